Source: an optimization exercise on an open RTL-to-GDS flow (aim: small area). Production flows keep margins and buffers that such runs may drop.
Where RTL was checked, it was by simulation tests only, not by an equivalence proof against the original.
Order is by start time. A run may have started before the one above it ended, and the first run may already hold edits.
Not every run is shown, and edits may drop behaviour that the tests do not exercise.
The RTL of runs 5, 8 to 11 and 19 was laid out without a check of its function.
No activity file was given, so power comes from the tool's default toggle rates.

==> config.mk <==
export PLATFORM = sky130hd
export DESIGN_NAME = dcache
export DESIGN_NICKNAME = dcache
export VERILOG_FILES = /design/flow/design.v
export SDC_FILE = /design/flow/constraint.sdc
export NUM_CORES = 4
export LEC_CHECK = 0
export CAP_MARGIN = 20
export CORE_MARGIN = 2
export CORE_UTILIZATION = 30
export PLACE_DENSITY = 0.35
export SLEW_MARGIN = 20
==> constraint.sdc <==
create_clock -name core_clock -period 12.0 [get_ports {CLK}]
set_input_delay 2.4000 -clock core_clock [delete_from_list [all_inputs] [get_ports {CLK}]]
set_output_delay 2.4000 -clock core_clock [all_outputs]
set_load 0.01 [all_outputs]
==> design.v <==
module dcache #(
  parameter int IDX_W = 3
) (
  input  logic        CLK,
  input  logic        nRST,
  input  logic        halt,
  input  logic        dmemREN,
  input  logic        dmemWEN,
  input  logic [31:0] dmemaddr,
  input  logic [31:0] dmemstore,
  output logic        dhit,
  output logic [31:0] dmemload,
  output logic        flushed,
  output logic        dREN,
  output logic        dWEN,
  output logic [31:0] daddr,
  output logic [31:0] dstore,
  input  logic [31:0] dload,
  input  logic        dwait
);
  localparam int SETS  = 1 << IDX_W;
  localparam int TAG_W = 29 - IDX_W;
  localparam logic [IDX_W-1:0] LAST_IDX = '1;
  typedef enum logic [3:0] {
    IDLE, WB0, WB1, LD0, LD1, FL_CHK, FL0, FL1, DONE
  } state_t;
  state_t              r_state, w_next;
  logic [IDX_W-1:0]    r_fidx;
  logic [IDX_W-1:0]    r_req_idx;
  logic [TAG_W-1:0]    r_req_tag;
  logic [SETS-1:0]     r_valid;
  logic [SETS-1:0]     r_dirty;
  logic [TAG_W-1:0]    r_tag   [SETS];
  logic [31:0]         r_word0 [SETS];
  logic [31:0]         r_word1 [SETS];
  logic [TAG_W-1:0]    w_tag;
  logic [IDX_W-1:0]    w_idx;
  logic                w_off;
  logic                w_req;
  logic                w_hit;
  logic                w_miss;
  logic                w_unused;
  assign w_tag    = dmemaddr[31:3+IDX_W];
  assign w_idx    = dmemaddr[2+IDX_W:3];
  assign w_off    = dmemaddr[2];
  assign w_req    = dmemREN | dmemWEN;
  assign w_unused = &{1'b0, dmemaddr[1:0]};
  assign w_hit  = (r_state == IDLE) && !halt && w_req &&
                  r_valid[w_idx] && (r_tag[w_idx] == w_tag);
  assign w_miss = (r_state == IDLE) && !halt && w_req && !w_hit;
  always_comb begin
    w_next   = r_state;
    dhit     = 1'b0;
    dmemload = 32'h0;
    flushed  = 1'b0;
    dREN     = 1'b0;
    dWEN     = 1'b0;
    daddr    = 32'h0;
    dstore   = 32'h0;
    case (r_state)
      IDLE: begin
        if (halt) begin
          w_next = FL_CHK;
        end else if (w_hit) begin
          dhit = 1'b1;
          if (!dmemWEN) dmemload = w_off ? r_word1[w_idx] : r_word0[w_idx];
        end else if (w_req) begin
          w_next = (r_valid[w_idx] && r_dirty[w_idx]) ? WB0 : LD0;
        end
      end
      WB0: begin
        dWEN   = 1'b1;
        daddr  = {r_tag[r_req_idx], r_req_idx, 3'b000};
        dstore = r_word0[r_req_idx];
        if (!dwait) w_next = WB1;
      end
      WB1: begin
        dWEN   = 1'b1;
        daddr  = {r_tag[r_req_idx], r_req_idx, 3'b100};
        dstore = r_word1[r_req_idx];
        if (!dwait) w_next = LD0;
      end
      LD0: begin
        dREN  = 1'b1;
        daddr = {r_req_tag, r_req_idx, 3'b000};
        if (!dwait) w_next = LD1;
      end
      LD1: begin
        dREN  = 1'b1;
        daddr = {r_req_tag, r_req_idx, 3'b100};
        if (!dwait) w_next = IDLE;
      end
      FL_CHK: begin
        if (r_valid[r_fidx] && r_dirty[r_fidx]) w_next = FL0;
        else if (r_fidx == LAST_IDX)            w_next = DONE;
      end
      FL0: begin
        dWEN   = 1'b1;
        daddr  = {r_tag[r_fidx], r_fidx, 3'b000};
        dstore = r_word0[r_fidx];
        if (!dwait) w_next = FL1;
      end
      FL1: begin
        dWEN   = 1'b1;
        daddr  = {r_tag[r_fidx], r_fidx, 3'b100};
        dstore = r_word1[r_fidx];
        if (!dwait) w_next = (r_fidx == LAST_IDX) ? DONE : FL_CHK;
      end
      DONE: begin
        flushed = 1'b1;
      end
      default: w_next = IDLE;
    endcase
  end
  always_ff @(posedge CLK or negedge nRST) begin
    if (!nRST) begin
      r_state   <= IDLE;
      r_fidx    <= '0;
      r_req_idx <= '0;
      r_req_tag <= '0;
      r_valid   <= '0;
      r_dirty   <= '0;
      for (int i = 0; i < SETS; i++) begin
        r_tag[i]   <= '0;
        r_word0[i] <= '0;
        r_word1[i] <= '0;
      end
    end else begin
      r_state <= w_next;
      case (r_state)
        IDLE: begin
          if (halt) begin
            r_fidx <= '0;
          end else if (w_hit && dmemWEN) begin
            if (w_off) r_word1[w_idx] <= dmemstore;
            else       r_word0[w_idx] <= dmemstore;
            r_dirty[w_idx] <= 1'b1;
          end else if (w_miss) begin
            r_req_idx <= w_idx;
            r_req_tag <= w_tag;
          end
        end
        LD0: if (!dwait) r_word0[r_req_idx] <= dload;
        LD1: begin
          if (!dwait) begin
            r_word1[r_req_idx] <= dload;
            r_tag[r_req_idx]   <= r_req_tag;
            r_valid[r_req_idx] <= 1'b1;
            r_dirty[r_req_idx] <= 1'b0;
          end
        end
        FL_CHK: begin
          if (!(r_valid[r_fidx] && r_dirty[r_fidx]) && (r_fidx != LAST_IDX))
            r_fidx <= r_fidx + 1'b1;
        end
        FL1: begin
          if (!dwait) begin
            r_dirty[r_fidx] <= 1'b0;
            if (r_fidx != LAST_IDX) r_fidx <= r_fidx + 1'b1;
          end
        end
        default: ;
      endcase
    end
  end
endmodule
==> run.sh <==
#!/bin/bash
# synth_recipe.tcl (not shown) runs the flow's synth.tcl, then flattens the netlist and writes it again
# the make line also repeats each setting of config.mk as NAME=value (left out here)
make -C /OpenROAD-flow-scripts/flow DESIGN_CONFIG=/design/flow/config.mk WORK_HOME=/design/flow/orfs CLKGATE_MAP_FILE= SYNTH_SCRIPT=/design/flow/synth_recipe.tcl finish
==> results of run 1 <==
[flip-flops by register name, indices dropped and copies added (netlist names)]
register	count
r_tag	208
r_req_tag	26
r_state	4
r_word0	256
r_req_idx	3
r_dirty	8
r_valid	8
r_word1	256
r_fidx	3
[final cells by class]
| class | count | area (sq um) | area share |
|---|---|---|---|
| inverter | 32 | 134 | 0.00248 |
| clock buffer | 155 | 2990 | 0.0554 |
| tap | 2044 | 2560 | 0.0473 |
| antenna | 1 | 2.50 | 0.0000463 |
| clock inverter | 19 | 164 | 0.00303 |
| sequential | 772 | 19300 | 0.358 |
| multi-input combinational | 3065 | 25800 | 0.478 |
| timing repair buffer | 310 | 3000 | 0.0556 |
[where the power goes]
group	internal, W	total, W	leakage, nW	switching [W]
Sequential	0.00371	0.00504	9.79	0.00133
Clock	0.00172	0.00299	1.56	0.00128
Combinational	0.00295	0.00725	9.95	0.00430
[synthesized netlist by cell type (28+ instances only)]
| master | n | area, sq um |
|---|---|---|
| mux2i_1 | 258 | 2580 |
| o22a_1 | 39 | 342 |
| a222oi_1 | 178 | 1780 |
| mux2_2 | 948 | 10700 |
| inv_1 | 28 | 105 |
| o21ai_0 | 131 | 656 |
| or4_1 | 30 | 225 |
| clkbuf_1 | 309 | 1160 |
| buf_1 | 37 | 139 |
| a221oi_1 | 107 | 937 |
| buf_4 | 45 | 338 |
| a31oi_1 | 41 | 257 |
| nor2_1 | 138 | 518 |
| a21oi_1 | 299 | 1500 |
| o221ai_1 | 88 | 771 |
| nand2_1 | 322 | 1210 |
| a22oi_1 | 153 | 1150 |
| dfrtp_1 | 772 | 19300 |
[per-layer routing]
metal | vias up | share of wire | global-route usage
met5 | - | 0.00022 | 0
met4 | 4 | 0.046 | 0.122
met3 | 493 | 0.064 | 0.0408
met2 | 2032 | 0.46 | 0.479
met1 | 21300 | 0.43 | 0.398
li1 | 16700 | - | -
[kinds of logic after synthesis]
group,Yosys count,share of synthesized area
other,1,0.0000803
muxes,1231,0.291
buffers and inverters,452,0.0422
AOI/OAI and AO/OA,1201,0.189
adders and majority gates,20,0.00536
xor gates and xnor gates,14,0.00263
and+or+nand+nor,597,0.0563
DFF,772,0.414
[metrics by stage]
stage	std cells	hold WS, ns
after floorplan	4289	0.444
after global placement	6222	0.474
after detailed placement	6223	0.478
after CTS	6397	0.491
after global routing	6397	0.505
final	6398	0.492
[path summary, 6_finish.rpt]
path | from | to | slack [ns] | cells after the start
worst max register to register | r_state[1]$_DFFE_PN0P_ | r_word0[4][17]$_DFFE_PN0P_ | 5.89 | 10
worst max-delay path | dmemaddr[3] | dmemload[12] | 0.98 | 15
max in group asynchronous | nRST | r_word1[1][6]$_DFFE_PN0P_ | 8.03 | 3
min in group asynchronous | nRST | r_tag[5][14]$_DFFE_PN0P_ | 1.69 | 1
worst min register to register | r_valid[5]$_DFFE_PN0P_ | r_valid[5]$_DFFE_PN0P_ | 0.49 | 1
worst min-delay path | r_valid[5]$_DFFE_PN0P_ | r_valid[5]$_DFFE_PN0P_ | 0.49 | 1
==> flow_metrics.tcl, run 1 <==
set metrics [dict create \
    avgViaCountPerCell 6.33 \
    irDropWorstVdd_mv 0.193 \
    core_area_sq_mm 0.154 \
    crit_family "simple AND/OR/NAND/NOR gates" \
    rsz0062_at_grt "false" \
    gr-total-overflow 0 \
    start_util 0.302 \
    cts.path.max_buffers 3 \
    slowest_stage "or4_2" \
    p_total_w 0.0153 \
    area_growth_pct 15.7 \
    p_leak_nw 21.3 \
    synth_area_sq_mm 0.0467 \
    cp_max_fo 20 \
    clkSlewWorstSetupHoldPaths_ns 0.06 \
    antenna_found_initial 10 \
    ys_ff_latch 772 \
    io_pins 202 \
    die_w_um 399 \
    period_share 0.918 \
    pwr_density_cell_mw_per_mm2 283 \
    ys_types 74 \
    postCtsResizedCells 0 \
    synth_edf_count 0 \
    cts_setup_buffers 0 \
    hold_viol 0 \
    fin_nets 4403 \
    cts_buffers 100 \
    routedWlPerCell_um 37.7 \
    route.detailed.drc 0 \
    track_usage 0.297 \
    place_area_sq_mm 0.0509 \
    drtPass1Iterations 10 \
    die-area_sq_mm 0.159 \
    final_core_util 0.350 \
    layout_common_cells "948 x mux2_2, 770 x dfrtp_1, 317 x nand2_1, 295 x a21oi_1, 258 x mux2i_1" \
    hpwl_mm 130 \
    slew_headroom 0.215 \
    crit_type "in2out" \
    cts_tree "done" \
    layout_commonest_cell "mux2_2" \
    grt_pass1_wl_mm 334 \
    io_buffers 197 \
    syn_avg_cell_area_sq_um 10.9 \
    cp-end-kind "output pin" \
    gp_congestion 0.795 \
    cts-root-buf "clkbuf_16" \
    drt_wl_total_mm 241 \
    htree_levels 3 \
    slowest_delay_ns 0.90 \
    num_vias 40500 \
    drtIter0Drc 4806 \
    die_h_um 399 \
    slew_violations 0 \
    fin_skew_ns 0.0225 \
    ys_warn_count 4 \
    fmax_ghz 0.0907 \
    start_kind "input pin" \
    final_antenna_net_count 0 \
    n_fill_cell 15400 \
    netlist_instances 4288 \
    place_ws_ns 1.04 \
    setup_viol 0 \
    critPathRequiredTime_ns 9.60 \
    crit_chain "clkdlybuf4s50_1 > inv_1 > ha_1 > ha_4 > or4_2 > buf_4 > nor2_1 > a31oi_1 > xnor2_1 > nand4_1 > nor3_1 > and3_1 > nand2_2 > a21oi_1 > clkdlybuf4s50_1" \
    core.rowCount 144 \
    max-cap-violations 0 \
    fin_ws_ns 0.979 \
    final.min_clock_period_ns 11.02 \
    fin_setup_tns_ns 0 \
    hold_buffers 0 \
    grt_pass1_vias 40500 \
    run_status "no timing/DRC/antenna violations" \
    path_buf_inv 4 \
    tightest_slew_ns 1.18 \
    hp-class "reg2reg" \
    cp_common_cell "clkdlybuf4s50_1" \
    grt_max_degree 146 \
    worstPathArrival_ns 8.62 \
    synth_top_flop_cell "dfrtp_1" \
    insertion_delay_ns 0.72 \
    fin_area_sq_mm 0.0540 \
    yosysSeqAreaShare 0.414 \
    ys_async_sr_fraction 1.00 \
    cts.sinks 772 \
    drive_gt1_frac 0.297 \
]
==> run 2: changes to the inputs <==
==> design.v (replaced) <==
module dcache #(
  parameter int IDX_W = 3
) (
  input  logic        CLK,
  input  logic        nRST,
  input  logic        halt,
  input  logic        dmemREN,
  input  logic        dmemWEN,
  input  logic [31:0] dmemaddr,
  input  logic [31:0] dmemstore,
  output logic        dhit,
  output logic [31:0] dmemload,
  output logic        flushed,
  output logic        dREN,
  output logic        dWEN,
  output logic [31:0] daddr,
  output logic [31:0] dstore,
  input  logic [31:0] dload,
  input  logic        dwait
);
  localparam int SETS  = 1 << IDX_W;
  localparam int TAG_W = 29 - IDX_W;
  logic                r_w, r_f, r_h, r_r;
  logic                n_w, n_f, n_h, n_r;
  logic [IDX_W-1:0]    r_fidx;
  logic [SETS-1:0]     r_valid;
  logic [SETS-1:0]     r_dirty;
  logic [TAG_W-1:0]    r_tag   [SETS];
  logic [31:0]         r_word0 [SETS];
  logic [31:0]         r_word1 [SETS];
  logic                w_idle, w_done, w_fchk, w_fl1;
  logic [IDX_W-1:0]    w_idx;
  logic [TAG_W-1:0]    w_tag_rd;
  logic                w_vd, w_hit, w_sthit, w_miss, w_last;
  logic                w_rsel, w_wsel, w_wr;
  logic [31:0]         w_wdata;
  logic                w_unused;
  assign w_unused = &{1'b0, dmemaddr[1:0]};
  assign w_idle = ~(r_w | r_f | r_r);
  assign w_done = r_f & r_h & ~r_w;
  assign w_fchk = r_f & ~r_h & ~r_w;
  assign w_fl1  = r_f & r_h & r_w;
  assign w_last = &r_fidx;
  assign w_idx    = r_f ? r_fidx : dmemaddr[2+IDX_W:3];
  assign w_tag_rd = r_tag[w_idx];
  assign w_vd     = r_valid[w_idx] & r_dirty[w_idx];
  assign w_rsel   = w_idle ? dmemaddr[2] : r_h;
  assign dmemload = w_rsel ? r_word1[w_idx] : r_word0[w_idx];
  assign dstore   = dmemload;
  assign w_hit   = w_idle & ~halt & (dmemREN | dmemWEN) &
                   r_valid[w_idx] & (w_tag_rd == dmemaddr[31:3+IDX_W]);
  assign w_miss  = w_idle & ~halt & (dmemREN | dmemWEN) & ~w_hit;
  assign w_sthit = w_hit & dmemWEN;
  assign dhit    = w_hit;
  assign dREN    = r_r;
  assign dWEN    = r_w;
  assign flushed = w_done;
  assign daddr   = {r_w ? w_tag_rd : dmemaddr[31:3+IDX_W], w_idx, r_h, 2'b00};
  always_comb begin
    {n_w, n_f, n_h, n_r} = {r_w, r_f, r_h, r_r};
    if (w_idle) begin
      if (halt)        {n_w, n_f, n_h, n_r} = 4'b0100;
      else if (w_miss) {n_w, n_f, n_h, n_r} = w_vd ? 4'b1000 : 4'b0001;
    end else if (w_fchk) begin
      if (w_vd)        {n_w, n_f, n_h, n_r} = 4'b1100;
      else if (w_last) {n_w, n_f, n_h, n_r} = 4'b0110;
    end else if (!w_done && !dwait) begin
      if (!r_h)        n_h = 1'b1;                           
      else if (r_r)    {n_w, n_f, n_h, n_r} = 4'b0000;       
      else if (!r_f)   {n_w, n_f, n_h, n_r} = 4'b0001;       
      else             {n_w, n_f, n_h, n_r} = w_last ? 4'b0110 : 4'b0100;  
    end
  end
  always_ff @(posedge CLK or negedge nRST) begin
    if (!nRST) {r_w, r_f, r_h, r_r} <= 4'b0000;
    else       {r_w, r_f, r_h, r_r} <= {n_w, n_f, n_h, n_r};
  end
  always_ff @(posedge CLK) begin
    if (!r_f)                                  r_fidx <= '0;
    else if ((w_fchk & ~w_vd) | (w_fl1 & ~dwait)) r_fidx <= r_fidx + 1'b1;
  end
  assign w_wr    = r_r | w_sthit;
  assign w_wsel  = r_r ? r_h : dmemaddr[2];
  assign w_wdata = r_r ? dload : dmemstore;
  always_ff @(posedge CLK or negedge nRST) begin
    if (!nRST) r_valid <= '0;
    else if (r_r) r_valid[w_idx] <= 1'b1;
  end
  always_ff @(posedge CLK) begin
    if (w_wr) r_dirty[w_idx] <= ~r_r;
    if (r_r)  r_tag[w_idx]   <= dmemaddr[31:3+IDX_W];
    if (w_wr & ~w_wsel) r_word0[w_idx] <= w_wdata;
    if (w_wr &  w_wsel) r_word1[w_idx] <= w_wdata;
  end
endmodule
==> run 2 against run 1 <==
- via count fell by 55%
- still clean
- design area down 33%
- largest cell class is now flip-flops and latches
- maximum frequency increased by 19%
- total power is 35% lower
- largest power group unchanged
==> flow_metrics.tcl, run 2 <==
set metrics [dict create \
    run_status "no timing/DRC/antenna violations" \
    num_vias 18300 \
    place_area_sq_mm 0.0334 \
    synthMuxAreaShare 0.0324 \
    fin_ws_ns 2.77 \
    htree_levels 3 \
    grt_pass1_vias 18500 \
    crit_type "in2out" \
    drtPass1Iterations 5 \
    critPathRequiredTime_ns 9.60 \
    drt_wl_total_mm 101 \
    p_leak_nw 11.6 \
    final.min_clock_period_ns 9.23 \
    setup_viol 0 \
    max-cap-violations 0 \
    synth_area_sq_mm 0.0298 \
    p_int_w 0.00613 \
    core.rowCount 115 \
    fin_setup_tns_ns 0 \
    cp-end-kind "output pin" \
    die_h_um 319 \
    synth-simple-area-share 0.0566 \
    synth_common_cells "728 x edfxtp_1, 168 x nand2_1, 132 x a21oi_1" \
    ys_warn_count 1 \
    yosysSeqAreaShare 0.745 \
    synth_top_flop_cell "edfxtp_1" \
    slew_headroom 0.266 \
    synth_edf_count 728 \
    cts-root-buf "clkbuf_16" \
    gp_congestion 0.714 \
    fin_nets 2253 \
    cts_buffers 86 \
    netlist_instances 1957 \
    pwr_density_cell_mw_per_mm2 274 \
    synth-compound-area-share 0.133 \
    drtIter0Drc 1666 \
    io_buffers 197 \
    gr-total-overflow 0 \
    start_kind "input pin" \
    insertion_delay_ns 0.66 \
    ys_top_cells_by_area "edfxtp_1 73%, a22oi_1 2.4%, a21oi_1 2.2%" \
    tightest_slew_ns 1.10 \
    irDropWorstVdd_mv 0.150 \
    antenna_found_initial 2 \
    fin_area_sq_mm 0.0361 \
    clkSlewWorstSetupHoldPaths_ns 0.05 \
    hpwl_mm 54.6 \
    netSwitchingPower_w 0.00379 \
    final_antenna_net_count 0 \
    ys_async_sr_fraction 0.0162 \
    fmax_ghz 0.108 \
    grt_max_degree 84 \
    cts.sinks 743 \
    track_usage 0.195 \
    die_w_um 319 \
    fin_skew_ns 0.0243 \
    grt_pass1_wl_mm 142 \
    hp-class "reg2reg" \
    layout_common_cells "728 x edfxtp_1, 197 x clkdlybuf4s50_1, 165 x nand2_1, 129 x a21oi_1, 94 x a22oi_1" \
    pwr-share-comb 0.418 \
    avgViaCountPerCell 5.24 \
    routedWlPerCell_um 28.9 \
    synthXorXnorAreaFrac 0.00176 \
    postCtsResizedCells 0 \
    route.detailed.drc 0 \
    syn_avg_cell_area_sq_um 15.2 \
    place_ws_ns 2.70 \
    io_pins 202 \
    cts_tree "done" \
    cp_max_fo 45 \
    rsz0062_at_grt "false" \
    area_growth_pct 21.2 \
    period_share 0.769 \
    p_seq_frac 0.323 \
    yosys.cell_count.top_type "edfxtp_1" \
    ys_types 68 \
    worstPathArrival_ns 6.83 \
    synth_comb_area_leader "compound AO/OA/AOI/OAI gates" \
    reg_top3 "r_word0 x256, r_word1 x256, r_tag x208" \
    die-area_sq_mm 0.102 \
    synth.top_cell.area_share 0.733 \
    drive_gt1_frac 0.115 \
    netlist.top_cell.by_area "edfxtp_1" \
    slew_violations 0 \
    p_sw_frac 0.382 \
    cts_setup_buffers 0 \
    ys_ff_latch 743 \
    cts.path.max_buffers 3 \
    diodes 0 \
    p_clk_frac 0.259 \
    synthAdderAreaFrac 0.00210 \
    core_area_sq_mm 0.0984 \
    start_util 0.303 \
    layout_commonest_cell "edfxtp_1" \
    hold_viol 0 \
    hold_buffers 0 \
]
run 2: power groups by stage:
| stage | clock (W) | combinational, W | sequential (W) |
|---|---|---|---|
| final | 0.00257 | 0.00415 | 0.00321 |
| after global routing | 0.00273 | 0.00449 | 0.00322 |
| after CTS | 0.00263 | 0.00424 | 0.00321 |
| after detailed placement | 0 | 0.00423 | 0.00326 |
| after global placement | 0 | 0.00422 | 0.00326 |
| after floorplan | 0 | 0.00234 | 0.00323 |
run 2: final timing paths:
path	startpoint	end	slack (ns)	cells past startpoint
worst min register to register	r_valid[4]$_DFFE_PN0P_	r_valid[4]$_DFFE_PN0P_	0.46	1
worst max-delay path	dmemaddr[5]	dmemload[2]	2.77	9
worst min-delay path	r_valid[4]$_DFFE_PN0P_	r_valid[4]$_DFFE_PN0P_	0.46	1
worst max register to register	r_f$_DFFE_PN0P_	r_word1[7][28]$_DFFE_PP_	5.26	12
min in group asynchronous	nRST	r_valid[4]$_DFFE_PN0P_	2.12	1
max in group asynchronous	nRST	r_r$_DFFE_PN0P_	9.42	1
run 2: area by class of cell:
type	count	area [sq um]
Clock buffer	104	2240
Clock inverter	49	485
Fill cell	9399	62300
Inverter	30	118
Multi-Input combinational cell	1029	6990
Sequential cell	743	22200
Tap cell	1287	1610
Timing Repair Buffer	256	2470
run 2: logic make-up (layout without fill, tap and decap cells):
group | Yosys count | in the layout
adder cells (fa/ha/maj) | 5 | 5
flip-flops | 743 | 743
other | 1 | 2
buffers and inverters | 186 | 439
multiplexers | 92 | 92
XOR/XNOR | 6 | 6
AO/OA/AOI/OAI | 554 | 554
AND/OR/NAND/NOR | 370 | 370
run 2: worst max-delay path: stages:
cell	delay [ns]
clkdlybuf4s50_1	0.52
or3_1	0.69
nand2_4	0.65
buf_4	0.78
a221oi_1	0.21
nor2_1	0.12
nor2_1	0.05
a211oi_1	0.68
clkdlybuf4s50_1	0.68
run 2: through the flow:
stage               instances  hold WS (ns)   util  total power (W)
CTS                      3496         0.459  0.367           0.0101
finish                   3498         0.458  0.367          0.00992
global placement         3343         0.441  0.339          0.00748
global route             3498         0.470  0.367           0.0104
floorplan                1958         0.429      -          0.00557
detailed placement       3343         0.447  0.339          0.00749
run 2: routing by layer:
metal  global-route usage  routed length [um]
met1                0.265               45700
met2                0.333               49800
met3               0.0272                3900
met4               0.0399                1730
met5                    0                   0
==> run 3: changes to the inputs <==
--- a/design.v
+++ b/design.v
@@ -33,5 +33,5 @@
   logic [TAG_W-1:0]    w_tag_rd;
   logic                w_vd, w_hit, w_sthit, w_miss, w_last;
-  logic                w_rsel, w_wsel, w_wr;
+  logic                w_rsel, w_wsel, w_wr, w_tagwr;
   logic [31:0]         w_wdata;
   logic                w_unused;
@@ -56,5 +56,5 @@
   assign dWEN    = r_w;
   assign flushed = w_done;
-  assign daddr   = {r_w ? w_tag_rd : dmemaddr[31:3+IDX_W], w_idx, r_h, 2'b00};
+  assign daddr   = {w_tag_rd, w_idx, r_h, 2'b00};
   always_comb begin
     {n_w, n_f, n_h, n_r} = {r_w, r_f, r_h, r_r};
@@ -83,11 +83,12 @@
   assign w_wsel  = r_r ? r_h : dmemaddr[2];
   assign w_wdata = r_r ? dload : dmemstore;
+  assign w_tagwr = (w_miss & ~w_vd) | (r_w & r_h & ~r_f & ~dwait);
   always_ff @(posedge CLK or negedge nRST) begin
     if (!nRST) r_valid <= '0;
-    else if (r_r) r_valid[w_idx] <= 1'b1;
+    else if (w_tagwr) r_valid[w_idx] <= 1'b1;
   end
   always_ff @(posedge CLK) begin
-    if (w_wr) r_dirty[w_idx] <= ~r_r;
-    if (r_r)  r_tag[w_idx]   <= dmemaddr[31:3+IDX_W];
+    if (w_wr)    r_dirty[w_idx] <= ~r_r;
+    if (w_tagwr) r_tag[w_idx]   <= dmemaddr[31:3+IDX_W];
     if (w_wr & ~w_wsel) r_word0[w_idx] <= w_wdata;
     if (w_wr &  w_wsel) r_word1[w_idx] <= w_wdata;
==> run 3 against run 2 <==
- clock skew increased by 0.00089 ns
- global-route usage increased by 0.17 points
- highest routed layer is now met5
- core utilization decreased by 0.077 points
- clock power about the same
==> flow_metrics.tcl, run 3 <==
set metrics [dict create \
    fin_skew_ns 0.0252 \
    core.rowCount 115 \
    layout_common_cells "728 x edfxtp_1, 197 x clkdlybuf4s50_1, 155 x nand2_1, 90 x clkbuf_16, 79 x a21oi_1" \
    r2r_setup_slack_ns 5.34 \
    die_w_um 318 \
    insertion_delay_ns 0.65 \
    fmax_ghz 0.105 \
    drive_gt1_frac 0.124 \
    final_antenna_net_count 0 \
    start_kind "input pin" \
    avgViaCountPerCell 5.26 \
    pwr_density_cell_mw_per_mm2 288 \
    drtPass1Iterations 7 \
    reg2reg_from "r_f$_DFFE_PN0P_" \
    crit_type "in2out" \
    grt_pass1_wl_mm 141 \
    cts-root-buf "clkbuf_16" \
    worstPathArrival_ns 7.15 \
    gp_congestion 0.726 \
    ys_ff_latch 743 \
    layout_commonest_cell "edfxtp_1" \
    clkSlewWorstSetupHoldPaths_ns 0.05 \
    yosysSeqAreaShare 0.753 \
    cts.path.max_buffers 3 \
    cts_buffers 87 \
    dp_cells 3260 \
    holdPathEnd "r_valid[3]$_DFFE_PN0N_" \
    start_util 0.301 \
    synth.top_cell.area_share 0.741 \
    p_leak_nw 11.5 \
    final.min_clock_period_ns 9.55 \
    slowest_stage "clkdlybuf4s50_1" \
    postCtsResizedCells 0 \
    grt_pass1_vias 18300 \
    gr-total-overflow 0 \
    hold_start "r_valid[3]$_DFFE_PN0N_" \
    antenna_found_initial 3 \
    synth_area_sq_mm 0.0295 \
    critPathRequiredTime_ns 9.60 \
    die-area_sq_mm 0.101 \
    io_pins 202 \
    stdcell_count 3416 \
    synth_edf_count 728 \
    hold_buffers 0 \
    yosys.cell_count.top_type "edfxtp_1" \
    area_growth_pct 21.7 \
    period_share 0.796 \
    holdPathStages 1 \
    ys_async_sr_fraction 0.0162 \
    rsz0062_at_grt "false" \
    grt_busiest_layer "met2" \
    ys_warn_count 1 \
    htree_levels 3 \
    syn_avg_cell_area_sq_um 15.9 \
    drtIter0Drc 1637 \
    ys_types 77 \
    cts.sinks 743 \
    diodes 0 \
    path_buf_inv 4 \
    setup_viol 0 \
    grt_max_degree 66 \
    io_buffers 197 \
    reg_top3 "r_word0 x256, r_word1 x256, r_tag x208" \
    drt_wl_total_mm 101 \
    grtUsageMet1 0.258 \
    r2r_cells 14 \
    met3_usage 0.0285 \
    run_status "no timing/DRC/antenna violations" \
    hold_viol 0 \
    hpwl_mm 56.5 \
    cp-end-kind "output pin" \
    synth_top_flop_cell "edfxtp_1" \
    netlist_instances 1852 \
    routedWlPerCell_um 29.6 \
    crit_family "buffers and inverters" \
    crit_chain "clkdlybuf4s50_1 > mux2i_4 > buf_4 > buf_4 > nand2_1 > a32o_1 > o21ai_0 > o211a_1 > and4b_1 > and4b_1 > clkdlybuf4s50_1" \
    slew_violations 0 \
    fin_nets 2170 \
    slowest_delay_ns 0.71 \
    route.detailed.drc 0 \
    slew_headroom 0.229 \
    whs_ns 0.470 \
    worstReg2RegEnd "r_word1[7][3]$_DFFE_PP_" \
    fin_setup_tns_ns 0 \
    crit_start "dmemaddr[3]" \
    die_h_um 318 \
    grtUsageMet2 0.340 \
    tightest_slew_ns 1.16 \
    synth_common_cells "728 x edfxtp_1, 157 x nand2_1, 84 x nor2_1" \
    core_area_sq_mm 0.0980 \
    cp_max_fo 38 \
    netlist.top_cell.by_area "edfxtp_1" \
    cts_tree "done" \
    ys_top_cells_by_area "edfxtp_1 74%, nand2_1 2.0%, a222oi_1 1.9%" \
    cts_setup_buffers 0 \
    max-cap-violations 0 \
    irDropWorstVdd_mv 0.163 \
    hp-class "reg2reg" \
    num_vias 18000 \
    track_usage 0.197 \
]
## run 3: cell types whose count changed in the layout (fill, tap and decap cells not counted), sizes merged, moves of 12 or more
cell	change
a21o	-24
a21oi	-53
a221oi	-12
a222oi	+34
a22oi	-32
a31oi	+15
a32o	+21
a32oi	-25
buf	+12
inv	-12
nand3	-38
## run 3: how the worst max path moves through the flow
stage | to | slack, ns | depth (start not counted)
3_3_place_gp | dhit | 2.48 | 11
5_1_grt | dhit | 2.31 | 12
2_1_floorplan | dstore[27] | 4.83 | 13
6_report | dhit | 2.45 | 11
3_5_place_dp | dhit | 2.42 | 11
4_1_cts | dhit | 2.43 | 11
## run 3: where the power goes
group,switching (W),internal (W)
logic,0.00283,0.00159
registers,0.0000814,0.00327
clock network,0.00105,0.00152
total,0.00396,0.00639
## run 3: cell families after synthesis
| logic type | synth area share |
|---|---|
| flip-flops | 0.753 |
| AO/OA/AOI/OAI | 0.125 |
| AND/OR/NAND/NOR | 0.0570 |
| buffers and inverters | 0.0284 |
| multiplexers | 0.0317 |
| XOR/XNOR | 0.00208 |
| adder cells (fa/ha/maj) | 0.00254 |
| other | 0.000127 |
## run 3: final cells by class
class | instances | area, sq um
Multi-Input combinational cell | 944 | 6710
Fill cell | 9220 | 62100
Tap cell | 1287 | 1610
Sequential cell | 743 | 22200
Inverter | 18 | 72.6
Clock inverter | 43 | 388
Clock buffer | 113 | 2350
Timing Repair Buffer | 268 | 2550
## run 3: routing by layer
| layer | routed length, um | vias to the layer above |
|---|---|---|
| li1 | - | 7921 |
| met4 | 2140 | 4 |
| met5 | 25 | - |
| met3 | 5010 | 125 |
| met2 | 50000 | 537 |
| met1 | 44000 | 9390 |
## run 3: stage by stage
stage | total power (W) | cell area (sq um) | utilization | setup WS, ns
floorplan | 0.00577 | 29500 | - | 4.83
global placement | 0.00791 | 33100 | 0.338 | 2.48
detailed placement | 0.00792 | 33200 | 0.338 | 2.42
CTS | 0.0105 | 35900 | 0.366 | 2.43
global route | 0.0109 | 35900 | 0.366 | 2.31
finish | 0.0103 | 35900 | 0.366 | 2.45
==> run 4: changes to the inputs <==
--- a/design.v
+++ b/design.v
@@ -32,4 +32,6 @@
   logic [IDX_W-1:0]    w_idx;
   logic [TAG_W-1:0]    w_tag_rd;
+  logic [SETS-1:0]     w_oh8;
+  logic [2*SETS-1:0]   w_oh16;
   logic                w_vd, w_hit, w_sthit, w_miss, w_last;
   logic                w_rsel, w_wsel, w_wr, w_tagwr;
@@ -43,9 +45,29 @@
   assign w_last = &r_fidx;
   assign w_idx    = r_f ? r_fidx : dmemaddr[2+IDX_W:3];
-  assign w_tag_rd = r_tag[w_idx];
   assign w_vd     = r_valid[w_idx] & r_dirty[w_idx];
   assign w_rsel   = w_idle ? dmemaddr[2] : r_h;
-  assign dmemload = w_rsel ? r_word1[w_idx] : r_word0[w_idx];
-  assign dstore   = dmemload;
+  always_comb begin
+    for (int i = 0; i < SETS; i++) begin
+      w_oh8[i]        = (w_idx == i);
+      w_oh16[2*i]     = w_oh8[i] & ~w_rsel;
+      w_oh16[2*i + 1] = w_oh8[i] &  w_rsel;
+    end
+  end
+  for (genvar b = 0; b < TAG_W; b++) begin : g_tag_rd
+    logic [SETS-1:0] col;
+    for (genvar i = 0; i < SETS; i++) begin : g_i
+      assign col[i] = r_tag[i][b];
+    end
+    dcache_rd8 u_rd (.oh(w_oh8), .d(col), .q(w_tag_rd[b]));
+  end
+  for (genvar b = 0; b < 32; b++) begin : g_word_rd
+    logic [2*SETS-1:0] col;
+    for (genvar i = 0; i < SETS; i++) begin : g_i
+      assign col[2*i]     = r_word0[i][b];
+      assign col[2*i + 1] = r_word1[i][b];
+    end
+    dcache_rd16 u_rd (.oh(w_oh16), .d(col), .q(dmemload[b]));
+  end
+  assign dstore = dmemload;
   assign w_hit   = w_idle & ~halt & (dmemREN | dmemWEN) &
                    r_valid[w_idx] & (w_tag_rd == dmemaddr[31:3+IDX_W]);
@@ -95,2 +117,57 @@
   end
 endmodule
+module dcache_aoi222 (
+  input  logic a0, a1, b0, b1, c0, c1,
+  output logic y
+);
+  assign y = ~((a0 & a1) | (b0 & b1) | (c0 & c1));
+endmodule
+module dcache_aoi22 (
+  input  logic a0, a1, b0, b1,
+  output logic y
+);
+  assign y = ~((a0 & a1) | (b0 & b1));
+endmodule
+module dcache_nand2 (
+  input  logic a, b,
+  output logic y
+);
+  assign y = ~(a & b);
+endmodule
+module dcache_nand3 (
+  input  logic [2:0] a,
+  output logic       y
+);
+  assign y = ~&a;
+endmodule
+module dcache_nand6 (
+  input  logic [5:0] a,
+  output logic       y
+);
+  assign y = ~&a;
+endmodule
+module dcache_rd8 (
+  input  logic [7:0] oh,
+  input  logic [7:0] d,
+  output logic       q
+);
+  logic [2:0] t;
+  dcache_aoi222 u0 (.a0(oh[0]), .a1(d[0]), .b0(oh[1]), .b1(d[1]), .c0(oh[2]), .c1(d[2]), .y(t[0]));
+  dcache_aoi222 u1 (.a0(oh[3]), .a1(d[3]), .b0(oh[4]), .b1(d[4]), .c0(oh[5]), .c1(d[5]), .y(t[1]));
+  dcache_aoi22  u2 (.a0(oh[6]), .a1(d[6]), .b0(oh[7]), .b1(d[7]), .y(t[2]));
+  dcache_nand3  u3 (.a(t), .y(q));
+endmodule
+module dcache_rd16 (
+  input  logic [15:0] oh,
+  input  logic [15:0] d,
+  output logic        q
+);
+  logic [5:0] t;
+  dcache_aoi222 u0 (.a0(oh[0]),  .a1(d[0]),  .b0(oh[1]),  .b1(d[1]),  .c0(oh[2]),  .c1(d[2]),  .y(t[0]));
+  dcache_aoi222 u1 (.a0(oh[3]),  .a1(d[3]),  .b0(oh[4]),  .b1(d[4]),  .c0(oh[5]),  .c1(d[5]),  .y(t[1]));
+  dcache_aoi222 u2 (.a0(oh[6]),  .a1(d[6]),  .b0(oh[7]),  .b1(d[7]),  .c0(oh[8]),  .c1(d[8]),  .y(t[2]));
+  dcache_aoi222 u3 (.a0(oh[9]),  .a1(d[9]),  .b0(oh[10]), .b1(d[10]), .c0(oh[11]), .c1(d[11]), .y(t[3]));
+  dcache_aoi222 u4 (.a0(oh[12]), .a1(d[12]), .b0(oh[13]), .b1(d[13]), .c0(oh[14]), .c1(d[14]), .y(t[4]));
+  dcache_nand2  u5 (.a(oh[15]), .b(d[15]), .y(t[5]));
+  dcache_nand6  u6 (.a(t), .y(q));
+endmodule
==> flow/run.sh (new file) <==
#!/bin/bash
# Standard ORFS layout, with small port buffers and a clock tree built from
# small clock buffers without dummy loads. ORFS writes each tool's full log
# under orfs/logs/; the make output goes to flow_make.log here.
set -euo pipefail
export BUFFER_PORTS_ARGS="-buffer_cell sky130_fd_sc_hd__buf_1"
export CTS_ARGS="-sink_clustering_enable -repair_clock_nets -dont_use_dummy_load -root_buf sky130_fd_sc_hd__clkbuf_4 -buf_list {sky130_fd_sc_hd__clkbuf_4} -sink_clustering_size 10 -sink_clustering_max_diameter 50"
bash standard.sh finish > flow_make.log 2>&1
==> standard.sh (new file) <==
#!/bin/bash
# synth_recipe.tcl (not shown) runs the flow's synth.tcl, then flattens the netlist and writes it again
# the make line also repeats each setting of config.mk as NAME=value (left out here)
make -C /OpenROAD-flow-scripts/flow DESIGN_CONFIG=/design/flow/config.mk WORK_HOME=/design/flow/orfs CLKGATE_MAP_FILE= SYNTH_SCRIPT=/design/flow/synth_recipe.tcl "${@:-finish}"
--- a/config.mk
+++ b/config.mk
@@ -8,5 +8,7 @@
 export CAP_MARGIN = 20
 export CORE_MARGIN = 2
-export CORE_UTILIZATION = 30
-export PLACE_DENSITY = 0.35
+export CORE_UTILIZATION = 50
+export PLACE_DENSITY = 0.6
 export SLEW_MARGIN = 20
+export SYNTH_HIERARCHICAL = 1
+export SYNTH_MINIMUM_KEEP_SIZE = 0
removed: run.sh
==> run 4 against run 3 <==
- via count is 14% lower
- worst hold slack hardly changed
- synthesized cell count is 24% lower
- critical path type unchanged
- die area is 44% lower
==> flow_metrics.tcl, run 4 <==
set metrics [dict create \
    run_status "no timing/DRC/antenna violations" \
    cts.sinks 743 \
    irDropWorstVdd_mv 0.160 \
    cts.path.max_buffers 3 \
    fin_nets 1807 \
    netlist.top_cell.by_area "edfxtp_1" \
    cp_max_fo 26 \
    rsz0062_at_grt "false" \
    hp-class "reg2reg" \
    drtIter0Drc 2153 \
    drt_wl_total_mm 65.9 \
    area_growth_pct 9.54 \
    final.min_clock_period_ns 8.65 \
    io_buffers 197 \
    synth_common_cells "728 x edfxtp_1, 212 x a222oi_1, 67 x nand2_1" \
    layout_common_cells "728 x edfxtp_1, 212 x a222oi_1, 197 x buf_1, 86 x clkbuf_4, 67 x nand2_1" \
    p_int_w 0.00397 \
    hold_buffers 0 \
    cts-root-buf "clkbuf_4" \
    pwr_density_cell_mw_per_mm2 206 \
    yosysSeqAreaShare 0.808 \
    ys_top_cells_by_area "edfxtp_1 79%, a222oi_1 7.7%, mux2_2 1.4%" \
    syn_avg_cell_area_sq_um 19.5 \
    ys_async_sr_fraction 0.0162 \
    io_pins 202 \
    ys_warn_count 7 \
    reg_top3 "r_word0 x256, r_word1 x256, r_tag x208" \
    core.rowCount 85 \
    drtPass1Iterations 8 \
    fin_setup_tns_ns 0 \
    grt_max_degree 47 \
    postCtsResizedCells 0 \
    final_antenna_net_count 0 \
    max-cap-violations 0 \
    slew_headroom 0.256 \
    ys_ff_latch 743 \
    synth_top_flop_cell "edfxtp_1" \
    grt_pass1_wl_mm 97.0 \
    whs_ns 0.470 \
    layout_commonest_cell "edfxtp_1" \
    setup_viol 0 \
    fin_skew_ns 0.0914 \
    p_sw_frac 0.360 \
    critPathRequiredTime_ns 9.60 \
    p_clk_frac 0.173 \
    gr-total-overflow 0 \
    gp_congestion 0.763 \
    period_share 0.720 \
    start_util 0.508 \
    num_vias 15400 \
    htree_levels 3 \
    fmax_ghz 0.116 \
    hold_viol 0 \
    insertion_delay_ns 0.85 \
    cp-end-kind "output pin" \
    die-area_sq_mm 0.0569 \
    hpwl_mm 33.6 \
    drive_gt1_frac 0.143 \
    route.detailed.drc 0 \
    grt_pass1_vias 15300 \
    p_leak_nw 9.06 \
    track_usage 0.234 \
    p_seq_frac 0.468 \
    tightest_slew_ns 1.12 \
    cts_setup_buffers 0 \
    crit_type "in2out" \
    stdcell_count 2393 \
    synth_edf_count 728 \
    place_area_sq_mm 0.0294 \
    start_kind "input pin" \
    synth.top_cell.area_share 0.794 \
    yosys.cell_count.top_type "edfxtp_1" \
    avgViaCountPerCell 6.43 \
    cts_buffers 86 \
    slew_violations 0 \
    routedWlPerCell_um 27.5 \
    pwr-share-comb 0.359 \
    netlist_instances 1414 \
    core_area_sq_mm 0.0541 \
    cts_tree "done" \
    antenna_found_initial 2 \
    synth_area_sq_mm 0.0275 \
    clkSlewWorstSetupHoldPaths_ns 0.09 \
    ys_types 57 \
    netSwitchingPower_w 0.00223 \
    worstPathArrival_ns 6.25 \
    die_w_um 239 \
    dp_cells 2303 \
    die_h_um 239 \
    fin_area_sq_mm 0.0301 \
]
run 4: critical path: stages:
cell and delay, ns:
buf_1 0.12, a21boi_0 0.51, inv_1 0.19, ha_1 0.28, nand2_1 0.22, inv_1 0.07
buf_4 0.27, a222oi_1 0.42, nand3_1 0.20, xor2_1 0.18, nor4_1 0.66, nand2_1 0.11
nor4_1 0.41, buf_1 0.20
run 4: kinds of logic (layout without fill, tap and decap cells):
group	count (synthesis)	after routing	share of synthesized area
buffers and inverters	67	347	0.0148
muxes	44	44	0.0179
and+or+nand+nor	240	240	0.0455
adders and majority gates	8	8	0.00364
AOI/OAI and AO/OA	285	285	0.102
DFF	743	743	0.808
xor gates and xnor gates	26	26	0.00828
other	1	4	0.000136
run 4: metrics by stage:
step / power (W) / util / setup slack, ns
after floorplan: 0.00447 / - / 3.25
after global placement: 0.00517 / 0.542 / 3.40
after detailed placement: 0.00520 / 0.544 / 3.32
after CTS: 0.00625 / 0.556 / 3.31
after global routing: 0.00653 / 0.557 / 3.16
final: 0.00620 / 0.557 / 3.35
run 4: power groups by stage:
stage	Clock, W	Combinational (W)	Sequential, W
3_5_place_dp	0	0.00224	0.00296
5_1_grt	0.00120	0.00243	0.00291
4_1_cts	0.00111	0.00224	0.00290
2_1_floorplan	0	0.00152	0.00295
3_3_place_gp	0	0.00221	0.00296
6_report	0.00107	0.00222	0.00290
run 4: Yosys stat by module, one instance, submodules excluded, excerpt:
module,copies in the design,flops+latches,cells inside
dcache_aoi22,26,0,1
dcache_nand6,32,0,2
dcache,1,743,1054
dcache_aoi222,212,0,1
dcache_nand3,26,0,1
dcache_nand2,32,0,1
run 4: layout make-up:
type,instances,area [sq um]
Timing Repair Buffer,243,1200
Clock buffer,86,646
Fill cell,4262,24000
Tap cell,696,871
Sequential cell,743,22200
Antenna cell,2,5.00
Multi-Input combinational cell,605,5130
Inverter,18,72.6
run 4: metal layers:
layer / global-route usage / vias to the layer above / part of all wire
li1: - / 6713 / -
met1: 0.319 / 7828 / 0.40
met2: 0.381 / 720 / 0.48
met3: 0.0445 / 120 / 0.092
met4: 0.0788 / 0 / 0.026
met5: 0 / - / 0
run 4: final timing paths:
| check | end | slack (ns) | cells past startpoint | from |
|---|---|---|---|---|
| setup / recovery | dhit | 3.35 | 14 | dmemaddr[4] |
| hold / removal | r_valid[0]$_DFFE_PN0P_ | 0.47 | 2 | r_valid[0]$_DFFE_PN0P_ |
| setup reg to reg | r_word0[2][5]$_DFFE_PP_ | 5.02 | 17 | r_f$_DFFE_PN0P_ |
| hold reg to reg | r_valid[0]$_DFFE_PN0P_ | 0.47 | 2 | r_valid[0]$_DFFE_PN0P_ |
| max in group asynchronous | r_r$_DFFE_PN0P_ | 9.91 | 1 | nRST |
| min in group asynchronous | r_f$_DFFE_PN0P_ | 1.56 | 1 | nRST |
==> run 5: changes to the inputs <==
--- a/design.v
+++ b/design.v
@@ -123,10 +123,4 @@
   assign y = ~((a0 & a1) | (b0 & b1) | (c0 & c1));
 endmodule
-module dcache_aoi22 (
-  input  logic a0, a1, b0, b1,
-  output logic y
-);
-  assign y = ~((a0 & a1) | (b0 & b1));
-endmodule
 module dcache_nand2 (
   input  logic a, b,
@@ -135,6 +129,6 @@
   assign y = ~(a & b);
 endmodule
-module dcache_nand3 (
-  input  logic [2:0] a,
+module dcache_nand4 (
+  input  logic [3:0] a,
   output logic       y
 );
@@ -152,9 +146,10 @@
   output logic       q
 );
-  logic [2:0] t;
+  logic [3:0] t;
   dcache_aoi222 u0 (.a0(oh[0]), .a1(d[0]), .b0(oh[1]), .b1(d[1]), .c0(oh[2]), .c1(d[2]), .y(t[0]));
   dcache_aoi222 u1 (.a0(oh[3]), .a1(d[3]), .b0(oh[4]), .b1(d[4]), .c0(oh[5]), .c1(d[5]), .y(t[1]));
-  dcache_aoi22  u2 (.a0(oh[6]), .a1(d[6]), .b0(oh[7]), .b1(d[7]), .y(t[2]));
-  dcache_nand3  u3 (.a(t), .y(q));
+  dcache_nand2  u2 (.a(oh[6]), .b(d[6]), .y(t[2]));
+  dcache_nand2  u3 (.a(oh[7]), .b(d[7]), .y(t[3]));
+  dcache_nand4  u4 (.a(t), .y(q));
 endmodule
 module dcache_rd16 (
--- a/config.mk
+++ b/config.mk
@@ -6,9 +6,9 @@
 export NUM_CORES = 4
 export LEC_CHECK = 0
-export CAP_MARGIN = 20
+export CAP_MARGIN = 5
 export CORE_MARGIN = 2
 export CORE_UTILIZATION = 50
 export PLACE_DENSITY = 0.6
-export SLEW_MARGIN = 20
+export SLEW_MARGIN = 5
 export SYNTH_HIERARCHICAL = 1
 export SYNTH_MINIMUM_KEEP_SIZE = 0
==> run 5 against run 4 <==
- clock-buffer cell count is 2 higher
- synthesized cell count is 1.8% higher
- combinational power is 2% lower
- register-to-register slack better by 0.15 ns
- die area is 0.35% lower
- sequential share of layout area is 0.56 points higher
- worst hold slack better by 0.0060 ns
- critical endpoint unchanged
- wire length is 0.20% lower
==> flow_metrics.tcl, run 5 <==
set metrics [dict create \
    drive_gt1_frac 0.125 \
    cp-end-kind "output pin" \
    area_growth_pct 9.10 \
    synth_top_flop_cell "edfxtp_1" \
    setup_viol 0 \
    grt_pass1_vias 15500 \
    avgViaCountPerCell 6.35 \
    whs_ns 0.476 \
    run_status "no timing/DRC/antenna violations" \
    worstReg2RegEnd "r_word0[2][29]$_DFFE_PP_" \
    hold_viol 0 \
    synth_area_sq_mm 0.0274 \
    insertion_delay_ns 0.87 \
    clkSlewWorstSetupHoldPaths_ns 0.06 \
    place_area_sq_mm 0.0293 \
    num_vias 15300 \
    cts_setup_buffers 0 \
    antenna_found_initial 3 \
    die_w_um 238 \
    period_share 0.723 \
    grt_max_degree 47 \
    io_pins 202 \
    hold_buffers 0 \
    grt_busiest_layer "met2" \
    layout_commonest_cell "edfxtp_1" \
    die-area_sq_mm 0.0567 \
    cts_tree "done" \
    ys_warn_count 7 \
    final_antenna_net_count 0 \
    drtPass1Iterations 6 \
    gr-total-overflow 0 \
    reg2reg_from "r_f$_DFFE_PN0P_" \
    gp_congestion 0.790 \
    drtIter0Drc 1946 \
    yosysSeqAreaShare 0.810 \
    holdPathStages 1 \
    r2r_cells 17 \
    pwr_density_cell_mw_per_mm2 206 \
    synth.top_cell.area_share 0.797 \
    core_area_sq_mm 0.0540 \
    cts.path.max_buffers 3 \
    fmax_ghz 0.115 \
    critPathRequiredTime_ns 9.60 \
    cts-root-buf "clkbuf_4" \
    ys_top_cells_by_area "edfxtp_1 80%, a222oi_1 7.7%, nand2_1 1.6%" \
    syn_avg_cell_area_sq_um 19.0 \
    postCtsResizedCells 0 \
    cts_buffers 88 \
    layout_common_cells "728 x edfxtp_1, 212 x a222oi_1, 197 x buf_1, 119 x nand2_1, 88 x clkbuf_4" \
    die_h_um 238 \
    rsz0062_at_grt "false" \
    yosys.cell_count.top_type "edfxtp_1" \
    route.detailed.drc 0 \
    fin_skew_ns 0.113 \
    ys_types 56 \
    fin_setup_tns_ns 0 \
    ys_ff_latch 743 \
    p_leak_nw 9.01 \
    slew_violations 0 \
    io_buffers 197 \
    cp_max_fo 26 \
    final-seq-area_sq_mm 0.0222 \
    netlist_instances 1440 \
    met3_usage 0.0519 \
    synth_common_cells "728 x edfxtp_1, 212 x a222oi_1, 119 x nand2_1" \
    hp-class "reg2reg" \
    drt_wl_total_mm 65.8 \
    htree_levels 3 \
    routedWlPerCell_um 27.2 \
    worstPathArrival_ns 6.27 \
    n_fill_cell 4245 \
    core.rowCount 85 \
    hpwl_mm 33.7 \
    grt_pass1_wl_mm 96.6 \
    fin_nets 1831 \
    final.min_clock_period_ns 8.67 \
    hold_start "r_valid[7]$_DFFE_PN0P_" \
    grtUsageMet1 0.309 \
    tightest_slew_ns 1.25 \
    grtUsageMet2 0.389 \
    synth_edf_count 728 \
    start_util 0.508 \
    multi_input_area_sq_mm 0.00503 \
    cts.sinks 743 \
    ys_async_sr_fraction 0.0162 \
    netlist.top_cell.by_area "edfxtp_1" \
    irDropWorstVdd_mv 0.173 \
    track_usage 0.234 \
    fin_area_sq_mm 0.0299 \
    holdPathEnd "r_valid[7]$_DFFE_PN0P_" \
    slew_headroom 0.168 \
    max-cap-violations 0 \
    crit_type "in2out" \
    reg_top3 "r_word0 x256, r_word1 x256, r_tag x208" \
    r2r_setup_slack_ns 5.17 \
    start_kind "input pin" \
]
==> run 5: cell types whose count changed after synthesis <==
cell | previous run | this run
nand4_1 | 2 | 28
a22oi_2 | 26 | 0
nand2_1 | 67 | 119
nand3_1 | 60 | 34
==> run 5: cells by family after synthesis <==
kind of cell / count (synthesis) / share of synthesized area
buffers and inverters: 67 / 0.0148
adders and majority gates: 8 / 0.00365
AOI/OAI and AO/OA: 259 / 0.0908
DFF: 743 / 0.810
muxes: 44 / 0.0180
and+or+nand+nor: 292 / 0.0539
xor gates and xnor gates: 26 / 0.00830
other: 1 / 0.000137
==> run 5: critical path, stage by stage <==
cell	delay, ns
buf_1	0.13
a21boi_0	0.52
inv_1	0.19
ha_1	0.28
nand2_1	0.23
inv_1	0.08
buf_4	0.26
a222oi_1	0.39
nand4_1	0.21
xor2_1	0.19
nor4_1	0.66
nand2_1	0.12
nor4_1	0.39
buf_1	0.21
==> run 5: worst max-delay path by stage <==
stage                 from                 endpoint  slack [ns]  depth (start not counted)
6_report       dmemaddr[4]                     dhit        3.33                         14
5_1_grt        dmemaddr[4]                     dhit        3.09                         14
4_1_cts        dmemaddr[4]                     dhit        3.27                         14
3_5_place_dp   dmemaddr[4]                     dhit        3.28                         14
3_3_place_gp   dmemaddr[4]                     dhit        3.35                         14
2_1_floorplan  dmemaddr[3]  r_word0[1][0]$_DFFE_PP_        3.42                         15
==> run 5: routing by layer <==
layer	up-vias	share of wire	routed length [um]
li1	6771	-	-
met1	7741	0.39	25800
met2	701	0.49	32300
met3	124	0.090	5920
met4	2	0.025	1670
met5	-	0.00020	13
==> run 5: stage by stage <==
stage | setup WS (ns) | total power [W] | cells | utilization
after floorplan | 3.42 | 0.00444 | 1441 | -
after global routing | 3.09 | 0.00650 | 2417 | 0.554
after CTS | 3.27 | 0.00622 | 2415 | 0.554
after global placement | 3.35 | 0.00515 | 2327 | 0.541
final | 3.33 | 0.00616 | 2417 | 0.554
after detailed placement | 3.28 | 0.00516 | 2327 | 0.541
==> run 5: cell type report <==
cell class,count,area share
Sequential cell,743,0.743
Tap cell,696,0.0291
Timing Repair Buffer,239,0.0353
Inverter,18,0.00243
Multi-Input combinational cell,631,0.168
Antenna cell,2,0.000167
Clock buffer,88,0.0221
==> run 5: modules after synthesis, one instance, submodules excluded, a selection <==
module | times used | flip-flops and latches | area [sq um] | cells inside
dcache_nand2 | 84 | 0 | 3.75 | 1
dcache | 1 | 743 | 24400 | 1054
dcache_aoi222 | 212 | 0 | 10.0 | 1
dcache_nand6 | 32 | 0 | 13.8 | 2
dcache_nand4 | 26 | 0 | 6.26 | 1
==> run 5: where the power goes <==
group / switching (W) / total, W / internal [W]
registers: 0.0000235 / 0.00290 / 0.00288
clock network: 0.000747 / 0.00108 / 0.000337
logic: 0.00146 / 0.00217 / 0.000717
==> run 6: changes to the inputs <==
--- a/design.v
+++ b/design.v
@@ -35,5 +35,5 @@
   logic [2*SETS-1:0]   w_oh16;
   logic                w_vd, w_hit, w_sthit, w_miss, w_last;
-  logic                w_rsel, w_wsel, w_wr, w_tagwr;
+  logic                w_rsel, w_wr, w_tagwr;
   logic [31:0]         w_wdata;
   logic                w_unused;
@@ -45,5 +45,5 @@
   assign w_last = &r_fidx;
   assign w_idx    = r_f ? r_fidx : dmemaddr[2+IDX_W:3];
-  assign w_vd     = r_valid[w_idx] & r_dirty[w_idx];
+  assign w_vd     = |(w_oh8 & r_valid & r_dirty);
   assign w_rsel   = w_idle ? dmemaddr[2] : r_h;
   always_comb begin
@@ -71,5 +71,5 @@
   assign dstore = dmemload;
   assign w_hit   = w_idle & ~halt & (dmemREN | dmemWEN) &
-                   r_valid[w_idx] & (w_tag_rd == dmemaddr[31:3+IDX_W]);
+                   (|(w_oh8 & r_valid)) & (w_tag_rd == dmemaddr[31:3+IDX_W]);
   assign w_miss  = w_idle & ~halt & (dmemREN | dmemWEN) & ~w_hit;
   assign w_sthit = w_hit & dmemWEN;
@@ -103,16 +103,17 @@
   end
   assign w_wr    = r_r | w_sthit;
-  assign w_wsel  = r_r ? r_h : dmemaddr[2];
   assign w_wdata = r_r ? dload : dmemstore;
   assign w_tagwr = (w_miss & ~w_vd) | (r_w & r_h & ~r_f & ~dwait);
   always_ff @(posedge CLK or negedge nRST) begin
     if (!nRST) r_valid <= '0;
-    else if (w_tagwr) r_valid[w_idx] <= 1'b1;
+    else       r_valid <= r_valid | (w_oh8 & {SETS{w_tagwr}});
   end
   always_ff @(posedge CLK) begin
-    if (w_wr)    r_dirty[w_idx] <= ~r_r;
-    if (w_tagwr) r_tag[w_idx]   <= dmemaddr[31:3+IDX_W];
-    if (w_wr & ~w_wsel) r_word0[w_idx] <= w_wdata;
-    if (w_wr &  w_wsel) r_word1[w_idx] <= w_wdata;
+    for (int i = 0; i < SETS; i++) begin
+      if (w_oh8[i] & w_wr)        r_dirty[i] <= ~r_r;
+      if (w_oh8[i] & w_tagwr)     r_tag[i]   <= dmemaddr[31:3+IDX_W];
+      if (w_oh16[2*i] & w_wr)     r_word0[i] <= w_wdata;
+      if (w_oh16[2*i + 1] & w_wr) r_word1[i] <= w_wdata;
+    end
   end
 endmodule
--- a/config.mk
+++ b/config.mk
@@ -6,9 +6,9 @@
 export NUM_CORES = 4
 export LEC_CHECK = 0
-export CAP_MARGIN = 5
+export CAP_MARGIN = 0
 export CORE_MARGIN = 2
 export CORE_UTILIZATION = 50
 export PLACE_DENSITY = 0.6
-export SLEW_MARGIN = 5
+export SLEW_MARGIN = 0
 export SYNTH_HIERARCHICAL = 1
 export SYNTH_MINIMUM_KEEP_SIZE = 0
==> run 6 against run 5 <==
- still clean
- sequential share of layout area increased by 0.32 points
- worst hold slack improved by 0.013 ns
- clock power about the same
- clock-buffer cell count decreased by 1
- flip-flop and latch count unchanged
- critical path depth increased by 1
- first-iteration DRC count increased by 19%
- critical path type unchanged
- largest power group unchanged
==> flow_metrics.tcl, run 6 <==
set metrics [dict create \
    run_status "no timing/DRC/antenna violations" \
    p_clk_frac 0.179 \
    die-area_sq_mm 0.0565 \
    rsz0062_at_grt "false" \
    route.detailed.drc 0 \
    start_kind "input pin" \
    core_area_sq_mm 0.0539 \
    p_sw_frac 0.354 \
    pwr-share-comb 0.330 \
    yosys.cell_count.top_type "edfxtp_1" \
    crit_type "in2out" \
    synth_top_flop_cell "edfxtp_1" \
    cp_num_cells 15 \
    netlist.top_cell.by_area "edfxtp_1" \
    pwr_density_cell_mw_per_mm2 203 \
    worstPathArrival_ns 6.35 \
    grt_pass1_vias 15200 \
    cts_tree "done" \
    hpwl_mm 34.6 \
    io_buffers 197 \
    area_growth_pct 9.03 \
    ys_top_cells_by_area "edfxtp_1 80%, a222oi_1 7.8%, nand2_1 1.5%" \
    p_total_w 0.00603 \
    postCtsResizedCells 0 \
    slowest_delay_ns 0.43 \
    synth_common_cells "728 x edfxtp_1, 212 x a222oi_1, 107 x nand2_1" \
    fin_skew_ns 0.0672 \
    hp-class "reg2reg" \
    multi_input_area_sq_mm 0.00494 \
    place_ws_ns 3.19 \
    routedWlPerCell_um 28.3 \
    cts_buffers 87 \
    yosysSeqAreaShare 0.813 \
    core.rowCount 85 \
    cts-root-buf "clkbuf_4" \
    avgViaCountPerCell 6.42 \
    fin_ws_ns 3.25 \
    layout_commonest_cell "edfxtp_1" \
    cp-end-kind "output pin" \
    final-seq-area_sq_mm 0.0222 \
    crit_family "simple AND/OR/NAND/NOR gates" \
    irDropWorstVdd_mv 0.145 \
    grt_pass1_wl_mm 98.2 \
    cts.sinks 743 \
    insertion_delay_ns 0.83 \
    p_int_w 0.00390 \
    drive_gt1_frac 0.129 \
    syn_avg_cell_area_sq_um 19.2 \
    hold_viol 0 \
    clkSlewWorstSetupHoldPaths_ns 0.11 \
    p_seq_frac 0.491 \
    hold_buffers 0 \
    ys_ff_latch 743 \
    netlist_instances 1422 \
    synth.top_cell.area_share 0.800 \
    grt_max_degree 42 \
    synth_edf_count 728 \
    fin_setup_tns_ns 0 \
    period_share 0.729 \
    die_h_um 238 \
    synth_area_sq_mm 0.0273 \
    final_antenna_net_count 0 \
    n_fill_cell 4202 \
    gp_congestion 0.777 \
    ys_async_sr_fraction 0.0162 \
    netSwitchingPower_w 0.00214 \
    critPathRequiredTime_ns 9.60 \
    drtIter0Drc 2307 \
    io_pins 202 \
    ys_types 60 \
    reg_top3 "r_word0 x256, r_word1 x256, r_tag x208" \
    max-cap-violations 0 \
    htree_levels 3 \
    slowest_stage "nand2_1" \
    cts.path.max_buffers 3 \
    track_usage 0.240 \
    gr-total-overflow 0 \
    tightest_slew_ns 1.27 \
    setup_viol 0 \
    drtPass1Iterations 6 \
    r2r_cells 17 \
    fmax_ghz 0.114 \
    ys_warn_count 10 \
    cts_setup_buffers 0 \
    holdPathStages 1 \
    cp_max_fo 17 \
    drt_wl_total_mm 67.8 \
    p_leak_nw 8.80 \
    final.min_clock_period_ns 8.75 \
    start_util 0.507 \
    die_w_um 238 \
    slew_headroom 0.150 \
    slew_violations 0 \
    path_buf_inv 5 \
    antenna_found_initial 1 \
    fin_nets 1802 \
    crit_chain "buf_1 > nor2_1 > or2_1 > clkinv_8 > nand2_1 > inv_1 > buf_4 > a222oi_1 > nand4_1 > xnor2_1 > nand4_1 > nor4_1 > nand3_2 > nor2_2 > buf_1" \
    layout_common_cells "728 x edfxtp_1, 212 x a222oi_1, 197 x buf_1, 107 x nand2_1, 87 x clkbuf_4" \
    num_vias 15400 \
]
-- run 6: changes by cell type after synthesis, moves of 4 or more --
cell	previous run	this run
a21boi_1	0	4
a32o_1	5	0
buf_2	0	4
ha_1	8	2
inv_1	17	11
mux2i_1	8	3
nand2_1	119	107
nand4_1	28	40
nand4b_1	0	4
nor2_2	0	8
nor3_1	8	2
o21ai_0	6	2
xnor2_1	2	26
xor2_1	24	1
-- run 6: worst paths after layout --
kind	start	end	slack, ns
max in group asynchronous	nRST	r_r$_DFFE_PN0P_	9.81
hold reg to reg	r_valid[3]$_DFF_PN0_	r_valid[3]$_DFF_PN0_	0.49
hold / removal	r_valid[3]$_DFF_PN0_	r_valid[3]$_DFF_PN0_	0.49
min in group asynchronous	nRST	r_f$_DFFE_PN0P_	1.62
setup reg to reg	r_f$_DFFE_PN0P_	r_word0[2][15]$_DFFE_PP_	5.55
setup / recovery	dmemaddr[3]	dhit	3.25
-- run 6: cells by family (layout without fill, tap and decap cells) --
group / Yosys count / in the layout / share of synthesized area
flip-flops: 743 / 743 / 0.813
multiplexers: 38 / 38 / 0.0155
XOR/XNOR: 27 / 27 / 0.00866
buffers and inverters: 62 / 335 / 0.0149
adder cells (fa/ha/maj): 2 / 2 / 0.000916
other: 1 / 6 / 0.000137
AO/OA/AOI/OAI: 251 / 251 / 0.0894
AND/OR/NAND/NOR: 298 / 298 / 0.0571
-- run 6: Yosys stat by module (local to each module, per instance), a selection --
module,copies in the design,flip-flops and latches
dcache_aoi222,212,0
dcache,1,743
dcache_nand2,84,0
dcache_nand4,26,0
dcache_nand6,32,0
-- run 6: cell type report --
class	count	area share
diodes	4	0.000336
clock buffers	87	0.0219
inverters	12	0.00193
multi-input cells	618	0.166
flip-flops and latches	743	0.746
well taps	696	0.0292
repair buffers	236	0.0347
-- run 6: metal layers --
| layer | vias to the layer above | GRT usage | routed length (um) |
|---|---|---|---|
| met5 | - | 0 | 0 |
| met4 | 0 | 0.0625 | 1210 |
| met3 | 93 | 0.0582 | 7100 |
| met2 | 811 | 0.377 | 31800 |
| met1 | 7763 | 0.338 | 27700 |
| li1 | 6717 | - | - |
-- run 6: power by group through the flow --
stage          registers (W)  clock network [W]  logic, W
3_3_place_gp         0.00302                  0   0.00198
6_report             0.00296            0.00108   0.00199
2_1_floorplan        0.00300                  0   0.00133
3_5_place_dp         0.00302                  0   0.00199
4_1_cts              0.00296            0.00112   0.00200
5_1_grt              0.00297            0.00122   0.00213
-- run 6: stage by stage --
step	instance area [sq um]	cells	hold WS, ns	util
after global routing	29800	2393	0.502	0.552
final	29800	2396	0.489	0.552
after CTS	29800	2392	0.494	0.552
after global placement	29100	2305	0.458	0.540
after detailed placement	29100	2305	0.465	0.540
after floorplan	27300	1423	0.435	-
==> run 7: changes to the inputs <==
--- a/config.mk
+++ b/config.mk
@@ -6,9 +6,9 @@
 export NUM_CORES = 4
 export LEC_CHECK = 0
-export CAP_MARGIN = 0
+export CAP_MARGIN = 5
 export CORE_MARGIN = 2
 export CORE_UTILIZATION = 50
 export PLACE_DENSITY = 0.6
-export SLEW_MARGIN = 0
+export SLEW_MARGIN = 5
 export SYNTH_HIERARCHICAL = 1
 export SYNTH_MINIMUM_KEEP_SIZE = 0
==> run 7 against run 6 <==
- flip-flop and latch count did not move
- synthesized cell count stayed put
- core utilization unchanged
- wire length did not move
- largest cell class unchanged
- final cell count did not move
- area after synthesis unchanged
- non-clock buffer count is the same
- design area did not move
- largest power group unchanged
==> flow_metrics.tcl, run 7 <==
set metrics [dict create \
    run_status "no timing/DRC/antenna violations" \
    rsz0062_at_grt "false" \
    worstPathArrival_ns 6.35 \
    core_area_sq_mm 0.0539 \
    ys_ff_latch 743 \
    die-area_sq_mm 0.0565 \
    slew_violations 0 \
    fin_skew_ns 0.0672 \
    irDropWorstVdd_mv 0.145 \
    start_kind "input pin" \
    slowest_stage "nand2_1" \
    clkSlewWorstSetupHoldPaths_ns 0.11 \
    yosys.cell_count.top_type "edfxtp_1" \
    cts_tree "done" \
    hold_viol 0 \
    dp_cells 2305 \
    period_share 0.729 \
    netlist_instances 1422 \
    cts.sinks 743 \
    drt_wl_total_mm 67.8 \
    fin_nets 1802 \
    cts.path.max_buffers 3 \
    gp_congestion 0.777 \
    synth_area_sq_mm 0.0273 \
    fin_setup_tns_ns 0 \
    insertion_delay_ns 0.83 \
    drive_gt1_frac 0.129 \
    yosysSeqAreaShare 0.813 \
    io_buffers 197 \
    synth_edf_count 728 \
    synth_common_cells "728 x edfxtp_1, 212 x a222oi_1, 107 x nand2_1" \
    cp-end-kind "output pin" \
    ys_warn_count 10 \
    synth.top_cell.area_share 0.800 \
    postCtsResizedCells 0 \
    ys_top_cells_by_area "edfxtp_1 80%, a222oi_1 7.8%, nand2_1 1.5%" \
    drtPass1Iterations 6 \
    io_pins 202 \
    layout_common_cells "728 x edfxtp_1, 212 x a222oi_1, 197 x buf_1, 107 x nand2_1, 87 x clkbuf_4" \
    syn_avg_cell_area_sq_um 19.2 \
    max-cap-violations 0 \
    die_w_um 238 \
    grt_max_degree 42 \
    track_usage 0.240 \
    cp_max_fo 17 \
    multi_input_area_sq_mm 0.00494 \
    p_leak_nw 8.80 \
    synth_top_flop_cell "edfxtp_1" \
    route.detailed.drc 0 \
    slew_headroom 0.150 \
    layout_commonest_cell "edfxtp_1" \
    die_h_um 238 \
    pwr_density_cell_mw_per_mm2 203 \
    slowest_delay_ns 0.43 \
    final_antenna_net_count 0 \
    cts_setup_buffers 0 \
    final-seq-area_sq_mm 0.0222 \
    setup_viol 0 \
    routedWlPerCell_um 28.3 \
    final.min_clock_period_ns 8.75 \
    htree_levels 3 \
    avgViaCountPerCell 6.42 \
    crit_chain "buf_1 > nor2_1 > or2_1 > clkinv_8 > nand2_1 > inv_1 > buf_4 > a222oi_1 > nand4_1 > xnor2_1 > nand4_1 > nor4_1 > nand3_2 > nor2_2 > buf_1" \
    crit_type "in2out" \
    reg_top3 "r_word0 x256, r_word1 x256, r_tag x208" \
    drtIter0Drc 2307 \
    hold_buffers 0 \
    fmax_ghz 0.114 \
    tightest_slew_ns 1.27 \
    antenna_found_initial 1 \
    grt_pass1_wl_mm 98.2 \
    crit_family "simple AND/OR/NAND/NOR gates" \
    cts-root-buf "clkbuf_4" \
    grt_pass1_vias 15200 \
    hp-class "reg2reg" \
    stdcell_count 2396 \
    ys_async_sr_fraction 0.0162 \
    critPathRequiredTime_ns 9.60 \
    cts_buffers 87 \
    ys_types 60 \
    start_util 0.507 \
    num_vias 15400 \
    gr-total-overflow 0 \
    n_fill_cell 4202 \
    hpwl_mm 34.6 \
    core.rowCount 85 \
    path_buf_inv 5 \
    area_growth_pct 9.03 \
    netlist.top_cell.by_area "edfxtp_1" \
]
run 7: cell counts after synthesis:
Identical to the previous run, type by type.
run 7: cell type report:
| cell class | count | share of cell area |
|---|---|---|
| clock buffer | 87 | 0.0219 |
| inverter | 12 | 0.00193 |
| timing repair buffer | 236 | 0.0347 |
| antenna | 4 | 0.000336 |
| sequential | 743 | 0.746 |
| multi-input combinational | 618 | 0.166 |
| tap | 696 | 0.0292 |
run 7: kinds of logic (layout without fill, tap and decap cells):
| family | after synthesis | in the layout | share of synthesized area |
|---|---|---|---|
| DFF | 743 | 743 | 0.813 |
| and+or+nand+nor | 298 | 298 | 0.0571 |
| AOI/OAI and AO/OA | 251 | 251 | 0.0894 |
| buffers and inverters | 62 | 335 | 0.0149 |
| muxes | 38 | 38 | 0.0155 |
| xor gates and xnor gates | 27 | 27 | 0.00866 |
| adders and majority gates | 2 | 2 | 0.000916 |
| other | 1 | 6 | 0.000137 |
run 7: power breakdown:
part	internal [W]	total [W]	switching, W
Clock	0.000334	0.00108	0.000748
Sequential	0.00293	0.00296	0.0000308
Combinational	0.000634	0.00199	0.00136
Total	0.00390	0.00603	0.00214
run 7: worst paths after layout:
path / depth (start not counted) / startpoint / slack [ns] / endpoint
min reg2reg: 1 / r_valid[3]$_DFF_PN0_ / 0.49 / r_valid[3]$_DFF_PN0_
max in group asynchronous: 1 / nRST / 9.81 / r_r$_DFFE_PN0P_
max reg2reg: 17 / r_f$_DFFE_PN0P_ / 5.55 / r_word0[2][15]$_DFFE_PP_
min in group asynchronous: 1 / nRST / 1.62 / r_f$_DFFE_PN0P_
min: 1 / r_valid[3]$_DFF_PN0_ / 0.49 / r_valid[3]$_DFF_PN0_
max: 15 / dmemaddr[3] / 3.25 / dhit
run 7: worst register-to-register path, delay by kind of cell, from the launching register on:
family	cells	cell delay (ns)
and+or+nand+nor	9	2.86
xor gates and xnor gates	1	0.42
DFF	1	0.34
AOI/OAI and AO/OA	2	0.71
buffers and inverters	5	1.71
run 7: Yosys stat by module (local to each module, per instance), a selection:
module	area, sq um	copies in the design	cells inside
dcache	24300	1	1036
dcache_nand6	13.8	32	2
dcache_aoi222	10.0	212	1
dcache_nand4	6.26	26	1
dcache_nand2	3.75	84	1
run 7: metrics by stage:
stage                     setup slack [ns]  total power (W)  hold WS, ns  instance area, sq um   util
after floorplan                       4.66          0.00433        0.435                 27300      -
after global placement                3.25          0.00500        0.458                 29100  0.540
after detailed placement              3.19          0.00501        0.465                 29100  0.540
after CTS                             3.18          0.00608        0.494                 29800  0.552
after global routing                  2.93          0.00632        0.502                 29800  0.552
final                                 3.25          0.00603        0.489                 29800  0.552
run 7: layer usage:
metal | global-route usage | share of wire | vias to the layer above | wire, um
met5 | 0 | 0 | - | 0
met4 | 0.0625 | 0.018 | 0 | 1210
met3 | 0.0582 | 0.10 | 93 | 7100
met2 | 0.377 | 0.47 | 811 | 31800
met1 | 0.338 | 0.41 | 7763 | 27700
li1 | - | - | 6717 | -
==> run 8: changes to the inputs <==
--- a/design.v
+++ b/design.v
@@ -103,5 +103,5 @@
   end
   assign w_wr    = r_r | w_sthit;
-  assign w_wdata = r_r ? dload : dmemstore;
+  assign w_wdata = ~(r_r ? dload : dmemstore);    
   assign w_tagwr = (w_miss & ~w_vd) | (r_w & r_h & ~r_f & ~dwait);
   always_ff @(posedge CLK or negedge nRST) begin
@@ -136,9 +136,9 @@
   assign y = ~&a;
 endmodule
-module dcache_nand6 (
+module dcache_and6 (
   input  logic [5:0] a,
   output logic       y
 );
-  assign y = ~&a;
+  assign y = &a;
 endmodule
 module dcache_rd8 (
@@ -166,4 +166,4 @@
   dcache_aoi222 u4 (.a0(oh[12]), .a1(d[12]), .b0(oh[13]), .b1(d[13]), .c0(oh[14]), .c1(d[14]), .y(t[4]));
   dcache_nand2  u5 (.a(oh[15]), .b(d[15]), .y(t[5]));
-  dcache_nand6  u6 (.a(t), .y(q));
+  dcache_and6   u6 (.a(t), .y(q));
 endmodule
--- a/flow/run.sh
+++ b/flow/run.sh
@@ -5,4 +5,5 @@
 set -euo pipefail
 export BUFFER_PORTS_ARGS="-buffer_cell sky130_fd_sc_hd__buf_1"
+export RECOVER_POWER=100
 export CTS_ARGS="-sink_clustering_enable -repair_clock_nets -dont_use_dummy_load -root_buf sky130_fd_sc_hd__clkbuf_4 -buf_list {sky130_fd_sc_hd__clkbuf_4} -sink_clustering_size 10 -sink_clustering_max_diameter 50"
 bash standard.sh finish > flow_make.log 2>&1
==> run 8 against run 7 <==
- now fails the layout checks on capacitance limit, slew limit
- clock-buffer cell count shrank 1
- combinational power grew 5%
- critical endpoint is now r_word0[2][4]$_DFFE_PP_
- highest routed layer is now met5
- die area down 0.37%
- global-route usage fell by 0.82 points
- sequential power down 2%
- synthesized cell count rose by 2.0%
==> flow_metrics.tcl, run 8 <==
set metrics [dict create \
    synth_common_cells "728 x edfxtp_1, 213 x a222oi_1, 139 x nand2_1" \
    die-area_sq_mm 0.0563 \
    drive_gt1_frac 0.0842 \
    core_area_sq_mm 0.0538 \
    synthXorXnorAreaFrac 0.00869 \
    rsz0062_at_grt "false" \
    hpwl_mm 34.6 \
    synth_top_flop_cell "edfxtp_1" \
    clkSlewWorstSetupHoldPaths_ns 0.10 \
    ys_async_sr_fraction 0.0162 \
    fin_nets 1840 \
    grt_max_degree 40 \
    io_buffers 197 \
    max-cap-violations 27 \
    grt_pass1_wl_mm 94.9 \
    ys_ff_latch 743 \
    yosysSeqAreaShare 0.816 \
    critPathRequiredTime_ns 12.44 \
    final.min_clock_period_ns 10.03 \
    setup_viol 0 \
    fmax_ghz 0.0997 \
    gp_congestion 0.777 \
    crit_chain "buf_1 > mux2i_1 > clkinvlp_2 > nand2_1 > inv_1 > clkbuf_1 > a222oi_1 > nand4_1 > xor2_1 > nor4_1 > nand4_1 > o41a_1 > nand2b_1 > nor2_1 > clkbuf_1" \
    slowest_delay_ns 1.70 \
    hp-class "reg2reg" \
    cts.sinks 743 \
    synth_edf_count 728 \
    drtIter0Drc 2162 \
    start_kind "input pin" \
    track_usage 0.231 \
    cts_tree "done" \
    antenna_found_initial 4 \
    yosys.cell_count.top_type "edfxtp_1" \
    layout_common_cells "728 x edfxtp_1, 213 x a222oi_1, 170 x buf_1, 139 x nand2_1, 86 x clkbuf_4" \
    syn_avg_cell_area_sq_um 18.8 \
    synthMuxAreaShare 0.0170 \
    die_w_um 237 \
    hold_buffers 0 \
    slew_headroom -1.32 \
    reg_top3 "r_word0 x256, r_word1 x256, r_tag x208" \
    cp-end-kind "register" \
    irDropWorstVdd_mv 0.119 \
    r2r_setup_slack_ns 2.72 \
    layout_commonest_cell "edfxtp_1" \
    drtPass1Iterations 8 \
    crit_type "in2reg" \
    p_leak_nw 8.94 \
    ys_top_cells_by_area "edfxtp_1 80%, a222oi_1 7.8%, nand2_1 1.9%" \
    area_growth_pct 8.54 \
    final_antenna_net_count 0 \
    tightest_slew_ns 3.46 \
    synth.top_cell.area_share 0.803 \
    routedWlPerCell_um 26.7 \
    core.rowCount 85 \
    synth_area_sq_mm 0.0272 \
    cts_buffers 86 \
    insertion_delay_ns 0.85 \
    hold_viol 0 \
    violatedChecks "capacitance limit, slew limit" \
    cts_setup_buffers 0 \
    synthAdderAreaFrac 0.000919 \
    avgViaCountPerCell 6.22 \
    ys_types 52 \
    pwr_density_cell_mw_per_mm2 205 \
    fin_skew_ns 0.0928 \
    cts-root-buf "clkbuf_4" \
    num_vias 15100 \
    io_pins 202 \
    start_util 0.506 \
    fin_setup_tns_ns 0 \
    slew_violations 676 \
    netlist.top_cell.by_area "edfxtp_1" \
    period_share 0.836 \
    gr-total-overflow 0 \
    synth-compound-area-share 0.0891 \
    synth_comb_area_leader "compound AO/OA/AOI/OAI gates" \
    cp_max_fo 17 \
    wl_met3_mm 5.09 \
    highest_layer "met5" \
    synth-simple-area-share 0.0529 \
    grt_pass1_vias 15100 \
    ys_warn_count 10 \
    slowest_stage "nor2_1" \
    worstPathArrival_ns 10.47 \
    run_status "finished with violations" \
    die_h_um 237 \
    drt_wl_total_mm 65.0 \
    netlist_instances 1451 \
    cts.path.max_buffers 3 \
    htree_levels 3 \
    wl_met2_mm 32.6 \
    p_total_w 0.00606 \
    postCtsResizedCells 0 \
    route.detailed.drc 0 \
    wl_met1_mm 25.8 \
]
-- run 8: cell types whose count changed in the layout (fill, tap and decap cells not counted), sizes merged, moves of 15 or more --
| cell | previous run | this run |
|---|---|---|
| clkbuf | 87 | 140 |
| buf | 236 | 189 |
| nor2 | 50 | 86 |
| mux2i | 3 | 38 |
| and4 | 32 | 0 |
| mux2 | 35 | 3 |
| nand2 | 108 | 139 |
| nand3 | 36 | 5 |
| nand4 | 40 | 61 |
| xnor2 | 26 | 11 |
| xor2 | 1 | 16 |
-- run 8: Yosys stat by module, one instance, submodules excluded, excerpt --
module	copies in the design	cell area, sq um
dcache_nand4	26	6.26
dcache	1	24200
dcache_and6	32	13.8
dcache_nand2	84	3.75
dcache_aoi222	212	10.0
-- run 8: report_power, final --
part | switching (W) | internal [W] | total (W)
registers | 0.0000290 | 0.00287 | 0.00290
logic | 0.00141 | 0.000676 | 0.00208
clock network | 0.000744 | 0.000330 | 0.00107
-- run 8: logic make-up (layout without fill, tap and decap cells) --
logic type,count (synthesis),after routing
and+or+nand+nor,315,315
adders and majority gates,2,2
DFF,743,743
muxes,43,43
AOI/OAI and AO/OA,253,253
buffers and inverters,67,349
xor gates and xnor gates,27,27
other,1,4
-- run 8: worst max-delay path: cells and delay by family --
family,cells,cell delay [ns]
AOI/OAI and AO/OA,2,1.05
xor gates and xnor gates,1,0.20
and+or+nand+nor,6,3.75
buffers and inverters,5,2.65
muxes,1,0.40
-- run 8: path summary, 6_finish.rpt --
path / start / to / depth (start not counted)
setup / recovery: dmemaddr[3] / r_word0[2][4]$_DFFE_PP_ / 15
hold / removal: r_valid[6]$_DFF_PN0_ / r_valid[6]$_DFF_PN0_ / 1
setup reg to reg: r_f$_DFFE_PN0P_ / r_word0[2][4]$_DFFE_PP_ / 14
hold reg to reg: r_valid[6]$_DFF_PN0_ / r_valid[6]$_DFF_PN0_ / 1
max in group asynchronous: nRST / r_r$_DFFE_PN0P_ / 1
min in group asynchronous: nRST / r_h$_DFFE_PN0P_ / 1
-- run 8: final cells by class --
| type | instances | area [sq um] |
|---|---|---|
| clock buffer | 86 | 646 |
| timing repair buffer | 243 | 983 |
| inverter | 20 | 76.3 |
| antenna | 2 | 5.00 |
| fill | 4257 | 24300 |
| tap | 696 | 871 |
| multi-input combinational | 642 | 4740 |
| sequential | 743 | 22200 |
-- run 8: metrics by stage --
step	utilization	hold WS [ns]	area, sq um	setup slack, ns	std cells
5_1_grt	0.549	0.532	29500	1.37	2432
3_5_place_dp	0.541	0.482	29100	2.89	2344
3_3_place_gp	0.541	0.486	29100	2.96	2344
4_1_cts	0.553	0.508	29700	2.89	2430
6_report	0.549	0.510	29500	1.97	2432
2_1_floorplan	-	0.452	27200	4.39	1452
-- run 8: routing by layer --
| layer | vias up | GRT usage |
|---|---|---|
| met5 | - | 0 |
| met4 | 4 | 0.0694 |
| met3 | 116 | 0.0448 |
| met2 | 662 | 0.396 |
| met1 | 7580 | 0.303 |
| li1 | 6772 | - |
==> run 9: changes to the inputs <==
--- a/flow/run.sh
+++ b/flow/run.sh
@@ -5,5 +5,4 @@
 set -euo pipefail
 export BUFFER_PORTS_ARGS="-buffer_cell sky130_fd_sc_hd__buf_1"
-export RECOVER_POWER=100
 export CTS_ARGS="-sink_clustering_enable -repair_clock_nets -dont_use_dummy_load -root_buf sky130_fd_sc_hd__clkbuf_4 -buf_list {sky130_fd_sc_hd__clkbuf_4} -sink_clustering_size 10 -sink_clustering_max_diameter 50"
 bash standard.sh finish > flow_make.log 2>&1
==> run 9 against run 8 <==
- the run now finishes clean
- via count up 0.73%
- core utilization grew 0.40 points
- die area stayed put
- critical path type is now in2out
- critical endpoint is now dhit
- largest cell class unchanged
- highest routed layer unchanged
==> flow_metrics.tcl, run 9 <==
set metrics [dict create \
    synth_common_cells "728 x edfxtp_1, 213 x a222oi_1, 139 x nand2_1" \
    final_antenna_net_count 0 \
    wl_met3_mm 5.50 \
    place_ws_ns 2.89 \
    fin_skew_ns 0.0927 \
    die-area_sq_mm 0.0563 \
    antenna_found_initial 3 \
    start_util 0.506 \
    ys_async_sr_fraction 0.0162 \
    whs_ns 0.511 \
    ys_warn_count 10 \
    slew_headroom 0.105 \
    pwr_density_cell_mw_per_mm2 204 \
    core_area_sq_mm 0.0538 \
    synth_area_sq_mm 0.0272 \
    netlist.top_cell.by_area "edfxtp_1" \
    period_share 0.748 \
    irDropWorstVdd_mv 0.119 \
    reg2reg_from "r_f$_DFFE_PN0P_" \
    grt_pass1_vias 15100 \
    hpwl_mm 34.6 \
    worstPathArrival_ns 6.57 \
    syn_avg_cell_area_sq_um 18.8 \
    htree_levels 3 \
    gp_congestion 0.777 \
    n_fill_cell 4220 \
    wl_met2_mm 32.3 \
    crit_type "in2out" \
    ys_top_cells_by_area "edfxtp_1 80%, a222oi_1 7.8%, nand2_1 1.9%" \
    cts_setup_buffers 0 \
    route.detailed.drc 0 \
    layout_commonest_cell "edfxtp_1" \
    tightest_slew_ns 1.30 \
    cts_buffers 86 \
    setup_viol 0 \
    grt_pass1_wl_mm 94.9 \
    cts.sinks 743 \
    yosys.cell_count.top_type "edfxtp_1" \
    num_vias 15200 \
    r2r_cells 14 \
    ys_ff_latch 743 \
    routedWlPerCell_um 26.8 \
    multi_input_area_sq_mm 0.00485 \
    netlist_instances 1451 \
    io_buffers 197 \
    wl_met1_mm 25.6 \
    p_leak_nw 9.06 \
    run_status "no timing/DRC/antenna violations" \
    hp-class "reg2reg" \
    ys_types 52 \
    avgViaCountPerCell 6.27 \
    slew_violations 0 \
    cts-root-buf "clkbuf_4" \
    fin_setup_tns_ns 0 \
    max-cap-violations 0 \
    yosysSeqAreaShare 0.816 \
    area_growth_pct 9.33 \
    grt_max_degree 40 \
    critPathRequiredTime_ns 9.60 \
    io_pins 202 \
    start_kind "input pin" \
    die_w_um 237 \
    fin_ws_ns 3.03 \
    final.min_clock_period_ns 8.97 \
    highest_layer "met5" \
    final_core_util 0.553 \
    insertion_delay_ns 0.85 \
    fmax_ghz 0.111 \
    postCtsResizedCells 0 \
    hold_viol 0 \
    track_usage 0.231 \
    die_h_um 237 \
    clkSlewWorstSetupHoldPaths_ns 0.09 \
    core.rowCount 85 \
    rsz0062_at_grt "false" \
    reg_top3 "r_word0 x256, r_word1 x256, r_tag x208" \
    fin_area_sq_mm 0.0298 \
    drtIter0Drc 2087 \
    drive_gt1_frac 0.111 \
    hold_start "r_valid[6]$_DFF_PN0_" \
    fin_nets 1840 \
    r2r_setup_slack_ns 4.99 \
    drtPass1Iterations 8 \
    holdPathEnd "r_valid[6]$_DFF_PN0_" \
    place_area_sq_mm 0.0291 \
    layout_common_cells "728 x edfxtp_1, 213 x a222oi_1, 197 x buf_1, 139 x nand2_1, 86 x clkbuf_4" \
    synth.top_cell.area_share 0.803 \
    synth_edf_count 728 \
    synth_top_flop_cell "edfxtp_1" \
    cts_tree "done" \
    drt_wl_total_mm 65.1 \
    cts.path.max_buffers 3 \
    cp_max_fo 15 \
    final-seq-area_sq_mm 0.0222 \
    worstReg2RegEnd "r_word0[2][24]$_DFFE_PP_" \
    holdPathStages 1 \
    gr-total-overflow 0 \
    hold_buffers 0 \
    cp-end-kind "output pin" \
]
==> run 9: changes by cell type in the layout (fill, tap and decap cells not counted), sizes merged <==
cell	before	now
buf	189	243
clkbuf	140	86
clkinvlp	1	0
inv	19	20
==> run 9: modules after synthesis, one instance, submodules excluded, a selection <==
module         flops+latches  cell area [sq um]
dcache_nand4               0               6.26
dcache_aoi222              0               10.0
dcache_and6                0               13.8
dcache                   743              24200
dcache_nand2               0               3.75
==> run 9: worst max-delay path: stages <==
cell and delay, ns:
buf_1 0.08, mux2i_2 0.35, inv_4 0.14, nand2_1 0.47, inv_1 0.42, buf_4 0.34
a222oi_1 0.35, nand4_1 0.19, xor2_1 0.20, nor4_1 0.53, nand4_1 0.35, or3_4 0.46
inv_2 0.11, buf_1 0.16
==> run 9: logic make-up (layout without fill, tap and decap cells) <==
kind of cell	count (synthesis)	count (layout)	share of synthesized area
AOI/OAI and AO/OA	253	253	0.0891
and+or+nand+nor	315	315	0.0529
muxes	43	43	0.0170
buffers and inverters	67	349	0.0149
adders and majority gates	2	2	0.000919
DFF	743	743	0.816
xor gates and xnor gates	27	27	0.00869
other	1	4	0.000138
==> run 9: layout make-up <==
class	instances	share of cell area
Antenna cell	2	0.000168
Clock buffer	86	0.0217
Inverter	20	0.00261
Multi-Input combinational cell	642	0.163
Sequential cell	743	0.747
Tap cell	696	0.0293
Timing Repair Buffer	243	0.0365
==> run 9: layer usage <==
metal / global-route usage / up-vias
met1: 0.303 / 7637
met5: 0 / -
met2: 0.396 / 713
met4: 0.0694 / 2
met3: 0.0448 / 125
li1: - / 6767
==> run 9: report_power, final <==
group	leakage, nW	switching, W	total (W)	internal [W]
sequential	6.71	0.0000293	0.00290	0.00287
combinational	1.95	0.00142	0.00210	0.000680
clock	0.396	0.000746	0.00108	0.000330
total	9.06	0.00219	0.00607	0.00388
==> run 9: worst max path at each step <==
| stage | startpoint | end | slack [ns] | depth (start not counted) |
|---|---|---|---|---|
| final | dmemaddr[3] | dhit | 3.03 | 14 |
| after global routing | dmemaddr[3] | dhit | 2.72 | 14 |
| after CTS | dmemaddr[3] | dhit | 2.89 | 14 |
| after detailed placement | dmemaddr[3] | dhit | 2.89 | 14 |
| after global placement | dmemaddr[3] | dhit | 2.96 | 14 |
| after floorplan | dmemaddr[3] | dhit | 4.39 | 11 |
==> run 9: stage by stage <==
step / std cells / power [W]
after floorplan: 1452 / 0.00439
after global placement: 2344 / 0.00508
after detailed placement: 2344 / 0.00508
after CTS: 2430 / 0.00614
after global routing: 2432 / 0.00640
final: 2432 / 0.00607
==> run 10: changes to the inputs <==
--- a/config.mk
+++ b/config.mk
@@ -8,6 +8,6 @@
 export CAP_MARGIN = 5
 export CORE_MARGIN = 2
-export CORE_UTILIZATION = 50
-export PLACE_DENSITY = 0.6
+export CORE_UTILIZATION = 60
+export PLACE_DENSITY = 0.7
 export SLEW_MARGIN = 5
 export SYNTH_HIERARCHICAL = 1
==> run 10 against run 9 <==
- still clean on timing, DRC and antenna
- wire length decreased by 3.9%
- die area down 16%
- sequential power barely moved
- critical path depth stayed put
- flip-flop and latch count did not move
- non-clock buffer count decreased by 6
- first-iteration DRC count is 20% higher
- largest cell class unchanged
==> flow_metrics.tcl, run 10 <==
set metrics [dict create \
    insertion_delay_ns 0.84 \
    run_status "no timing/DRC/antenna violations" \
    synth_common_cells "728 x edfxtp_1, 213 x a222oi_1, 139 x nand2_1" \
    ys_ff_latch 743 \
    cp-end-kind "output pin" \
    ys_warn_count 10 \
    r2r_cells 14 \
    netlist.top_cell.by_area "edfxtp_1" \
    tightest_slew_ns 1.31 \
    period_share 0.714 \
    start_kind "input pin" \
    synth_area_sq_mm 0.0272 \
    track_usage 0.267 \
    cts_setup_buffers 0 \
    core_area_sq_mm 0.0451 \
    synth_edf_count 728 \
    drive_gt1_frac 0.108 \
    grt_pass1_vias 14900 \
    yosysSeqAreaShare 0.816 \
    fin_setup_tns_ns 0 \
    drtIter0Drc 2501 \
    crit_start "dmemaddr[3]" \
    final_core_util 0.656 \
    layout_common_cells "728 x edfxtp_1, 213 x a222oi_1, 197 x buf_1, 139 x nand2_1, 85 x clkbuf_4" \
    layout_commonest_cell "edfxtp_1" \
    postCtsResizedCells 0 \
    drtPass1Iterations 8 \
    grt_max_degree 40 \
    die_h_um 217 \
    die_w_um 217 \
    fin_nets 1833 \
    final_antenna_net_count 0 \
    hpwl_mm 31.5 \
    antenna_found_initial 1 \
    p_leak_nw 9.02 \
    cts.sinks 743 \
    area_growth_pct 8.70 \
    drt_wl_total_mm 62.6 \
    hp-class "reg2reg" \
    worstReg2RegEnd "r_word0[1][22]$_DFFE_PP_" \
    r2r_setup_slack_ns 5.56 \
    routedWlPerCell_um 26.9 \
    avgViaCountPerCell 6.53 \
    final.min_clock_period_ns 8.57 \
    grt_pass1_wl_mm 91.6 \
    cts_tree "done" \
    core.rowCount 78 \
    fmax_ghz 0.117 \
    num_vias 15200 \
    pwr_density_cell_mw_per_mm2 204 \
    setup_viol 0 \
    ys_async_sr_fraction 0.0162 \
    clkSlewWorstSetupHoldPaths_ns 0.11 \
    slew_violations 0 \
    n_fill_cell 3069 \
    rsz0062_at_grt "false" \
    start_util 0.604 \
    yosys.cell_count.top_type "edfxtp_1" \
    crit_end "dhit" \
    synth.top_cell.area_share 0.803 \
    netlist_instances 1451 \
    slew_headroom 0.105 \
    ys_types 52 \
    ys_top_cells_by_area "edfxtp_1 80%, a222oi_1 7.8%, nand2_1 1.9%" \
    cts_buffers 85 \
    cp_max_fo 26 \
    max-cap-violations 0 \
    crit_type "in2out" \
    io_buffers 197 \
    reg2reg_from "r_f$_DFFE_PN0P_" \
    htree_levels 3 \
    io_pins 202 \
    gr-total-overflow 0 \
    critPathRequiredTime_ns 9.60 \
    cts.path.max_buffers 3 \
    irDropWorstVdd_mv 0.147 \
    syn_avg_cell_area_sq_um 18.8 \
    cts-root-buf "clkbuf_4" \
    route.detailed.drc 0 \
    fin_skew_ns 0.116 \
    p_total_w 0.00603 \
    worstPathArrival_ns 6.17 \
    hold_viol 0 \
    gp_congestion 0.858 \
    hold_buffers 0 \
    die-area_sq_mm 0.0471 \
    reg_top3 "r_word0 x256, r_word1 x256, r_tag x208" \
    synth_top_flop_cell "edfxtp_1" \
]
[run 10: cell count changes in the layout (fill, tap and decap cells not counted), sizes merged]
| cell | delta |
|---|---|
| buf | -6 |
| diode | -1 |
| clkbuf | -1 |
[run 10: how the worst min path moves through the flow]
| stage | endpoint | slack [ns] | from | cells after the start |
|---|---|---|---|---|
| 4_1_cts | r_valid[5]$_DFF_PN0_ | 0.51 | r_valid[5]$_DFF_PN0_ | 1 |
| 6_report | r_valid[5]$_DFF_PN0_ | 0.51 | r_valid[5]$_DFF_PN0_ | 1 |
| 3_5_place_dp | r_valid[5]$_DFF_PN0_ | 0.48 | r_valid[5]$_DFF_PN0_ | 1 |
| 5_1_grt | r_valid[1]$_DFF_PN0_ | 0.54 | r_valid[1]$_DFF_PN0_ | 1 |
| 3_3_place_gp | r_valid[4]$_DFF_PN0_ | 0.47 | r_valid[4]$_DFF_PN0_ | 1 |
| 2_1_floorplan | r_valid[4]$_DFF_PN0_ | 0.45 | r_valid[4]$_DFF_PN0_ | 1 |
[run 10: area by class of cell]
class | instances | area [sq um] | share of cell area
antenna | 1 | 2.50 | 0.0000846
multi-input combinational | 642 | 4850 | 0.164
sequential | 743 | 22200 | 0.751
clock buffer | 85 | 638 | 0.0216
timing repair buffer | 237 | 1040 | 0.0351
inverter | 20 | 77.6 | 0.00262
tap | 600 | 751 | 0.0254
[run 10: routing by layer]
layer  wire length [um]  track usage  vias up
li1                   -            -     6741
met1              24000        0.359     7552
met2              30900        0.444      812
met3               6150       0.0586      107
met4               1500       0.0811        0
met5                  0            0        -
[run 10: logic make-up after synthesis]
group	count (synthesis)	synth area share
flops	743	0.816
simple gates	315	0.0529
compound gates	253	0.0891
buf+inv	67	0.0149
other cells	1	0.000138
fa+ha+maj	2	0.000919
xor+xnor	27	0.00869
mux	43	0.0170
[run 10: where the power goes]
group / switching [W] / internal [W] / leakage (nW) / total, W
clock: 0.000729 / 0.000326 / 0.391 / 0.00106
combinational: 0.00140 / 0.000678 / 1.92 / 0.00208
sequential: 0.0000282 / 0.00287 / 6.71 / 0.00290
total: 0.00216 / 0.00387 / 9.02 / 0.00603
[run 10: worst max-delay path, cell delays in order]
cell and delay [ns]:
buf_1 0.08, mux2i_2 0.37, inv_4 0.14, nand2_1 0.45
inv_1 0.08, buf_4 0.27, a222oi_1 0.38, nand4_1 0.24
xor2_1 0.20, nor4_1 0.46, nand4_1 0.36, or3_4 0.45
inv_2 0.11, buf_1 0.16
[run 10: stage by stage]
stage                     setup slack, ns  hold WS [ns]  instance area [sq um]  cells
after detailed placement             3.42         0.478                  28900   2242
after global routing                 3.20         0.541                  29600   2328
final                                3.43         0.506                  29600   2328
after CTS                            3.40         0.508                  29600   2327
after global placement               3.37         0.470                  28900   2242
after floorplan                      4.39         0.452                  27200   1452
[run 10: per-module statistics from Yosys (local to each module, per instance), excerpt]
module / cells / cell area [sq um] / times used / flip-flops and latches
dcache: 1033 / 24200 / 1 / 743
dcache_and6: 3 / 13.8 / 32 / 0
dcache_aoi222: 1 / 10.0 / 212 / 0
dcache_nand2: 1 / 3.75 / 84 / 0
dcache_nand4: 1 / 6.26 / 26 / 0
==> run 11: changes to the inputs <==
--- a/config.mk
+++ b/config.mk
@@ -8,6 +8,7 @@
 export CAP_MARGIN = 5
 export CORE_MARGIN = 2
-export CORE_UTILIZATION = 60
-export PLACE_DENSITY = 0.7
+export CORE_UTILIZATION = 50
+export GPL_TIMING_DRIVEN = 0
+export PLACE_DENSITY = 0.6
 export SLEW_MARGIN = 5
 export SYNTH_HIERARCHICAL = 1
==> run 11 against run 10 <==
- still clean
- wire length up 7.0%
- core utilization fell by 8.4 points
- non-clock buffer count is 51 higher
- clock-buffer cell count is 3 higher
- combinational power rose by 15%
- die area increased by 20%
- sequential power about the same
- total power rose by 6.0%
- final cell count grew 6.4%
- critical path depth fell by 1
- first-iteration DRC count down 13%
- flip-flop and latch count unchanged
- largest cell class unchanged
- highest routed layer is now met5
==> flow_metrics.tcl, run 11 <==
set metrics [dict create \
    run_status "no timing/DRC/antenna violations" \
    holdPathStages 1 \
    synthXorXnorAreaFrac 0.00869 \
    die_h_um 237 \
    stdcell_count 2478 \
    gp_congestion 0.804 \
    fin_nets 1887 \
    cts_setup_buffers 0 \
    final_antenna_net_count 0 \
    netlist_instances 1451 \
    yosysSeqAreaShare 0.816 \
    multi_input_area_sq_mm 0.00491 \
    hold_start "r_valid[5]$_DFF_PN0_" \
    fin_ws_ns 2.66 \
    gr-total-overflow 0 \
    synth_top_flop_cell "edfxtp_1" \
    reg2reg_from "r_f$_DFFE_PN0P_" \
    cp_max_fo 26 \
    hpwl_mm 40.6 \
    dp_cells 2388 \
    cts-root-buf "clkbuf_4" \
    synthAdderAreaFrac 0.000919 \
    ys_warn_count 10 \
    area_growth_pct 13.2 \
    synthMuxAreaShare 0.0170 \
    drt_wl_total_mm 66.9 \
    io_pins 202 \
    cp-end-kind "output pin" \
    drtPass1Iterations 5 \
    pwr_density_cell_mw_per_mm2 208 \
    cts.sinks 743 \
    setup_viol 0 \
    max-cap-violations 0 \
    grt_max_degree 27 \
    final_core_util 0.573 \
    insertion_delay_ns 0.86 \
    final-seq-area_sq_mm 0.0222 \
    htree_levels 3 \
    start_kind "input pin" \
    ys_types 52 \
    hold_buffers 0 \
    crit_start "dmemaddr[3]" \
    hp-class "reg2reg" \
    rsz0062_at_grt "false" \
    synth-compound-area-share 0.0891 \
    reg_top3 "r_word0 x256, r_word1 x256, r_tag x208" \
    start_util 0.506 \
    ys_top_cells_by_area "edfxtp_1 80%, a222oi_1 7.8%, nand2_1 1.9%" \
    drtIter0Drc 2168 \
    synth_area_sq_mm 0.0272 \
    grt_pass1_wl_mm 97.4 \
    r2r_cells 15 \
    layout_common_cells "728 x edfxtp_1, 213 x a222oi_1, 202 x buf_1, 139 x nand2_1, 88 x clkbuf_4" \
    final.min_clock_period_ns 9.34 \
    grt_pass1_vias 15300 \
    cts_tree "done" \
    layout_commonest_cell "edfxtp_1" \
    syn_avg_cell_area_sq_um 18.8 \
    die-area_sq_mm 0.0563 \
    synth_comb_area_leader "compound AO/OA/AOI/OAI gates" \
    num_vias 15600 \
    ys_ff_latch 743 \
    synth_common_cells "728 x edfxtp_1, 213 x a222oi_1, 139 x nand2_1" \
    critPathRequiredTime_ns 9.60 \
    postCtsResizedCells 0 \
    fin_skew_ns 0.106 \
    netlist.top_cell.by_area "edfxtp_1" \
    slew_violations 0 \
    clkSlewWorstSetupHoldPaths_ns 0.10 \
    route.detailed.drc 0 \
    period_share 0.778 \
    synth_edf_count 728 \
    irDropWorstVdd_mv 0.160 \
    place_ws_ns 2.58 \
    crit_type "in2out" \
    fmax_ghz 0.107 \
    io_buffers 197 \
    place_area_sq_mm 0.0301 \
    routedWlPerCell_um 27.0 \
    yosys.cell_count.top_type "edfxtp_1" \
    ys_async_sr_fraction 0.0162 \
    tightest_slew_ns 1.31 \
    core.rowCount 85 \
    n_fill_cell 4137 \
    track_usage 0.237 \
    fin_area_sq_mm 0.0308 \
    r2r_setup_slack_ns 5.48 \
    cts.path.max_buffers 3 \
    synth.top_cell.area_share 0.803 \
    avgViaCountPerCell 6.28 \
    p_leak_nw 9.45 \
    drive_gt1_frac 0.133 \
    slew_headroom 0.106 \
    core_area_sq_mm 0.0538 \
    hold_viol 0 \
    worstPathArrival_ns 6.94 \
    die_w_um 237 \
    fin_setup_tns_ns 0 \
    antenna_found_initial 2 \
    cts_buffers 88 \
    synth-simple-area-share 0.0529 \
]
## run 11: cell count changes in the layout (fill, tap and decap cells not counted), sizes merged
cell	before	now
buf	237	287
clkbuf	85	89
## run 11: cells by family after synthesis
group           count (synthesis)
flops                         743
fa+ha+maj                       2
other cells                     1
buf+inv                        67
mux                            43
compound gates                253
xor+xnor                       27
simple gates                  315
## run 11: cell type report
type,count,share of cell area
inverter,20,0.00252
antenna,1,0.0000812
multi-input combinational,642,0.159
timing repair buffer,241,0.0568
clock buffer,88,0.0214
buffer,47,0.0106
sequential,743,0.721
tap,696,0.0283
## run 11: worst paths after layout
path                                            end
setup / recovery                               dhit
hold reg to reg                r_valid[5]$_DFF_PN0_
max in group asynchronous           r_f$_DFFE_PN0P_
min in group asynchronous           r_w$_DFFE_PN0P_
hold / removal                 r_valid[5]$_DFF_PN0_
setup reg to reg           r_word0[1][19]$_DFFE_PP_
## run 11: per-layer routing
metal	wire, um	track usage	up-vias
li1	-	-	6855
met1	26400	0.312	7803
met2	32800	0.402	773
met3	5710	0.0374	130
met4	2010	0.0863	2
met5	13	0	-
## run 11: power breakdown
part / switching, W / internal [W]
registers: 0.0000271 / 0.00287
logic: 0.00149 / 0.000915
clock network: 0.000758 / 0.000337
total: 0.00228 / 0.00412
## run 11: worst max-delay path: stages
cell and delay [ns]:
buf_1 0.08, mux2i_2 0.38, inv_4 0.14, nand2_1 0.51, inv_1 0.70, a222oi_1 0.51, nand4_1 0.21, xor2_1 0.20
nor4_1 0.65, nand4_1 0.41, or3_4 0.47, inv_2 0.11, buf_1 0.16
## run 11: Yosys stat by module, one instance, submodules excluded, a selection
module / copies in the design / cell area, sq um
dcache: 1 / 24200
dcache_and6: 32 / 13.8
dcache_aoi222: 212 / 10.0
dcache_nand4: 26 / 6.26
dcache_nand2: 84 / 3.75
## run 11: stage by stage
stage / total power [W] / hold WS [ns]
after floorplan: 0.00439 / 0.452
after global placement: 0.00523 / 0.480
after detailed placement: 0.00538 / 0.489
after CTS: 0.00645 / 0.511
after global routing: 0.00673 / 0.521
final: 0.00640 / 0.511
==> run 12: changes to the inputs <==
--- a/design.v
+++ b/design.v
@@ -33,5 +33,7 @@
   logic [TAG_W-1:0]    w_tag_rd;
   logic [SETS-1:0]     w_oh8;
-  logic [2*SETS-1:0]   w_oh16;
+  logic [2*SETS-1:0]   w_oh16, w_we16;
+  logic [SETS-1:0]     w_wetag;
+  logic [1:0]          w_wsel;
   logic                w_vd, w_hit, w_sthit, w_miss, w_last;
   logic                w_rsel, w_wr, w_tagwr;
@@ -48,9 +50,13 @@
   assign w_rsel   = w_idle ? dmemaddr[2] : r_h;
   always_comb begin
-    for (int i = 0; i < SETS; i++) begin
-      w_oh8[i]        = (w_idx == i);
-      w_oh16[2*i]     = w_oh8[i] & ~w_rsel;
-      w_oh16[2*i + 1] = w_oh8[i] &  w_rsel;
-    end
+    for (int i = 0; i < SETS; i++) w_oh8[i] = (w_idx == i);
+  end
+  assign w_wsel = {w_wr & w_rsel, w_wr & ~w_rsel};
+  for (genvar i = 0; i < SETS; i++) begin : g_sel
+    dcache_and2 u_r0 (.a(w_oh8[i]), .b(~w_rsel),   .y(w_oh16[2*i]));
+    dcache_and2 u_r1 (.a(w_oh8[i]), .b(w_rsel),    .y(w_oh16[2*i + 1]));
+    dcache_and2 u_w0 (.a(w_oh8[i]), .b(w_wsel[0]), .y(w_we16[2*i]));
+    dcache_and2 u_w1 (.a(w_oh8[i]), .b(w_wsel[1]), .y(w_we16[2*i + 1]));
+    dcache_and2 u_wt (.a(w_oh8[i]), .b(w_tagwr),   .y(w_wetag[i]));
   end
   for (genvar b = 0; b < TAG_W; b++) begin : g_tag_rd
@@ -107,14 +113,20 @@
   always_ff @(posedge CLK or negedge nRST) begin
     if (!nRST) r_valid <= '0;
-    else       r_valid <= r_valid | (w_oh8 & {SETS{w_tagwr}});
+    else       r_valid <= r_valid | w_wetag;
   end
   always_ff @(posedge CLK) begin
     for (int i = 0; i < SETS; i++) begin
-      if (w_oh8[i] & w_wr)        r_dirty[i] <= ~r_r;
-      if (w_oh8[i] & w_tagwr)     r_tag[i]   <= dmemaddr[31:3+IDX_W];
-      if (w_oh16[2*i] & w_wr)     r_word0[i] <= w_wdata;
-      if (w_oh16[2*i + 1] & w_wr) r_word1[i] <= w_wdata;
+      if (w_oh8[i] & w_wr)  r_dirty[i] <= ~r_r;
+      if (w_wetag[i])       r_tag[i]   <= dmemaddr[31:3+IDX_W];
+      if (w_we16[2*i])      r_word0[i] <= w_wdata;
+      if (w_we16[2*i + 1])  r_word1[i] <= w_wdata;
     end
   end
+endmodule
+module dcache_and2 (
+  input  logic a, b,
+  output logic y
+);
+  assign y = a & b;
 endmodule
 module dcache_aoi222 (
--- a/config.mk
+++ b/config.mk
@@ -9,5 +9,4 @@
 export CORE_MARGIN = 2
 export CORE_UTILIZATION = 50
-export GPL_TIMING_DRIVEN = 0
 export PLACE_DENSITY = 0.6
 export SLEW_MARGIN = 5
==> run 12 against run 11 <==
- global-route usage is 0.44 points lower
- sequential power is 7% higher
- largest power group unchanged
- design area fell by 4.5%
- still clean
- clock skew grew 0.0063 ns
- critical path type unchanged
- setup slack gained 0.79 ns
- highest routed layer unchanged
==> flow_metrics.tcl, run 12 <==
set metrics [dict create \
    run_status "no timing/DRC/antenna violations" \
    ys_types 58 \
    cp_max_fo 17 \
    critPathRequiredTime_ns 9.60 \
    cts.sinks 743 \
    hp-class "reg2reg" \
    slew_headroom 0.140 \
    place_ws_ns 3.39 \
    hold_buffers 0 \
    crit_type "in2out" \
    setup_viol 0 \
    synth_area_sq_mm 0.0272 \
    netlist_instances 1430 \
    fmax_ghz 0.117 \
    start_kind "input pin" \
    core.rowCount 85 \
    clkSlewWorstSetupHoldPaths_ns 0.07 \
    p_total_w 0.00642 \
    synth.top_cell.area_share 0.804 \
    yosysSeqAreaShare 0.817 \
    worstPathArrival_ns 6.15 \
    tightest_slew_ns 1.25 \
    grt_max_degree 43 \
    final_core_util 0.547 \
    synth-simple-area-share 0.0581 \
    period_share 0.712 \
    ys_top_cells_by_area "edfxtp_1 80%, a222oi_1 7.8%, nand2_1 1.8%" \
    layout_commonest_cell "edfxtp_1" \
    area_growth_pct 8.20 \
    die_h_um 237 \
    cp-end-kind "output pin" \
    syn_avg_cell_area_sq_um 19.0 \
    gp_congestion 0.762 \
    synth_top_flop_cell "edfxtp_1" \
    io_pins 202 \
    grt_pass1_wl_mm 95.3 \
    postCtsResizedCells 0 \
    cts_buffers 88 \
    synth_edf_count 728 \
    netlist.top_cell.by_area "edfxtp_1" \
    cts_tree "done" \
    cts_setup_buffers 0 \
    synthXorXnorAreaFrac 0.00869 \
    max-cap-violations 0 \
    n_fill_cell 4217 \
    cts-root-buf "clkbuf_4" \
    drive_gt1_frac 0.108 \
    reg_top3 "r_word0 x256, r_word1 x256, r_tag x208" \
    synthMuxAreaShare 0.0168 \
    synth-compound-area-share 0.0859 \
    gr-total-overflow 0 \
    insertion_delay_ns 0.85 \
    yosys.cell_count.top_type "edfxtp_1" \
    synth_common_cells "728 x edfxtp_1, 212 x a222oi_1, 130 x nand2_1" \
    stdcell_count 2394 \
    antenna_found_initial 3 \
    synth_comb_area_leader "compound AO/OA/AOI/OAI gates" \
    start_util 0.506 \
    io_buffers 197 \
    slew_violations 0 \
    fin_skew_ns 0.112 \
    synthAdderAreaFrac 0.000920 \
    drtIter0Drc 2377 \
    htree_levels 3 \
    pwr_density_cell_mw_per_mm2 218 \
    die_w_um 237 \
    num_vias 15200 \
    hpwl_mm 32.9 \
    fin_ws_ns 3.45 \
    ys_async_sr_fraction 0.0162 \
    cts.path.max_buffers 3 \
    drtPass1Iterations 9 \
    dp_cells 2305 \
    hold_viol 0 \
    avgViaCountPerCell 6.33 \
    die-area_sq_mm 0.0563 \
    track_usage 0.233 \
    rsz0062_at_grt "false" \
    multi_input_area_sq_mm 0.00471 \
    layout_common_cells "728 x edfxtp_1, 212 x a222oi_1, 197 x buf_1, 130 x nand2_1, 88 x clkbuf_4" \
    routedWlPerCell_um 27.4 \
    final_antenna_net_count 0 \
    p_leak_nw 9.03 \
    fin_setup_tns_ns 0 \
    fin_nets 1803 \
    irDropWorstVdd_mv 0.182 \
    core_area_sq_mm 0.0538 \
    ys_warn_count 10 \
    final-seq-area_sq_mm 0.0222 \
    grt_pass1_vias 15100 \
    route.detailed.drc 0 \
    ys_ff_latch 743 \
    final.min_clock_period_ns 8.55 \
    drt_wl_total_mm 65.5 \
]
run 12: metrics by stage:
step                      instance area, sq um  hold slack, ns
final                                    29400           0.486
after global routing                     29400           0.538
after CTS                                29400           0.488
after detailed placement                 28800           0.465
after global placement                   28800           0.477
after floorplan                          27200           0.446
run 12: worst paths after layout:
| kind | depth (start not counted) | to | startpoint | slack [ns] |
|---|---|---|---|---|
| hold reg to reg | 1 | r_valid[2]$_DFF_PN0_ | r_valid[2]$_DFF_PN0_ | 0.49 |
| max in group asynchronous | 1 | r_r$_DFFE_PN0P_ | nRST | 9.86 |
| setup reg to reg | 12 | r_word0[7][12]$_DFFE_PP_ | r_f$_DFFE_PN0P_ | 5.59 |
| min in group asynchronous | 1 | r_valid[4]$_DFF_PN0_ | nRST | 1.59 |
| hold / removal | 1 | r_valid[2]$_DFF_PN0_ | r_valid[2]$_DFF_PN0_ | 0.49 |
| setup / recovery | 12 | dhit | dmemaddr[4] | 3.45 |
run 12: worst max-delay path, stage by stage:
cell     delay [ns]
buf_1          0.24
and3b_1        0.21
a31oi_1        0.10
nor2_2         0.77
buf_4          0.41
nand2_1        0.09
nand4_1        0.13
xor2_1         0.09
nor4_1         0.75
nand4_1        0.36
nor4_4         0.38
buf_1          0.20
run 12: cells by family after synthesis:
kind of cell	after synthesis
mux	42
compound gates	239
fa+ha+maj	2
flops	743
simple gates	322
xor+xnor	27
buf+inv	54
other cells	1
run 12: per-layer routing:
metal,GRT usage,part of all wire
met4,0.0760,0.022
met2,0.382,0.49
met1,0.311,0.39
met5,0,0.00017
met3,0.0520,0.095
run 12: area by class of cell:
class / instances / share of cell area
clock buffer: 88 / 0.0224
timing repair buffer: 221 / 0.0312
tap: 696 / 0.0296
antenna: 1 / 0.0000850
sequential: 743 / 0.755
multi-input combinational: 634 / 0.160
inverter: 11 / 0.00149
run 12: Yosys stat by module, one instance, submodules excluded, excerpt:
module,flops+latches,times used,area (sq um),cells
dcache,743,1,23900,972
dcache_and2,0,40,6.26,1
dcache_and6,0,32,13.8,3
dcache_aoi222,0,212,10.0,1
dcache_nand2,0,84,3.75,1
dcache_nand4,0,26,6.26,1
run 12: power breakdown:
group          total [W]  switching [W]  internal [W]
sequential       0.00309      0.0000420       0.00305
clock            0.00109       0.000749      0.000337
combinational    0.00225        0.00155      0.000696
==> run 13: changes to the inputs <==
--- a/config.mk
+++ b/config.mk
@@ -8,6 +8,6 @@
 export CAP_MARGIN = 5
 export CORE_MARGIN = 2
-export CORE_UTILIZATION = 50
-export PLACE_DENSITY = 0.6
+export CORE_UTILIZATION = 60
+export PLACE_DENSITY = 0.7
 export SLEW_MARGIN = 5
 export SYNTH_HIERARCHICAL = 1
==> run 13 against run 12 <==
- sequential share of layout area is 0.38 points higher
- critical path depth unchanged
- register-to-register slack improved by 0.15 ns
- clock power about the same
- total power is 0.35% lower
- maximum frequency grew 1.9%
- core utilization rose by 10 points
- synthesized cell count is the same
- critical endpoint unchanged
==> flow_metrics.tcl, run 13 <==
set metrics [dict create \
    yosysSeqAreaShare 0.817 \
    p_int_w 0.00407 \
    n_fill_cell 3176 \
    crit_chain "buf_1 > nor2_1 > a32oi_1 > nor2_2 > buf_4 > a222oi_1 > nand4_1 > xor2_1 > nor4_1 > nand4_1 > nor4_4 > buf_1" \
    ys_top_cells_by_area "edfxtp_1 80%, a222oi_1 7.8%, nand2_1 1.8%" \
    netlist.top_cell.by_area "edfxtp_1" \
    route.detailed.drc 0 \
    p_leak_nw 9.00 \
    max-cap-violations 0 \
    netlist_instances 1430 \
    insertion_delay_ns 0.89 \
    cts-root-buf "clkbuf_4" \
    p_clk_frac 0.167 \
    synth_area_sq_mm 0.0272 \
    synthXorXnorAreaFrac 0.00869 \
    num_vias 15300 \
    drt_wl_total_mm 63.6 \
    hp-class "reg2reg" \
    grt_max_degree 33 \
    rsz0062_at_grt "false" \
    cts_tree "done" \
    synthAdderAreaFrac 0.000920 \
    ys_ff_latch 743 \
    htree_levels 3 \
    drtPass1Iterations 7 \
    run_status "no timing/DRC/antenna violations" \
    die_h_um 217 \
    synth-simple-area-share 0.0581 \
    hold_start "r_valid[2]$_DFF_PN0_" \
    fin_area_sq_mm 0.0293 \
    io_buffers 197 \
    fin_skew_ns 0.0905 \
    critPathRequiredTime_ns 9.60 \
    synthMuxAreaShare 0.0168 \
    cp-end-kind "output pin" \
    avgViaCountPerCell 6.64 \
    crit_type "in2out" \
    antenna_found_initial 3 \
    synth_top_flop_cell "edfxtp_1" \
    crit_start "dmemaddr[4]" \
    synth-compound-area-share 0.0859 \
    hpwl_mm 31.6 \
    ys_async_sr_fraction 0.0162 \
    fin_setup_tns_ns 0 \
    multi_input_area_sq_mm 0.00471 \
    core_area_sq_mm 0.0451 \
    ys_types 58 \
    cts_buffers 85 \
    pwr-share-comb 0.349 \
    gr-total-overflow 0 \
    final.min_clock_period_ns 8.38 \
    cts.path.max_buffers 3 \
    core.rowCount 78 \
    irDropWorstVdd_mv 0.267 \
    reg_top3 "r_word0 x256, r_word1 x256, r_tag x208" \
    final_antenna_net_count 0 \
    tightest_slew_ns 1.26 \
    routedWlPerCell_um 27.7 \
    gp_congestion 0.785 \
    slew_headroom 0.136 \
    grt_pass1_vias 15200 \
    yosys.cell_count.top_type "edfxtp_1" \
    track_usage 0.272 \
    drtIter0Drc 2505 \
    synth_comb_area_leader "compound AO/OA/AOI/OAI gates" \
    postCtsResizedCells 0 \
    worstPathArrival_ns 5.98 \
    p_total_w 0.00640 \
    syn_avg_cell_area_sq_um 19.0 \
    drive_gt1_frac 0.104 \
    cts_setup_buffers 0 \
    slew_violations 0 \
    clkSlewWorstSetupHoldPaths_ns 0.07 \
    layout_commonest_cell "edfxtp_1" \
    place_ws_ns 3.49 \
    fin_nets 1799 \
    pwr_density_cell_mw_per_mm2 219 \
    die_w_um 217 \
    io_pins 202 \
    hold_viol 0 \
    cts.sinks 743 \
    reg2reg_from "r_f$_DFFE_PN0P_" \
    start_kind "input pin" \
    fmax_ghz 0.119 \
    synth_edf_count 728 \
    slowest_delay_ns 0.76 \
    p_seq_frac 0.484 \
    start_util 0.603 \
    area_growth_pct 7.65 \
    final-seq-area_sq_mm 0.0222 \
    dp_cells 2204 \
    netSwitchingPower_w 0.00233 \
    p_sw_frac 0.364 \
    place_area_sq_mm 0.0286 \
    setup_viol 0 \
    synth.top_cell.area_share 0.804 \
    grt_pass1_wl_mm 93.1 \
    ys_warn_count 10 \
    die-area_sq_mm 0.0471 \
    hold_buffers 0 \
    slowest_stage "nor4_1" \
    synth_common_cells "728 x edfxtp_1, 212 x a222oi_1, 130 x nand2_1" \
    layout_common_cells "728 x edfxtp_1, 212 x a222oi_1, 197 x buf_1, 130 x nand2_1, 85 x clkbuf_4" \
    cp_max_fo 31 \
    fin_ws_ns 3.62 \
    stdcell_count 2297 \
    period_share 0.699 \
]
## run 13: cell counts after synthesis
No cell type changed its count.
## run 13: metrics by stage
step | hold WS, ns | utilization
3_5_place_dp | 0.480 | 0.634
2_1_floorplan | 0.446 | -
6_report | 0.501 | 0.650
4_1_cts | 0.505 | 0.648
3_3_place_gp | 0.484 | 0.634
5_1_grt | 0.517 | 0.649
## run 13: modules after synthesis, one instance, submodules excluded, a selection
module / times used / cell area [sq um]
dcache_nand4: 26 / 6.26
dcache_nand2: 84 / 3.75
dcache_aoi222: 212 / 10.0
dcache_and6: 32 / 13.8
dcache: 1 / 23900
dcache_and2: 40 / 6.26
## run 13: worst paths after layout
check,slack (ns),depth (start not counted),end
worst max register to register,5.74,13,r_word1[0][24]$_DFFE_PP_
worst min-delay path,0.50,1,r_valid[2]$_DFF_PN0_
max in group asynchronous,9.90,1,r_valid[7]$_DFF_PN0_
worst min register to register,0.50,1,r_valid[2]$_DFF_PN0_
worst max-delay path,3.62,12,dhit
min in group asynchronous,1.58,1,r_valid[4]$_DFF_PN0_
## run 13: cell type report
cell class                 count  share of cell area
antenna                        4            0.000342
multi-input combinational    634               0.161
inverter                      11             0.00150
tap                          600              0.0256
timing repair buffer         220              0.0311
sequential                   743               0.759
clock buffer                  85              0.0218
## run 13: power groups by stage
stage	combinational (W)	clock, W	sequential, W
after floorplan	0.00156	0	0.00313
after global placement	0.00220	0	0.00315
after detailed placement	0.00222	0	0.00316
after CTS	0.00223	0.00109	0.00310
after global routing	0.00242	0.00119	0.00311
final	0.00223	0.00107	0.00310
## run 13: cell families after synthesis
family          count (synthesis)
simple gates                  322
flops                         743
compound gates                239
fa+ha+maj                       2
other cells                     1
mux                            42
xor+xnor                       27
buf+inv                        54
## run 13: worst max-delay path: cells and delay by family
| kind | cells | cell delay [ns] |
|---|---|---|
| AND/OR/NAND/NOR | 6 | 1.80 |
| AO/OA/AOI/OAI | 2 | 0.86 |
| buffers and inverters | 3 | 0.71 |
| XOR/XNOR | 1 | 0.21 |
## run 13: routing by layer
layer  global-route usage  share of wire
met1                0.364           0.37
met2                0.442           0.48
met3               0.0633           0.11
met4                0.103          0.033
met5                    0              0
==> run 14: changes to the inputs <==
--- a/design.v
+++ b/design.v
@@ -35,4 +35,5 @@
   logic [2*SETS-1:0]   w_oh16, w_we16;
   logic [SETS-1:0]     w_wetag;
+  logic [SETS/2-1:0]   w_pre4;
   logic [1:0]          w_wsel;
   logic                w_vd, w_hit, w_sthit, w_miss, w_last;
@@ -50,5 +51,12 @@
   assign w_rsel   = w_idle ? dmemaddr[2] : r_h;
   always_comb begin
-    for (int i = 0; i < SETS; i++) w_oh8[i] = (w_idx == i);
+    for (int i = 0; i < SETS/2; i++) w_pre4[i] = (w_idx[IDX_W-1:1] == i);
+  end
+  for (genvar i = 0; i < SETS; i++) begin : g_dec
+    if (i % 2 == 0) begin : g_even
+      dcache_and2 u_d (.a(w_pre4[i/2]), .b(~w_idx[0]), .y(w_oh8[i]));
+    end else begin : g_odd
+      dcache_and2 u_d (.a(w_pre4[i/2]), .b(w_idx[0]),  .y(w_oh8[i]));
+    end
   end
   assign w_wsel = {w_wr & w_rsel, w_wr & ~w_rsel};
==> flow/run.sh (replaced) <==
#!/bin/bash
# Standard ORFS layout with: small port buffers; drivers of high-fanout
# enable/select nets sized before placement (flow/presize.tcl); a clock tree
# built from small clock buffers without dummy loads. ORFS writes each
# tool's full log under orfs/logs/; the make output goes to flow_make.log.
set -euo pipefail
export BUFFER_PORTS_ARGS="-buffer_cell sky130_fd_sc_hd__buf_1"
export PRE_GLOBAL_PLACE_TCL="$PWD/flow/presize.tcl"
export CTS_ARGS="-sink_clustering_enable -repair_clock_nets -dont_use_dummy_load -root_buf sky130_fd_sc_hd__clkbuf_4 -buf_list {sky130_fd_sc_hd__clkbuf_4} -sink_clustering_size 10 -sink_clustering_max_diameter 50"
bash standard.sh finish > flow_make.log 2>&1
==> flow/presize.tcl (new file) <==
set n_up 0
set n_down 0
foreach inst [[ord::get_db_block] getInsts] {
  set m [[$inst getMaster] getName]
  if {![regexp {^sky130_fd_sc_hd__([a-z0-9]+)_([0-9]+)$} $m -> fn drive]} { continue }
  if {[regexp {^(df|edf|sdf|dl|clk|buf|conb|tap|fill|decap|diode|ha|fa)} $fn]} { continue }
  set fo 0
  foreach it [$inst getITerms] {
    if {[$it isOutputSignal] && [$it getNet] != "NULL"} {
      set fo [expr {[llength [[$it getNet] getITerms]] - 1}]
    }
  }
  if {$fn == "and2" && $fo >= 12 && $drive != 4} {
    replace_cell [$inst getName] sky130_fd_sc_hd__and2_4
    incr n_up
  } elseif {$drive > 1 && $fo <= 4} {
    set small sky130_fd_sc_hd__${fn}_1
    if {[llength [get_lib_cells -quiet $small]] > 0} {
      replace_cell [$inst getName] $small
      incr n_down
    }
  }
}
puts "presize: $n_up drivers sized up, $n_down gates sized down"
==> run 14 against run 13 <==
- via count decreased by 1.1%
- clock skew grew 0.0053 ns
- sequential share of layout area increased by 0.68 points
- clock-buffer cell count shrank 1
- worst hold slack improved by 0.0013 ns
- highest routed layer unchanged
- area after synthesis fell by 0.39%
- final cell count fell by 2.3%
==> flow_metrics.tcl, run 14 <==
set metrics [dict create \
    drive_gt1_frac 0.0848 \
    track_usage 0.264 \
    reg_top3 "r_word0 x256, r_word1 x256, r_tag x208" \
    io_buffers 197 \
    syn_avg_cell_area_sq_um 19.2 \
    gp_congestion 0.738 \
    drtPass1Iterations 6 \
    area_growth_pct 7.11 \
    hold_buffers 0 \
    ys_async_sr_fraction 0.0162 \
    grt_max_degree 40 \
    start_kind "input pin" \
    fin_setup_tns_ns 0 \
    fin_area_sq_mm 0.0290 \
    layout_common_cells "728 x edfxtp_1, 212 x a222oi_1, 197 x buf_1, 122 x nand2_1, 84 x clkbuf_4" \
    cp_num_cells 14 \
    crit_chain "buf_1 > mux2i_1 > inv_1 > and2_4 > a222oi_1 > nand4_1 > xor2_1 > nor4_1 > nand4_1 > a2111oi_1 > buf_4 > nand2_1 > nor2_1 > buf_1" \
    avgViaCountPerCell 6.72 \
    num_vias 15100 \
    slew_violations 0 \
    run_status "no timing/DRC/antenna violations" \
    synth_common_cells "728 x edfxtp_1, 212 x a222oi_1, 122 x nand2_1" \
    cts-root-buf "clkbuf_4" \
    cts_tree "done" \
    postCtsResizedCells 0 \
    synth_edf_count 728 \
    cts.path.max_buffers 3 \
    synth_top_flop_cell "edfxtp_1" \
    die_w_um 217 \
    start_util 0.610 \
    hpwl_mm 30.4 \
    synth.top_cell.area_share 0.807 \
    period_share 0.681 \
    max-cap-violations 0 \
    r2r_cells 13 \
    gr-total-overflow 0 \
    core_area_sq_mm 0.0444 \
    cts.sinks 743 \
    ys_types 41 \
    ys_warn_count 10 \
    cp_max_fo 34 \
    setup_viol 0 \
    final.min_clock_period_ns 8.18 \
    cts_buffers 84 \
    crit_family "simple AND/OR/NAND/NOR gates" \
    reg2reg_from "r_f$_DFFE_PN0P_" \
    die-area_sq_mm 0.0469 \
    rsz0062_at_grt "false" \
    irDropWorstVdd_mv 0.245 \
    synth_area_sq_mm 0.0271 \
    cts_setup_buffers 0 \
    critPathRequiredTime_ns 9.60 \
    hp-class "reg2reg" \
    layout_commonest_cell "edfxtp_1" \
    htree_levels 3 \
    final_antenna_net_count 0 \
    p_total_w 0.00676 \
    cp-end-kind "output pin" \
    crit_start "dmemaddr[3]" \
    slowest_delay_ns 0.46 \
    core.rowCount 77 \
    routedWlPerCell_um 27.6 \
    netlist.top_cell.by_area "edfxtp_1" \
    netlist_instances 1408 \
    route.detailed.drc 0 \
    tightest_slew_ns 1.26 \
    fin_nets 1757 \
    ys_top_cells_by_area "edfxtp_1 81%, a222oi_1 7.8%, nand2_1 1.7%" \
    drt_wl_total_mm 62.0 \
    drtIter0Drc 2358 \
    insertion_delay_ns 0.82 \
    slew_headroom 0.139 \
    place_area_sq_mm 0.0284 \
    crit_end "dhit" \
    antenna_found_initial 2 \
    yosysSeqAreaShare 0.820 \
    hold_viol 0 \
    fin_skew_ns 0.0958 \
    slowest_stage "a222oi_1" \
    grt_pass1_vias 15100 \
    p_leak_nw 8.85 \
    grt_pass1_wl_mm 90.6 \
    hold_start "r_valid[2]$_DFF_PN0_" \
    yosys.cell_count.top_type "edfxtp_1" \
    fmax_ghz 0.122 \
    path_buf_inv 4 \
    crit_type "in2out" \
    clkSlewWorstSetupHoldPaths_ns 0.10 \
    io_pins 202 \
    worstPathArrival_ns 5.78 \
    r2r_setup_slack_ns 6.60 \
    worstReg2RegEnd "r_word0[1][26]$_DFFE_PP_" \
    ys_ff_latch 743 \
    pwr_density_cell_mw_per_mm2 233 \
    die_h_um 217 \
]
## run 14: cell count changes in the layout (fill, tap and decap cells not counted), sizes merged, moves of 4 or more
cell   before  now
nand2     130  122
buf       220  200
xor2       26   22
nor2b       4    9
and2       41   48
nor2       58   46
inv        11    7
xnor2       1    5
## run 14: cells by family (layout without fill, tap and decap cells)
| logic type | Yosys count | after routing | synth area share |
|---|---|---|---|
| and+or+nand+nor | 307 | 307 | 0.0563 |
| DFF | 743 | 743 | 0.820 |
| AOI/OAI and AO/OA | 240 | 240 | 0.0874 |
| other | 1 | 4 | 0.000138 |
| xor gates and xnor gates | 27 | 27 | 0.00873 |
| buffers and inverters | 49 | 291 | 0.0120 |
| adders and majority gates | 2 | 2 | 0.000923 |
| muxes | 39 | 39 | 0.0146 |
## run 14: stage by stage
step                      instances  hold WS, ns  setup WS, ns  utilization
after global placement         2158        0.470          3.89        0.639
after global routing           2245        0.517          3.60        0.654
after detailed placement       2158        0.476          3.80        0.639
final                          2245        0.502          3.82        0.654
after CTS                      2242        0.504          3.78        0.653
after floorplan                1409        0.452          4.57            -
## run 14: routing by layer
layer  vias up  wire length (um)  track usage
li1       6534                 -            -
met1      7552             23300        0.349
met2       890             30500        0.439
met3       114              6680       0.0567
met4         0              1600       0.0890
met5         -                 0            0
## run 14: report_power, final
group	internal (W)	switching [W]	total (W)
Sequential	0.00308	0.0000426	0.00312
Combinational	0.000809	0.00178	0.00259
Clock	0.000323	0.000725	0.00105
Total	0.00421	0.00255	0.00676
## run 14: worst min path at each step
stage / cells past startpoint / end
finish: 1 / r_valid[2]$_DFF_PN0_
global route: 1 / r_valid[0]$_DFF_PN0_
CTS: 1 / r_valid[2]$_DFF_PN0_
detailed placement: 1 / r_valid[2]$_DFF_PN0_
global placement: 1 / r_valid[0]$_DFF_PN0_
floorplan: 1 / r_valid[2]$_DFF_PN0_
## run 14: cell type report
| cell class | count | area (sq um) |
|---|---|---|
| Tap cell | 592 | 741 |
| Antenna cell | 2 | 5.00 |
| Timing Repair Buffer | 200 | 762 |
| Multi-Input combinational cell | 617 | 4640 |
| Fill cell | 3077 | 15400 |
| Clock buffer | 84 | 631 |
| Sequential cell | 743 | 22200 |
| Inverter | 7 | 26.3 |
## run 14: Yosys stat by module, one instance, submodules excluded, a selection
module | flops+latches | area, sq um | copies in the design
dcache_nand4 | 0 | 6.26 | 26
dcache | 743 | 23800 | 1
dcache_and6 | 0 | 13.8 | 32
dcache_and2 | 0 | 6.26 | 48
dcache_nand2 | 0 | 3.75 | 84
dcache_aoi222 | 0 | 10.0 | 212
==> run 15: changes to the inputs <==
==> flow/run.sh (replaced) <==
#!/bin/bash
# Standard ORFS layout, with small port buffers and a clock tree built from
# small clock buffers without dummy loads. ORFS writes each tool's full log
# under orfs/logs/; the make output goes to flow_make.log here.
set -euo pipefail
export BUFFER_PORTS_ARGS="-buffer_cell sky130_fd_sc_hd__buf_1"
export CTS_ARGS="-sink_clustering_enable -repair_clock_nets -dont_use_dummy_load -root_buf sky130_fd_sc_hd__clkbuf_4 -buf_list {sky130_fd_sc_hd__clkbuf_4} -sink_clustering_size 10 -sink_clustering_max_diameter 50"
bash standard.sh finish > flow_make.log 2>&1
removed: flow/presize.tcl
==> run 15 against run 14 <==
- still clean
- combinational power rose by 2%
- sequential power about the same
- flip-flop and latch count unchanged
- clock power barely moved
- area after synthesis unchanged
- wire length rose by 1.1%
- design area increased by 0.56%
==> flow_metrics.tcl, run 15 <==
set metrics [dict create \
    rsz0062_at_grt "false" \
    period_share 0.715 \
    gr-total-overflow 0 \
    netlist.top_cell.by_area "edfxtp_1" \
    wl_met3_mm 7.11 \
    hold_viol 0 \
    wl_met1_mm 23.4 \
    synth_edf_count 728 \
    fmax_ghz 0.117 \
    irDropWorstVdd_mv 0.191 \
    gp_congestion 0.777 \
    whs_ns 0.500 \
    ys_ff_latch 743 \
    slew_violations 0 \
    crit_start "dmemaddr[4]" \
    ys_async_sr_fraction 0.0162 \
    die_h_um 217 \
    io_pins 202 \
    reg_top3 "r_word0 x256, r_word1 x256, r_tag x208" \
    avgViaCountPerCell 6.69 \
    die-area_sq_mm 0.0469 \
    final.min_clock_period_ns 8.58 \
    cp-end-kind "output pin" \
    reg2reg_from "r_f$_DFFE_PN0P_" \
    cts_tree "done" \
    cts_buffers 84 \
    clkSlewWorstSetupHoldPaths_ns 0.06 \
    cts.sinks 743 \
    yosysSeqAreaShare 0.820 \
    io_buffers 197 \
    wl_met2_mm 30.4 \
    ys_types 41 \
    fin_nets 1786 \
    synth_common_cells "728 x edfxtp_1, 212 x a222oi_1, 122 x nand2_1" \
    holdPathStages 1 \
    worstPathArrival_ns 6.18 \
    layout_common_cells "728 x edfxtp_1, 212 x a222oi_1, 197 x buf_1, 122 x nand2_1, 84 x clkbuf_4" \
    synth_area_sq_mm 0.0271 \
    grt_pass1_wl_mm 91.6 \
    core_area_sq_mm 0.0444 \
    cts_setup_buffers 0 \
    ys_top_cells_by_area "edfxtp_1 81%, a222oi_1 7.8%, nand2_1 1.7%" \
    synth_top_flop_cell "edfxtp_1" \
    cts.path.max_buffers 3 \
    drtIter0Drc 2344 \
    r2r_cells 14 \
    pwr_density_cell_mw_per_mm2 233 \
    cts-root-buf "clkbuf_4" \
    fin_setup_tns_ns 0 \
    core.rowCount 77 \
    setup_viol 0 \
    tightest_slew_ns 1.26 \
    run_status "no timing/DRC/antenna violations" \
    grt_max_degree 40 \
    hpwl_mm 31.2 \
    drt_wl_total_mm 62.7 \
    ys_warn_count 10 \
    area_growth_pct 7.71 \
    max-cap-violations 0 \
    layout_commonest_cell "edfxtp_1" \
    htree_levels 3 \
    crit_type "in2out" \
    die_w_um 217 \
    routedWlPerCell_um 27.6 \
    hp-class "reg2reg" \
    start_kind "input pin" \
    antenna_found_initial 2 \
    p_total_w 0.00681 \
    grt_pass1_vias 15100 \
    track_usage 0.267 \
    netlist_instances 1408 \
    final_antenna_net_count 0 \
    slew_headroom 0.135 \
    critPathRequiredTime_ns 9.60 \
    route.detailed.drc 0 \
    drtPass1Iterations 6 \
    postCtsResizedCells 0 \
    start_util 0.610 \
    syn_avg_cell_area_sq_um 19.2 \
    hold_start "r_valid[0]$_DFF_PN0_" \
    yosys.cell_count.top_type "edfxtp_1" \
    highest_layer "met4" \
    num_vias 15200 \
    fin_skew_ns 0.0933 \
    hold_buffers 0 \
    synth.top_cell.area_share 0.807 \
    cp_max_fo 18 \
    insertion_delay_ns 0.82 \
    drive_gt1_frac 0.0911 \
    p_leak_nw 8.96 \
]
## run 15: cell types whose count changed in the layout (fill, tap and decap cells not counted), sizes merged
cell / delta
buf: +29
## run 15: path summary, 6_finish.rpt
kind	endpoint	slack (ns)
min in group asynchronous	r_valid[1]$_DFF_PN0_	1.63
setup reg to reg	r_word0[0][3]$_DFFE_PP_	5.92
max in group asynchronous	r_r$_DFFE_PN0P_	9.83
hold / removal	r_valid[0]$_DFF_PN0_	0.50
hold reg to reg	r_valid[0]$_DFF_PN0_	0.50
setup / recovery	dhit	3.42
## run 15: kinds of logic after synthesis
logic type / count (synthesis) / share of synthesized area
flops: 743 / 0.820
simple gates: 307 / 0.0563
compound gates: 240 / 0.0874
buf+inv: 49 / 0.0120
mux: 39 / 0.0146
xor+xnor: 27 / 0.00873
fa+ha+maj: 2 / 0.000923
other cells: 1 / 0.000138
## run 15: where the power goes
| part | total [W] | internal (W) | switching, W |
|---|---|---|---|
| Clock | 0.00105 | 0.000323 | 0.000729 |
| Sequential | 0.00312 | 0.00308 | 0.0000434 |
| Combinational | 0.00263 | 0.000826 | 0.00180 |
## run 15: final cells by class
type	count	area [sq um]
diodes	2	5.00
clock buffers	84	631
fillers	3038	15200
inverters	7	26.3
multi-input cells	617	4580
flip-flops and latches	743	22200
well taps	592	741
repair buffers	229	980
## run 15: layer usage
| layer | global-route usage | up-vias |
|---|---|---|
| met5 | 0 | - |
| met4 | 0.0911 | 0 |
| met3 | 0.0602 | 129 |
| met2 | 0.440 | 948 |
| met1 | 0.357 | 7559 |
| li1 | - | 6587 |
## run 15: metrics by stage
step,setup WS [ns],std cells,area (sq um),utilization
after floorplan,4.57,1409,27100,-
after global placement,3.51,2188,28600,0.643
after detailed placement,3.52,2188,28600,0.643
after CTS,3.50,2272,29200,0.657
after global routing,3.25,2274,29200,0.657
final,3.42,2274,29200,0.657
## run 15: modules after synthesis, one instance, submodules excluded, a selection
module | cells | cell area, sq um | times used | flops+latches
dcache | 942 | 23800 | 1 | 743
dcache_and6 | 3 | 13.8 | 32 | 0
dcache_aoi222 | 1 | 10.0 | 212 | 0
dcache_and2 | 1 | 6.26 | 48 | 0
dcache_nand4 | 1 | 6.26 | 26 | 0
dcache_nand2 | 1 | 3.75 | 84 | 0
## run 15: critical path: stages
cell and delay, ns:
buf_1 0.07, mux2i_1 0.23, inv_1 0.12, nor2_1 0.13, and2_1 0.83, buf_4 0.42, a222oi_1 0.15, nand4_1 0.17
xor2_1 0.09, nor4_1 0.31, nand4_1 0.33, a2111oi_4 0.53, nand2_1 0.11, nor2_1 0.12, buf_1 0.16
==> run 16: changes to the inputs <==
--- a/design.v
+++ b/design.v
@@ -156,9 +156,15 @@
   assign y = ~&a;
 endmodule
-module dcache_and6 (
-  input  logic [5:0] a,
+module dcache_nand3 (
+  input  logic [2:0] a,
   output logic       y
 );
-  assign y = &a;
+  assign y = ~&a;
+endmodule
+module dcache_aoi211 (
+  input  logic a0, a1, b, c,
+  output logic y
+);
+  assign y = ~((a0 & a1) | b | c);
 endmodule
 module dcache_rd8 (
@@ -179,5 +185,6 @@
   output logic        q
 );
-  logic [5:0] t;
+  logic [4:0] t;
+  logic [1:0] n;
   dcache_aoi222 u0 (.a0(oh[0]),  .a1(d[0]),  .b0(oh[1]),  .b1(d[1]),  .c0(oh[2]),  .c1(d[2]),  .y(t[0]));
   dcache_aoi222 u1 (.a0(oh[3]),  .a1(d[3]),  .b0(oh[4]),  .b1(d[4]),  .c0(oh[5]),  .c1(d[5]),  .y(t[1]));
@@ -185,5 +192,6 @@
   dcache_aoi222 u3 (.a0(oh[9]),  .a1(d[9]),  .b0(oh[10]), .b1(d[10]), .c0(oh[11]), .c1(d[11]), .y(t[3]));
   dcache_aoi222 u4 (.a0(oh[12]), .a1(d[12]), .b0(oh[13]), .b1(d[13]), .c0(oh[14]), .c1(d[14]), .y(t[4]));
-  dcache_nand2  u5 (.a(oh[15]), .b(d[15]), .y(t[5]));
-  dcache_and6   u6 (.a(t), .y(q));
+  dcache_nand3  u5 (.a(t[2:0]), .y(n[0]));
+  dcache_nand2  u6 (.a(t[3]), .b(t[4]), .y(n[1]));
+  dcache_aoi211 u7 (.a0(oh[15]), .a1(d[15]), .b(n[0]), .c(n[1]), .y(q));
 endmodule
==> flow/run.sh (replaced) <==
#!/bin/bash
# Standard ORFS layout with: small port buffers; drivers of high-fanout
# enable/select nets sized before placement (flow/presize.tcl); a clock tree
# built from small clock buffers without dummy loads. ORFS writes each
# tool's full log under orfs/logs/; the make output goes to flow_make.log.
set -euo pipefail
export BUFFER_PORTS_ARGS="-buffer_cell sky130_fd_sc_hd__buf_1"
export PRE_GLOBAL_PLACE_TCL="$PWD/flow/presize.tcl"
export CTS_ARGS="-sink_clustering_enable -repair_clock_nets -dont_use_dummy_load -root_buf sky130_fd_sc_hd__clkbuf_4 -buf_list {sky130_fd_sc_hd__clkbuf_4} -sink_clustering_size 10 -sink_clustering_max_diameter 50"
bash standard.sh finish > flow_make.log 2>&1
==> flow/presize.tcl (new file) <==
set n_up 0
set n_down 0
foreach inst [[ord::get_db_block] getInsts] {
  set m [[$inst getMaster] getName]
  if {![regexp {^sky130_fd_sc_hd__([a-z0-9]+)_([0-9]+)$} $m -> fn drive]} { continue }
  if {[regexp {^(df|edf|sdf|dl|clk|buf|conb|tap|fill|decap|diode|ha|fa)} $fn]} { continue }
  set fo 0
  foreach it [$inst getITerms] {
    if {[$it isOutputSignal] && [$it getNet] != "NULL"} {
      set fo [expr {[llength [[$it getNet] getITerms]] - 1}]
    }
  }
  if {$fn == "and2" && $fo >= 12 && $drive != 4} {
    replace_cell [$inst getName] sky130_fd_sc_hd__and2_4
    incr n_up
  } elseif {$drive > 1 && $fo <= 10} {
    set small sky130_fd_sc_hd__${fn}_1
    if {[llength [get_lib_cells -quiet $small]] > 0} {
      replace_cell [$inst getName] $small
      incr n_down
    }
  }
}
puts "presize: $n_up drivers sized up, $n_down gates sized down"
==> run 16 against run 15 <==
- die area grew 0.43%
- via count shrank 1.8%
- area after synthesis grew 0.44%
- core utilization shrank 1.4 points
- register-to-register slack gained 0.05 ns
- largest cell class unchanged
- critical path depth shrank 2
- clock skew grew 0.013 ns
- setup slack lost 0.17 ns
- still clean
- non-clock buffer count shrank 27
- design area shrank 0.69%
- flip-flop and latch count is the same
- wire length shrank 1.6%
==> flow_metrics.tcl, run 16 <==
set metrics [dict create \
    run_status "no timing/DRC/antenna violations" \
    fin_nets 1728 \
    cts.path.max_buffers 3 \
    hp-class "reg2reg" \
    place_ws_ns 3.21 \
    critPathRequiredTime_ns 9.60 \
    irDropWorstVdd_mv 0.175 \
    worstPathArrival_ns 6.35 \
    final_antenna_net_count 0 \
    hold_viol 0 \
    htree_levels 3 \
    hpwl_mm 30.3 \
    netlist_instances 1376 \
    yosysSeqAreaShare 0.816 \
    postCtsResizedCells 0 \
    p_leak_nw 8.87 \
    fmax_ghz 0.114 \
    cts_buffers 85 \
    synth_common_cells "728 x edfxtp_1, 212 x a222oi_1, 90 x nand2_1" \
    period_share 0.729 \
    drt_wl_total_mm 61.8 \
    slowest_delay_ns 0.86 \
    crit_chain "buf_1 > mux2i_1 > inv_1 > and2_4 > a222oi_1 > nand4_1 > xor2_1 > nor4_1 > nand4_1 > a2111oi_1 > nand2_1 > nor2_1 > buf_1" \
    crit_family "simple AND/OR/NAND/NOR gates" \
    die_h_um 217 \
    max-cap-violations 0 \
    synth_edf_count 728 \
    final.min_clock_period_ns 8.75 \
    path_buf_inv 3 \
    netlist.top_cell.by_area "edfxtp_1" \
    routedWlPerCell_um 27.8 \
    insertion_delay_ns 0.82 \
    reg_top3 "r_word0 x256, r_word1 x256, r_tag x208" \
    crit_type "in2out" \
    ys_types 42 \
    fin_skew_ns 0.106 \
    netSwitchingPower_w 0.00254 \
    crit_start "dmemaddr[3]" \
    slew_headroom 0.114 \
    slew_violations 0 \
    pwr-share-comb 0.383 \
    avgViaCountPerCell 6.72 \
    drtIter0Drc 2480 \
    route.detailed.drc 0 \
    cts-root-buf "clkbuf_4" \
    gr-total-overflow 0 \
    clkSlewWorstSetupHoldPaths_ns 0.11 \
    n_fill_cell 3183 \
    gp_congestion 0.745 \
    layout_common_cells "728 x edfxtp_1, 212 x a222oi_1, 197 x buf_1, 90 x nand2_1, 85 x clkbuf_4" \
    p_seq_frac 0.461 \
    drive_gt1_frac 0.0869 \
    layout_commonest_cell "edfxtp_1" \
    io_pins 202 \
    fin_ws_ns 3.25 \
    io_buffers 197 \
    antenna_found_initial 2 \
    core_area_sq_mm 0.0451 \
    area_growth_pct 6.49 \
    ys_ff_latch 743 \
    whs_ns 0.507 \
    pwr_density_cell_mw_per_mm2 233 \
    synth_top_flop_cell "edfxtp_1" \
    yosys.cell_count.top_type "edfxtp_1" \
    cts_setup_buffers 0 \
    hold_start "r_valid[0]$_DFF_PN0_" \
    start_util 0.604 \
    synth.top_cell.area_share 0.803 \
    stdcell_count 2223 \
    rsz0062_at_grt "false" \
    grt_pass1_vias 14800 \
    ys_top_cells_by_area "edfxtp_1 80%, a222oi_1 7.8%, a211oi_2 1.5%" \
    cp_max_fo 34 \
    r2r_setup_slack_ns 5.97 \
    cts_tree "done" \
    dp_cells 2135 \
    p_int_w 0.00423 \
    start_kind "input pin" \
    p_sw_frac 0.375 \
    setup_viol 0 \
    place_area_sq_mm 0.0283 \
    hold_buffers 0 \
    p_clk_frac 0.155 \
    syn_avg_cell_area_sq_um 19.8 \
    ys_async_sr_fraction 0.0162 \
    slowest_stage "a2111oi_1" \
    tightest_slew_ns 1.29 \
    synth_area_sq_mm 0.0272 \
    reg2reg_from "r_f$_DFFE_PN0P_" \
    fin_area_sq_mm 0.0290 \
    die-area_sq_mm 0.0471 \
    drtPass1Iterations 8 \
    grt_max_degree 41 \
    num_vias 14900 \
    die_w_um 217 \
    fin_setup_tns_ns 0 \
    cts.sinks 743 \
    ys_warn_count 10 \
    cp-end-kind "output pin" \
    core.rowCount 78 \
    track_usage 0.262 \
    grt_pass1_wl_mm 90.0 \
]
==> run 16: changes by cell type in the layout (fill, tap and decap cells not counted), moves of 3 or more <==
cell	before	now
nand4_1	61	29
and2_2	20	0
nor2_1	46	14
a211oi_1	0	32
or2_2	8	0
buf_4	32	5
nand2_1	122	90
and2_4	0	48
and2_1	28	0
nor4_1	3	6
nand3_1	1	33
or2_1	0	8
==> run 16: power by group through the flow <==
stage | Combinational, W | Sequential [W] | Clock, W
detailed placement | 0.00260 | 0.00318 | 0
CTS | 0.00261 | 0.00312 | 0.00108
global route | 0.00282 | 0.00313 | 0.00117
global placement | 0.00257 | 0.00317 | 0
floorplan | 0.00193 | 0.00316 | 0
finish | 0.00259 | 0.00312 | 0.00105
==> run 16: layout make-up <==
class,instances,area (sq um),area share
diodes,1,2.50,0.0000863
inverters,7,26.3,0.000907
well taps,600,751,0.0259
flip-flops and latches,743,22200,0.767
multi-input cells,585,4570,0.158
clock buffers,85,638,0.0220
repair buffers,202,777,0.0268
==> run 16: kinds of logic (layout without fill, tap and decap cells) <==
family | Yosys count | count (layout) | share of synthesized area
AOI/OAI and AO/OA | 272 | 272 | 0.102
adders and majority gates | 2 | 2 | 0.000919
xor gates and xnor gates | 27 | 27 | 0.00869
and+or+nand+nor | 243 | 243 | 0.0457
other | 1 | 3 | 0.000138
muxes | 39 | 39 | 0.0145
DFF | 743 | 743 | 0.816
buffers and inverters | 49 | 294 | 0.0119
==> run 16: modules after synthesis (local to each module, per instance), excerpt <==
module / area (sq um) / times used / cells / flip-flops and latches
dcache_aoi211: 12.5 / 32 / 1 / 0
dcache_aoi222: 10.0 / 212 / 1 / 0
dcache_nand2: 3.75 / 84 / 1 / 0
dcache_nand4: 6.26 / 26 / 1 / 0
dcache_and2: 6.26 / 48 / 1 / 0
dcache: 23800 / 1 / 942 / 743
dcache_nand3: 5.00 / 32 / 1 / 0
==> run 16: worst paths after layout <==
check / to / depth (start not counted)
min in group asynchronous: r_f$_DFFE_PN0P_ / 1
max in group asynchronous: r_r$_DFFE_PN0P_ / 1
setup reg to reg: r_word1[4][31]$_DFFE_PP_ / 13
hold / removal: r_valid[0]$_DFF_PN0_ / 1
setup / recovery: dhit / 13
hold reg to reg: r_valid[0]$_DFF_PN0_ / 1
==> run 16: per-stage QoR <==
step / utilization / total power, W
after global routing: 0.643 / 0.00712
after CTS: 0.642 / 0.00681
after detailed placement: 0.628 / 0.00578
final: 0.643 / 0.00677
after global placement: 0.628 / 0.00574
after floorplan: - / 0.00509
==> run 16: worst register-to-register path, stage by stage (launching register included) <==
cell,delay [ns]
dfrtp_1,0.60
mux2i_1,0.47
inv_1,0.19
and2_4,0.32
a222oi_1,0.47
nand4_1,0.21
xor2_1,0.20
nor4_1,0.55
nand4_1,0.28
a2111oi_1,0.87
a31oi_1,0.22
buf_4,0.23
nor2_1,0.35
and2_4,0.70
==> run 16: metal layers <==
| metal | track usage | vias up | part of all wire |
|---|---|---|---|
| li1 | - | 6470 | - |
| met1 | 0.358 | 7500 | 0.38 |
| met2 | 0.427 | 843 | 0.49 |
| met3 | 0.0544 | 128 | 0.10 |
| met4 | 0.0895 | 2 | 0.028 |
| met5 | 0 | - | 0.00019 |
==> run 17: changes to the inputs <==
--- a/flow/presize.tcl
+++ b/flow/presize.tcl
@@ -11,6 +11,6 @@
     }
   }
-  if {$fn == "and2" && $fo >= 12 && $drive != 4} {
-    replace_cell [$inst getName] sky130_fd_sc_hd__and2_4
+  if {$fn == "and2" && $fo >= 12 && $drive != 2} {
+    replace_cell [$inst getName] sky130_fd_sc_hd__and2_2
     incr n_up
   } elseif {$drive > 1 && $fo <= 10} {
==> run 17 against run 16 <==
- largest power group unchanged
- die area unchanged
- clock power barely moved
- design area shrank 0.21%
- clock-buffer cell count stayed put
- sequential power about the same
- final cell count about the same
- critical endpoint unchanged
- maximum frequency fell by 1.1%
- worst hold slack about the same
==> flow_metrics.tcl, run 17 <==
set metrics [dict create \
    grt_pass1_vias 14900 \
    yosysSeqAreaShare 0.816 \
    die-area_sq_mm 0.0471 \
    netlist.top_cell.by_area "edfxtp_1" \
    layout_commonest_cell "edfxtp_1" \
    io_buffers 197 \
    worstPathArrival_ns 6.45 \
    cts-root-buf "clkbuf_4" \
    hpwl_mm 30.1 \
    hp-class "reg2reg" \
    synth_edf_count 728 \
    ys_top_cells_by_area "edfxtp_1 80%, a222oi_1 7.8%, a211oi_2 1.5%" \
    setup_viol 0 \
    pwr-share-comb 0.380 \
    start_kind "input pin" \
    slew_violations 0 \
    crit_end "dhit" \
    reg2reg_from "r_f$_DFFE_PN0P_" \
    cts_setup_buffers 0 \
    place_area_sq_mm 0.0283 \
    p_seq_frac 0.463 \
    drtIter0Drc 2536 \
    drt_wl_total_mm 61.7 \
    fmax_ghz 0.113 \
    crit_start "dmemaddr[5]" \
    p_leak_nw 8.83 \
    htree_levels 3 \
    critPathRequiredTime_ns 9.60 \
    avgViaCountPerCell 6.78 \
    clkSlewWorstSetupHoldPaths_ns 0.10 \
    stdcell_count 2224 \
    cts.path.max_buffers 3 \
    hold_buffers 0 \
    io_pins 202 \
    pwr_density_cell_mw_per_mm2 233 \
    route.detailed.drc 0 \
    p_total_w 0.00674 \
    core.rowCount 78 \
    fin_nets 1728 \
    ys_warn_count 10 \
    area_growth_pct 6.27 \
    tightest_slew_ns 1.37 \
    core_area_sq_mm 0.0451 \
    slew_headroom 0.0615 \
    final.min_clock_period_ns 8.85 \
    wl_met2_mm 29.2 \
    netSwitchingPower_w 0.00254 \
    netlist_instances 1376 \
    r2r_setup_slack_ns 5.62 \
    cp-end-kind "output pin" \
    rsz0062_at_grt "false" \
    dp_cells 2136 \
    fin_skew_ns 0.0723 \
    crit_type "in2out" \
    synth_area_sq_mm 0.0272 \
    r2r_cells 14 \
    gp_congestion 0.721 \
    wl_met3_mm 7.16 \
    p_int_w 0.00421 \
    routedWlPerCell_um 27.8 \
    antenna_found_initial 1 \
    drtPass1Iterations 9 \
    grt_pass1_wl_mm 91.0 \
    wl_met1_mm 23.5 \
    period_share 0.737 \
    ys_ff_latch 743 \
    run_status "no timing/DRC/antenna violations" \
    fin_area_sq_mm 0.0289 \
    ys_async_sr_fraction 0.0162 \
    cp_max_fo 34 \
    synth_top_flop_cell "edfxtp_1" \
    highest_layer "met4" \
    max-cap-violations 0 \
    p_clk_frac 0.157 \
    start_util 0.604 \
    cts.sinks 743 \
    synth.top_cell.area_share 0.803 \
    whs_ns 0.507 \
    track_usage 0.264 \
    yosys.cell_count.top_type "edfxtp_1" \
    syn_avg_cell_area_sq_um 19.8 \
    final_antenna_net_count 0 \
    irDropWorstVdd_mv 0.168 \
    synth_common_cells "728 x edfxtp_1, 212 x a222oi_1, 90 x nand2_1" \
    die_h_um 217 \
    drive_gt1_frac 0.0863 \
    fin_setup_tns_ns 0 \
    gr-total-overflow 0 \
    cts_tree "done" \
    ys_types 42 \
    reg_top3 "r_word0 x256, r_word1 x256, r_tag x208" \
    postCtsResizedCells 0 \
    insertion_delay_ns 0.82 \
    num_vias 15100 \
    worstReg2RegEnd "r_word0[5][21]$_DFFE_PP_" \
    grt_max_degree 41 \
    p_sw_frac 0.376 \
    die_w_um 217 \
    cts_buffers 85 \
    hold_viol 0 \
    layout_common_cells "728 x edfxtp_1, 212 x a222oi_1, 197 x buf_1, 90 x nand2_1, 85 x clkbuf_4" \
]
==> run 17: cell counts after synthesis <==
Identical to the previous run, type by type.
==> run 17: power by group through the flow <==
stage	Clock, W	Combinational [W]	Sequential [W]
finish	0.00106	0.00256	0.00312
global route	0.00118	0.00279	0.00313
CTS	0.00109	0.00257	0.00312
detailed placement	0	0.00256	0.00318
global placement	0	0.00254	0.00317
floorplan	0	0.00193	0.00316
==> run 17: routing by layer <==
| layer | vias up | GRT usage |
|---|---|---|
| li1 | 6488 | - |
| met1 | 7488 | 0.362 |
| met2 | 949 | 0.422 |
| met3 | 145 | 0.0594 |
| met4 | 0 | 0.0982 |
| met5 | - | 0 |
==> run 17: Yosys stat by module (local to each module, per instance), excerpt <==
module,area (sq um),copies in the design,cells
dcache_and2,6.26,48,1
dcache_nand4,6.26,26,1
dcache_aoi211,12.5,32,1
dcache_nand2,3.75,84,1
dcache,23800,1,942
dcache_aoi222,10.0,212,1
==> run 17: kinds of logic (layout without fill, tap and decap cells) <==
kind of cell | count (synthesis) | after routing | share of synthesized area
multiplexers | 39 | 39 | 0.0145
flip-flops | 743 | 743 | 0.816
AND/OR/NAND/NOR | 243 | 243 | 0.0457
AO/OA/AOI/OAI | 272 | 272 | 0.102
XOR/XNOR | 27 | 27 | 0.00869
buffers and inverters | 49 | 294 | 0.0119
other | 1 | 4 | 0.000138
adder cells (fa/ha/maj) | 2 | 2 | 0.000919
==> run 17: worst max-delay path: stages <==
cell	delay [ns]
buf_1	0.07
mux2i_1	0.25
inv_1	0.12
nor2_1	0.12
and2_2	0.73
a222oi_1	0.25
nand4_1	0.17
xor2_1	0.09
nor4_1	0.52
nand4_1	0.27
a2111oi_1	0.97
nand2_1	0.12
nor2_1	0.15
buf_1	0.18
==> run 17: worst min-delay path by stage <==
stage	from	to	slack (ns)	cells after the start
2_1_floorplan	r_valid[2]$_DFF_PN0_	r_valid[2]$_DFF_PN0_	0.45	1
4_1_cts	r_valid[3]$_DFF_PN0_	r_valid[3]$_DFF_PN0_	0.51	1
3_3_place_gp	r_valid[4]$_DFF_PN0_	r_valid[4]$_DFF_PN0_	0.47	1
3_5_place_dp	r_valid[5]$_DFF_PN0_	r_valid[5]$_DFF_PN0_	0.48	1
5_1_grt	r_valid[3]$_DFF_PN0_	r_valid[3]$_DFF_PN0_	0.52	1
6_report	r_valid[3]$_DFF_PN0_	r_valid[3]$_DFF_PN0_	0.51	1
==> run 17: final cells by class <==
| cell class | instances | area (sq um) |
|---|---|---|
| inverter | 7 | 26.3 |
| fill | 3160 | 16200 |
| sequential | 743 | 22200 |
| antenna | 2 | 5.00 |
| clock buffer | 85 | 638 |
| timing repair buffer | 202 | 777 |
| multi-input combinational | 585 | 4500 |
| tap | 600 | 751 |
==> run 17: metrics by stage <==
step	setup WS (ns)	util
after floorplan	4.57	-
final	3.15	0.641
after global placement	3.24	0.627
after detailed placement	3.17	0.627
after global routing	2.90	0.641
after CTS	3.15	0.641
==> run 18: changes to the inputs <==
--- a/config.mk
+++ b/config.mk
@@ -8,6 +8,6 @@
 export CAP_MARGIN = 5
 export CORE_MARGIN = 2
-export CORE_UTILIZATION = 60
-export PLACE_DENSITY = 0.7
+export CORE_UTILIZATION = 70
+export PLACE_DENSITY = 0.8
 export SLEW_MARGIN = 5
 export SYNTH_HIERARCHICAL = 1
==> run 18 against run 17 <==
- global-route usage is 4.0 points higher
- setup slack better by 0.057 ns
- highest routed layer unchanged
- sequential power hardly changed
- flip-flop and latch count stayed put
- clock skew is 0.024 ns higher
- clock power hardly changed
- still clean on timing, DRC and antenna
- area after synthesis stayed put
- final cell count is 3.5% lower
- combinational power hardly changed
- maximum frequency is 0.64% higher
- synthesized cell count stayed put
==> flow_metrics.tcl, run 18 <==
set metrics [dict create \
    final_antenna_net_count 0 \
    synth_common_cells "728 x edfxtp_1, 212 x a222oi_1, 90 x nand2_1" \
    critPathRequiredTime_ns 9.60 \
    start_util 0.706 \
    area_growth_pct 6.03 \
    yosysSeqAreaShare 0.816 \
    netlist.top_cell.by_area "edfxtp_1" \
    clkSlewWorstSetupHoldPaths_ns 0.10 \
    hold_viol 0 \
    slew_headroom 0.142 \
    avgViaCountPerCell 7.05 \
    cts-root-buf "clkbuf_4" \
    layout_commonest_cell "edfxtp_1" \
    hp-class "reg2reg" \
    multi_input_area_sq_mm 0.00450 \
    ys_async_sr_fraction 0.0162 \
    slowest_delay_ns 0.94 \
    cp-end-kind "output pin" \
    setup_viol 0 \
    start_kind "input pin" \
    netlist_instances 1376 \
    worstReg2RegEnd "r_word0[6][1]$_DFFE_PP_" \
    synth_edf_count 728 \
    reg2reg_from "r_f$_DFFE_PN0P_" \
    crit_type "in2out" \
    io_buffers 197 \
    hpwl_mm 30.7 \
    crit_end "dhit" \
    io_pins 202 \
    yosys.cell_count.top_type "edfxtp_1" \
    r2r_setup_slack_ns 5.62 \
    synth_top_flop_cell "edfxtp_1" \
    htree_levels 3 \
    synth.top_cell.area_share 0.803 \
    grt_max_degree 41 \
    fin_setup_tns_ns 0 \
    reg_top3 "r_word0 x256, r_word1 x256, r_tag x208" \
    core_area_sq_mm 0.0386 \
    p_leak_nw 8.86 \
    r2r_cells 13 \
    tightest_slew_ns 1.25 \
    synth_area_sq_mm 0.0272 \
    ys_types 42 \
    ys_top_cells_by_area "edfxtp_1 80%, a222oi_1 7.8%, a211oi_2 1.5%" \
    insertion_delay_ns 0.81 \
    crit_start "dmemaddr[3]" \
    slowest_stage "a2111oi_1" \
    path_buf_inv 3 \
    ys_warn_count 10 \
    fin_nets 1733 \
    antenna_found_initial 2 \
    ys_ff_latch 743 \
    drive_gt1_frac 0.0891 \
    pwr_density_cell_mw_per_mm2 234 \
    die_h_um 201 \
    crit_family "simple AND/OR/NAND/NOR gates" \
    whs_ns 0.493 \
    postCtsResizedCells 0 \
    die_w_um 201 \
    final.min_clock_period_ns 8.79 \
    fin_ws_ns 3.21 \
    crit_chain "buf_1 > mux2i_1 > inv_1 > and2_2 > a222oi_1 > nand4_1 > xor2_1 > nor4_1 > nand4_1 > a2111oi_1 > nand2_1 > nor2_1 > buf_1" \
    fmax_ghz 0.114 \
    gp_congestion 0.746 \
    period_share 0.732 \
    core.rowCount 72 \
    worstPathArrival_ns 6.39 \
    drtIter0Drc 2500 \
    cts.path.max_buffers 3 \
    drt_wl_total_mm 61.2 \
    place_ws_ns 3.27 \
    cp_num_cells 13 \
    n_fill_cell 2296 \
    final-seq-area_sq_mm 0.0222 \
    slew_violations 0 \
    rsz0062_at_grt "false" \
    fin_skew_ns 0.0962 \
    run_status "no timing/DRC/antenna violations" \
    max-cap-violations 0 \
    cts_buffers 85 \
    gr-total-overflow 0 \
    hold_buffers 0 \
    grt_pass1_wl_mm 90.3 \
    route.detailed.drc 0 \
    track_usage 0.304 \
    cts_setup_buffers 0 \
    cp_max_fo 34 \
    syn_avg_cell_area_sq_um 19.8 \
    grt_pass1_vias 15500 \
    routedWlPerCell_um 28.5 \
    cts_tree "done" \
    irDropWorstVdd_mv 0.211 \
    drtPass1Iterations 7 \
    num_vias 15100 \
    cts.sinks 743 \
    die-area_sq_mm 0.0405 \
    layout_common_cells "728 x edfxtp_1, 212 x a222oi_1, 197 x buf_1, 90 x nand2_1, 85 x clkbuf_4" \
]
==> run 18: worst min path at each step <==
stage | from | endpoint | slack [ns] | cells past startpoint
floorplan | r_valid[2]$_DFF_PN0_ | r_valid[2]$_DFF_PN0_ | 0.45 | 1
global placement | r_valid[4]$_DFF_PN0_ | r_valid[4]$_DFF_PN0_ | 0.46 | 1
detailed placement | r_valid[0]$_DFF_PN0_ | r_valid[0]$_DFF_PN0_ | 0.47 | 1
CTS | r_valid[0]$_DFF_PN0_ | r_valid[0]$_DFF_PN0_ | 0.49 | 1
global route | r_valid[6]$_DFF_PN0_ | r_valid[6]$_DFF_PN0_ | 0.54 | 1
finish | r_valid[0]$_DFF_PN0_ | r_valid[0]$_DFF_PN0_ | 0.49 | 1
==> run 18: area by class of cell <==
| class | instances | share of cell area |
|---|---|---|
| flip-flops and latches | 743 | 0.770 |
| multi-input cells | 585 | 0.156 |
| repair buffers | 207 | 0.0282 |
| well taps | 518 | 0.0225 |
| clock buffers | 85 | 0.0221 |
| inverters | 7 | 0.000910 |
| diodes | 2 | 0.000173 |
==> run 18: cell families after synthesis <==
group | synth area share
buf+inv | 0.0119
other cells | 0.000138
flops | 0.816
simple gates | 0.0457
fa+ha+maj | 0.000919
mux | 0.0145
compound gates | 0.102
xor+xnor | 0.00869
==> run 18: power by group <==
| group | internal (W) | total [W] | switching [W] |
|---|---|---|---|
| logic | 0.000810 | 0.00258 | 0.00177 |
| clock network | 0.000326 | 0.00105 | 0.000719 |
| registers | 0.00308 | 0.00312 | 0.0000418 |
| total | 0.00422 | 0.00675 | 0.00253 |
==> run 18: Yosys stat by module, one instance, submodules excluded, a selection <==
module / cells / cell area, sq um / flip-flops and latches / copies in the design
dcache_and2: 1 / 6.26 / 0 / 48
dcache_aoi222: 1 / 10.0 / 0 / 212
dcache: 942 / 23800 / 743 / 1
dcache_aoi211: 1 / 12.5 / 0 / 32
dcache_nand4: 1 / 6.26 / 0 / 26
dcache_nand2: 1 / 3.75 / 0 / 84
dcache_nand3: 1 / 5.00 / 0 / 32
==> run 18: per-stage QoR <==
step	util	cells	total power (W)	area (sq um)
final	0.748	2147	0.00675	28900
after global routing	0.748	2147	0.00708	28900
after CTS	0.748	2144	0.00676	28800
after detailed placement	0.732	2059	0.00576	28200
after global placement	0.732	2059	0.00567	28200
after floorplan	-	1377	0.00509	27200
==> run 18: routing by layer <==
metal  wire [um]  vias up  global-route usage  share of wire
met5           0        -                   0              0
li1            -     6488                   -              -
met1       21500     7380               0.397           0.35
met3        7230      186              0.0687           0.12
met4        2450        0               0.142          0.040
met2       30000     1077               0.497           0.49
==> run 19: changes to the inputs <==
--- a/design.v
+++ b/design.v
@@ -150,9 +150,9 @@
   assign y = ~(a & b);
 endmodule
-module dcache_nand4 (
-  input  logic [3:0] a,
-  output logic       y
+module dcache_aoi22 (
+  input  logic a0, a1, b0, b1,
+  output logic y
 );
-  assign y = ~&a;
+  assign y = ~((a0 & a1) | (b0 & b1));
 endmodule
 module dcache_nand3 (
@@ -173,10 +173,9 @@
   output logic       q
 );
-  logic [3:0] t;
+  logic [2:0] t;
   dcache_aoi222 u0 (.a0(oh[0]), .a1(d[0]), .b0(oh[1]), .b1(d[1]), .c0(oh[2]), .c1(d[2]), .y(t[0]));
   dcache_aoi222 u1 (.a0(oh[3]), .a1(d[3]), .b0(oh[4]), .b1(d[4]), .c0(oh[5]), .c1(d[5]), .y(t[1]));
-  dcache_nand2  u2 (.a(oh[6]), .b(d[6]), .y(t[2]));
-  dcache_nand2  u3 (.a(oh[7]), .b(d[7]), .y(t[3]));
-  dcache_nand4  u4 (.a(t), .y(q));
+  dcache_aoi22  u2 (.a0(oh[6]), .a1(d[6]), .b0(oh[7]), .b1(d[7]), .y(t[2]));
+  dcache_nand3  u3 (.a(t), .y(q));
 endmodule
 module dcache_rd16 (
--- a/config.mk
+++ b/config.mk
@@ -8,6 +8,6 @@
 export CAP_MARGIN = 5
 export CORE_MARGIN = 2
-export CORE_UTILIZATION = 70
-export PLACE_DENSITY = 0.8
+export CORE_UTILIZATION = 60
+export PLACE_DENSITY = 0.7
 export SLEW_MARGIN = 5
 export SYNTH_HIERARCHICAL = 1
==> run 19 against run 18 <==
- synthesized cell count shrank 1.9%
- clock power is essentially flat
- first-iteration DRC count up 1.0%
- via count decreased by 1.4%
- sequential share of layout area is 0.20 points lower
- final cell count rose by 2.6%
- clock skew fell by 0.018 ns
- setup slack improved by 0.20 ns
- total power up 0.43%
- global-route usage shrank 4.0 points
- clock-buffer cell count did not move
- area after synthesis grew 0.36%
==> flow_metrics.tcl, run 19 <==
set metrics [dict create \
    period_share 0.716 \
    reg2reg_from "r_f$_DFFE_PN0P_" \
    whs_ns 0.494 \
    fin_setup_tns_ns 0 \
    final.min_clock_period_ns 8.59 \
    p_leak_nw 8.87 \
    gp_congestion 0.742 \
    worstReg2RegEnd "r_word0[7][4]$_DFFE_PP_" \
    drive_gt1_frac 0.0918 \
    fin_skew_ns 0.0786 \
    holdPathEnd "r_valid[5]$_DFF_PN0_" \
    reg_top3 "r_word0 x256, r_word1 x256, r_tag x208" \
    cts-root-buf "clkbuf_4" \
    die_h_um 217 \
    ys_ff_latch 743 \
    fmax_ghz 0.116 \
    max-cap-violations 0 \
    routedWlPerCell_um 28.1 \
    netlist_instances 1350 \
    start_kind "input pin" \
    cp-end-kind "output pin" \
    io_buffers 197 \
    layout_common_cells "728 x edfxtp_1, 212 x a222oi_1, 197 x buf_1, 85 x clkbuf_4, 59 x nand3_1" \
    yosys.cell_count.top_type "edfxtp_1" \
    drtPass1Iterations 7 \
    crit_type "in2out" \
    fin_nets 1707 \
    cts_setup_buffers 0 \
    hold_buffers 0 \
    pwr_density_cell_mw_per_mm2 234 \
    postCtsResizedCells 0 \
    multi_input_area_sq_mm 0.00448 \
    hold_start "r_valid[5]$_DFF_PN0_" \
    grt_max_degree 41 \
    yosysSeqAreaShare 0.813 \
    holdPathStages 1 \
    slew_violations 0 \
    final_core_util 0.640 \
    r2r_cells 14 \
    num_vias 14900 \
    synth_common_cells "728 x edfxtp_1, 212 x a222oi_1, 59 x nand3_1" \
    cts_tree "done" \
    die-area_sq_mm 0.0472 \
    setup_viol 0 \
    grt_pass1_wl_mm 91.1 \
    io_pins 202 \
    ys_top_cells_by_area "edfxtp_1 80%, a222oi_1 7.8%, a211oi_2 1.5%" \
    clkSlewWorstSetupHoldPaths_ns 0.09 \
    cts.path.max_buffers 3 \
    ys_warn_count 10 \
    syn_avg_cell_area_sq_um 20.2 \
    critPathRequiredTime_ns 9.60 \
    fin_ws_ns 3.41 \
    r2r_setup_slack_ns 5.82 \
    core_area_sq_mm 0.0452 \
    run_status "no timing/DRC/antenna violations" \
    htree_levels 3 \
    synth_edf_count 728 \
    ys_types 43 \
    irDropWorstVdd_mv 0.182 \
    synth.top_cell.area_share 0.800 \
    hp-class "reg2reg" \
    ys_async_sr_fraction 0.0162 \
    tightest_slew_ns 1.28 \
    core.rowCount 78 \
    netlist.top_cell.by_area "edfxtp_1" \
    final-seq-area_sq_mm 0.0222 \
    antenna_found_initial 1 \
    synth_top_flop_cell "edfxtp_1" \
    area_growth_pct 5.92 \
    cp_max_fo 34 \
    die_w_um 217 \
    hpwl_mm 30.6 \
    grt_pass1_vias 14900 \
    hold_viol 0 \
    gr-total-overflow 0 \
    fin_area_sq_mm 0.0289 \
    drtIter0Drc 2525 \
    place_area_sq_mm 0.0283 \
    final_antenna_net_count 0 \
    track_usage 0.264 \
    route.detailed.drc 0 \
    avgViaCountPerCell 6.77 \
    layout_commonest_cell "edfxtp_1" \
    place_ws_ns 3.31 \
    rsz0062_at_grt "false" \
    n_fill_cell 3159 \
    cts.sinks 743 \
    cts_buffers 85 \
    start_util 0.605 \
    insertion_delay_ns 0.81 \
    synth_area_sq_mm 0.0273 \
    drt_wl_total_mm 61.8 \
    worstPathArrival_ns 6.19 \
    slew_headroom 0.122 \
]
-- run 19: changes by cell type after synthesis --
cell / previous run / this run
a22oi_2: 0 / 26
nand2_1: 90 / 38
nand3_1: 33 / 59
nand4_1: 29 / 3
-- run 19: per-module statistics from Yosys, one instance, submodules excluded, excerpt --
module	copies in the design	cells inside	flops+latches	area [sq um]
dcache_nand3	58	1	0	5.00
dcache_aoi211	32	1	0	12.5
dcache_aoi22	26	1	0	12.5
dcache_nand2	32	1	0	3.75
dcache	1	942	743	23800
dcache_and2	48	1	0	6.26
dcache_aoi222	212	1	0	10.0
-- run 19: critical path, stage by stage --
cell,delay (ns)
buf_1,0.07
mux2i_1,0.26
inv_1,0.15
and2_2,0.20
buf_4,0.26
a222oi_1,0.38
nand3_1,0.21
xor2_1,0.19
nor4_1,0.44
nand4_1,0.27
a2111oi_1,0.91
nand2_1,0.13
nor2_1,0.13
buf_1,0.16
-- run 19: metal layers --
layer,global-route usage,share of wire
met4,0.0852,0.025
met2,0.430,0.48
met3,0.0619,0.11
met5,0,0
met1,0.359,0.38
-- run 19: cell type report --
type                    count  area share
well taps                 600      0.0259
flip-flops and latches    743       0.768
clock buffers              85      0.0221
multi-input cells         559       0.155
repair buffers            207      0.0282
diodes                      1   0.0000865
inverters                   7    0.000908
-- run 19: cell families (layout without fill, tap and decap cells) --
kind of cell | after synthesis | after routing | synth area share
flip-flops | 743 | 743 | 0.813
AO/OA/AOI/OAI | 298 | 298 | 0.113
AND/OR/NAND/NOR | 191 | 191 | 0.0372
buffers and inverters | 49 | 299 | 0.0119
multiplexers | 39 | 39 | 0.0145
XOR/XNOR | 27 | 27 | 0.00866
adder cells (fa/ha/maj) | 2 | 2 | 0.000916
other | 1 | 3 | 0.000137
-- run 19: how the worst max path moves through the flow --
stage,start,to,slack (ns),cells after the start
after floorplan,dmemaddr[3],dstore[0],4.31,6
after global placement,dmemaddr[3],dhit,3.43,14
after detailed placement,dmemaddr[3],dhit,3.31,14
after CTS,dmemaddr[3],dhit,3.28,14
after global routing,dmemaddr[3],dhit,3.10,14
final,dmemaddr[3],dhit,3.41,14
-- run 19: where the power goes --
group / switching [W] / internal (W)
Combinational: 0.00179 / 0.000818
Clock: 0.000728 / 0.000326
Sequential: 0.0000407 / 0.00308
-- run 19: through the flow --
stage                     total power, W  instances
after floorplan                  0.00512       1351
after global placement           0.00573       2116
after detailed placement         0.00577       2116
after CTS                        0.00680       2201
after global routing             0.00716       2202
final                            0.00678       2202
==> run 20: changes to the inputs <==
--- a/design.v
+++ b/design.v
@@ -117,5 +117,7 @@
   end
   assign w_wr    = r_r | w_sthit;
-  assign w_wdata = ~(r_r ? dload : dmemstore);    
+  for (genvar b = 0; b < 32; b++) begin : g_wdata
+    dcache_aoi22 u_w (.a0(r_r), .a1(dload[b]), .b0(~r_r), .b1(dmemstore[b]), .y(w_wdata[b]));
+  end
   assign w_tagwr = (w_miss & ~w_vd) | (r_w & r_h & ~r_f & ~dwait);
   always_ff @(posedge CLK or negedge nRST) begin
--- a/flow/presize.tcl
+++ b/flow/presize.tcl
@@ -14,5 +14,5 @@
     replace_cell [$inst getName] sky130_fd_sc_hd__and2_2
     incr n_up
-  } elseif {$drive > 1 && $fo <= 10} {
+  } elseif {$drive > 1 && ($fo <= 10 || ($fn == "a22oi" && $fo <= 16))} {
     set small sky130_fd_sc_hd__${fn}_1
     if {[llength [get_lib_cells -quiet $small]] > 0} {
==> run 20 against run 19 <==
- synthesized cell count rose by 0.15%
- setup slack improved by 0.25 ns
- critical path type unchanged
- core utilization fell by 0.38 points
- clock-buffer cell count fell by 1
- critical path depth fell by 1
==> flow_metrics.tcl, run 20 <==
set metrics [dict create \
    hold_start "r_valid[2]$_DFF_PN0_" \
    setup_viol 0 \
    rsz0062_at_grt "false" \
    reg2reg_from "r_f$_DFFE_PN0P_" \
    gp_congestion 0.767 \
    critPathRequiredTime_ns 9.60 \
    grt_pass1_wl_mm 91.7 \
    die_w_um 218 \
    reg_top3 "r_word0 x256, r_word1 x256, r_tag x208" \
    gr-total-overflow 0 \
    ys_top_cells_by_area "edfxtp_1 80%, a222oi_1 7.7%, a22oi_2 2.6%" \
    r2r_setup_slack_ns 6.15 \
    io_buffers 197 \
    cts_buffers 84 \
    synth_area_sq_mm 0.0274 \
    postCtsResizedCells 0 \
    fin_area_sq_mm 0.0288 \
    drt_wl_total_mm 62.7 \
    drtPass1Iterations 6 \
    start_util 0.606 \
    pwr_density_cell_mw_per_mm2 195 \
    place_area_sq_mm 0.0282 \
    avgViaCountPerCell 6.80 \
    area_growth_pct 5.02 \
    p_leak_nw 8.89 \
    drtIter0Drc 2455 \
    crit_start "dmemaddr[5]" \
    yosys.cell_count.top_type "edfxtp_1" \
    ys_types 47 \
    syn_avg_cell_area_sq_um 20.3 \
    synth_edf_count 728 \
    cts_setup_buffers 0 \
    ys_warn_count 10 \
    cts.path.max_buffers 3 \
    fin_setup_tns_ns 0 \
    hold_viol 0 \
    hp-class "reg2reg" \
    clkSlewWorstSetupHoldPaths_ns 0.10 \
    drive_gt1_frac 0.0857 \
    grt_max_degree 42 \
    cts.sinks 743 \
    tightest_slew_ns 1.32 \
    n_fill_cell 3219 \
    final.min_clock_period_ns 8.34 \
    fmax_ghz 0.120 \
    hpwl_mm 30.9 \
    netlist_instances 1352 \
    final_antenna_net_count 0 \
    cp_max_fo 34 \
    num_vias 15000 \
    netlist.top_cell.by_area "edfxtp_1" \
    layout_commonest_cell "edfxtp_1" \
    run_status "no timing/DRC/antenna violations" \
    ys_ff_latch 743 \
    routedWlPerCell_um 28.5 \
    fin_nets 1705 \
    start_kind "input pin" \
    core.rowCount 78 \
    cp-end-kind "output pin" \
    fin_skew_ns 0.0819 \
    io_pins 202 \
    period_share 0.695 \
    slew_violations 0 \
    crit_type "in2out" \
    irDropWorstVdd_mv 0.184 \
    route.detailed.drc 0 \
    antenna_found_initial 1 \
    insertion_delay_ns 0.83 \
    hold_buffers 0 \
    grt_pass1_vias 15000 \
    stdcell_count 2200 \
    synth.top_cell.area_share 0.796 \
    cts_tree "done" \
    core_area_sq_mm 0.0453 \
    ys_async_sr_fraction 0.0162 \
    layout_common_cells "728 x edfxtp_1, 212 x a222oi_1, 197 x buf_1, 84 x clkbuf_4, 62 x a22oi_1" \
    max-cap-violations 0 \
    slew_headroom 0.120 \
    worstPathArrival_ns 5.94 \
    die-area_sq_mm 0.0475 \
    htree_levels 3 \
    dp_cells 2114 \
    yosysSeqAreaShare 0.810 \
    synth_common_cells "728 x edfxtp_1, 212 x a222oi_1, 59 x nand3_1" \
    track_usage 0.266 \
    final_core_util 0.637 \
    die_h_um 218 \
    synth_top_flop_cell "edfxtp_1" \
    cts-root-buf "clkbuf_4" \
]
## run 20: cell types whose count changed after synthesis, sizes merged, moves of 3 or more
| cell | before | now |
|---|---|---|
| nor4 | 6 | 3 |
| a22oi | 26 | 62 |
| buf | 41 | 37 |
| xnor2 | 5 | 23 |
| nor2b | 9 | 3 |
| nand4 | 3 | 7 |
| and2 | 48 | 58 |
| mux2i | 38 | 6 |
| xor2 | 22 | 4 |
| a221oi | 3 | 0 |
## run 20: per-module statistics from Yosys, one instance, submodules excluded, a selection
module / cell area [sq um] / copies in the design
dcache_and2: 6.26 / 48
dcache_aoi22: 12.5 / 58
dcache_nand3: 5.00 / 58
dcache: 23500 / 1
dcache_aoi222: 10.0 / 212
dcache_aoi211: 12.5 / 32
dcache_nand2: 3.75 / 32
## run 20: routing by layer
layer / global-route usage / routed length (um) / part of all wire
met5: 0 / 0 / 0
met4: 0.105 / 2160 / 0.034
met3: 0.0647 / 6710 / 0.11
met2: 0.431 / 30200 / 0.48
met1: 0.352 / 23600 / 0.38
## run 20: where the power goes
| group | internal, W | switching [W] | total (W) |
|---|---|---|---|
| clock network | 0.000323 | 0.000717 | 0.00104 |
| logic | 0.000555 | 0.00115 | 0.00170 |
| registers | 0.00285 | 0.0000135 | 0.00287 |
| total | 0.00373 | 0.00188 | 0.00561 |
## run 20: cell type report
type,instances,area (sq um),area share
clock buffers,84,631,0.0219
flip-flops and latches,743,22200,0.771
diodes,1,2.50,0.0000868
multi-input cells,565,4430,0.154
well taps,600,751,0.0260
inverters,7,26.3,0.000911
repair buffers,200,762,0.0264
## run 20: critical path, cell delays in order
cell and delay (ns):
buf_1 0.07, mux2i_1 0.22, inv_1 0.11, nor2_1 0.15, and2_2 0.81, a222oi_1 0.25
nand3_1 0.19, xnor2_1 0.13, nand4_1 0.14, nor4_1 0.71, o2111ai_1 0.35, nor2_1 0.22
buf_1 0.17
## run 20: path summary, 6_finish.rpt
path | to | cells past startpoint
max | dhit | 13
min | r_valid[2]$_DFF_PN0_ | 1
max reg2reg | r_word0[5][8]$_DFFE_PP_ | 13
min reg2reg | r_valid[2]$_DFF_PN0_ | 1
max in group asynchronous | r_r$_DFFE_PN0P_ | 1
min in group asynchronous | r_w$_DFFE_PN0P_ | 1
## run 20: kinds of logic (layout without fill, tap and decap cells)
family	after synthesis	after routing	share of synthesized area
AOI/OAI and AO/OA	328	328	0.128
DFF	743	743	0.810
muxes	7	7	0.00273
buffers and inverters	45	291	0.0111
adders and majority gates	2	2	0.000912
and+or+nand+nor	199	199	0.0393
other	1	3	0.000137
xor gates and xnor gates	27	27	0.00861
## run 20: stage by stage
step | power (W) | setup WS, ns | hold slack [ns]
after global placement | 0.00461 | 3.67 | 0.465
after global routing | 0.00589 | 3.36 | 0.520
after detailed placement | 0.00463 | 3.61 | 0.480
final | 0.00561 | 3.66 | 0.500
after floorplan | 0.00424 | 4.30 | 0.452
after CTS | 0.00564 | 3.60 | 0.500

[static timing again, ports no longer ideal]
How much do the figures lean on ideal ports? The routed layouts below were timed once more, with nothing changed but the port constraints. Step 1 assumes that a clkbuf_16 drives the clock port and a buf_2 every other input. Step 2 adds t to the input delays and takes it off the output delays; t is the mean of the earliest and latest rising clock arrival at the registers after step 1. Input paths then give back, and output paths get back, about the clock's delay inside the block. Slacks: ideal ports / drivers / drivers and shift; pairs: ideal ports / drivers.
run | shift t [ns] | setup WS [ns] | worst hold slack (ns) | latest minus earliest clock arrival (ns) | worst data-port slew with drivers (ns)
run 1 | 0.798 | 0.979 / 0.951 / 0.951 | 0.492 / 0.492 / 0.492 | 0.027 / 0.027 | 0.07
run 2 | 0.712 | 2.767 / 2.743 / 2.743 | 0.458 / 0.458 / 0.458 | 0.024 / 0.024 | 0.09
run 3 | 0.699 | 2.448 / 2.410 / 2.410 | 0.470 / 0.470 / 0.470 | 0.026 / 0.025 | 0.09
run 4 | 0.862 | 3.355 / 3.324 / 3.324 | 0.470 / 0.470 / 0.470 | 0.092 / 0.092 | 0.05
run 5 | 0.867 | 3.327 / 3.302 / 3.302 | 0.476 / 0.476 / 0.476 | 0.113 / 0.113 | 0.08
run 6 | 0.857 | 3.252 / 3.223 / 3.223 | 0.489 / 0.489 / 0.489 | 0.068 / 0.068 | 0.07
run 7 | 0.857 | 3.252 / 3.223 / 3.223 | 0.489 / 0.489 / 0.489 | 0.068 / 0.068 | 0.07
run 8 | 0.855 | 1.973 / 2.003 / 1.149 | 0.510 / 0.510 / 0.510 | 0.093 / 0.093 | 0.08
run 9 | 0.859 | 3.028 / 3.004 / 3.004 | 0.511 / 0.511 / 0.511 | 0.093 / 0.093 | 0.08
run 10 | 0.831 | 3.433 / 3.414 / 3.414 | 0.506 / 0.506 / 0.506 | 0.116 / 0.116 | 0.07
run 11 | 0.865 | 2.661 / 2.642 / 2.642 | 0.511 / 0.511 / 0.511 | 0.106 / 0.105 | 0.07
run 12 | 0.855 | 3.455 / 3.411 / 3.411 | 0.486 / 0.486 / 0.486 | 0.114 / 0.114 | 0.08
run 13 | 0.895 | 3.615 / 3.576 / 3.576 | 0.501 / 0.501 / 0.501 | 0.092 / 0.092 | 0.07
run 14 | 0.822 | 3.822 / 3.796 / 3.796 | 0.502 / 0.502 / 0.502 | 0.096 / 0.096 | 0.06
run 15 | 0.822 | 3.422 / 3.398 / 3.398 | 0.500 / 0.500 / 0.500 | 0.094 / 0.094 | 0.06
run 16 | 0.813 | 3.248 / 3.227 / 3.227 | 0.507 / 0.507 / 0.507 | 0.106 / 0.106 | 0.07
run 17 | 0.838 | 3.154 / 3.131 / 3.131 | 0.507 / 0.507 / 0.507 | 0.073 / 0.073 | 0.07
run 18 | 0.810 | 3.211 / 3.190 / 3.190 | 0.493 / 0.493 / 0.493 | 0.100 / 0.100 | 0.07
run 19 | 0.820 | 3.409 / 3.382 / 3.382 | 0.494 / 0.494 / 0.494 | 0.078 / 0.079 | 0.05
run 20 | 0.837 | 3.663 / 3.635 / 3.635 | 0.500 / 0.500 / 0.500 | 0.082 / 0.082 | 0.06
For run 8, which loses most, drivers alone change the setup slack by +0.030 ns; drivers and shift together by -0.824 ns.
